This design comes from an exercise in tuning for a short achievable clock period and few clock cycles on the open sky130 flow, not from production work.
Only simulation tests tie the RTL to the original design; equivalence was not proved.
The runs stand in the order in which they began. Some may have run side by side, so a run need not build on the results above it, and the first need not be the original design.
Not every run is shown, and edits may drop behaviour that the tests do not exercise.

<file path="config.mk">
export PLATFORM = sky130hd
export DESIGN_NAME = cpu_top
export DESIGN_NICKNAME = cpu_top
export VERILOG_FILES = /design/flow/design.v
export SDC_FILE = /design/flow/constraint.sdc
export NUM_CORES = 4
export LEC_CHECK = 0
export CAP_MARGIN = 20
export CORE_MARGIN = 2
export CORE_UTILIZATION = 40
export SLEW_MARGIN = 20
</file>
<file path="constraint.sdc">
create_clock -name core_clock -period 7.5 [get_ports {clock}]
set_input_delay 1.5000 -clock core_clock [delete_from_list [all_inputs] [get_ports {clock}]]
set_output_delay 1.5000 -clock core_clock [all_outputs]
set_load 0.01 [all_outputs]
</file>
<file path="design.v">
package isa_pkg;
    localparam int WORD_W   = 64;
    localparam int IMM_W    = 32;
    localparam int SEL_W    = 3;
    localparam int OP_W     = 6;
    localparam int NUM_REGS = 1 << SEL_W;
    localparam int PAD_W = WORD_W - IMM_W - 1 - 3 * SEL_W - OP_W;
    typedef logic [WORD_W-1:0] word_t;
    typedef logic [IMM_W-1:0]  imm_t;
    typedef logic [SEL_W-1:0]  reg_sel_t;
    typedef logic [OP_W-1:0]   opcode_t;
    typedef struct packed {
        imm_t             imm;
        logic [PAD_W-1:0] unused;
        logic             hilo;
        reg_sel_t         dst;
        reg_sel_t         src_b;
        reg_sel_t         src_a;
        opcode_t          op;
    } instr_t;
    typedef enum logic [2:0] {
        FETCH_REQ,
        FETCH_REL,
        EXECUTE,
        STORE_REQ,
        STORE_REL,
        ADVANCE,
        HALTED
    } seq_state_t;
    localparam opcode_t OP_LDI   = 6'd0;
    localparam opcode_t OP_ADD   = 6'd1;
    localparam opcode_t OP_SUB   = 6'd2;
    localparam opcode_t OP_AND   = 6'd3;
    localparam opcode_t OP_OR    = 6'd4;
    localparam opcode_t OP_XOR   = 6'd5;
    localparam opcode_t OP_SHL   = 6'd6;
    localparam opcode_t OP_STORE = 6'd7;
    localparam opcode_t OP_FEQ   = 6'd8;
    localparam opcode_t OP_FLT   = 6'd9;
    localparam opcode_t OP_FAND  = 6'd10;
    localparam opcode_t OP_JMP   = 6'd11;
    localparam opcode_t OP_JF    = 6'd12;
    localparam opcode_t OP_HALT  = 6'd13;
endpackage
package bus_pkg;
    localparam int ADDR_W = 64;
    localparam int DATA_W = 64;
    typedef logic [ADDR_W-1:0] addr_t;
    typedef logic [DATA_W-1:0] data_t;
    typedef struct packed {
        addr_t addr;
        data_t wdata;
        logic  write;
    } mem_req_t;
endpackage
`timescale 1ns/1ps
module reg_bank
(
    input  logic   clock,
    input  logic   rst,
    input  isa_pkg::instr_t fields,
    input  logic   reg_we,
    input  isa_pkg::word_t  reg_wdata,
    input  logic   flag_we,
    input  logic   flag_wdata,
    output isa_pkg::word_t  opnd_a,
    output isa_pkg::word_t  opnd_b,
    output logic   flag_a,
    output logic   flag_b
);
    isa_pkg::word_t               regs [0:isa_pkg::NUM_REGS-1];
    logic [isa_pkg::NUM_REGS-1:0] flags;
    always_ff @(posedge clock)
    begin
        if (rst)
        begin
            for (int i = 0; i < isa_pkg::NUM_REGS; i++)
            begin
                regs[i] <= '0;
            end
            flags <= '0;
        end
        else
        begin
            if (reg_we)
            begin
                regs[fields.dst] <= reg_wdata;
            end
            if (flag_we)
            begin
                flags[fields.dst] <= flag_wdata;
            end
        end
    end
    assign opnd_a = regs[fields.src_a];
    assign opnd_b = regs[fields.src_b];
    assign flag_a = flags[fields.src_a];
    assign flag_b = flags[fields.src_b];
endmodule
`timescale 1ns/1ps
module exec_unit
(
    input  isa_pkg::instr_t fields,
    input  isa_pkg::word_t  opnd_a,
    input  isa_pkg::word_t  opnd_b,
    input  logic   flag_a,
    input  logic   flag_b,
    output isa_pkg::word_t  result,
    output logic   flag_result,
    output logic   reg_we,
    output logic   flag_we,
    output logic   pc_load,
    output logic   store,
    output logic   halt
);
    isa_pkg::word_t imm_ext;
    assign imm_ext = {{(isa_pkg::WORD_W - isa_pkg::IMM_W){1'b0}}, fields.imm};
    always_comb
    begin
        result      = '0;
        flag_result = 1'b0;
        reg_we      = 1'b0;
        flag_we     = 1'b0;
        pc_load     = 1'b0;
        store       = 1'b0;
        halt        = 1'b0;
        case (fields.op)
            isa_pkg::OP_LDI:
            begin
                reg_we = 1'b1;
                if (fields.hilo)
                begin
                    result = {fields.imm, opnd_a[isa_pkg::IMM_W-1:0]};
                end
                else
                begin
                    result = imm_ext;
                end
            end
            isa_pkg::OP_ADD:
            begin
                reg_we = 1'b1;
                result = opnd_a + opnd_b;
            end
            isa_pkg::OP_SUB:
            begin
                reg_we = 1'b1;
                result = opnd_a - opnd_b;
            end
            isa_pkg::OP_AND:
            begin
                reg_we = 1'b1;
                result = opnd_a & opnd_b;
            end
            isa_pkg::OP_OR:
            begin
                reg_we = 1'b1;
                result = opnd_a | opnd_b;
            end
            isa_pkg::OP_XOR:
            begin
                reg_we = 1'b1;
                result = opnd_a ^ opnd_b;
            end
            isa_pkg::OP_SHL:
            begin
                reg_we = 1'b1;
                result = opnd_a << opnd_b[5:0];
            end
            isa_pkg::OP_STORE:
            begin
                store = 1'b1;
            end
            isa_pkg::OP_FEQ:
            begin
                flag_we     = 1'b1;
                flag_result = (opnd_a == opnd_b);
            end
            isa_pkg::OP_FLT:
            begin
                flag_we     = 1'b1;
                flag_result = (opnd_a < opnd_b);
            end
            isa_pkg::OP_FAND:
            begin
                flag_we     = 1'b1;
                flag_result = flag_a & flag_b;
            end
            isa_pkg::OP_JMP:
            begin
                result  = imm_ext;
                pc_load = 1'b1;
            end
            isa_pkg::OP_JF:
            begin
                result  = imm_ext;
                pc_load = flag_a;
            end
            isa_pkg::OP_HALT:
            begin
                halt = 1'b1;
            end
            default:
            begin
                result = '0;
            end
        endcase
    end
endmodule
`timescale 1ns/1ps
module sequencer
(
    input  logic     clock,
    input  logic     rst,
    input  logic     ack,
    input  isa_pkg::word_t    rdata,
    input  isa_pkg::word_t    result,
    input  isa_pkg::word_t    opnd_a,
    input  isa_pkg::word_t    opnd_b,
    input  logic     reg_we_dec,
    input  logic     flag_we_dec,
    input  logic     pc_load,
    input  logic     store,
    input  logic     halt,
    output logic     req,
    output bus_pkg::mem_req_t mem_req,
    output isa_pkg::instr_t   fields,
    output logic     reg_we,
    output logic     flag_we,
    output logic     halted
);
    isa_pkg::seq_state_t state;
    bus_pkg::addr_t      pc;
    isa_pkg::instr_t     ir;
    always_ff @(posedge clock)
    begin
        if (rst)
        begin
            state <= isa_pkg::FETCH_REQ;
            pc    <= '0;
            req   <= 1'b0;
        end
        else
        begin
            case (state)
                isa_pkg::FETCH_REQ:
                begin
                    if (req && ack)
                    begin
                        req   <= 1'b0;
                        state <= isa_pkg::FETCH_REL;
                    end
                    else if (!ack)
                    begin
                        req <= 1'b1;
                    end
                end
                isa_pkg::FETCH_REL:
                begin
                    if (!ack)
                    begin
                        state <= isa_pkg::EXECUTE;
                    end
                end
                isa_pkg::EXECUTE:
                begin
                    if (halt)
                    begin
                        state <= isa_pkg::HALTED;
                    end
                    else if (store)
                    begin
                        state <= isa_pkg::STORE_REQ;
                    end
                    else
                    begin
                        state <= isa_pkg::ADVANCE;
                    end
                end
                isa_pkg::STORE_REQ:
                begin
                    if (req && ack)
                    begin
                        req   <= 1'b0;
                        state <= isa_pkg::STORE_REL;
                    end
                    else if (!ack)
                    begin
                        req <= 1'b1;
                    end
                end
                isa_pkg::STORE_REL:
                begin
                    if (!ack)
                    begin
                        state <= isa_pkg::ADVANCE;
                    end
                end
                isa_pkg::ADVANCE:
                begin
                    if (pc_load)
                    begin
                        pc <= result;
                    end
                    else
                    begin
                        pc <= pc + bus_pkg::addr_t'(1);
                    end
                    state <= isa_pkg::FETCH_REQ;
                end
                default:
                begin
                    req <= 1'b0;
                end
            endcase
        end
    end
    always_ff @(posedge clock)
    begin
        if (state == isa_pkg::FETCH_REQ && req && ack)
        begin
            ir <= isa_pkg::instr_t'(rdata);
        end
    end
    always_comb
    begin
        mem_req.addr  = pc;
        mem_req.wdata = '0;
        mem_req.write = 1'b0;
        if (state == isa_pkg::STORE_REQ || state == isa_pkg::STORE_REL)
        begin
            mem_req.addr  = opnd_b;
            mem_req.wdata = opnd_a;
            mem_req.write = 1'b1;
        end
    end
    assign fields  = ir;
    assign reg_we  = reg_we_dec && (state == isa_pkg::EXECUTE);
    assign flag_we = flag_we_dec && (state == isa_pkg::EXECUTE);
    assign halted  = (state == isa_pkg::HALTED);
endmodule
`timescale 1ns/1ps
module cpu_top
(
    input  logic     clock,
    input  logic     rst,
    input  logic     ack,
    input  isa_pkg::word_t    rdata,
    output logic     req,
    output bus_pkg::mem_req_t mem_req,
    output logic     halted
);
    isa_pkg::instr_t fields;
    isa_pkg::word_t  opnd_a;
    isa_pkg::word_t  opnd_b;
    logic   flag_a;
    logic   flag_b;
    isa_pkg::word_t  result;
    logic   flag_result;
    logic   reg_we_dec;
    logic   flag_we_dec;
    logic   pc_load;
    logic   store;
    logic   halt;
    logic   reg_we;
    logic   flag_we;
    sequencer u_sequencer (
        .clock       (clock),
        .rst         (rst),
        .ack         (ack),
        .rdata       (rdata),
        .result      (result),
        .opnd_a      (opnd_a),
        .opnd_b      (opnd_b),
        .reg_we_dec  (reg_we_dec),
        .flag_we_dec (flag_we_dec),
        .pc_load     (pc_load),
        .store       (store),
        .halt        (halt),
        .req         (req),
        .mem_req     (mem_req),
        .fields      (fields),
        .reg_we      (reg_we),
        .flag_we     (flag_we),
        .halted      (halted)
    );
    reg_bank u_reg_bank (
        .clock      (clock),
        .rst        (rst),
        .fields     (fields),
        .reg_we     (reg_we),
        .reg_wdata  (result),
        .flag_we    (flag_we),
        .flag_wdata (flag_result),
        .opnd_a     (opnd_a),
        .opnd_b     (opnd_b),
        .flag_a     (flag_a),
        .flag_b     (flag_b)
    );
    exec_unit u_exec_unit (
        .fields      (fields),
        .opnd_a      (opnd_a),
        .opnd_b      (opnd_b),
        .flag_a      (flag_a),
        .flag_b      (flag_b),
        .result      (result),
        .flag_result (flag_result),
        .reg_we      (reg_we_dec),
        .flag_we     (flag_we_dec),
        .pc_load     (pc_load),
        .store       (store),
        .halt        (halt)
    );
endmodule
</file>
<file path="run.sh">
#!/bin/bash
# synth_recipe.tcl (not shown) runs the flow's synth.tcl, then flattens the netlist and writes it again
# the make line also repeats each setting of config.mk as NAME=value (left out here)
make -C /OpenROAD-flow-scripts/flow DESIGN_CONFIG=/design/flow/config.mk WORK_HOME=/design/flow/orfs CLKGATE_MAP_FILE= SYNTH_SCRIPT=/design/flow/synth_recipe.tcl finish
</file>
==> results_dict.tcl, run 1 <==
set metrics [dict create \
    critical-path-top-cell-by-count "buf_4" \
    synth_area_mm2 0.0480 \
    synth_comb_area_leader "multiplexers" \
    antenna_violating_nets_post_route 0 \
    core_area_mm2 0.119 \
    synthesis.nets 5195 \
    cts_made_buffers 76 \
    worst_path_maximum_fanout 76 \
    clock.fmax_ghz 0.150 \
    first_global_vias 41200 \
    drt-vias-per-instance 6.59 \
    hold_path.startpoint "u_reg_bank.flags[1]" \
    layout.core_utilization 0.463 \
    final_layout_size_suffix_gt1_frac 0.158 \
    place.detailed.instances 6618 \
    start_util 0.402 \
    synth-adder-area-share 0.0529 \
    fin_nets 5356 \
    synth_compound_area_frac 0.177 \
    most_used_standard_cell_by_instance_count_after_synthesis "nor2_1" \
    prevailing_post_synth_register_cell "edfxtp_1" \
    place_congestion 1.07 \
    root_buffer "clkbuf_16" \
    total_congestion_overflow_after_global_routing 0 \
    fp-row-count 127 \
    placement.io_buffers 181 \
    critical_path.startpoint_type "flop" \
    cts.hold.buffers_added 0 \
    synth_xor_xnor_area_share 0.00346 \
    largest_registers "u_reg_bank.regs: 512 flops, u_sequencer.pc: 64 flops, u_sequencer.ir: 48 flops" \
    htree_levels 3 \
    pin_count 198 \
    setup_viol 0 \
    highest_cell_delay_on_the_worst_timing_path_ns 0.80 \
    post_synth_inst_count 4926 \
    detailroute.wirelength.met3_um 29300 \
    clk_pin_slew_worst_paths_ns 0.06 \
    worst_slew_pin_slew_ns 1.20 \
    synthSimpleGateAreaFrac 0.150 \
    syn2layout_area_growth_pct 15.2 \
    worstPathBufferInverterCount 3 \
    async_flop_share 0 \
    final_min_period_over_clock_period 0.890 \
    clkSinkCount 642 \
    slew_headroom 0.199 \
    highest_metal_used "met5" \
    post-route-drc-count 0 \
    crit_arrival_ns 7.09 \
    global_route_wire_length_before_repair_um 311000 \
    synthTopCellsByArea "edfxtp_1 35%, mux4_2 12%, nor2_1 7.2%" \
    most_instantiated_cells_after_synthesis "926 x nor2_1, 560 x edfxtp_1, 385 x a21oi_1, 367 x nand2_1, 267 x clkbuf_1" \
    critical_path.cell_chain "buf_12, buf_4, mux4_2, mux2i_1, buf_4, ha_1, nor4_1, o211ai_1, a21oi_1, nand2_1, a41oi_1, a311oi_1, a221o_1, a21oi_2, nor2_1" \
    clock_skew_ns 0.0544 \
    yosys.area.top_type_share 0.350 \
    hold_violations 0 \
    sort_of_element_at_the_end_of_the_critical_path "flop" \
    clkLatencyLatePin_ns 0.72 \
    count_of_vias_placed_by_the_detailed_router 44600 \
    drt-wirelength-per-cell_um 33.1 \
    critical_path_data_required_time_ns 7.91 \
    die_h_um 351 \
    synth_seq_cells 642 \
    timing.setup.tns_ns 0 \
    synth_sequential_area_ratio 0.384 \
    detail_route.wirelength.met1_um 87000 \
    cts.path.max_buffers 3 \
    reported_max_cap_violation_count 0 \
    setup_repair_after_global_routing_missed_its_margin "false" \
    drt_first_iter_violations 6367 \
    cts_tree "done" \
    critical_path_class "reg2reg" \
    quantity_of_gates_resized_following_cts 0 \
    hp-class "reg2reg" \
    grt_start_max_net_pins 77 \
    globalRouteTotalUtil 0.356 \
    totalWireLength_um 224000 \
    post-route-cell-area_mm2 0.0553 \
    first_pass_iters 6 \
    fp.dieW_um 351 \
    die_area_mm2 0.123 \
    route.met2.wl_um 92600 \
    postCtsSetupBuffers 0 \
    registers.top_by_ff_count "u_reg_bank.regs" \
    synth.area.mux_share 0.182 \
    outcome "timing/DRC/antenna clean" \
    initial_antenna_violation_count 15 \
    largest_reg_flops 512 \
    final_cells 6766 \
    detailed_place.area_mm2 0.0527 \
    netlist-cell-type-count 108 \
    detailed_place_hpwl_um 164000 \
    finalCriticalPeriod_ns 6.68 \
    post_synthesis_average_cell_area_um2 9.75 \
    synth_warnings 3 \
    critical_path.slowest_cell "nor4_1" \
    finalMaxSlewViolations 0 \
    synth_edf_count 560 \
    synth_largest_area_cell "edfxtp_1" \
    dominant_delay_contributor_by_cell_family_on_the_critical_path "compound AO/OA/AOI/OAI gates" \
]
path summary, 6_finish.rpt:
| check | end | slack [ns] | depth (start not counted) |
|---|---|---|---|
| worst min-delay path | u_reg_bank.flags[1] | 0.49 | 2 |
| worst max register to register | u_reg_bank.regs[7][61] | 0.82 | 15 |
| worst min register to register | u_reg_bank.flags[1] | 0.49 | 2 |
| worst max-delay path | u_reg_bank.regs[7][61] | 0.82 | 15 |
stage by stage:
stage / setup slack [ns] / hold WS, ns
final: 0.823 / 0.488
after global routing: 0.758 / 0.525
after CTS: 1.13 / 0.490
after detailed placement: 1.18 / 0.482
after global placement: 1.22 / 0.478
after floorplan: 1.72 / 0.454
metal layers:
| metal | vias to the layer above | track usage |
|---|---|---|
| met5 | - | 0.0118 |
| met2 | 2946 | 0.502 |
| met4 | 12 | 0.204 |
| met1 | 22300 | 0.478 |
| li1 | 18800 | - |
| met3 | 553 | 0.111 |
placed cells by master, fill, tap and decap left out, types with 17 or more instances in the layout:
master | synthesis | layout
mux2i_2 | 18 | 31
mux2_2 | 19 | 19
o31ai_1 | 29 | 29
edfxtp_1 | 560 | 560
nor3_1 | 70 | 69
o21bai_1 | 35 | 35
o21ai_1 | 16 | 17
buf_12 | 2 | 17
nand4_1 | 54 | 54
a211oi_1 | 46 | 46
ha_1 | 200 | 200
inv_1 | 206 | 203
a221o_1 | 34 | 34
a21oi_1 | 385 | 385
mux4_2 | 260 | 260
o22ai_1 | 31 | 30
nor2b_1 | 27 | 27
mux2i_1 | 228 | 214
o21ai_0 | 243 | 242
and3_1 | 24 | 24
clkbuf_16 | 0 | 76
buf_4 | 4 | 257
o21a_1 | 19 | 18
dfxtp_1 | 82 | 76
o221ai_1 | 44 | 44
a221oi_1 | 49 | 49
nor4_1 | 45 | 45
nand2_1 | 367 | 350
clkdlybuf4s50_1 | 0 | 180
o211ai_1 | 45 | 45
a21o_1 | 31 | 31
nor2_1 | 926 | 922
clkbuf_1 | 267 | 19
a22oi_1 | 56 | 56
nand3_1 | 79 | 76
a31oi_1 | 45 | 45
kinds of logic (layout without fill, tap and decap cells):
logic type      count (synthesis)  count (layout)
flops                         642             642
xor+xnor                       19              19
simple gates                 1682            1682
buf+inv                       583             803
fa+ha+maj                     202             202
mux                           531             531
compound gates               1267            1267
other cells                     0               8
layout make-up:
cell class	instances	area, um^2
flip-flops and latches	642	18500
clock inverters	37	541
repair buffers	456	4080
diodes	8	20.0
multi-input cells	3701	27400
well taps	1612	2020
inverters	210	798
clock buffers	100	2030
fillers	11400	64200
worst register-to-register path, delay by kind of cell, from the launching register on:
family	cells	cell delay [ns]
adders and majority gates	1	0.45
DFF	1	0.69
and+or+nand+nor	3	1.14
AOI/OAI and AO/OA	6	2.33
buffers and inverters	3	1.27
muxes	2	0.52
Testbench counts, summed over its fixed seeds: cycles 188,167.
Power of run 1 is not shown: the default activity estimate is doubtful for this run.
==> run 2, diff against run 1 <==
==> design.v (replaced) <==
package isa_pkg;
    localparam int WORD_W   = 64;
    localparam int IMM_W    = 32;
    localparam int SEL_W    = 3;
    localparam int OP_W     = 6;
    localparam int NUM_REGS = 1 << SEL_W;
    localparam int PAD_W = WORD_W - IMM_W - 1 - 3 * SEL_W - OP_W;
    typedef logic [WORD_W-1:0] word_t;
    typedef logic [IMM_W-1:0]  imm_t;
    typedef logic [SEL_W-1:0]  reg_sel_t;
    typedef logic [OP_W-1:0]   opcode_t;
    typedef struct packed {
        imm_t             imm;
        logic [PAD_W-1:0] unused;
        logic             hilo;
        reg_sel_t         dst;
        reg_sel_t         src_b;
        reg_sel_t         src_a;
        opcode_t          op;
    } instr_t;
    typedef enum logic [2:0] {
        FETCH_REQ,
        FETCH_REL,
        EXECUTE,
        STORE_REQ,
        STORE_REL,
        ADVANCE,
        HALTED
    } seq_state_t;
    localparam opcode_t OP_LDI   = 6'd0;
    localparam opcode_t OP_ADD   = 6'd1;
    localparam opcode_t OP_SUB   = 6'd2;
    localparam opcode_t OP_AND   = 6'd3;
    localparam opcode_t OP_OR    = 6'd4;
    localparam opcode_t OP_XOR   = 6'd5;
    localparam opcode_t OP_SHL   = 6'd6;
    localparam opcode_t OP_STORE = 6'd7;
    localparam opcode_t OP_FEQ   = 6'd8;
    localparam opcode_t OP_FLT   = 6'd9;
    localparam opcode_t OP_FAND  = 6'd10;
    localparam opcode_t OP_JMP   = 6'd11;
    localparam opcode_t OP_JF    = 6'd12;
    localparam opcode_t OP_HALT  = 6'd13;
endpackage
package bus_pkg;
    localparam int ADDR_W = 64;
    localparam int DATA_W = 64;
    typedef logic [ADDR_W-1:0] addr_t;
    typedef logic [DATA_W-1:0] data_t;
    typedef struct packed {
        addr_t addr;
        data_t wdata;
        logic  write;
    } mem_req_t;
endpackage
`timescale 1ns/1ps
module reg_bank
(
    input  logic                  clock,
    input  logic                  rst,
    input  isa_pkg::reg_sel_t     sel_a,
    input  isa_pkg::reg_sel_t     sel_b,
    input  logic                  reg_we,
    input  isa_pkg::reg_sel_t     reg_wsel,
    input  isa_pkg::word_t        reg_wdata,
    input  logic                  flag_we,
    input  isa_pkg::reg_sel_t     flag_wsel,
    input  logic                  flag_wdata,
    output isa_pkg::word_t        opnd_a,
    output isa_pkg::word_t        opnd_b,
    output logic                  flag_a,
    output logic                  flag_b
);
    isa_pkg::word_t               regs [0:isa_pkg::NUM_REGS-1];
    logic [isa_pkg::NUM_REGS-1:0] flags;
    always_ff @(posedge clock)
    begin
        if (rst)
        begin
            for (int i = 0; i < isa_pkg::NUM_REGS; i++)
            begin
                regs[i] <= '0;
            end
            flags <= '0;
        end
        else
        begin
            if (reg_we)
            begin
                regs[reg_wsel] <= reg_wdata;
            end
            if (flag_we)
            begin
                flags[flag_wsel] <= flag_wdata;
            end
        end
    end
    assign opnd_a = regs[sel_a];
    assign opnd_b = regs[sel_b];
    assign flag_a = flags[sel_a];
    assign flag_b = flags[sel_b];
endmodule
`timescale 1ns/1ps
module exec_unit
(
    input  logic              clock,
    input  logic              rst,
    input  logic              issue,
    input  isa_pkg::instr_t   fields,
    input  isa_pkg::word_t    opnd_a,
    input  isa_pkg::word_t    opnd_b,
    input  logic              flag_a,
    input  logic              flag_b,
    output logic              reg_we,
    output isa_pkg::reg_sel_t reg_wsel,
    output isa_pkg::word_t    result,
    output logic              flag_we,
    output isa_pkg::reg_sel_t flag_wsel,
    output logic              flag_result
);
    logic              v0_reg;
    logic              v0_flag;
    logic              c_ldi;
    logic              c_sum;
    logic              c_sub;
    logic              c_and;
    logic              c_or;
    logic              c_shl;
    logic              c_feq;
    logic              c_flt;
    logic              hilo0;
    isa_pkg::reg_sel_t dst0;
    isa_pkg::imm_t     imm0;
    isa_pkg::word_t    a0;
    isa_pkg::word_t    b0;
    logic              fand0;
    always_ff @(posedge clock)
    begin
        if (rst)
        begin
            v0_reg  <= 1'b0;
            v0_flag <= 1'b0;
        end
        else
        begin
            v0_reg  <= issue && (fields.op <= isa_pkg::OP_SHL);
            v0_flag <= issue && (fields.op == isa_pkg::OP_FEQ || fields.op == isa_pkg::OP_FLT
                                 || fields.op == isa_pkg::OP_FAND);
        end
    end
    always_ff @(posedge clock)
    begin
        if (issue)
        begin
            c_ldi <= (fields.op == isa_pkg::OP_LDI);
            c_sum <= (fields.op == isa_pkg::OP_ADD) || (fields.op == isa_pkg::OP_SUB);
            c_sub <= (fields.op == isa_pkg::OP_SUB) || (fields.op == isa_pkg::OP_FLT);
            c_and <= (fields.op == isa_pkg::OP_AND);
            c_or  <= (fields.op == isa_pkg::OP_OR);
            c_shl <= (fields.op == isa_pkg::OP_SHL);
            c_feq <= (fields.op == isa_pkg::OP_FEQ);
            c_flt <= (fields.op == isa_pkg::OP_FLT);
            hilo0 <= fields.hilo;
            dst0  <= fields.dst;
            imm0  <= fields.imm;
            a0    <= opnd_a;
            b0    <= opnd_b;
            fand0 <= flag_a & flag_b;
        end
    end
    isa_pkg::word_t bx;
    isa_pkg::word_t sum;
    logic           carry;
    isa_pkg::word_t misc;
    isa_pkg::word_t sh1;
    assign bx           = c_sub ? ~b0 : b0;
    assign {carry, sum} = {1'b0, a0} + {1'b0, bx} + {64'b0, c_sub};
    assign sh1          = a0 << b0[2:0];
    always_comb
    begin
        if (c_ldi)
        begin
            misc = hilo0 ? {imm0, a0[isa_pkg::IMM_W-1:0]} : {32'b0, imm0};
        end
        else if (c_and)
        begin
            misc = a0 & b0;
        end
        else if (c_or)
        begin
            misc = a0 | b0;
        end
        else
        begin
            misc = a0 ^ b0;
        end
    end
    logic              v1_reg;
    logic              v1_flag;
    logic              s1_sum;
    logic              s1_shl;
    isa_pkg::reg_sel_t dst1;
    isa_pkg::word_t    sum1;
    isa_pkg::word_t    misc1;
    isa_pkg::word_t    sh1_1;
    logic [2:0]        shb1;
    logic              fres1;
    always_ff @(posedge clock)
    begin
        if (rst)
        begin
            v1_reg  <= 1'b0;
            v1_flag <= 1'b0;
        end
        else
        begin
            v1_reg  <= v0_reg;
            v1_flag <= v0_flag;
        end
    end
    always_ff @(posedge clock)
    begin
        s1_sum <= c_sum;
        s1_shl <= c_shl;
        dst1   <= dst0;
        sum1   <= sum;
        misc1  <= misc;
        sh1_1  <= sh1;
        shb1   <= b0[5:3];
        fres1  <= c_feq ? (a0 == b0) : c_flt ? ~carry : fand0;
    end
    isa_pkg::word_t sh2;
    assign sh2 = sh1_1 << {shb1, 3'b000};
    assign reg_we      = v1_reg;
    assign reg_wsel    = dst1;
    assign result      = s1_sum ? sum1 : s1_shl ? sh2 : misc1;
    assign flag_we     = v1_flag;
    assign flag_wsel   = dst1;
    assign flag_result = fres1;
endmodule
`timescale 1ns/1ps
module sequencer
(
    input  logic              clock,
    input  logic              rst,
    input  logic              ack,
    input  isa_pkg::word_t    rdata,
    input  isa_pkg::word_t    opnd_a,
    input  isa_pkg::word_t    opnd_b,
    input  logic              flag_a,
    output logic              req,
    output bus_pkg::mem_req_t mem_req,
    output isa_pkg::instr_t   fields,
    output logic              issue,
    output logic              halted
);
    logic            st_fetch;
    logic            st_cap;
    logic            st_dec;
    logic            st_store;
    logic            req_q;
    logic            halted_q;
    bus_pkg::addr_t  pc;
    bus_pkg::addr_t  pc_inc;
    bus_pkg::addr_t  addr_q;
    bus_pkg::data_t  wdata_q;
    logic            write_q;
    isa_pkg::instr_t ir;
    logic            is_store;
    logic            taken;
    bus_pkg::addr_t  target;
    assign is_store = (ir.op == isa_pkg::OP_STORE);
    assign taken    = (ir.op == isa_pkg::OP_JMP) || ((ir.op == isa_pkg::OP_JF) && flag_a);
    assign target   = taken ? {32'b0, ir.imm} : pc_inc;
    always_ff @(posedge clock)
    begin
        if (rst)
        begin
            st_fetch <= 1'b1;
            st_cap   <= 1'b0;
            st_dec   <= 1'b0;
            st_store <= 1'b0;
            req_q    <= 1'b0;
            halted_q <= 1'b0;
            pc       <= '0;
            addr_q   <= '0;
            write_q  <= 1'b0;
        end
        else
        begin
            if (st_fetch)
            begin
                if (req_q && ack)
                begin
                    req_q    <= 1'b0;
                    st_fetch <= 1'b0;
                    if (rdata[isa_pkg::OP_W-1:0] == isa_pkg::OP_HALT)
                    begin
                        halted_q <= 1'b1;
                    end
                    else
                    begin
                        st_cap <= 1'b1;
                    end
                end
                else if (!ack)
                begin
                    req_q <= 1'b1;
                end
            end
            if (st_cap)
            begin
                st_cap <= 1'b0;
                st_dec <= 1'b1;
            end
            if (st_dec)
            begin
                st_dec <= 1'b0;
                req_q  <= !ack;
                if (is_store)
                begin
                    st_store <= 1'b1;
                    addr_q   <= opnd_b;
                    write_q  <= 1'b1;
                end
                else
                begin
                    st_fetch <= 1'b1;
                    addr_q   <= target;
                    pc       <= target;
                end
            end
            if (st_store)
            begin
                if (req_q && ack)
                begin
                    req_q    <= 1'b0;
                    st_store <= 1'b0;
                    st_fetch <= 1'b1;
                    addr_q   <= pc_inc;
                    pc       <= pc_inc;
                    write_q  <= 1'b0;
                end
                else if (!ack)
                begin
                    req_q <= 1'b1;
                end
            end
        end
    end
    always_ff @(posedge clock)
    begin
        pc_inc <= pc + bus_pkg::addr_t'(1);
        if (st_cap)
        begin
            ir <= isa_pkg::instr_t'(rdata);
        end
        if (st_dec && is_store)
        begin
            wdata_q <= opnd_a;
        end
    end
    assign req           = req_q;
    assign mem_req.addr  = addr_q;
    assign mem_req.wdata = wdata_q;
    assign mem_req.write = write_q;
    assign fields        = ir;
    assign issue         = st_dec;
    assign halted        = halted_q;
endmodule
`timescale 1ns/1ps
module cpu_top
(
    input  logic     clock,
    input  logic     rst,
    input  logic     ack,
    input  isa_pkg::word_t    rdata,
    output logic     req,
    output bus_pkg::mem_req_t mem_req,
    output logic     halted
);
    isa_pkg::instr_t   fields;
    isa_pkg::word_t    opnd_a;
    isa_pkg::word_t    opnd_b;
    logic              flag_a;
    logic              flag_b;
    logic              issue;
    logic              reg_we;
    isa_pkg::reg_sel_t reg_wsel;
    isa_pkg::word_t    result;
    logic              flag_we;
    isa_pkg::reg_sel_t flag_wsel;
    logic              flag_result;
    sequencer u_sequencer (
        .clock   (clock),
        .rst     (rst),
        .ack     (ack),
        .rdata   (rdata),
        .opnd_a  (opnd_a),
        .opnd_b  (opnd_b),
        .flag_a  (flag_a),
        .req     (req),
        .mem_req (mem_req),
        .fields  (fields),
        .issue   (issue),
        .halted  (halted)
    );
    reg_bank u_reg_bank (
        .clock      (clock),
        .rst        (rst),
        .sel_a      (fields.src_a),
        .sel_b      (fields.src_b),
        .reg_we     (reg_we),
        .reg_wsel   (reg_wsel),
        .reg_wdata  (result),
        .flag_we    (flag_we),
        .flag_wsel  (flag_wsel),
        .flag_wdata (flag_result),
        .opnd_a     (opnd_a),
        .opnd_b     (opnd_b),
        .flag_a     (flag_a),
        .flag_b     (flag_b)
    );
    exec_unit u_exec_unit (
        .clock       (clock),
        .rst         (rst),
        .issue       (issue),
        .fields      (fields),
        .opnd_a      (opnd_a),
        .opnd_b      (opnd_b),
        .flag_a      (flag_a),
        .flag_b      (flag_b),
        .reg_we      (reg_we),
        .reg_wsel    (reg_wsel),
        .result      (result),
        .flag_we     (flag_we),
        .flag_wsel   (flag_wsel),
        .flag_result (flag_result)
    );
endmodule
==> run 2 against run 1 <==
Against the previous run: design area rose by 24%; flip-flop and latch count rose by 573; sequential share of layout area rose by 14 points; worst hold slack got worse by 0.15 ns; core utilization fell by 0.61 points; final cell count rose by 6.5%; non-clock buffer count fell by 207; global-route usage fell by 9.8 points; still clean on timing, DRC and antenna; via count fell by 5.1%; critical endpoint is now u_exec_unit.fres1; critical path type unchanged; wire length fell by 11%.
==> results_dict.tcl, run 2 <==
set metrics [dict create \
    outcome "timing/DRC/antenna clean" \
    initial_antenna_violation_count 10 \
    worst_path_maximum_fanout 38 \
    grt_start_max_net_pins 75 \
    totalWireLength_um 199000 \
    critical_path.cell_chain "buf_4, xor2_1, inv_1, fa_1, nor2b_1, o31a_1, o2111ai_1, a211o_1, nand4_1, nand4b_1, a211oi_2, a31oi_1, o22a_1" \
    count_of_vias_placed_by_the_detailed_router 42400 \
    htree_levels 4 \
    synthTopCellsByArea "edfxtp_1 40%, dfxtp_1 14%, mux4_2 12%" \
    first_pass_iters 6 \
    hold_path.startpoint "u_exec_unit.dst0[1]" \
    syn2layout_area_growth_pct 13.4 \
    post-route-drc-count 0 \
    slew_headroom 0.199 \
    worst_slew_pin_slew_ns 1.20 \
    clkLatencyLatePin_ns 0.80 \
    most_common_library_cell_in_the_layout_ignoring_fill_and_taps "edfxtp_1" \
    root_buffer "clkbuf_16" \
    cts_tree "done" \
    synth_seq_cells 1215 \
    pin_count 198 \
    die_area_mm2 0.154 \
    drt_first_iter_violations 4721 \
    globalRouteTotalUtil 0.257 \
    cts.path.max_buffers 3 \
    regArea_mm2 0.0323 \
    timing.setup.tns_ns 0 \
    async_flop_share 0 \
    synth_largest_area_cell "edfxtp_1" \
    synth_compound_area_frac 0.0964 \
    synth_comb_area_leader "multiplexers" \
    num-fill-cells 13500 \
    most_instantiated_cells_after_synthesis "797 x edfxtp_1, 709 x nor2_1, 418 x dfxtp_1, 376 x a21oi_1, 362 x nand2_1" \
    hold_slack_ns 0.340 \
    critical_path.startpoint_type "flop" \
    crit_arrival_ns 5.72 \
    fp-row-count 142 \
    rr_endpoint "u_exec_unit.fres1" \
    clock_skew_ns 0.0401 \
    synth.area.mux_share 0.172 \
    critical_path_class "reg2reg" \
    detailed_place_hpwl_um 138000 \
    finalCriticalPeriod_ns 5.04 \
    whs_endpoint "u_exec_unit.dst1[1]" \
    synth_sequential_area_ratio 0.535 \
    post_synth_inst_count 5037 \
    die_h_um 393 \
    reported_max_cap_violation_count 0 \
    fin_nets 5341 \
    netlist-cell-type-count 86 \
    synthSimpleGateAreaFrac 0.0945 \
    clkSinkCount 1215 \
    synth-adder-area-share 0.0409 \
    fp.dieW_um 393 \
    highest_cell_delay_on_the_worst_timing_path_ns 0.77 \
    setup_viol 0 \
    post_synthesis_average_cell_area_um2 12.0 \
    quantity_of_gates_resized_following_cts 0 \
    hp-class "reg2reg" \
    hold_violations 0 \
    drt-vias-per-instance 5.88 \
    core_area_mm2 0.150 \
    clk_pin_slew_worst_paths_ns 0.06 \
    finalMaxSlewViolations 0 \
    whs_path_depth 0 \
    synth_warnings 3 \
    synth_xor_xnor_area_share 0.0264 \
    most_used_standard_cell_by_instance_count_after_synthesis "edfxtp_1" \
    yosys.area.top_type_share 0.396 \
    first_global_vias 41500 \
    synthesis.nets 5301 \
    ff2ff_setup_slack_ns 2.46 \
    antenna_violating_nets_post_route 0 \
    reg2reg_from "u_exec_unit.c_sub" \
    cts.hold.buffers_added 0 \
    postCtsSetupBuffers 0 \
    sort_of_element_at_the_end_of_the_critical_path "flop" \
    rr_worst_depth 13 \
    clock.fmax_ghz 0.198 \
    synth_edf_count 797 \
    place_congestion 0.991 \
    most-common-layout-cells "797 x edfxtp_1, 707 x nor2_1, 406 x dfxtp_1, 376 x a21oi_1, 361 x nand2_1" \
    largest_reg_flops 512 \
    total_congestion_overflow_after_global_routing 0 \
    final_min_period_over_clock_period 0.673 \
    multi_input_gate_area_mm2 0.0261 \
    critical_path_data_required_time_ns 8.18 \
    prevailing_post_synth_register_cell "edfxtp_1" \
    placement.io_buffers 181 \
    synth_area_mm2 0.0604 \
    drt-wirelength-per-cell_um 27.7 \
    cts_made_buffers 131 \
    global_route_wire_length_before_repair_um 286000 \
    critical_path.slowest_cell "edfxtp_1" \
    registers.top_by_ff_count "u_reg_bank.regs" \
    setup_repair_after_global_routing_missed_its_margin "false" \
    final_layout_size_suffix_gt1_frac 0.160 \
    start_util 0.403 \
]
## run 2: cell count changes after synthesis, moves of 48 or more
cell / delta
dfxtp_1: +336
edfxtp_1: +237
nor2_1: -217
mux2_2: +156
mux2i_1: -101
xor2_1: +97
o21ai_0: -94
xnor2_1: +66
mux4_2: +56
a211oi_1: +53
a221oi_1: -48
## run 2: final cells by class
| type | instances | area share |
|---|---|---|
| inverters | 212 | 0.0116 |
| repair buffers | 249 | 0.0343 |
| flip-flops and latches | 1215 | 0.472 |
| clock buffers | 176 | 0.0528 |
| well taps | 2016 | 0.0369 |
| multi-input cells | 3268 | 0.382 |
| diodes | 4 | 0.000146 |
| clock inverters | 65 | 0.0102 |
## run 2: how the worst max path moves through the flow
| stage | endpoint | slack [ns] | cells after the start | from |
|---|---|---|---|---|
| after floorplan | u_sequencer.addr_q[25] | 1.71 | 6 | u_sequencer.st_dec |
| after global placement | u_reg_bank.regs[6][53] | 2.20 | 5 | rst |
| after detailed placement | u_reg_bank.regs[6][53] | 2.17 | 5 | rst |
| after CTS | u_exec_unit.fres1 | 2.52 | 13 | u_exec_unit.c_sub |
| after global routing | u_exec_unit.fres1 | 2.28 | 13 | u_exec_unit.c_sub |
| final | u_exec_unit.fres1 | 2.46 | 13 | u_exec_unit.c_sub |
## run 2: worst max-delay path: cells and delay by family (launching register included)
kind	cells	cell delay, ns
AOI/OAI and AO/OA	6	2.00
xor gates and xnor gates	1	0.25
adders and majority gates	1	0.40
buffers and inverters	2	0.75
DFF	1	0.77
and+or+nand+nor	3	0.76
## run 2: kinds of logic (layout without fill, tap and decap cells)
kind of cell               count (synthesis)  after routing
and+or+nand+nor                         1340           1340
DFF                                     1215           1215
AOI/OAI and AO/OA                        930            930
muxes                                    619            619
buffers and inverters                    554            702
adders and majority gates                197            197
xor gates and xnor gates                 182            182
other                                      0              4
## run 2: layer usage
| metal | share of wire | GRT usage | vias to the layer above |
|---|---|---|---|
| li1 | - | - | 18700 |
| met3 | 0.078 | 0.0432 | 392 |
| met2 | 0.47 | 0.411 | 1910 |
| met5 | 0.00028 | 0 | - |
| met4 | 0.050 | 0.121 | 8 |
| met1 | 0.40 | 0.341 | 21400 |
## run 2: stage by stage
step	std cells	utilization	worst slack, ns	instance area (um^2)
finish	7205	0.457	2.46	68400
global route	7201	0.457	2.28	68400
CTS	7201	0.457	2.52	68400
detailed placement	6960	0.428	2.17	64100
global placement	6960	0.428	2.20	64100
floorplan	5037	-	1.71	60400
Testbench counts for the RTL of run 2, summed over its fixed seeds: cycles 122,077.
Power of run 2 is not shown: the default activity estimate is doubtful for this run.
==> run 3, diff against run 2 <==
--- a/config.mk
+++ b/config.mk
@@ -5,7 +5,10 @@
 export SDC_FILE = /design/flow/constraint.sdc
 export NUM_CORES = 4
 export LEC_CHECK = 0
+export ABC_CLOCK_PERIOD_IN_PS = 2000
 export CAP_MARGIN = 20
 export CORE_MARGIN = 2
-export CORE_UTILIZATION = 40
+export CORE_UTILIZATION = 60
+export PLACE_DENSITY = 0.7
+export SETUP_SLACK_MARGIN = 5
 export SLEW_MARGIN = 20
==> run 3 against run 2 <==
Against the previous run: design area grew 6.9%; first-iteration DRC count grew 38%; register-to-register slack gained 1.4 ns; global-route usage grew 15 points; critical endpoint is now u_exec_unit.sum1[49]; still clean; non-clock buffer count grew 237; area after synthesis is the same; wire length grew 8.4%.
==> results_dict.tcl, run 3 <==
set metrics [dict create \
    synth_largest_area_cell "edfxtp_1" \
    num-fill-cells 6614 \
    highest_metal_used "met5" \
    async_flop_share 0 \
    cts.path.max_buffers 3 \
    crit_arrival_ns 4.32 \
    post_synthesis_average_cell_area_um2 12.0 \
    worst_slew_pin_slew_ns 1.10 \
    hp-class "reg2reg" \
    cts.hold.buffers_added 0 \
    grt_start_max_net_pins 85 \
    outcome "timing/DRC/antenna clean" \
    clkSinkCount 1215 \
    synthesis.nets 5301 \
    post-route-drc-count 0 \
    placement.io_buffers 181 \
    final_layout_size_suffix_gt1_frac 0.298 \
    die_h_um 321 \
    root_buffer "clkbuf_16" \
    core_area_mm2 0.0999 \
    final.setup.worst_slack_ns 3.86 \
    synth_edf_count 797 \
    initial_antenna_violation_count 13 \
    hold_violations 0 \
    count_of_vias_placed_by_the_detailed_router 46100 \
    fin_nets 5592 \
    worstPathBufferInverterCount 2 \
    die_area_mm2 0.103 \
    slew_headroom 0.257 \
    netlist-cell-type-count 86 \
    setup_viol 0 \
    fp.dieW_um 321 \
    drt_first_iter_violations 6498 \
    synth_seq_cells 1215 \
    registers.top_by_ff_count "u_reg_bank.regs" \
    global_route_wire_length_before_repair_um 303000 \
    first_global_vias 43900 \
    largest_reg_flops 512 \
    critical_path_class "reg2reg" \
    dominant_delay_contributor_by_cell_family_on_the_critical_path "compound AO/OA/AOI/OAI gates" \
    preCtsSetupSlack_ns 2.63 \
    start_util 0.605 \
    most_used_standard_cell_by_instance_count_after_synthesis "edfxtp_1" \
    synth_sequential_area_ratio 0.535 \
    cts_tree "done" \
    timing.setup.tns_ns 0 \
    syn2layout_area_growth_pct 21.1 \
    finalCriticalPeriod_ns 3.64 \
    globalRouteTotalUtil 0.411 \
    pin_count 198 \
    setup_repair_after_global_routing_missed_its_margin "true" \
    first_pass_iters 6 \
    finalMaxSlewViolations 0 \
    yosys.area.top_type_share 0.396 \
    synth_area_mm2 0.0604 \
    totalWireLength_um 216000 \
    total_congestion_overflow_after_global_routing 0 \
    most-common-layout-cells "797 x edfxtp_1, 686 x nor2_1, 325 x nand2_1, 325 x dfxtp_1, 316 x mux4_2" \
    sort_of_element_at_the_end_of_the_critical_path "flop" \
    prevailing_post_synth_register_cell "edfxtp_1" \
    reported_max_cap_violation_count 0 \
    detail_route.wirelength.met1_um 78000 \
    critical_path.cell_chain "buf_6, buf_12, xor2_1, ha_1, a211oi_2, nand2_1, o311a_4, o211ai_4, a31oi_4, a211o_4, o31ai_4, mux2i_1, and4_1" \
    synthTopCellsByArea "edfxtp_1 40%, dfxtp_1 14%, mux4_2 12%" \
    drt-wirelength-per-cell_um 32.1 \
    clkLatencyLatePin_ns 0.77 \
    detailed_place_hpwl_um 133000 \
    clock.fmax_ghz 0.274 \
    place_congestion 1.02 \
    clk_pin_slew_worst_paths_ns 0.06 \
    highest_cell_delay_on_the_worst_timing_path_ns 0.45 \
    htree_levels 4 \
    most_instantiated_cells_after_synthesis "797 x edfxtp_1, 709 x nor2_1, 418 x dfxtp_1, 376 x a21oi_1, 362 x nand2_1" \
    post_synth_inst_count 5037 \
    final_min_period_over_clock_period 0.486 \
    critical_path.startpoint_type "flop" \
    detailroute.wirelength.met3_um 30500 \
    antenna_violating_nets_post_route 0 \
    route.met2.wl_um 94500 \
    critical_path_data_required_time_ns 8.18 \
    worst_path_maximum_fanout 8 \
    cts_made_buffers 130 \
    fp-row-count 116 \
    drt-vias-per-instance 6.84 \
    most_common_library_cell_in_the_layout_ignoring_fill_and_taps "edfxtp_1" \
    critical_path.slowest_cell "edfxtp_1" \
    synth_warnings 3 \
    clock_skew_ns 0.0325 \
]
[run 3: logic make-up (layout without fill, tap and decap cells)]
logic type               count (synthesis)  after routing  synth area share
AND/OR/NAND/NOR                       1340           1355            0.0945
XOR/XNOR                               182            182            0.0264
flip-flops                            1215           1215             0.535
buffers and inverters                  554            937            0.0349
adder cells (fa/ha/maj)                197            197            0.0409
AO/OA/AOI/OAI                          930            930            0.0964
multiplexers                           619            619             0.172
other                                    0              5                 0
[run 3: what timing repair did]
action                                   CTS  global route
setup buffers                            156            57
endpoints found under the setup margin  1587          1154
gates resized for setup                 1068           240
pin swaps                                 79           101
cloned                                    33            10
[run 3: metrics by stage]
| step | cell area (um^2) | hold WS (ns) | util | cells |
|---|---|---|---|---|
| global route | 73100 | 0.360 | 0.732 | 6734 |
| global placement | 63500 | 0.327 | 0.636 | 6238 |
| finish | 73100 | 0.344 | 0.733 | 6738 |
| CTS | 71400 | 0.344 | 0.715 | 6666 |
| detailed placement | 63500 | 0.329 | 0.636 | 6238 |
| floorplan | 61100 | 0.323 | - | 5037 |
[run 3: layout make-up]
type | count | area (um^2) | share of cell area
Antenna cell | 5 | 12.5 | 0.000171
Clock buffer | 175 | 3580 | 0.0489
Clock inverter | 64 | 701 | 0.00958
Inverter | 212 | 810 | 0.0111
Multi-Input combinational cell | 3283 | 28600 | 0.391
Sequential cell | 1215 | 32500 | 0.444
Tap cell | 1298 | 1620 | 0.0222
Timing Repair Buffer | 486 | 5330 | 0.0728
[run 3: final timing paths]
path,start,endpoint,slack [ns],cells past startpoint
max,u_exec_unit.c_sub,u_exec_unit.sum1[49],3.86,13
min,u_exec_unit.c_sum,u_exec_unit.s1_sum,0.34,0
max reg2reg,u_exec_unit.c_sub,u_exec_unit.sum1[49],3.86,13
min reg2reg,u_exec_unit.c_sum,u_exec_unit.s1_sum,0.34,0
[run 3: metal layers]
metal	GRT usage	up-vias
li1	-	19200
met1	0.557	22900
met2	0.602	3343
met3	0.118	644
met4	0.220	8
met5	0	-
Power of run 3 is not shown: the default activity estimate is doubtful for this run.
==> run 4, diff against run 3 <==
--- a/config.mk
+++ b/config.mk
@@ -8,7 +8,6 @@
 export ABC_CLOCK_PERIOD_IN_PS = 2000
 export CAP_MARGIN = 20
 export CORE_MARGIN = 2
-export CORE_UTILIZATION = 60
-export PLACE_DENSITY = 0.7
+export CORE_UTILIZATION = 40
 export SETUP_SLACK_MARGIN = 5
 export SLEW_MARGIN = 20
==> run 4 against run 3 <==
Against the previous run: clock skew rose by 0.013 ns; die area rose by 49%; still clean on timing, DRC and antenna; first-iteration DRC count fell by 19%; final cell count rose by 11%; via count fell by 2.3%; flip-flop and latch count did not move; setup slack got worse by 0.11 ns; largest cell class unchanged; register-to-register slack got worse by 0.11 ns; global-route usage fell by 13 points; core utilization fell by 24 points.
==> results_dict.tcl, run 4 <==
set metrics [dict create \
    outcome "timing/DRC/antenna clean" \
    synth_seq_cells 1215 \
    clk_pin_slew_worst_paths_ns 0.06 \
    synth_area_mm2 0.0604 \
    detailed_place_hpwl_um 140000 \
    start_util 0.403 \
    drt-wirelength-per-cell_um 29.7 \
    clock.fmax_ghz 0.267 \
    most_common_library_cell_in_the_layout_ignoring_fill_and_taps "edfxtp_1" \
    root_buffer "clkbuf_16" \
    final_cells 7456 \
    highest_cell_delay_on_the_worst_timing_path_ns 0.51 \
    finalCriticalPeriod_ns 3.75 \
    synth_warnings 3 \
    reported_max_cap_violation_count 0 \
    crit_arrival_ns 4.43 \
    clkSinkCount 1215 \
    critical_path_data_required_time_ns 8.18 \
    syn2layout_area_growth_pct 23.2 \
    drt-vias-per-instance 6.04 \
    cts.hold.buffers_added 0 \
    clock_skew_ns 0.0453 \
    prevailing_post_synth_register_cell "edfxtp_1" \
    post-route-drc-count 0 \
    globalRouteTotalUtil 0.282 \
    critical_path.cell_chain "buf_12, buf_12, buf_4, xor2_2, ha_4, o211ai_1, a32oi_2, o311a_4, o211ai_4, a31oi_4, a211o_4, o31ai_4, or3_4, a221oi_2" \
    netlist-cell-type-count 86 \
    first_pass_iters 6 \
    synth_largest_area_cell "edfxtp_1" \
    hp-class "reg2reg" \
    initial_antenna_violation_count 7 \
    synth_edf_count 797 \
    post_synth_inst_count 5037 \
    drt_first_iter_violations 5255 \
    yosys.area.top_type_share 0.396 \
    fin_nets 5595 \
    htree_levels 4 \
    cts.path.max_buffers 3 \
    largest_reg_flops 512 \
    timing.setup.tns_ns 0 \
    async_flop_share 0 \
    die_h_um 393 \
    critical-path-top-cell-by-count "buf_12" \
    core_area_mm2 0.150 \
    fp.dieW_um 393 \
    setup_viol 0 \
    placement.io_buffers 181 \
    final_layout_size_suffix_gt1_frac 0.304 \
    clkLatencyLatePin_ns 0.81 \
    final_min_period_over_clock_period 0.500 \
    critical_path.startpoint_type "flop" \
    die_area_mm2 0.154 \
    most-common-layout-cells "797 x edfxtp_1, 695 x nor2_1, 322 x dfxtp_1, 320 x nand2_1, 316 x mux4_2" \
    cts_tree "done" \
    most_used_standard_cell_by_instance_count_after_synthesis "edfxtp_1" \
    worst_path_maximum_fanout 7 \
    antenna_violating_nets_post_route 0 \
    preCtsSetupSlack_ns 2.44 \
    synthTopCellsByArea "edfxtp_1 40%, dfxtp_1 14%, mux4_2 12%" \
    fp-row-count 142 \
    critical_path_class "reg2reg" \
    synthesis.nets 5301 \
    cts_made_buffers 132 \
    synth_sequential_area_ratio 0.535 \
    post_synthesis_average_cell_area_um2 12.0 \
    total_congestion_overflow_after_global_routing 0 \
    first_global_vias 43500 \
    worst_slew_pin_slew_ns 1.13 \
    setup_repair_after_global_routing_missed_its_margin "true" \
    sort_of_element_at_the_end_of_the_critical_path "flop" \
    place_congestion 1.02 \
    count_of_vias_placed_by_the_detailed_router 45000 \
    registers.top_by_ff_count "u_reg_bank.regs" \
    final.setup.worst_slack_ns 3.75 \
    most_instantiated_cells_after_synthesis "797 x edfxtp_1, 709 x nor2_1, 418 x dfxtp_1, 376 x a21oi_1, 362 x nand2_1" \
    global_route_wire_length_before_repair_um 311000 \
    num-fill-cells 13000 \
    totalWireLength_um 222000 \
    critical_path.slowest_cell "edfxtp_1" \
    slew_headroom 0.240 \
    finalMaxSlewViolations 0 \
    grt_start_max_net_pins 75 \
    hold_violations 0 \
    pin_count 198 \
    place.detailed.instances 6963 \
]
[run 4: cell counts after synthesis]
Identical to the previous run, type by type.
[run 4: cells by family after synthesis]
family | synth area share
simple gates | 0.0945
compound gates | 0.0964
fa+ha+maj | 0.0409
mux | 0.172
flops | 0.535
xor+xnor | 0.0264
buf+inv | 0.0349
[run 4: per-stage QoR]
stage | hold WS (ns) | utilization | instance area, um^2
final | 0.341 | 0.496 | 74400
after global placement | 0.323 | 0.430 | 64400
after CTS | 0.342 | 0.484 | 72500
after detailed placement | 0.328 | 0.430 | 64400
after floorplan | 0.323 | - | 61100
after global routing | 0.349 | 0.496 | 74400
[run 4: final timing paths]
path | start | endpoint | slack [ns] | depth (start not counted)
setup / recovery | u_exec_unit.c_sub | u_exec_unit.sum1[61] | 3.75 | 14
hold / removal | u_exec_unit.dst0[2] | u_exec_unit.dst1[2] | 0.34 | 0
setup reg to reg | u_exec_unit.c_sub | u_exec_unit.sum1[61] | 3.75 | 14
hold reg to reg | u_exec_unit.dst0[2] | u_exec_unit.dst1[2] | 0.34 | 0
[run 4: timing repair]
item                       in CTS  in global routing
pin swaps                     126                 81
cloned                         29                  9
setup endpoints to repair    1630                869
resized for setup            1109                255
setup buffers                 153                 59
[run 4: worst max-delay path, delay by kind of cell, from the launching register on]
family | cells | cell delay [ns]
flops | 1 | 0.51
buf+inv | 3 | 0.49
xor+xnor | 1 | 0.18
simple gates | 1 | 0.41
compound gates | 8 | 1.69
fa+ha+maj | 1 | 0.33
[run 4: cell type report]
| type | instances | area [um^2] | share of cell area |
|---|---|---|---|
| antenna | 2 | 5.00 | 0.0000673 |
| sequential | 1215 | 32500 | 0.437 |
| multi-input combinational | 3284 | 28900 | 0.389 |
| clock inverter | 57 | 666 | 0.00895 |
| timing repair inverter | 1 | 5.00 | 0.0000673 |
| timing repair buffer | 485 | 5220 | 0.0702 |
| inverter | 212 | 815 | 0.0110 |
| tap | 2016 | 2520 | 0.0339 |
| clock buffer | 184 | 3760 | 0.0506 |
[run 4: routing by layer]
layer	global-route usage	vias up	routed length (um)
met5	0	-	8
met4	0.146	2	12400
met2	0.436	2457	101000
met1	0.376	22900	86400
met3	0.0581	486	22200
li1	-	19200	-
Power of run 4 is not shown: the default activity estimate is doubtful for this run.
==> run 5, diff against run 4 <==
--- a/design.v
+++ b/design.v
@@ -111,6 +111,7 @@
     input  isa_pkg::word_t    opnd_b,
     input  logic              flag_a,
     input  logic              flag_b,
+    input  isa_pkg::word_t    a_q,
     output logic              reg_we,
     output isa_pkg::reg_sel_t reg_wsel,
     output isa_pkg::word_t    result,
@@ -118,8 +119,11 @@
     output isa_pkg::reg_sel_t flag_wsel,
     output logic              flag_result
 );
+    logic              dec_sub;
     logic              v0_reg;
     logic              v0_flag;
+    logic              v1_reg;
+    logic              v1_flag;
     logic              c_ldi;
     logic              c_sum;
     logic              c_sub;
@@ -131,21 +135,25 @@
     logic              hilo0;
     isa_pkg::reg_sel_t dst0;
     isa_pkg::imm_t     imm0;
-    isa_pkg::word_t    a0;
-    isa_pkg::word_t    b0;
+    isa_pkg::word_t    b_q;
     logic              fand0;
+    assign dec_sub = (fields.op == isa_pkg::OP_SUB) || (fields.op == isa_pkg::OP_FLT);
     always_ff @(posedge clock)
     begin
         if (rst)
         begin
             v0_reg  <= 1'b0;
             v0_flag <= 1'b0;
+            v1_reg  <= 1'b0;
+            v1_flag <= 1'b0;
         end
         else
         begin
             v0_reg  <= issue && (fields.op <= isa_pkg::OP_SHL);
             v0_flag <= issue && (fields.op == isa_pkg::OP_FEQ || fields.op == isa_pkg::OP_FLT
                                  || fields.op == isa_pkg::OP_FAND);
+            v1_reg  <= v0_reg;
+            v1_flag <= v0_flag;
         end
     end
     always_ff @(posedge clock)
@@ -154,7 +162,7 @@
         begin
             c_ldi <= (fields.op == isa_pkg::OP_LDI);
             c_sum <= (fields.op == isa_pkg::OP_ADD) || (fields.op == isa_pkg::OP_SUB);
-            c_sub <= (fields.op == isa_pkg::OP_SUB) || (fields.op == isa_pkg::OP_FLT);
+            c_sub <= dec_sub;
             c_and <= (fields.op == isa_pkg::OP_AND);
             c_or  <= (fields.op == isa_pkg::OP_OR);
             c_shl <= (fields.op == isa_pkg::OP_SHL);
@@ -163,80 +171,53 @@
             hilo0 <= fields.hilo;
             dst0  <= fields.dst;
             imm0  <= fields.imm;
-            a0    <= opnd_a;
-            b0    <= opnd_b;
+            b_q   <= dec_sub ? ~opnd_b : opnd_b;
             fand0 <= flag_a & flag_b;
         end
     end
-    isa_pkg::word_t bx;
-    isa_pkg::word_t sum;
+    logic           c32;
+    isa_pkg::word_t sh1;
+    logic [31:0]    lo_unused;
+    assign {c32_d, lo_unused} = {1'b0, a_q[31:0]} + {1'b0, b_q[31:0]} + {32'b0, c_sub};
+    logic c32_d;
+    always_ff @(posedge clock)
+    begin
+        c32 <= c32_d;
+        sh1 <= a_q << b_q[2:0];
+    end
+    logic [31:0]    sum_lo;
+    logic [31:0]    sum_hi;
     logic           carry;
     isa_pkg::word_t misc;
-    isa_pkg::word_t sh1;
-    assign bx           = c_sub ? ~b0 : b0;
-    assign {carry, sum} = {1'b0, a0} + {1'b0, bx} + {64'b0, c_sub};
-    assign sh1          = a0 << b0[2:0];
+    isa_pkg::word_t shl;
+    assign sum_lo          = a_q[31:0] + b_q[31:0] + {31'b0, c_sub};
+    assign {carry, sum_hi} = {1'b0, a_q[63:32]} + {1'b0, b_q[63:32]} + {32'b0, c32};
+    assign shl             = sh1 << {b_q[5:3], 3'b000};
     always_comb
     begin
         if (c_ldi)
         begin
-            misc = hilo0 ? {imm0, a0[isa_pkg::IMM_W-1:0]} : {32'b0, imm0};
+            misc = hilo0 ? {imm0, a_q[isa_pkg::IMM_W-1:0]} : {32'b0, imm0};
         end
         else if (c_and)
         begin
-            misc = a0 & b0;
+            misc = a_q & b_q;
         end
         else if (c_or)
         begin
-            misc = a0 | b0;
-        end
-        else
-        begin
-            misc = a0 ^ b0;
-        end
-    end
-    logic              v1_reg;
-    logic              v1_flag;
-    logic              s1_sum;
-    logic              s1_shl;
-    isa_pkg::reg_sel_t dst1;
-    isa_pkg::word_t    sum1;
-    isa_pkg::word_t    misc1;
-    isa_pkg::word_t    sh1_1;
-    logic [2:0]        shb1;
-    logic              fres1;
-    always_ff @(posedge clock)
-    begin
-        if (rst)
-        begin
-            v1_reg  <= 1'b0;
-            v1_flag <= 1'b0;
+            misc = a_q | b_q;
         end
         else
         begin
-            v1_reg  <= v0_reg;
-            v1_flag <= v0_flag;
+            misc = a_q ^ b_q;
         end
     end
-    always_ff @(posedge clock)
-    begin
-        s1_sum <= c_sum;
-        s1_shl <= c_shl;
-        dst1   <= dst0;
-        sum1   <= sum;
-        misc1  <= misc;
-        sh1_1  <= sh1;
-        shb1   <= b0[5:3];
-        fres1  <= c_feq ? (a0 == b0) : c_flt ? ~carry : fand0;
-    end
-    isa_pkg::word_t sh2;
-    assign sh2 = sh1_1 << {shb1, 3'b000};
     assign reg_we      = v1_reg;
-    assign reg_wsel    = dst1;
-    assign result      = s1_sum ? sum1 : s1_shl ? sh2 : misc1;
+    assign reg_wsel    = dst0;
+    assign result      = c_sum ? {sum_hi, sum_lo} : c_shl ? shl : misc;
     assign flag_we     = v1_flag;
-    assign flag_wsel   = dst1;
-    assign flag_result = fres1;
+    assign flag_wsel   = dst0;
+    assign flag_result = c_feq ? (a_q == b_q) : c_flt ? ~carry : fand0;
 endmodule
 `timescale 1ns/1ps
 module sequencer
@@ -252,15 +233,16 @@
     output bus_pkg::mem_req_t mem_req,
     output isa_pkg::instr_t   fields,
     output logic              issue,
+    output isa_pkg::word_t    a_q,
     output logic              halted
 );
     logic            st_fetch;
     logic            st_cap;
     logic            st_dec;
     logic            st_store;
+    logic            st_post;
     logic            req_q;
     logic            halted_q;
-    bus_pkg::addr_t  pc;
     bus_pkg::addr_t  pc_inc;
     bus_pkg::addr_t  addr_q;
     bus_pkg::data_t  wdata_q;
@@ -280,9 +262,9 @@
             st_cap   <= 1'b0;
             st_dec   <= 1'b0;
             st_store <= 1'b0;
+            st_post  <= 1'b0;
             req_q    <= 1'b0;
             halted_q <= 1'b0;
-            pc       <= '0;
             addr_q   <= '0;
             write_q  <= 1'b0;
         end
@@ -327,7 +309,6 @@
                 begin
                     st_fetch <= 1'b1;
                     addr_q   <= target;
-                    pc       <= target;
                 end
             end
             if (st_store)
@@ -336,26 +317,30 @@
                 begin
                     req_q    <= 1'b0;
                     st_store <= 1'b0;
-                    st_fetch <= 1'b1;
-                    addr_q   <= pc_inc;
-                    pc       <= pc_inc;
-                    write_q  <= 1'b0;
+                    st_post  <= 1'b1;
                 end
                 else if (!ack)
                 begin
                     req_q <= 1'b1;
                 end
             end
+            if (st_post)
+            begin
+                st_post  <= 1'b0;
+                st_fetch <= 1'b1;
+                addr_q   <= pc_inc;
+                write_q  <= 1'b0;
+            end
         end
     end
     always_ff @(posedge clock)
     begin
-        pc_inc <= pc + bus_pkg::addr_t'(1);
         if (st_cap)
         begin
-            ir <= isa_pkg::instr_t'(rdata);
+            ir     <= isa_pkg::instr_t'(rdata);
+            pc_inc <= addr_q + bus_pkg::addr_t'(1);
         end
-        if (st_dec && is_store)
+        if (st_dec)
         begin
             wdata_q <= opnd_a;
         end
@@ -366,6 +351,7 @@
     assign mem_req.write = write_q;
     assign fields        = ir;
     assign issue         = st_dec;
+    assign a_q           = wdata_q;
     assign halted        = halted_q;
 endmodule
 `timescale 1ns/1ps
@@ -385,6 +371,7 @@
     logic              flag_a;
     logic              flag_b;
     logic              issue;
+    isa_pkg::word_t    a_q;
     logic              reg_we;
     isa_pkg::reg_sel_t reg_wsel;
     isa_pkg::word_t    result;
@@ -403,6 +390,7 @@
         .mem_req (mem_req),
         .fields  (fields),
         .issue   (issue),
+        .a_q     (a_q),
         .halted  (halted)
     );
     reg_bank u_reg_bank (
@@ -430,6 +418,7 @@
         .opnd_b      (opnd_b),
         .flag_a      (flag_a),
         .flag_b      (flag_b),
+        .a_q         (a_q),
         .reg_we      (reg_we),
         .reg_wsel    (reg_wsel),
         .result      (result),
--- a/config.mk
+++ b/config.mk
@@ -8,6 +8,7 @@
 export ABC_CLOCK_PERIOD_IN_PS = 2000
 export CAP_MARGIN = 20
 export CORE_MARGIN = 2
-export CORE_UTILIZATION = 40
+export CORE_UTILIZATION = 60
+export PLACE_DENSITY = 0.7
 export SETUP_SLACK_MARGIN = 5
 export SLEW_MARGIN = 20
==> run 5 against run 4 <==
Against the previous run: worst hold slack gained 0.12 ns; design area is 7.4% lower; final cell count fell by 16%; first-iteration DRC count is 33% higher; setup slack better by 0.071 ns; maximum frequency rose by 1.9%; critical endpoint is now u_reg_bank.regs[3][22].
==> results_dict.tcl, run 5 <==
set metrics [dict create \
    first_global_vias 41100 \
    slew_headroom 0.0617 \
    reported_max_cap_violation_count 0 \
    fin_nets 5220 \
    critical_path.slowest_cell "edfxtp_1" \
    critical_path.startpoint_type "flop" \
    synth_comb_area_leader "multiplexers" \
    async_flop_share 0 \
    cts.hold.buffers_added 0 \
    cts_made_buffers 99 \
    synth-adder-area-share 0.0330 \
    final_min_period_over_clock_period 0.490 \
    most_common_library_cell_in_the_layout_ignoring_fill_and_taps "edfxtp_1" \
    worst_path_maximum_fanout 8 \
    worstPathBufferInverterCount 7 \
    start_util 0.608 \
    synthesis.nets 4722 \
    count_of_vias_placed_by_the_detailed_router 44100 \
    most_instantiated_cells_after_synthesis "797 x edfxtp_1, 685 x nor2_1, 332 x nand2_1, 316 x mux4_2, 268 x clkbuf_1" \
    drt-vias-per-instance 7.05 \
    antenna_violating_nets_post_route 0 \
    place_congestion 1.03 \
    prevailing_post_synth_register_cell "edfxtp_1" \
    synth_compound_area_frac 0.0924 \
    clock_skew_ns 0.0559 \
    first_pass_iters 6 \
    clk_pin_slew_worst_paths_ns 0.06 \
    critical_path.cell_chain "buf_12, inv_16, fa_2, inv_2, fa_2, a21o_1, a21oi_2, o211a_1, o31ai_4, buf_12, buf_4, a31oi_4, buf_6, o311ai_4, xnor2_2, a21oi_2, buf_6, nor2_1" \
    setup_repair_after_global_routing_missed_its_margin "true" \
    synth_xor_xnor_area_share 0.0288 \
    drt_first_iter_violations 7015 \
    fp.dieW_um 301 \
    sort_of_element_at_the_end_of_the_critical_path "flop" \
    highest_cell_delay_on_the_worst_timing_path_ns 0.46 \
    hold_violations 0 \
    synth_area_mm2 0.0529 \
    syn2layout_area_growth_pct 30.1 \
    pin_count 198 \
    htree_levels 3 \
    synth_edf_count 797 \
    registers.top_by_ff_count "u_reg_bank.regs" \
    clock.fmax_ghz 0.272 \
    most-common-layout-cells "797 x edfxtp_1, 546 x nor2_1, 316 x mux4_2, 286 x nand2_1, 284 x buf_4" \
    critical_path_class "reg2reg" \
    grt_start_max_net_pins 78 \
    placement.io_buffers 181 \
    setup_viol 0 \
    cts.path.max_buffers 3 \
    yosys.area.top_type_share 0.452 \
    num-fill-cells 4987 \
    post_synth_inst_count 4518 \
    totalWireLength_um 208000 \
    total_congestion_overflow_after_global_routing 0 \
    synth.area.mux_share 0.190 \
    synth_sequential_area_ratio 0.510 \
    final_layout_size_suffix_gt1_frac 0.368 \
    cts_tree "done" \
    hp-class "reg2reg" \
    synthTopCellsByArea "edfxtp_1 45%, mux4_2 13%, dfxtp_1 5.7%" \
    crit_arrival_ns 4.12 \
    globalRouteTotalUtil 0.437 \
    detailed_place_hpwl_um 118000 \
    die_h_um 301 \
    synth_seq_cells 949 \
    clkSinkCount 949 \
    largest_reg_flops 512 \
    post_synthesis_average_cell_area_um2 11.7 \
    clkLatencyLatePin_ns 0.74 \
    initial_antenna_violation_count 3 \
    fp-row-count 108 \
    synthSimpleGateAreaFrac 0.107 \
    dominant_delay_contributor_by_cell_family_on_the_critical_path "compound AO/OA/AOI/OAI gates" \
    most_used_standard_cell_by_instance_count_after_synthesis "edfxtp_1" \
    finalMaxSlewViolations 0 \
    synth_largest_area_cell "edfxtp_1" \
    root_buffer "clkbuf_16" \
    critical_path_data_required_time_ns 7.94 \
    global_route_wire_length_before_repair_um 283000 \
    synth_warnings 3 \
    netlist-cell-type-count 77 \
    finalCriticalPeriod_ns 3.68 \
    worst_slew_pin_slew_ns 1.40 \
    core_area_mm2 0.0870 \
    timing.setup.tns_ns 0 \
    post-route-drc-count 0 \
    outcome "timing/DRC/antenna clean" \
    drt-wirelength-per-cell_um 33.2 \
    die_area_mm2 0.0906 \
]
-- run 5: worst paths after layout --
path / startpoint / end / slack, ns / cells after the start
min reg2reg: u_sequencer.ir[14] / u_exec_unit.dst0[2] / 0.46 / 0
max: u_exec_unit.b_q[0] / u_reg_bank.regs[3][22] / 3.82 / 18
min: u_sequencer.ir[14] / u_exec_unit.dst0[2] / 0.46 / 0
max reg2reg: u_exec_unit.b_q[0] / u_reg_bank.regs[3][22] / 3.82 / 18
-- run 5: cell type report --
| class | count | area, um^2 | area share |
|---|---|---|---|
| multi-input combinational | 3031 | 27700 | 0.402 |
| clock inverter | 64 | 702 | 0.0102 |
| inverter | 207 | 816 | 0.0118 |
| clock buffer | 124 | 2650 | 0.0385 |
| antenna | 3 | 7.51 | 0.000109 |
| tap | 1155 | 1450 | 0.0210 |
| timing repair buffer | 728 | 8360 | 0.121 |
| sequential | 949 | 27200 | 0.395 |
-- run 5: cell families (layout without fill, tap and decap cells) --
| family | Yosys count | count (layout) |
|---|---|---|
| compound gates | 782 | 782 |
| xor+xnor | 174 | 174 |
| fa+ha+maj | 137 | 137 |
| buf+inv | 555 | 1123 |
| flops | 949 | 949 |
| mux | 598 | 598 |
| other cells | 0 | 3 |
| simple gates | 1323 | 1340 |
-- run 5: repair_timing --
action / 4_1_cts / 5_1_grt
gates cloned: 45 / 9
hold endpoints to repair: 0 / 0
setup buffers: 348 / 91
setup endpoints to repair: 1430 / 1056
resized for setup: 1155 / 557
pin swaps: 110 / 194
-- run 5: layer usage --
layer  vias to the layer above  global-route usage  routed length (um)
met5                         -                   0                  38
met2                      3786               0.629               90100
met4                         8               0.262               15600
met1                     21700               0.598               71100
li1                      17800                   -                   -
met3                       812               0.115               31000
-- run 5: per-stage QoR --
step | instance area (um^2) | instances | hold WS (ns) | worst slack (ns) | utilization
2_1_floorplan | 53600 | 4518 | 0.400 | 4.07 | -
3_3_place_gp | 56100 | 5577 | 0.420 | 2.57 | 0.644
3_5_place_dp | 56100 | 5577 | 0.427 | 2.54 | 0.644
4_1_cts | 65600 | 6158 | 0.442 | 3.92 | 0.754
5_1_grt | 68900 | 6258 | 0.463 | 3.73 | 0.791
6_report | 68900 | 6261 | 0.460 | 3.82 | 0.791
Testbench counts for the RTL of run 5, summed over its fixed seeds: cycles 122,077.
Power of run 5 is not shown: the default activity estimate is doubtful for this run.
==> run 6, diff against run 5 <==
--- a/design.v
+++ b/design.v
@@ -111,7 +111,6 @@
     input  isa_pkg::word_t    opnd_b,
     input  logic              flag_a,
     input  logic              flag_b,
-    input  isa_pkg::word_t    a_q,
     output logic              reg_we,
     output isa_pkg::reg_sel_t reg_wsel,
     output isa_pkg::word_t    result,
@@ -124,6 +123,8 @@
     logic              v0_flag;
     logic              v1_reg;
     logic              v1_flag;
+    logic              v2_reg;
+    logic              v2_flag;
     logic              c_ldi;
     logic              c_sum;
     logic              c_sub;
@@ -135,6 +136,7 @@
     logic              hilo0;
     isa_pkg::reg_sel_t dst0;
     isa_pkg::imm_t     imm0;
+    isa_pkg::word_t    a_q;
     isa_pkg::word_t    b_q;
     logic              fand0;
     assign dec_sub = (fields.op == isa_pkg::OP_SUB) || (fields.op == isa_pkg::OP_FLT);
@@ -146,6 +148,8 @@
             v0_flag <= 1'b0;
             v1_reg  <= 1'b0;
             v1_flag <= 1'b0;
+            v2_reg  <= 1'b0;
+            v2_flag <= 1'b0;
         end
         else
         begin
@@ -154,6 +158,8 @@
                                  || fields.op == isa_pkg::OP_FAND);
             v1_reg  <= v0_reg;
             v1_flag <= v0_flag;
+            v2_reg  <= v1_reg;
+            v2_flag <= v1_flag;
         end
     end
     always_ff @(posedge clock)
@@ -171,15 +177,22 @@
             hilo0 <= fields.hilo;
             dst0  <= fields.dst;
             imm0  <= fields.imm;
+            a_q   <= opnd_a;
             b_q   <= dec_sub ? ~opnd_b : opnd_b;
             fand0 <= flag_a & flag_b;
         end
     end
     logic           c32;
     isa_pkg::word_t sh1;
+    logic           c32_d;
     logic [31:0]    lo_unused;
-    assign {c32_d, lo_unused} = {1'b0, a_q[31:0]} + {1'b0, b_q[31:0]} + {32'b0, c_sub};
-    logic c32_d;
+    prefix_add #(.W(32)) u_add_c32 (
+        .a    (a_q[31:0]),
+        .b    (b_q[31:0]),
+        .cin  (c_sub),
+        .sum  (lo_unused),
+        .cout (c32_d)
+    );
     always_ff @(posedge clock)
     begin
         c32 <= c32_d;
@@ -188,10 +201,23 @@
     logic [31:0]    sum_lo;
     logic [31:0]    sum_hi;
     logic           carry;
+    logic           carry_lo;
     isa_pkg::word_t misc;
     isa_pkg::word_t shl;
-    assign sum_lo          = a_q[31:0] + b_q[31:0] + {31'b0, c_sub};
-    assign {carry, sum_hi} = {1'b0, a_q[63:32]} + {1'b0, b_q[63:32]} + {32'b0, c32};
+    prefix_add #(.W(32)) u_add_lo (
+        .a    (a_q[31:0]),
+        .b    (b_q[31:0]),
+        .cin  (c_sub),
+        .sum  (sum_lo),
+        .cout (carry_lo)
+    );
+    prefix_add #(.W(32)) u_add_hi (
+        .a    (a_q[63:32]),
+        .b    (b_q[63:32]),
+        .cin  (c32),
+        .sum  (sum_hi),
+        .cout (carry)
+    );
     assign shl             = sh1 << {b_q[5:3], 3'b000};
     always_comb
     begin
@@ -212,12 +238,60 @@
             misc = a_q ^ b_q;
         end
     end
-    assign reg_we      = v1_reg;
+    isa_pkg::word_t    res_q;
+    logic              fres_q;
+    always_ff @(posedge clock)
+    begin
+        res_q  <= c_sum ? {sum_hi, sum_lo} : c_shl ? shl : misc;
+        fres_q <= c_feq ? (a_q == b_q) : c_flt ? ~carry : fand0;
+    end
+    assign reg_we      = v2_reg;
     assign reg_wsel    = dst0;
-    assign result      = c_sum ? {sum_hi, sum_lo} : c_shl ? shl : misc;
-    assign flag_we     = v1_flag;
+    assign result      = res_q;
+    assign flag_we     = v2_flag;
     assign flag_wsel   = dst0;
-    assign flag_result = c_feq ? (a_q == b_q) : c_flt ? ~carry : fand0;
+    assign flag_result = fres_q;
+endmodule
+module prefix_add
+#(
+    parameter int W = 32
+)
+(
+    input  logic [W-1:0] a,
+    input  logic [W-1:0] b,
+    input  logic         cin,
+    output logic [W-1:0] sum,
+    output logic         cout
+);
+    localparam int L = 5;   
+    logic [W-1:0] p;
+    logic [W-1:0] gg [0:L];
+    logic [W-1:0] pp [0:L];
+    assign p = a ^ b;
+    always_comb
+    begin
+        gg[0]    = a & b;
+        pp[0]    = p;
+        gg[0][0] = (a[0] & b[0]) | (p[0] & cin);
+        for (int l = 1; l <= L; l++)
+        begin
+            for (int i = 0; i < W; i++)
+            begin
+                if (i >= (1 << (l - 1)))
+                begin
+                    gg[l][i] = gg[l-1][i] | (pp[l-1][i] & gg[l-1][i - (1 << (l - 1))]);
+                    pp[l][i] = pp[l-1][i] & pp[l-1][i - (1 << (l - 1))];
+                end
+                else
+                begin
+                    gg[l][i] = gg[l-1][i];
+                    pp[l][i] = pp[l-1][i];
+                end
+            end
+        end
+    end
+    assign sum  = p ^ {gg[L][W-2:0], cin};
+    assign cout = gg[L][W-1];
 endmodule
 `timescale 1ns/1ps
 module sequencer
@@ -233,7 +307,6 @@
     output bus_pkg::mem_req_t mem_req,
     output isa_pkg::instr_t   fields,
     output logic              issue,
-    output isa_pkg::word_t    a_q,
     output logic              halted
 );
     logic            st_fetch;
@@ -251,6 +324,9 @@
     logic            is_store;
     logic            taken;
     bus_pkg::addr_t  target;
+    logic            ld_store;
+    logic            ld_fetch;
+    logic            ld_hold;
     assign is_store = (ir.op == isa_pkg::OP_STORE);
     assign taken    = (ir.op == isa_pkg::OP_JMP) || ((ir.op == isa_pkg::OP_JF) && flag_a);
     assign target   = taken ? {32'b0, ir.imm} : pc_inc;
@@ -265,8 +341,6 @@
             st_post  <= 1'b0;
             req_q    <= 1'b0;
             halted_q <= 1'b0;
-            addr_q   <= '0;
-            write_q  <= 1'b0;
         end
         else
         begin
@@ -302,13 +376,10 @@
                 if (is_store)
                 begin
                     st_store <= 1'b1;
-                    addr_q   <= opnd_b;
-                    write_q  <= 1'b1;
                 end
                 else
                 begin
                     st_fetch <= 1'b1;
-                    addr_q   <= target;
                 end
             end
             if (st_store)
@@ -328,11 +399,19 @@
             begin
                 st_post  <= 1'b0;
                 st_fetch <= 1'b1;
-                addr_q   <= pc_inc;
-                write_q  <= 1'b0;
             end
         end
     end
+    assign ld_store = st_dec && is_store;
+    assign ld_fetch = st_dec && !is_store;
+    assign ld_hold  = !st_dec && !st_post;
+    always_ff @(posedge clock)
+    begin
+        addr_q  <= {64{!rst}} & (({64{ld_store}} & opnd_b) | ({64{ld_fetch}} & target)
+                                 | ({64{st_post}} & pc_inc) | ({64{ld_hold}} & addr_q));
+        write_q <= !rst && (ld_store || (ld_hold && write_q));
+        wdata_q <= ({64{ld_store}} & opnd_a) | ({64{!ld_store}} & wdata_q);
+    end
     always_ff @(posedge clock)
     begin
         if (st_cap)
@@ -340,10 +419,6 @@
             ir     <= isa_pkg::instr_t'(rdata);
             pc_inc <= addr_q + bus_pkg::addr_t'(1);
         end
-        if (st_dec)
-        begin
-            wdata_q <= opnd_a;
-        end
     end
     assign req           = req_q;
     assign mem_req.addr  = addr_q;
@@ -351,7 +426,6 @@
     assign mem_req.write = write_q;
     assign fields        = ir;
     assign issue         = st_dec;
-    assign a_q           = wdata_q;
     assign halted        = halted_q;
 endmodule
 `timescale 1ns/1ps
@@ -371,7 +445,6 @@
     logic              flag_a;
     logic              flag_b;
     logic              issue;
-    isa_pkg::word_t    a_q;
     logic              reg_we;
     isa_pkg::reg_sel_t reg_wsel;
     isa_pkg::word_t    result;
@@ -390,7 +463,6 @@
         .mem_req (mem_req),
         .fields  (fields),
         .issue   (issue),
-        .a_q     (a_q),
         .halted  (halted)
     );
     reg_bank u_reg_bank (
@@ -418,7 +490,6 @@
         .opnd_b      (opnd_b),
         .flag_a      (flag_a),
         .flag_b      (flag_b),
-        .a_q         (a_q),
         .reg_we      (reg_we),
         .reg_wsel    (reg_wsel),
         .result      (result),
==> run 6 against run 5 <==
Against the previous run: still clean; clock skew down 0.032 ns; sequential share of layout area grew 4.5 points; critical path depth shrank 10; synthesized cell count increased by 0.77%; flip-flop and latch count increased by 134; non-clock buffer count decreased by 202; critical path type unchanged; critical endpoint is now u_exec_unit.res_q[24]; highest routed layer unchanged.
==> results_dict.tcl, run 6 <==
set metrics [dict create \
    outcome "timing/DRC/antenna clean" \
    synth_edf_count 861 \
    synth_sequential_area_ratio 0.524 \
    slew_headroom 0.222 \
    syn2layout_area_growth_pct 20.3 \
    antenna_violating_nets_post_route 0 \
    cts_tree "done" \
    hold_violations 0 \
    most_used_standard_cell_by_instance_count_after_synthesis "edfxtp_1" \
    post-route-drc-count 0 \
    worst_path_maximum_fanout 7 \
    critical_path.startpoint_type "flop" \
    start_util 0.607 \
    fp.dieW_um 314 \
    die_h_um 314 \
    highest_cell_delay_on_the_worst_timing_path_ns 0.79 \
    fp-row-count 113 \
    most_instantiated_cells_after_synthesis "861 x edfxtp_1, 523 x and2_1, 330 x mux4_2, 272 x nand2_1, 229 x clkbuf_1" \
    globalRouteTotalUtil 0.415 \
    synthTopCellsByArea "edfxtp_1 45%, mux4_2 13%, dfxtp_1 7.7%" \
    num-fill-cells 6271 \
    count_of_vias_placed_by_the_detailed_router 43400 \
    critical_path.cell_chain "inv_1, ha_2, nand2_1, o21ai_0, o21ai_4, o31a_1, o21a_1, o221a_4" \
    core_area_mm2 0.0952 \
    registers.top_by_ff_count "u_reg_bank.regs" \
    crit_arrival_ns 3.68 \
    detailed_place_hpwl_um 125000 \
    die_area_mm2 0.0988 \
    synth_seq_cells 1083 \
    drt-wirelength-per-cell_um 33.6 \
    synth_warnings 6 \
    clock.fmax_ghz 0.325 \
    sort_of_element_at_the_end_of_the_critical_path "flop" \
    synth_largest_area_cell "edfxtp_1" \
    critical_path.slowest_cell "o21ai_0" \
    synthesis.nets 4758 \
    most_common_library_cell_in_the_layout_ignoring_fill_and_taps "edfxtp_1" \
    final_min_period_over_clock_period 0.410 \
    hold_path.startpoint "u_sequencer.ir[12]" \
    clk_pin_slew_worst_paths_ns 0.06 \
    clock_skew_ns 0.0235 \
    final_layout_size_suffix_gt1_frac 0.300 \
    global_route_wire_length_before_repair_um 292000 \
    clkSinkCount 1083 \
    post_synth_inst_count 4553 \
    setup_repair_after_global_routing_missed_its_margin "true" \
    drt-vias-per-instance 6.99 \
    root_buffer "clkbuf_16" \
    timing.setup.tns_ns 0 \
    setup_viol 0 \
    post_synthesis_average_cell_area_um2 12.7 \
    yosys.area.top_type_share 0.448 \
    fin_nets 5058 \
    htree_levels 3 \
    netlist-cell-type-count 96 \
    finalMaxSlewViolations 0 \
    totalWireLength_um 209000 \
    finalCriticalPeriod_ns 3.08 \
    most-common-layout-cells "861 x edfxtp_1, 522 x and2_1, 330 x mux4_2, 265 x nand2_1, 223 x buf_4" \
    largest_reg_flops 512 \
    async_flop_share 0 \
    critical_path.startpoint "u_exec_unit.b_q[9]" \
    grt_start_max_net_pins 107 \
    total_congestion_overflow_after_global_routing 0 \
    synth_area_mm2 0.0578 \
    cts_made_buffers 110 \
    placement.io_buffers 181 \
    pin_count 198 \
    worst_slew_pin_slew_ns 1.16 \
    critical_path_class "reg2reg" \
    drt_first_iter_violations 6601 \
    first_global_vias 41100 \
    clkLatencyLatePin_ns 0.73 \
    hp-class "reg2reg" \
    reported_max_cap_violation_count 0 \
    cts.path.max_buffers 3 \
    first_pass_iters 6 \
    place_congestion 1.07 \
    reg2reg_from "u_exec_unit.b_q[9]" \
    prevailing_post_synth_register_cell "edfxtp_1" \
    initial_antenna_violation_count 12 \
    critical_path_data_required_time_ns 8.11 \
]
## run 6: changes by cell type after synthesis, sizes merged, moves of 38 or more
cell / before / now
nand2: 333 / 273
a21oi: 241 / 165
a211oi: 127 / 89
a221oi: 32 / 88
nor2: 685 / 194
and2: 13 / 528
dfxtp: 152 / 222
edfxtp: 797 / 861
## run 6: layout make-up
class / count / area (um^2) / area share
Clock inverter: 70 / 787 / 0.0113
Clock buffer: 140 / 2930 / 0.0421
Antenna cell: 4 / 10.0 / 0.000144
Sequential cell: 1083 / 30600 / 0.440
Multi-Input combinational cell: 2954 / 27300 / 0.392
Tap cell: 1265 / 1580 / 0.0228
Inverter: 178 / 722 / 0.0104
Timing Repair Buffer: 526 / 5660 / 0.0814
## run 6: repair_timing
action	4_1_cts	5_1_grt
resized for setup	1072	179
setup endpoints to repair	1423	843
setup buffers	156	88
hold endpoints to repair	0	0
pin swaps	77	74
cloned	30	7
hold buffers	0	0
## run 6: stage by stage
step | setup slack [ns] | util | std cells | instance area, um^2 | hold slack, ns
2_1_floorplan | 4.20 | - | 4553 | 58500 | 0.400
3_3_place_gp | 3.44 | 0.639 | 5725 | 60800 | 0.409
3_5_place_dp | 3.46 | 0.639 | 5725 | 60800 | 0.414
4_1_cts | 4.46 | 0.713 | 6121 | 67800 | 0.429
5_1_grt | 4.43 | 0.730 | 6216 | 69500 | 0.451
6_report | 4.42 | 0.731 | 6220 | 69500 | 0.432
## run 6: critical path, delay by kind of cell, from the launching register on
| kind | cells | cell delay [ns] |
|---|---|---|
| AOI/OAI and AO/OA | 5 | 1.87 |
| and+or+nand+nor | 1 | 0.07 |
| DFF | 1 | 0.45 |
| adders and majority gates | 1 | 0.49 |
| buffers and inverters | 1 | 0.07 |
## run 6: cells by family after synthesis
kind of cell	Yosys count	share of synthesized area
xor gates and xnor gates	165	0.0250
DFF	1083	0.524
AOI/OAI and AO/OA	746	0.0855
muxes	607	0.179
buffers and inverters	527	0.0378
and+or+nand+nor	1287	0.118
adders and majority gates	138	0.0304
## run 6: per-layer routing
metal	track usage	wire (um)
met5	0	40
met4	0.179	10700
met3	0.116	29300
met2	0.607	91100
met1	0.587	77900
## run 6: final timing paths
check / slack [ns] / cells after the start / end
hold / removal: 0.43 / 0 / u_exec_unit.dst0[0]
hold reg to reg: 0.43 / 0 / u_exec_unit.dst0[0]
setup reg to reg: 4.42 / 8 / u_exec_unit.res_q[24]
setup / recovery: 4.42 / 8 / u_exec_unit.res_q[24]
Testbench counts for the RTL of run 6, summed over its fixed seeds: cycles 122,077.
Power of run 6 is not shown: the default activity estimate is doubtful for this run.
==> run 7, diff against run 6 <==
--- a/design.v
+++ b/design.v
@@ -265,15 +265,21 @@
 );
     localparam int L = 5;   
     logic [W-1:0] p;
-    logic [W-1:0] gg [0:L];
-    logic [W-1:0] pp [0:L];
+    logic [W-1:0] t;
+    logic [W-1:0] gg [1:L];
+    logic [W-1:0] pp [1:L];
     assign p = a ^ b;
+    assign t = a | b;
     always_comb
     begin
-        gg[0]    = a & b;
-        pp[0]    = p;
-        gg[0][0] = (a[0] & b[0]) | (p[0] & cin);
-        for (int l = 1; l <= L; l++)
+        gg[1][0] = (a[0] & b[0]) | (t[0] & cin);
+        pp[1][0] = p[0];
+        for (int i = 1; i < W; i++)
+        begin
+            gg[1][i] = (a[i] & b[i]) | (((t[i] & a[i-1])) & b[i-1]) | ((t[i] & t[i-1]) & (i == 1 ? cin : 1'b0));
+            pp[1][i] = p[i] & p[i-1];
+        end
+        for (int l = 2; l <= L; l++)
         begin
             for (int i = 0; i < W; i++)
             begin
@@ -410,7 +416,7 @@
         addr_q  <= {64{!rst}} & (({64{ld_store}} & opnd_b) | ({64{ld_fetch}} & target)
                                  | ({64{st_post}} & pc_inc) | ({64{ld_hold}} & addr_q));
         write_q <= !rst && (ld_store || (ld_hold && write_q));
-        wdata_q <= ({64{ld_store}} & opnd_a) | ({64{!ld_store}} & wdata_q);
+        wdata_q <= ({64{ld_store}} & opnd_a) | ({64{!st_dec}} & wdata_q);
     end
     always_ff @(posedge clock)
     begin
==> run 7 against run 6 <==
Against the previous run: wire length down 0.79%; design area up 0.91%; core utilization up 1.0 points; worst hold slack worse by 0.011 ns; via count up 0.37%; maximum frequency up 3.8%; critical path depth up 3.
==> results_dict.tcl, run 7 <==
set metrics [dict create \
    synth_edf_count 797 \
    drt_first_iter_violations 6664 \
    fp.dieW_um 313 \
    first_pass_iters 9 \
    prevailing_post_synth_register_cell "edfxtp_1" \
    antenna_violating_nets_post_route 0 \
    most-common-layout-cells "797 x edfxtp_1, 523 x and2_1, 327 x mux4_2, 284 x buf_4, 258 x nand2_1" \
    slew_headroom 0.208 \
    critical_path.startpoint_type "flop" \
    hold_path.startpoint "u_sequencer.ir[14]" \
    most_common_library_cell_in_the_layout_ignoring_fill_and_taps "edfxtp_1" \
    root_buffer "clkbuf_16" \
    largest_reg_flops 512 \
    registers.top_by_ff_count "u_reg_bank.regs" \
    pin_count 198 \
    outcome "timing/DRC/antenna clean" \
    drt-wirelength-per-cell_um 32.8 \
    finalCriticalPeriod_ns 2.96 \
    initial_antenna_violation_count 13 \
    synth_sequential_area_ratio 0.518 \
    clock.fmax_ghz 0.337 \
    most_used_standard_cell_by_instance_count_after_synthesis "edfxtp_1" \
    clkSinkCount 1083 \
    place_congestion 1.04 \
    hold_violations 0 \
    crit_arrival_ns 3.59 \
    cts_made_buffers 109 \
    worst_path_maximum_fanout 3 \
    grt_start_max_net_pins 163 \
    hp-class "reg2reg" \
    global_route_wire_length_before_repair_um 289000 \
    post-route-cell-area_mm2 0.0701 \
    fin_nets 5148 \
    cts.path.max_buffers 3 \
    drt-vias-per-instance 6.91 \
    timing.setup.tns_ns 0 \
    final_min_period_over_clock_period 0.395 \
    cts_tree "done" \
    total_congestion_overflow_after_global_routing 0 \
    post_synth_inst_count 4572 \
    synth_warnings 6 \
    detailed_place.area_mm2 0.0604 \
    placement.io_buffers 181 \
    yosys.area.top_type_share 0.418 \
    synthTopCellsByArea "edfxtp_1 42%, mux4_2 13%, dfxtp_1 10%" \
    cts.hold.buffers_added 0 \
    clock_skew_ns 0.0339 \
    critical_path_data_required_time_ns 8.13 \
    first_global_vias 41500 \
    sort_of_element_at_the_end_of_the_critical_path "flop" \
    syn2layout_area_growth_pct 22.6 \
    final_layout_size_suffix_gt1_frac 0.324 \
    worst_slew_pin_slew_ns 1.19 \
    whs_endpoint "u_exec_unit.dst0[2]" \
    clk_pin_slew_worst_paths_ns 0.07 \
    finalMaxSlewViolations 0 \
    start_util 0.604 \
    rr_endpoint "u_exec_unit.res_q[59]" \
    critical_path_class "reg2reg" \
    clkLatencyLatePin_ns 0.75 \
    post-route-drc-count 0 \
    setup_viol 0 \
    die_area_mm2 0.0978 \
    netlist-cell-type-count 91 \
    async_flop_share 0 \
    layout.core_utilization 0.740 \
    most_instantiated_cells_after_synthesis "797 x edfxtp_1, 526 x and2_1, 327 x mux4_2, 286 x dfxtp_1, 266 x nand2_1" \
    rr_worst_depth 11 \
    totalWireLength_um 207000 \
    num-fill-cells 6200 \
    htree_levels 3 \
    die_h_um 313 \
    count_of_vias_placed_by_the_detailed_router 43600 \
    globalRouteTotalUtil 0.411 \
    whs_path_depth 0 \
    core_area_mm2 0.0947 \
    synth_area_mm2 0.0572 \
    post_synthesis_average_cell_area_um2 12.5 \
    setup_repair_after_global_routing_missed_its_margin "true" \
    hold_slack_ns 0.421 \
    synth_seq_cells 1083 \
    ff2ff_setup_slack_ns 4.54 \
    synthesis.nets 4774 \
    reg2reg_from "u_exec_unit.a_q[33]" \
    detailed_place_hpwl_um 124000 \
    fp-row-count 113 \
    synth_largest_area_cell "edfxtp_1" \
    reported_max_cap_violation_count 0 \
]
## run 7: cell count changes in the layout (fill, tap and decap cells not counted), moves of 57 or more
cell	before	now
a22o_1	0	67
buf_2	60	0
buf_4	223	284
buf_6	107	164
dfxtp_2	7	77
edfxtp_1	861	797
mux2_2	86	144
## run 7: how the worst max path moves through the flow
stage / from / end / cells after the start
CTS: u_exec_unit.a_q[35] / u_exec_unit.res_q[61] / 11
global route: u_exec_unit.a_q[35] / u_exec_unit.res_q[59] / 11
finish: u_exec_unit.a_q[33] / u_exec_unit.res_q[59] / 11
floorplan: u_sequencer.st_dec / u_sequencer.wdata_q[35] / 5
detailed placement: rst / u_reg_bank.regs[6][15] / 4
global placement: rst / u_reg_bank.regs[6][15] / 4
## run 7: cell families (layout without fill, tap and decap cells)
| logic type | after synthesis | in the layout | synth area share |
|---|---|---|---|
| muxes | 612 | 612 | 0.182 |
| buffers and inverters | 535 | 999 | 0.0359 |
| AOI/OAI and AO/OA | 787 | 787 | 0.0914 |
| and+or+nand+nor | 1240 | 1247 | 0.115 |
| xor gates and xnor gates | 180 | 180 | 0.0276 |
| adders and majority gates | 135 | 135 | 0.0298 |
| other | 0 | 6 | 0 |
| DFF | 1083 | 1083 | 0.518 |
## run 7: timing repair
| action | in CTS | in global routing |
|---|---|---|
| setup buffers | 207 | 92 |
| gates resized for setup | 1214 | 148 |
| endpoints found under the setup margin | 1288 | 788 |
| gates cloned | 25 | 9 |
| pin swaps | 80 | 92 |
## run 7: worst max-delay path, stage by stage (launching register included)
cell	delay [ns]
edfxtp_1	0.43
inv_2	0.11
ha_4	0.21
nor2b_4	0.14
a311oi_4	0.37
a2111oi_4	0.11
buf_4	0.17
o311ai_4	0.45
nand2_2	0.16
a41oi_2	0.25
xor2_1	0.11
o21ai_2	0.33
## run 7: layout make-up
| cell class | count | area [um^2] | share of cell area |
|---|---|---|---|
| antenna | 6 | 15.0 | 0.000214 |
| clock buffer | 150 | 3060 | 0.0436 |
| clock inverter | 58 | 672 | 0.00958 |
| inverter | 207 | 811 | 0.0116 |
| multi-input combinational | 2961 | 27500 | 0.392 |
| sequential | 1083 | 30000 | 0.428 |
| tap | 1265 | 1580 | 0.0226 |
| timing repair buffer | 584 | 6520 | 0.0930 |
## run 7: layer usage
layer  wire length [um]  track usage  share of wire
met5                 88            0        0.00042
met4              13800        0.223          0.067
met3              28100        0.111           0.14
met2              89900        0.598           0.43
met1              75500        0.566           0.36
## run 7: through the flow
stage               std cells  setup slack (ns)
detailed placement       5767              3.12
finish                   6314              4.54
floorplan                4572              4.46
CTS                      6207              4.66
global route             6308              4.53
global placement         5767              3.15
Testbench counts for the RTL of run 7, summed over its fixed seeds: cycles 122,077.
Power of run 7 is not shown: the default activity estimate is doubtful for this run.
==> run 8, diff against run 7 <==
--- a/config.mk
+++ b/config.mk
@@ -9,6 +9,8 @@
 export CAP_MARGIN = 20
 export CORE_MARGIN = 2
 export CORE_UTILIZATION = 60
+export CTS_CLUSTER_DIAMETER = 60
+export CTS_CLUSTER_SIZE = 20
 export PLACE_DENSITY = 0.7
 export SETUP_SLACK_MARGIN = 5
 export SLEW_MARGIN = 20
==> run 8 against run 7 <==
Against the previous run: still clean; non-clock buffer count rose by 8; design area fell by 0.84%; first-iteration DRC count fell by 3.2%; count of clock-buffer cells in the layout fell by 53; critical path type unchanged; highest routed layer unchanged.
==> results_dict.tcl, run 8 <==
set metrics [dict create \
    synth_seq_cells 1083 \
    place_congestion 1.04 \
    setup_repair_after_global_routing_missed_its_margin "true" \
    global_route_wire_length_before_repair_um 288000 \
    drt-vias-per-instance 6.96 \
    hp-class "reg2reg" \
    hold_violations 0 \
    die_area_mm2 0.0978 \
    worst_path_maximum_fanout 3 \
    synth_area_mm2 0.0572 \
    initial_antenna_violation_count 13 \
    globalRouteTotalUtil 0.410 \
    clkSinkCount 1083 \
    fin_nets 5137 \
    die_h_um 313 \
    netlist-cell-type-count 91 \
    registers.top_by_ff_count "u_reg_bank.regs" \
    prevailing_post_synth_register_cell "edfxtp_1" \
    synth_largest_area_cell "edfxtp_1" \
    yosys.area.top_type_share 0.418 \
    htree_levels 3 \
    cts.path.max_buffers 3 \
    critical_path.startpoint_type "flop" \
    cts_tree "done" \
    final_min_period_over_clock_period 0.392 \
    post_synthesis_average_cell_area_um2 12.5 \
    post_synth_inst_count 4572 \
    synth_warnings 6 \
    root_buffer "clkbuf_16" \
    largest_reg_flops 512 \
    clock_skew_ns 0.0328 \
    final_layout_size_suffix_gt1_frac 0.327 \
    most-common-layout-cells "797 x edfxtp_1, 523 x and2_1, 327 x mux4_2, 287 x buf_4, 258 x nand2_1" \
    totalWireLength_um 206000 \
    most_used_standard_cell_by_instance_count_after_synthesis "edfxtp_1" \
    synth_edf_count 797 \
    sort_of_element_at_the_end_of_the_critical_path "flop" \
    finalCriticalPeriod_ns 2.94 \
    async_flop_share 0 \
    cts.hold.buffers_added 0 \
    pin_count 198 \
    drt_first_iter_violations 6450 \
    first_global_vias 41100 \
    synthesis.nets 4774 \
    total_congestion_overflow_after_global_routing 0 \
    clk_pin_slew_worst_paths_ns 0.08 \
    start_util 0.604 \
    core_area_mm2 0.0947 \
    count_of_vias_placed_by_the_detailed_router 43700 \
    most_common_library_cell_in_the_layout_ignoring_fill_and_taps "edfxtp_1" \
    critical_path_class "reg2reg" \
    most_instantiated_cells_after_synthesis "797 x edfxtp_1, 526 x and2_1, 327 x mux4_2, 286 x dfxtp_1, 266 x nand2_1" \
    drt-wirelength-per-cell_um 32.8 \
    post-route-drc-count 0 \
    clkLatencyLatePin_ns 0.73 \
    setup_viol 0 \
    outcome "timing/DRC/antenna clean" \
    synthTopCellsByArea "edfxtp_1 42%, mux4_2 13%, dfxtp_1 10%" \
    synth_sequential_area_ratio 0.518 \
    worst_slew_pin_slew_ns 1.16 \
    first_pass_iters 6 \
    fp-row-count 113 \
    clock.fmax_ghz 0.340 \
    fp.dieW_um 313 \
    reported_max_cap_violation_count 0 \
    cts_made_buffers 90 \
    detailed_place_hpwl_um 124000 \
    syn2layout_area_growth_pct 21.6 \
    placement.io_buffers 181 \
    finalMaxSlewViolations 0 \
    num-fill-cells 6299 \
    timing.setup.tns_ns 0 \
    grt_start_max_net_pins 163 \
    antenna_violating_nets_post_route 0 \
    crit_arrival_ns 3.53 \
    slew_headroom 0.229 \
    critical_path_data_required_time_ns 8.09 \
]
-- run 8: kinds of logic after synthesis --
family                     share of synthesized area
adders and majority gates                     0.0298
xor gates and xnor gates                      0.0276
muxes                                          0.182
and+or+nand+nor                                0.115
AOI/OAI and AO/OA                             0.0914
DFF                                            0.518
buffers and inverters                         0.0359
-- run 8: metal layers --
layer / part of all wire / vias up / GRT usage
li1: - / 17900 / -
met4: 0.061 / 12 / 0.196
met2: 0.44 / 3230 / 0.611
met3: 0.13 / 633 / 0.108
met1: 0.37 / 21900 / 0.564
met5: 0.00049 / - / 0
-- run 8: final cells by class --
type	count	area, um^2	area share
Sequential cell	1083	30000	0.431
Timing Repair Buffer	592	6590	0.0947
Multi-Input combinational cell	2961	27400	0.394
Antenna cell	3	7.51	0.000108
Clock inverter	73	875	0.0126
Inverter	207	808	0.0116
Clock buffer	97	2310	0.0332
Tap cell	1265	1580	0.0228
-- run 8: timing repair --
action | in CTS | in global routing
pin swaps | 86 | 96
endpoints found under the setup margin | 1290 | 620
resized for setup | 1236 | 125
cloned | 28 | 6
setup buffers | 212 | 95
-- run 8: metrics by stage --
stage | area [um^2] | std cells | util | hold slack, ns | worst slack (ns)
floorplan | 57800 | 4572 | - | 0.400 | 4.46
global placement | 60400 | 5767 | 0.637 | 0.405 | 3.15
detailed placement | 60400 | 5767 | 0.637 | 0.405 | 3.12
CTS | 68100 | 6177 | 0.719 | 0.422 | 4.67
global route | 69600 | 6278 | 0.734 | 0.445 | 4.52
finish | 69600 | 6281 | 0.734 | 0.418 | 4.56
-- run 8: path summary, 6_finish.rpt --
| check | endpoint | depth (start not counted) | slack [ns] | startpoint |
|---|---|---|---|---|
| hold / removal | u_exec_unit.dst0[2] | 0 | 0.42 | u_sequencer.ir[14] |
| setup reg to reg | u_exec_unit.res_q[59] | 11 | 4.56 | u_exec_unit.b_q[33] |
| setup / recovery | u_exec_unit.res_q[59] | 11 | 4.56 | u_exec_unit.b_q[33] |
| hold reg to reg | u_exec_unit.dst0[2] | 0 | 0.42 | u_sequencer.ir[14] |
-- run 8: critical path, cell delays in order, from the launching register on --
cell and delay, ns:
edfxtp_1 0.45, inv_2 0.10, ha_4 0.20, nor2b_4 0.14, a311oi_4 0.37, a2111oi_4 0.11
buf_4 0.18, o311ai_4 0.41, nand2_2 0.15, a41oi_2 0.24, xor2_1 0.11, o21ai_2 0.34
Power of run 8 is not shown: the default activity estimate is doubtful for this run.
==> run 9, diff against run 8 <==
--- a/design.v
+++ b/design.v
@@ -72,22 +72,20 @@
     output logic                  flag_b
 );
     isa_pkg::word_t               regs [0:isa_pkg::NUM_REGS-1];
+    logic [isa_pkg::NUM_REGS-1:0] valid;
     logic [isa_pkg::NUM_REGS-1:0] flags;
     always_ff @(posedge clock)
     begin
         if (rst)
         begin
-            for (int i = 0; i < isa_pkg::NUM_REGS; i++)
-            begin
-                regs[i] <= '0;
-            end
+            valid <= '0;
             flags <= '0;
         end
         else
         begin
             if (reg_we)
             begin
-                regs[reg_wsel] <= reg_wdata;
+                valid[reg_wsel] <= 1'b1;
             end
             if (flag_we)
             begin
@@ -95,8 +93,15 @@
             end
         end
     end
-    assign opnd_a = regs[sel_a];
-    assign opnd_b = regs[sel_b];
+    always_ff @(posedge clock)
+    begin
+        if (reg_we)
+        begin
+            regs[reg_wsel] <= reg_wdata;
+        end
+    end
+    assign opnd_a = valid[sel_a] ? regs[sel_a] : '0;
+    assign opnd_b = valid[sel_b] ? regs[sel_b] : '0;
     assign flag_a = flags[sel_a];
     assign flag_b = flags[sel_b];
 endmodule
@@ -182,43 +187,53 @@
             fand0 <= flag_a & flag_b;
         end
     end
+    logic [31:0]    lo_d;
+    logic           c32_d;
+    logic [31:0]    hi0_d;
+    logic           co0_d;
+    logic [31:0]    sum_lo;
     logic           c32;
+    logic [31:0]    hi0;
+    logic           co0;
     isa_pkg::word_t sh1;
-    logic           c32_d;
-    logic [31:0]    lo_unused;
-    prefix_add #(.W(32)) u_add_c32 (
+    prefix_add #(.W(32)) u_add_lo (
         .a    (a_q[31:0]),
         .b    (b_q[31:0]),
         .cin  (c_sub),
-        .sum  (lo_unused),
+        .sum  (lo_d),
         .cout (c32_d)
     );
+    prefix_add #(.W(32)) u_add_hi (
+        .a    (a_q[63:32]),
+        .b    (b_q[63:32]),
+        .cin  (1'b0),
+        .sum  (hi0_d),
+        .cout (co0_d)
+    );
     always_ff @(posedge clock)
     begin
-        c32 <= c32_d;
-        sh1 <= a_q << b_q[2:0];
+        sum_lo <= lo_d;
+        c32    <= c32_d;
+        hi0    <= hi0_d;
+        co0    <= co0_d;
+        sh1    <= a_q << b_q[2:0];
     end
-    logic [31:0]    sum_lo;
+    logic [31:0]    run;
     logic [31:0]    sum_hi;
     logic           carry;
-    logic           carry_lo;
     isa_pkg::word_t misc;
     isa_pkg::word_t shl;
-    prefix_add #(.W(32)) u_add_lo (
-        .a    (a_q[31:0]),
-        .b    (b_q[31:0]),
-        .cin  (c_sub),
-        .sum  (sum_lo),
-        .cout (carry_lo)
-    );
-    prefix_add #(.W(32)) u_add_hi (
-        .a    (a_q[63:32]),
-        .b    (b_q[63:32]),
-        .cin  (c32),
-        .sum  (sum_hi),
-        .cout (carry)
-    );
-    assign shl             = sh1 << {b_q[5:3], 3'b000};
+    always_comb
+    begin
+        run[0] = c32;
+        for (int i = 1; i < 32; i++)
+        begin
+            run[i] = c32 & (&(hi0 & ((32'd1 << i) - 32'd1) | ~((32'd1 << i) - 32'd1)));
+        end
+    end
+    assign sum_hi = hi0 ^ run;
+    assign carry  = co0 | (c32 & (&hi0));
+    assign shl    = sh1 << {b_q[5:3], 3'b000};
     always_comb
     begin
         if (c_ldi)
@@ -324,6 +339,7 @@
     logic            halted_q;
     bus_pkg::addr_t  pc_inc;
     bus_pkg::addr_t  addr_q;
+    bus_pkg::addr_t  pc_q;
     bus_pkg::data_t  wdata_q;
     logic            write_q;
     isa_pkg::instr_t ir;
@@ -415,6 +431,8 @@
     begin
         addr_q  <= {64{!rst}} & (({64{ld_store}} & opnd_b) | ({64{ld_fetch}} & target)
                                  | ({64{st_post}} & pc_inc) | ({64{ld_hold}} & addr_q));
+        pc_q    <= {64{!rst}} & (({64{ld_fetch}} & target) | ({64{st_post}} & pc_inc)
+                                 | ({64{!ld_fetch && !st_post}} & pc_q));
         write_q <= !rst && (ld_store || (ld_hold && write_q));
         wdata_q <= ({64{ld_store}} & opnd_a) | ({64{!st_dec}} & wdata_q);
     end
@@ -423,7 +441,7 @@
         if (st_cap)
         begin
             ir     <= isa_pkg::instr_t'(rdata);
-            pc_inc <= addr_q + bus_pkg::addr_t'(1);
+            pc_inc <= pc_q + bus_pkg::addr_t'(1);
         end
     end
     assign req           = req_q;
--- a/config.mk
+++ b/config.mk
@@ -8,9 +8,9 @@
 export ABC_CLOCK_PERIOD_IN_PS = 2000
 export CAP_MARGIN = 20
 export CORE_MARGIN = 2
-export CORE_UTILIZATION = 60
+export CORE_UTILIZATION = 72
 export CTS_CLUSTER_DIAMETER = 60
 export CTS_CLUSTER_SIZE = 20
-export PLACE_DENSITY = 0.7
+export PLACE_DENSITY = 0.8
 export SETUP_SLACK_MARGIN = 5
 export SLEW_MARGIN = 20
==> run 9 against run 8 <==
Against the previous run: core utilization is 13 points higher; global-route usage is 7.2 points higher; flip-flop and latch count is 137 higher; non-clock buffer count is 65 lower; worst hold slack better by 0.0097 ns; sequential share of layout area is 4.2 points higher; area after synthesis is 1.5% higher.
==> results_dict.tcl, run 9 <==
set metrics [dict create \
    cts_made_buffers 82 \
    synth_area_mm2 0.0580 \
    clock_skew_ns 0.0347 \
    fp-row-count 104 \
    place_congestion 1.04 \
    most_instantiated_cells_after_synthesis "797 x edfxtp_1, 423 x dfxtp_1, 344 x nand2_1, 335 x nor2_1, 320 x mux4_2" \
    synth_warnings 6 \
    synthesis.nets 4758 \
    outcome "timing/DRC/antenna clean" \
    finalCriticalPeriod_ns 3.05 \
    globalRouteTotalUtil 0.482 \
    hold_violations 0 \
    synth_edf_count 797 \
    cts_tree "done" \
    total_congestion_overflow_after_global_routing 0 \
    prevailing_post_synth_register_cell "edfxtp_1" \
    timing.setup.tns_ns 0 \
    reported_max_cap_violation_count 0 \
    largest_reg_flops 512 \
    most-common-layout-cells "797 x edfxtp_1, 336 x nand2_1, 322 x mux4_2, 309 x nor2_1, 269 x dfxtp_1" \
    async_flop_share 0 \
    post_synthesis_average_cell_area_um2 12.7 \
    final_layout_size_suffix_gt1_frac 0.289 \
    critical_path_class "reg2reg" \
    post-route-drc-count 0 \
    synth_sequential_area_ratio 0.558 \
    initial_antenna_violation_count 20 \
    grt_start_max_net_pins 126 \
    most_used_standard_cell_by_instance_count_after_synthesis "edfxtp_1" \
    fp.dieW_um 288 \
    detailed_place_hpwl_um 122000 \
    sort_of_element_at_the_end_of_the_critical_path "flop" \
    htree_levels 3 \
    pin_count 198 \
    die_area_mm2 0.0829 \
    worst_slew_pin_slew_ns 1.16 \
    yosys.area.top_type_share 0.412 \
    setup_viol 0 \
    antenna_violating_nets_post_route 0 \
    die_h_um 288 \
    start_util 0.724 \
    registers.top_by_ff_count "u_reg_bank.regs" \
    setup_repair_after_global_routing_missed_its_margin "true" \
    syn2layout_area_growth_pct 18.8 \
    drt_first_iter_violations 8366 \
    most_common_library_cell_in_the_layout_ignoring_fill_and_taps "edfxtp_1" \
    clock.fmax_ghz 0.328 \
    finalMaxSlewViolations 0 \
    first_global_vias 42600 \
    hp-class "reg2reg" \
    global_route_wire_length_before_repair_um 287000 \
    post_synth_inst_count 4556 \
    core_area_mm2 0.0802 \
    layout.core_utilization 0.860 \
    critical_path.startpoint_type "flop" \
    totalWireLength_um 216000 \
    clkLatencyLatePin_ns 0.69 \
    cts.path.max_buffers 3 \
    crit_arrival_ns 3.47 \
    netlist-cell-type-count 86 \
    clk_pin_slew_worst_paths_ns 0.09 \
    synthTopCellsByArea "edfxtp_1 41%, dfxtp_1 15%, mux4_2 12%" \
    drt-wirelength-per-cell_um 36.0 \
    synth_largest_area_cell "edfxtp_1" \
    num-fill-cells 3589 \
    placement.io_buffers 181 \
    slew_headroom 0.219 \
    root_buffer "clkbuf_16" \
    critical_path_data_required_time_ns 7.93 \
    first_pass_iters 14 \
    final_min_period_over_clock_period 0.406 \
    fin_nets 5062 \
    synth_seq_cells 1220 \
    clkSinkCount 1220 \
    drt-vias-per-instance 7.69 \
    worst_path_maximum_fanout 5 \
    count_of_vias_placed_by_the_detailed_router 46100 \
]
run 9: changes by cell type in the layout (fill, tap and decap cells not counted), sizes merged, moves of 20 or more:
cell	previous run	this run
buf	521	465
dfxtp	286	423
nor2	237	336
a22oi	34	101
clkbuf	103	123
a21oi	162	286
and2	527	22
a211oi	99	137
mux2i	141	173
nand2	267	345
xnor2	111	159
mux2	144	27
o21ai	207	163
nand2b	7	77
run 9: area by class of cell:
| class | instances | area, um^2 | share of cell area |
|---|---|---|---|
| clock buffers | 121 | 2300 | 0.0334 |
| repair buffers | 527 | 5910 | 0.0857 |
| well taps | 1060 | 1330 | 0.0192 |
| flip-flops and latches | 1220 | 32700 | 0.474 |
| diodes | 9 | 22.5 | 0.000327 |
| repair inverters | 2 | 17.5 | 0.000254 |
| multi-input cells | 2812 | 25500 | 0.369 |
| inverters | 215 | 863 | 0.0125 |
| clock inverters | 31 | 397 | 0.00575 |
run 9: final timing paths:
| kind | from | to | depth (start not counted) | slack [ns] |
|---|---|---|---|---|
| setup / recovery | u_sequencer.pc_q[25] | u_sequencer.pc_inc[34] | 6 | 4.45 |
| hold / removal | u_sequencer.ir[12] | u_exec_unit.dst0[0] | 0 | 0.43 |
| setup reg to reg | u_sequencer.pc_q[25] | u_sequencer.pc_inc[34] | 6 | 4.45 |
| hold reg to reg | u_sequencer.ir[12] | u_exec_unit.dst0[0] | 0 | 0.43 |
run 9: metal layers:
layer  global-route usage  wire, um  vias to the layer above
met1                0.627     68600                    22200
met4                0.271     17900                       28
met5                    0       342                        -
met2                0.708     92800                     4791
li1                     -         -                    17800
met3                0.173     36000                     1250
run 9: kinds of logic after synthesis:
family	count (synthesis)	share of synthesized area
DFF	1220	0.558
xor gates and xnor gates	215	0.0324
and+or+nand+nor	987	0.0774
adders and majority gates	135	0.0292
AOI/OAI and AO/OA	946	0.107
muxes	522	0.160
buffers and inverters	531	0.0358
run 9: stage by stage:
stage                     instance area [um^2]  setup WS [ns]  cells  hold slack, ns
after global placement                   60900           3.64   5549           0.404
after CTS                                67300           4.76   5884           0.427
after floorplan                          58700           4.69   4556           0.400
final                                    69000           4.45   5997           0.428
after global routing                     68900           4.58   5988           0.445
after detailed placement                 60900           3.59   5549           0.408
run 9: worst max-delay path: stages (launching register included):
cell and delay [ns]:
dfxtp_1 0.47, and3_1 0.31, and3_1 0.33, nand3_4 0.32, nor4_4 0.94, nand3_1 0.23
xnor2_1 0.18
run 9: timing repair:
action,in CTS,in global routing
hold buffers,0,0
cloned,24,5
setup buffers,159,99
pin swaps,103,95
setup endpoints to repair,875,744
gates resized for setup,1115,206
Testbench counts for the RTL of run 9, summed over its fixed seeds: cycles 122,077.
Power of run 9 is not shown: the default activity estimate is doubtful for this run.
==> run 10, diff against run 9 <==
--- a/config.mk
+++ b/config.mk
@@ -8,9 +8,9 @@
 export ABC_CLOCK_PERIOD_IN_PS = 2000
 export CAP_MARGIN = 20
 export CORE_MARGIN = 2
-export CORE_UTILIZATION = 72
+export CORE_UTILIZATION = 60
 export CTS_CLUSTER_DIAMETER = 60
 export CTS_CLUSTER_SIZE = 20
-export PLACE_DENSITY = 0.8
+export PLACE_DENSITY = 0.7
 export SETUP_SLACK_MARGIN = 5
 export SLEW_MARGIN = 20
==> run 10 against run 9 <==
Against the previous run: still clean on timing, DRC and antenna; sequential share of layout area shrank 0.54 points; worst hold slack lost 0.0057 ns; via count shrank 9.1%; design area grew 1.1%; setup slack gained 0.26 ns; synthesized cell count is the same; maximum frequency grew 9.4%; area after synthesis is the same; wire length shrank 11%; core utilization shrank 14 points; largest cell class unchanged; highest routed layer unchanged.
==> results_dict.tcl, run 10 <==
set metrics [dict create \
    outcome "timing/DRC/antenna clean" \
    first_pass_iters 8 \
    synthesis.nets 4758 \
    clock.fmax_ghz 0.359 \
    setup_repair_after_global_routing_missed_its_margin "true" \
    post-route-drc-count 0 \
    cts.hold.buffers_added 0 \
    hold_slack_ns 0.423 \
    worst_path_maximum_fanout 5 \
    totalWireLength_um 193000 \
    registers.top_by_ff_count "u_reg_bank.regs" \
    setup_viol 0 \
    most_instantiated_cells_after_synthesis "797 x edfxtp_1, 423 x dfxtp_1, 344 x nand2_1, 335 x nor2_1, 320 x mux4_2" \
    total_congestion_overflow_after_global_routing 0 \
    prevailing_post_synth_register_cell "edfxtp_1" \
    globalRouteTotalUtil 0.375 \
    sort_of_element_at_the_end_of_the_critical_path "flop" \
    detailed_place.area_mm2 0.0611 \
    global_route_wire_length_before_repair_um 268000 \
    drt-vias-per-instance 6.74 \
    fin_nets 5054 \
    pin_count 198 \
    reg2reg_from "u_exec_unit.b_q[4]" \
    cts.path.max_buffers 3 \
    cts_made_buffers 94 \
    synth_largest_area_cell "edfxtp_1" \
    finalCriticalPeriod_ns 2.78 \
    async_flop_share 0 \
    post_synthesis_average_cell_area_um2 12.7 \
    drt-wirelength-per-cell_um 31.0 \
    core_area_mm2 0.0963 \
    highest_metal_used "met5" \
    most_used_standard_cell_by_instance_count_after_synthesis "edfxtp_1" \
    fp-row-count 114 \
    whs_path_depth 0 \
    netlist-cell-type-count 86 \
    route.met2.wl_um 87300 \
    post_synth_inst_count 4556 \
    clk_pin_slew_worst_paths_ns 0.09 \
    detailroute.wirelength.met3_um 18300 \
    reported_max_cap_violation_count 0 \
    hold_violations 0 \
    worst_slew_pin_slew_ns 1.12 \
    start_util 0.603 \
    die_h_um 315 \
    synthTopCellsByArea "edfxtp_1 41%, dfxtp_1 15%, mux4_2 12%" \
    synth_edf_count 797 \
    die_area_mm2 0.0993 \
    synth_sequential_area_ratio 0.558 \
    final_min_period_over_clock_period 0.371 \
    drt_first_iter_violations 5838 \
    hp-class "reg2reg" \
    grt_start_max_net_pins 102 \
    placement.io_buffers 181 \
    critical_path_class "reg2reg" \
    post-route-cell-area_mm2 0.0697 \
    final_layout_size_suffix_gt1_frac 0.297 \
    place_congestion 1.03 \
    rr_worst_depth 10 \
    slew_headroom 0.256 \
    critical_path.startpoint "u_exec_unit.b_q[4]" \
    count_of_vias_placed_by_the_detailed_router 41900 \
    clkSinkCount 1220 \
    most-common-layout-cells "797 x edfxtp_1, 340 x nand2_1, 321 x mux4_2, 291 x nor2_1, 276 x dfxtp_1" \
    first_global_vias 39700 \
    ff2ff_setup_slack_ns 4.72 \
    detailed_place_hpwl_um 121000 \
    yosys.area.top_type_share 0.412 \
    clkLatencyLatePin_ns 0.73 \
    crit_arrival_ns 3.45 \
    synth_area_mm2 0.0580 \
    synth_seq_cells 1220 \
    syn2layout_area_growth_pct 20.1 \
    initial_antenna_violation_count 13 \
    clock_skew_ns 0.0357 \
    antenna_violating_nets_post_route 0 \
    most_common_library_cell_in_the_layout_ignoring_fill_and_taps "edfxtp_1" \
    critical_path.startpoint_type "flop" \
    cts_tree "done" \
    htree_levels 3 \
    timing.setup.tns_ns 0 \
    finalMaxSlewViolations 0 \
    hold_path.startpoint "u_sequencer.ir[14]" \
    largest_reg_flops 512 \
    critical_path_data_required_time_ns 8.17 \
    synth_warnings 6 \
    detail_route.wirelength.met1_um 72300 \
    fp.dieW_um 315 \
    root_buffer "clkbuf_16" \
]
==> run 10: final timing paths <==
check                           end
min reg2reg     u_exec_unit.dst0[2]
max          u_exec_unit.sum_lo[30]
max reg2reg  u_exec_unit.sum_lo[30]
min             u_exec_unit.dst0[2]
==> run 10: per-layer routing <==
| layer | vias to the layer above | global-route usage |
|---|---|---|
| met5 | - | 0 |
| met1 | 21100 | 0.507 |
| met4 | 6 | 0.243 |
| met2 | 2440 | 0.567 |
| met3 | 503 | 0.0636 |
| li1 | 17800 | - |
==> run 10: worst max-delay path, stage by stage (launching register included) <==
cell	delay [ns]
edfxtp_1	0.49
clkinvlp_4	0.22
ha_4	0.39
o311a_1	0.18
o41a_1	0.31
o21ai_4	0.11
o31ai_4	0.34
a31oi_4	0.18
buf_4	0.19
o31ai_4	0.17
xor2_1	0.15
==> run 10: logic make-up after synthesis <==
family | synth area share
AND/OR/NAND/NOR | 0.0774
adder cells (fa/ha/maj) | 0.0292
XOR/XNOR | 0.0324
flip-flops | 0.558
multiplexers | 0.160
buffers and inverters | 0.0358
AO/OA/AOI/OAI | 0.107
==> run 10: stage by stage <==
stage | utilization | setup WS (ns) | cells
final | 0.724 | 4.72 | 6217
after global routing | 0.724 | 4.68 | 6210
after CTS | 0.709 | 4.74 | 6123
after detailed placement | 0.635 | 3.49 | 5758
after global placement | 0.634 | 3.48 | 5754
after floorplan | - | 4.69 | 4556
==> run 10: area by class of cell <==
class | instances | area, um^2
Sequential cell | 1220 | 32600
Fill cell | 6361 | 26600
Multi-Input combinational cell | 2811 | 25500
Timing Repair Buffer | 508 | 5690
Clock buffer | 109 | 2480
Tap cell | 1276 | 1600
Inverter | 215 | 872
Clock inverter | 69 | 866
Timing Repair inverter | 2 | 17.5
Antenna cell | 7 | 17.5
==> run 10: repair_timing <==
| action | 4_1_cts | 5_1_grt |
|---|---|---|
| endpoints found under the setup margin | 818 | 563 |
| gates resized for setup | 1110 | 173 |
| gates cloned | 26 | 6 |
| hold endpoints to repair | 0 | 0 |
| setup buffers | 161 | 80 |
| pin swaps | 120 | 119 |
Power of run 10 is not shown: the default activity estimate is doubtful for this run.
==> run 11, diff against run 10 <==
--- a/design.v
+++ b/design.v
@@ -116,6 +116,8 @@
     input  isa_pkg::word_t    opnd_b,
     input  logic              flag_a,
     input  logic              flag_b,
+    output isa_pkg::word_t    a_q,
+    output isa_pkg::word_t    b_q,
     output logic              reg_we,
     output isa_pkg::reg_sel_t reg_wsel,
     output isa_pkg::word_t    result,
@@ -141,8 +143,6 @@
     logic              hilo0;
     isa_pkg::reg_sel_t dst0;
     isa_pkg::imm_t     imm0;
-    isa_pkg::word_t    a_q;
-    isa_pkg::word_t    b_q;
     logic              fand0;
     assign dec_sub = (fields.op == isa_pkg::OP_SUB) || (fields.op == isa_pkg::OP_FLT);
     always_ff @(posedge clock)
@@ -187,53 +187,50 @@
             fand0 <= flag_a & flag_b;
         end
     end
-    logic [31:0]    lo_d;
-    logic           c32_d;
-    logic [31:0]    hi0_d;
-    logic           co0_d;
-    logic [31:0]    sum_lo;
-    logic           c32;
-    logic [31:0]    hi0;
-    logic           co0;
+    logic [63:0]    blk_d;
+    logic [3:0]     gen_d;
+    logic [63:0]    blk;
+    logic [3:0]     gen;
     isa_pkg::word_t sh1;
-    prefix_add #(.W(32)) u_add_lo (
-        .a    (a_q[31:0]),
-        .b    (b_q[31:0]),
-        .cin  (c_sub),
-        .sum  (lo_d),
-        .cout (c32_d)
-    );
-    prefix_add #(.W(32)) u_add_hi (
-        .a    (a_q[63:32]),
-        .b    (b_q[63:32]),
-        .cin  (1'b0),
-        .sum  (hi0_d),
-        .cout (co0_d)
-    );
+    for (genvar k = 0; k < 4; k++)
+    begin : g_blk
+        prefix_add #(.W(16)) u_add (
+            .a    (a_q[16*k +: 16]),
+            .b    (b_q[16*k +: 16]),
+            .cin  (k == 0 ? c_sub : 1'b0),
+            .sum  (blk_d[16*k +: 16]),
+            .cout (gen_d[k])
+        );
+    end
     always_ff @(posedge clock)
     begin
-        sum_lo <= lo_d;
-        c32    <= c32_d;
-        hi0    <= hi0_d;
-        co0    <= co0_d;
-        sh1    <= a_q << b_q[2:0];
+        blk <= blk_d;
+        gen <= gen_d;
+        sh1 <= a_q << b_q[2:0];
     end
-    logic [31:0]    run;
-    logic [31:0]    sum_hi;
+    logic [4:0]     cin;
+    isa_pkg::word_t sum;
     logic           carry;
     isa_pkg::word_t misc;
     isa_pkg::word_t shl;
     always_comb
     begin
-        run[0] = c32;
-        for (int i = 1; i < 32; i++)
+        cin[0] = 1'b0;
+        for (int k = 1; k <= 4; k++)
+        begin
+            cin[k] = gen[k-1] | (cin[k-1] & (&blk[16*(k-1) +: 16]));
+        end
+        for (int k = 0; k < 4; k++)
         begin
-            run[i] = c32 & (&(hi0 & ((32'd1 << i) - 32'd1) | ~((32'd1 << i) - 32'd1)));
+            for (int i = 0; i < 16; i++)
+            begin
+                sum[16*k+i] = blk[16*k+i]
+                              ^ (cin[k] & (&(blk[16*k +: 16] | ~((16'd1 << i) - 16'd1))));
+            end
         end
     end
-    assign sum_hi = hi0 ^ run;
-    assign carry  = co0 | (c32 & (&hi0));
-    assign shl    = sh1 << {b_q[5:3], 3'b000};
+    assign carry = cin[4];
+    assign shl   = sh1 << {b_q[5:3], 3'b000};
     always_comb
     begin
         if (c_ldi)
@@ -253,11 +250,11 @@
             misc = a_q ^ b_q;
         end
     end
-    isa_pkg::word_t    res_q;
-    logic              fres_q;
+    isa_pkg::word_t res_q;
+    logic           fres_q;
     always_ff @(posedge clock)
     begin
-        res_q  <= c_sum ? {sum_hi, sum_lo} : c_shl ? shl : misc;
+        res_q  <= c_sum ? sum : c_shl ? shl : misc;
         fres_q <= c_feq ? (a_q == b_q) : c_flt ? ~carry : fand0;
     end
     assign reg_we      = v2_reg;
@@ -269,7 +266,7 @@
 endmodule
 module prefix_add
 #(
-    parameter int W = 32
+    parameter int W = 16
 )
 (
     input  logic [W-1:0] a,
@@ -278,7 +275,7 @@
     output logic [W-1:0] sum,
     output logic         cout
 );
-    localparam int L = 5;   
+    localparam int L = 4;   
     logic [W-1:0] p;
     logic [W-1:0] t;
     logic [W-1:0] gg [1:L];
@@ -321,12 +318,11 @@
     input  logic              rst,
     input  logic              ack,
     input  isa_pkg::word_t    rdata,
-    input  isa_pkg::word_t    opnd_a,
-    input  isa_pkg::word_t    opnd_b,
+    input  isa_pkg::word_t    a_q,
+    input  isa_pkg::word_t    b_q,
     input  logic              flag_a,
     output logic              req,
     output bus_pkg::mem_req_t mem_req,
-    output isa_pkg::instr_t   fields,
     output logic              issue,
     output logic              halted
 );
@@ -343,6 +339,7 @@
     bus_pkg::data_t  wdata_q;
     logic            write_q;
     isa_pkg::instr_t ir;
+    logic            fa_q;
     logic            is_store;
     logic            taken;
     bus_pkg::addr_t  target;
@@ -350,7 +347,7 @@
     logic            ld_fetch;
     logic            ld_hold;
     assign is_store = (ir.op == isa_pkg::OP_STORE);
-    assign taken    = (ir.op == isa_pkg::OP_JMP) || ((ir.op == isa_pkg::OP_JF) && flag_a);
+    assign taken    = (ir.op == isa_pkg::OP_JMP) || ((ir.op == isa_pkg::OP_JF) && fa_q);
     assign target   = taken ? {32'b0, ir.imm} : pc_inc;
     always_ff @(posedge clock)
     begin
@@ -429,18 +426,19 @@
     assign ld_hold  = !st_dec && !st_post;
     always_ff @(posedge clock)
     begin
-        addr_q  <= {64{!rst}} & (({64{ld_store}} & opnd_b) | ({64{ld_fetch}} & target)
+        addr_q  <= {64{!rst}} & (({64{ld_store}} & b_q) | ({64{ld_fetch}} & target)
                                  | ({64{st_post}} & pc_inc) | ({64{ld_hold}} & addr_q));
         pc_q    <= {64{!rst}} & (({64{ld_fetch}} & target) | ({64{st_post}} & pc_inc)
                                  | ({64{!ld_fetch && !st_post}} & pc_q));
         write_q <= !rst && (ld_store || (ld_hold && write_q));
-        wdata_q <= ({64{ld_store}} & opnd_a) | ({64{!st_dec}} & wdata_q);
+        wdata_q <= ({64{ld_store}} & a_q) | ({64{!st_dec}} & wdata_q);
     end
     always_ff @(posedge clock)
     begin
         if (st_cap)
         begin
             ir     <= isa_pkg::instr_t'(rdata);
+            fa_q   <= flag_a;
             pc_inc <= pc_q + bus_pkg::addr_t'(1);
         end
     end
@@ -448,8 +446,7 @@
     assign mem_req.addr  = addr_q;
     assign mem_req.wdata = wdata_q;
     assign mem_req.write = write_q;
-    assign fields        = ir;
-    assign issue         = st_dec;
+    assign issue         = st_cap;
     assign halted        = halted_q;
 endmodule
 `timescale 1ns/1ps
@@ -469,23 +466,25 @@
     logic              flag_a;
     logic              flag_b;
     logic              issue;
+    isa_pkg::word_t    a_q;
+    isa_pkg::word_t    b_q;
     logic              reg_we;
     isa_pkg::reg_sel_t reg_wsel;
     isa_pkg::word_t    result;
     logic              flag_we;
     isa_pkg::reg_sel_t flag_wsel;
     logic              flag_result;
+    assign fields = isa_pkg::instr_t'(rdata);
     sequencer u_sequencer (
         .clock   (clock),
         .rst     (rst),
         .ack     (ack),
         .rdata   (rdata),
-        .opnd_a  (opnd_a),
-        .opnd_b  (opnd_b),
+        .a_q     (a_q),
+        .b_q     (b_q),
         .flag_a  (flag_a),
         .req     (req),
         .mem_req (mem_req),
-        .fields  (fields),
         .issue   (issue),
         .halted  (halted)
     );
@@ -514,6 +513,8 @@
         .opnd_b      (opnd_b),
         .flag_a      (flag_a),
         .flag_b      (flag_b),
+        .a_q         (a_q),
+        .b_q         (b_q),
         .reg_we      (reg_we),
         .reg_wsel    (reg_wsel),
         .result      (result),
==> run 11 against run 10 <==
Against the previous run: flip-flop and latch count down 45; count of clock-buffer cells in the layout up 3; non-clock buffer count rose by 35; global-route usage grew 2.2 points; final cell count decreased by 2.0%; maximum frequency fell by 0.34%; first-iteration DRC count up 29%; die area down 2.7%; register-to-register slack barely moved; sequential share of layout area shrank 1.1 points; via count is 0.92% higher; setup slack got worse by 0.0094 ns.
==> results_dict.tcl, run 11 <==
set metrics [dict create \
    outcome "timing/DRC/antenna clean" \
    syn2layout_area_growth_pct 21.2 \
    detailed_place_hpwl_um 116000 \
    die_area_mm2 0.0966 \
    cts_tree "done" \
    clkSinkCount 1175 \
    clkLatencyLatePin_ns 0.72 \
    async_flop_share 0 \
    critical-path-top-cell-by-count "nor4_4" \
    most_instantiated_cells_after_synthesis "756 x edfxtp_1, 419 x dfxtp_1, 377 x nand2_1, 339 x mux4_2, 335 x nor2_1" \
    critical_path.cell_chain "inv_1, ha_2, nor4_4, nand2_2, nor4_4, nand3_2, nor4_4, a21oi_1, o21ai_0" \
    whs_path_depth 1 \
    root_buffer "clkbuf_16" \
    synth_area_mm2 0.0565 \
    synth_largest_area_cell "edfxtp_1" \
    clock.fmax_ghz 0.358 \
    most_common_library_cell_in_the_layout_ignoring_fill_and_taps "edfxtp_1" \
    sort_of_element_at_the_end_of_the_critical_path "flop" \
    placement.io_buffers 181 \
    finalMaxSlewViolations 0 \
    synth_edf_count 756 \
    crit_arrival_ns 3.41 \
    drt-wirelength-per-cell_um 32.6 \
    pin_count 198 \
    netlist-cell-type-count 74 \
    hp-class "reg2reg" \
    registers.top_by_ff_count "u_reg_bank.regs" \
    global_route_wire_length_before_repair_um 277000 \
    setup_viol 0 \
    setup_repair_after_global_routing_missed_its_margin "true" \
    slew_headroom 0.286 \
    total_congestion_overflow_after_global_routing 0 \
    place_congestion 1.02 \
    reported_max_cap_violation_count 0 \
    synth_sequential_area_ratio 0.551 \
    die_h_um 311 \
    count_of_vias_placed_by_the_detailed_router 42300 \
    post-route-drc-count 0 \
    yosys.area.top_type_share 0.402 \
    final.setup.worst_slack_ns 4.71 \
    post_synthesis_average_cell_area_um2 12.8 \
    core_area_mm2 0.0933 \
    layout.core_utilization 0.733 \
    worst_path_maximum_fanout 5 \
    synthTopCellsByArea "edfxtp_1 40%, dfxtp_1 15%, mux4_2 14%" \
    fin_nets 4944 \
    most-common-layout-cells "756 x edfxtp_1, 371 x nand2_1, 339 x mux4_2, 269 x dfxtp_1, 257 x nor2_1" \
    post_synth_inst_count 4401 \
    htree_levels 3 \
    initial_antenna_violation_count 19 \
    clock_skew_ns 0.0348 \
    first_pass_iters 9 \
    first_global_vias 39400 \
    clk_pin_slew_worst_paths_ns 0.08 \
    fp-row-count 112 \
    drt-vias-per-instance 6.94 \
    final_min_period_over_clock_period 0.373 \
    hold_violations 0 \
    preCtsSetupSlack_ns 2.98 \
    start_util 0.605 \
    drt_first_iter_violations 7515 \
    fp.dieW_um 311 \
    timing.setup.tns_ns 0 \
    synth_warnings 6 \
    critical_path.slowest_cell "edfxtp_1" \
    globalRouteTotalUtil 0.398 \
    worst_slew_pin_slew_ns 1.07 \
    critical_path_data_required_time_ns 8.12 \
    prevailing_post_synth_register_cell "edfxtp_1" \
    antenna_violating_nets_post_route 0 \
    cts_made_buffers 92 \
    grt_start_max_net_pins 133 \
    rr_worst_depth 9 \
    critical_path_class "reg2reg" \
    synthesis.nets 4605 \
    highest_cell_delay_on_the_worst_timing_path_ns 0.54 \
    cts.path.max_buffers 3 \
    synth_seq_cells 1175 \
    finalCriticalPeriod_ns 2.79 \
    totalWireLength_um 198000 \
    largest_reg_flops 512 \
    final_layout_size_suffix_gt1_frac 0.292 \
    critical_path.startpoint_type "flop" \
    most_used_standard_cell_by_instance_count_after_synthesis "edfxtp_1" \
]
run 11: worst paths after layout:
path | start | endpoint | slack, ns
worst max-delay path | u_exec_unit.a_q[44] | u_exec_unit.fres_q | 4.71
worst max register to register | u_exec_unit.a_q[44] | u_exec_unit.fres_q | 4.71
worst min register to register | u_exec_unit.v1_flag | u_exec_unit.v2_flag | 0.44
worst min-delay path | u_exec_unit.v1_flag | u_exec_unit.v2_flag | 0.44
run 11: cell type report:
class	count	area [um^2]
Clock inverter	62	779
Timing Repair Buffer	543	6470
Tap cell	1254	1570
Multi-Input combinational cell	2721	24900
Clock buffer	112	2500
Inverter	206	820
Timing Repair inverter	1	16.3
Sequential cell	1175	31300
Fill cell	6113	24900
Antenna cell	16	40.0
run 11: worst max-delay path, delay by kind of cell, from the launching register on:
| family | cells | cell delay (ns) |
|---|---|---|
| buffers and inverters | 1 | 0.16 |
| AND/OR/NAND/NOR | 5 | 1.49 |
| AO/OA/AOI/OAI | 2 | 0.17 |
| flip-flops | 1 | 0.54 |
| adder cells (fa/ha/maj) | 1 | 0.33 |
run 11: what timing repair did:
item	CTS	global route
cloned	40	8
endpoints found under the setup margin	795	486
gates resized for setup	1052	143
hold buffers	0	0
setup buffers	171	79
pin swaps	49	61
run 11: routing by layer:
metal | vias up | wire length [um] | global-route usage
met5 | - | 92 | 0
met4 | 14 | 11000 | 0.186
met3 | 617 | 26300 | 0.102
met2 | 3027 | 88000 | 0.594
met1 | 21200 | 73100 | 0.550
li1 | 17400 | - | -
run 11: stage by stage:
stage          cells  hold slack [ns]  instance area, um^2
2_1_floorplan   4401            0.406                57500
3_3_place_gp    5602            0.417                59800
3_5_place_dp    5602            0.422                59800
4_1_cts         5987            0.442                67000
5_1_grt         6074            0.472                68400
6_report        6090            0.443                68400
run 11: cell families (layout without fill, tap and decap cells):
kind of cell,count (synthesis),in the layout,synth area share
AND/OR/NAND/NOR,966,968,0.0753
flip-flops,1175,1175,0.551
other,0,16,0
AO/OA/AOI/OAI,811,812,0.0962
XOR/XNOR,216,216,0.0335
buffers and inverters,508,924,0.0341
adder cells (fa/ha/maj),137,137,0.0305
multiplexers,588,588,0.180
Testbench counts for the RTL of run 11, summed over its fixed seeds: cycles 122,077.
Power of run 11 is not shown: the default activity estimate is doubtful for this run.
==> run 12, diff against run 11 <==
--- a/config.mk
+++ b/config.mk
@@ -9,8 +9,8 @@
 export CAP_MARGIN = 20
 export CORE_MARGIN = 2
 export CORE_UTILIZATION = 60
-export CTS_CLUSTER_DIAMETER = 60
-export CTS_CLUSTER_SIZE = 20
+export CTS_CLUSTER_DIAMETER = 70
+export CTS_CLUSTER_SIZE = 24
 export PLACE_DENSITY = 0.7
 export SETUP_SLACK_MARGIN = 5
 export SLEW_MARGIN = 20
==> run 12 against run 11 <==
Against the previous run: still clean; die area unchanged; core utilization down 0.59 points; count of clock-buffer cells in the layout down 20; critical path depth down 2; global-route usage about the same; clock skew down 0.0052 ns; first-iteration DRC count down 8.1%; area after synthesis unchanged; setup slack better by 0.014 ns; sequential share of layout area up 0.37 points; via count down 0.79%; highest routed layer unchanged.
==> results_dict.tcl, run 12 <==
set metrics [dict create \
    worst_slew_pin_slew_ns 1.04 \
    post-route-drc-count 0 \
    most_common_library_cell_in_the_layout_ignoring_fill_and_taps "edfxtp_1" \
    synth_compound_area_frac 0.0962 \
    final_min_period_over_clock_period 0.371 \
    clk_pin_slew_worst_paths_ns 0.09 \
    prevailing_post_synth_register_cell "edfxtp_1" \
    largest_reg_flops 512 \
    place_congestion 1.02 \
    critical_path_class "reg2reg" \
    finalMaxSlewViolations 0 \
    totalWireLength_um 198000 \
    reported_max_cap_violation_count 0 \
    setup_viol 0 \
    cts_made_buffers 70 \
    clock.fmax_ghz 0.360 \
    outcome "timing/DRC/antenna clean" \
    globalRouteTotalUtil 0.397 \
    reg2reg_from "u_exec_unit.b_q[3]" \
    synth_area_mm2 0.0565 \
    netlist-cell-type-count 74 \
    registers.top_by_ff_count "u_reg_bank.regs" \
    ff2ff_setup_slack_ns 4.72 \
    finalCriticalPeriod_ns 2.78 \
    slew_headroom 0.307 \
    root_buffer "clkbuf_16" \
    count_of_vias_placed_by_the_detailed_router 41900 \
    final_layout_size_suffix_gt1_frac 0.288 \
    pin_count 198 \
    synth_xor_xnor_area_share 0.0335 \
    post_synthesis_average_cell_area_um2 12.8 \
    initial_antenna_violation_count 16 \
    drt-vias-per-instance 6.93 \
    synth.area.mux_share 0.180 \
    yosys.area.top_type_share 0.402 \
    synth_seq_cells 1175 \
    drt_first_iter_violations 6910 \
    worst_path_maximum_fanout 6 \
    sort_of_element_at_the_end_of_the_critical_path "flop" \
    critical_path.startpoint_type "flop" \
    die_area_mm2 0.0966 \
    hold_path.startpoint "u_exec_unit.v0_flag" \
    setup_repair_after_global_routing_missed_its_margin "true" \
    clock_skew_ns 0.0296 \
    syn2layout_area_growth_pct 20.2 \
    grt_start_max_net_pins 133 \
    drt-wirelength-per-cell_um 32.7 \
    clkSinkCount 1175 \
    crit_arrival_ns 3.40 \
    fin_nets 4937 \
    post_synth_inst_count 4401 \
    fp-row-count 112 \
    core_area_mm2 0.0933 \
    critical_path_data_required_time_ns 8.12 \
    rr_worst_depth 7 \
    cts_tree "done" \
    detailed_place_hpwl_um 116000 \
    antenna_violating_nets_post_route 0 \
    whs_path_depth 1 \
    synth_edf_count 756 \
    synth-adder-area-share 0.0305 \
    synth_largest_area_cell "edfxtp_1" \
    htree_levels 3 \
    synthTopCellsByArea "edfxtp_1 40%, dfxtp_1 15%, mux4_2 14%" \
    start_util 0.605 \
    hold_violations 0 \
    clkLatencyLatePin_ns 0.70 \
    first_pass_iters 8 \
    cts.path.max_buffers 3 \
    synth_comb_area_leader "multiplexers" \
    async_flop_share 0 \
    rr_endpoint "u_exec_unit.fres_q" \
    synthSimpleGateAreaFrac 0.0753 \
    first_global_vias 39300 \
    synth_sequential_area_ratio 0.551 \
    die_h_um 311 \
    global_route_wire_length_before_repair_um 277000 \
    timing.setup.tns_ns 0 \
    hp-class "reg2reg" \
    fp.dieW_um 311 \
    most_used_standard_cell_by_instance_count_after_synthesis "edfxtp_1" \
    cts.hold.buffers_added 0 \
    placement.io_buffers 181 \
    synth_warnings 6 \
    critical_path.startpoint "u_exec_unit.b_q[3]" \
    most-common-layout-cells "756 x edfxtp_1, 370 x nand2_1, 339 x mux4_2, 268 x dfxtp_1, 257 x nor2_1" \
    synthesis.nets 4605 \
    total_congestion_overflow_after_global_routing 0 \
    most_instantiated_cells_after_synthesis "756 x edfxtp_1, 419 x dfxtp_1, 377 x nand2_1, 339 x mux4_2, 335 x nor2_1" \
    whs_endpoint "u_exec_unit.v1_flag" \
]
==> run 12: cell count changes in the layout (fill, tap and decap cells not counted), sizes merged <==
cell	previous run	this run
buf	471	490
bufbuf	21	15
clkinv	22	20
dlygate4sd2	6	5
clkinvlp	5	3
dlymetal6s2s	0	1
clkbuf	120	102
inv	236	219
diode	16	13
bufinv	6	2
==> run 12: how the worst max path moves through the flow <==
stage	end
after floorplan	u_exec_unit.b_q[21]
after global placement	u_exec_unit.a_q[22]
after detailed placement	u_exec_unit.a_q[55]
after CTS	mem_req[48]
after global routing	u_exec_unit.fres_q
final	u_exec_unit.fres_q
==> run 12: worst max-delay path: stages, from the launching register on <==
cell and delay, ns:
edfxtp_1 0.45, inv_1 0.18, ha_1 0.47, nor4_4 0.47, nand4_1 0.50, nor4_4 0.44, a21oi_1 0.07, o21ai_0 0.10
==> run 12: through the flow <==
stage / instance area [um^2] / utilization / std cells / setup WS (ns) / hold WS [ns]
after global placement: 59800 / 0.641 / 5602 / 2.99 / 0.417
after detailed placement: 59800 / 0.641 / 5602 / 2.98 / 0.422
after floorplan: 57500 / - / 4401 / 4.24 / 0.406
final: 67900 / 0.727 / 6057 / 4.72 / 0.445
after CTS: 66500 / 0.712 / 5954 / 4.78 / 0.445
after global routing: 67800 / 0.727 / 6045 / 4.77 / 0.466
==> run 12: logic make-up (layout without fill, tap and decap cells) <==
| kind of cell | count (synthesis) | count (layout) |
|---|---|---|
| xor gates and xnor gates | 216 | 216 |
| and+or+nand+nor | 966 | 968 |
| adders and majority gates | 137 | 137 |
| DFF | 1175 | 1175 |
| buffers and inverters | 508 | 894 |
| muxes | 588 | 588 |
| AOI/OAI and AO/OA | 811 | 812 |
| other | 0 | 13 |
==> run 12: what timing repair did <==
item,4_1_cts,5_1_grt
cloned,43,10
gates resized for setup,1102,138
pin swaps,72,52
setup endpoints to repair,802,497
setup buffers,180,80
==> run 12: per-layer routing <==
metal | GRT usage | vias to the layer above | share of wire
met3 | 0.104 | 576 | 0.13
li1 | - | 17400 | -
met2 | 0.598 | 2786 | 0.45
met4 | 0.185 | 4 | 0.055
met1 | 0.544 | 21200 | 0.37
met5 | 0 | - | 0.00012
==> run 12: cell type report <==
| type | count | area, um^2 |
|---|---|---|
| antenna | 13 | 32.5 |
| clock inverter | 37 | 475 |
| fill | 6200 | 25500 |
| timing repair inverter | 1 | 16.3 |
| clock buffer | 92 | 1920 |
| inverter | 206 | 822 |
| timing repair buffer | 558 | 6710 |
| multi-input combinational | 2721 | 25000 |
| tap | 1254 | 1570 |
| sequential | 1175 | 31300 |
Power of run 12 is not shown: the default activity estimate is doubtful for this run.
==> run 13, diff against run 12 <==
--- a/design.v
+++ b/design.v
@@ -191,6 +191,7 @@
     logic [3:0]     gen_d;
     logic [63:0]    blk;
     logic [3:0]     gen;
+    logic [3:0]     eqb;
     isa_pkg::word_t sh1;
     for (genvar k = 0; k < 4; k++)
     begin : g_blk
@@ -207,6 +208,10 @@
         blk <= blk_d;
         gen <= gen_d;
         sh1 <= a_q << b_q[2:0];
+        for (int k = 0; k < 4; k++)
+        begin
+            eqb[k] <= (a_q[16*k +: 16] == b_q[16*k +: 16]);
+        end
     end
     logic [4:0]     cin;
     isa_pkg::word_t sum;
@@ -255,7 +260,7 @@
     always_ff @(posedge clock)
     begin
         res_q  <= c_sum ? sum : c_shl ? shl : misc;
-        fres_q <= c_feq ? (a_q == b_q) : c_flt ? ~carry : fand0;
+        fres_q <= c_feq ? (&eqb) : c_flt ? ~carry : fand0;
     end
     assign reg_we      = v2_reg;
     assign reg_wsel    = dst0;
@@ -439,7 +444,10 @@
         begin
             ir     <= isa_pkg::instr_t'(rdata);
             fa_q   <= flag_a;
-            pc_inc <= pc_q + bus_pkg::addr_t'(1);
+            for (int i = 0; i < bus_pkg::ADDR_W; i++)
+            begin
+                pc_inc[i] <= pc_q[i] ^ (&(pc_q | ~((64'd1 << i) - 64'd1)));
+            end
         end
     end
     assign req           = req_q;
--- a/config.mk
+++ b/config.mk
@@ -9,8 +9,8 @@
 export CAP_MARGIN = 20
 export CORE_MARGIN = 2
 export CORE_UTILIZATION = 60
-export CTS_CLUSTER_DIAMETER = 70
-export CTS_CLUSTER_SIZE = 24
+export CTS_CLUSTER_DIAMETER = 60
+export CTS_CLUSTER_SIZE = 20
 export PLACE_DENSITY = 0.7
 export SETUP_SLACK_MARGIN = 5
 export SLEW_MARGIN = 20
==> run 13 against run 12 <==
Against the previous run: synthesized cell count grew 0.27%; still clean; register-to-register slack gained 0.20 ns; clock skew shrank 0.0090 ns; sequential share of layout area grew 0.56 points; flip-flop and latch count grew 4; maximum frequency grew 3.5%; global-route usage shrank 1.6 points; setup slack gained 0.094 ns; critical endpoint is now mem_req[65].
==> results_dict.tcl, run 13 <==
set metrics [dict create \
    whs_path_depth 1 \
    dominant_delay_contributor_by_cell_family_on_the_critical_path "flip-flops" \
    antenna_violating_nets_post_route 0 \
    synth.area.mux_share 0.175 \
    crit_arrival_ns 1.19 \
    prevailing_post_synth_register_cell "edfxtp_1" \
    synth_seq_cells 1179 \
    syn2layout_area_growth_pct 19.2 \
    cts.path.max_buffers 3 \
    reported_max_cap_violation_count 0 \
    first_global_vias 38200 \
    synthesis.nets 4622 \
    fin_nets 4889 \
    die_area_mm2 0.0964 \
    first_pass_iters 9 \
    synth-adder-area-share 0.0317 \
    rr_worst_depth 8 \
    initial_antenna_violation_count 12 \
    grtUsageMet3 0.102 \
    count_of_vias_placed_by_the_detailed_router 41300 \
    root_buffer "clkbuf_16" \
    num-fill-cells 6250 \
    critical_path.slowest_cell "dfxtp_2" \
    final_min_period_over_clock_period 0.358 \
    synth_area_mm2 0.0564 \
    worst_path_maximum_fanout 2 \
    clock.fmax_ghz 0.372 \
    most_common_library_cell_in_the_layout_ignoring_fill_and_taps "edfxtp_1" \
    highest_cell_delay_on_the_worst_timing_path_ns 0.37 \
    fp-row-count 112 \
    setup_viol 0 \
    synth_sequential_area_ratio 0.553 \
    clkSinkCount 1179 \
    worstPathBufferInverterCount 1 \
    total_congestion_overflow_after_global_routing 0 \
    globalRouteTotalUtil 0.381 \
    multi_input_gate_area_mm2 0.0247 \
    post_synth_inst_count 4413 \
    detailed_place_hpwl_um 110000 \
    clkLatencyLatePin_ns 0.71 \
    cts_made_buffers 90 \
    pin_count 198 \
    grt_util_met2 0.554 \
    hold_violations 0 \
    synth_xor_xnor_area_share 0.0348 \
    place_congestion 1.08 \
    regArea_mm2 0.0314 \
    post_synthesis_average_cell_area_um2 12.8 \
    critical_path.cell_chain "buf_6" \
    critical_path_data_required_time_ns 6.00 \
    setup_repair_after_global_routing_missed_its_margin "true" \
    global_route_wire_length_before_repair_um 262000 \
    most_used_standard_cell_by_instance_count_after_synthesis "edfxtp_1" \
    worst_slew_pin_slew_ns 0.982 \
    outcome "timing/DRC/antenna clean" \
    async_flop_share 0 \
    largest_reg_flops 512 \
    sort_of_element_at_the_end_of_the_critical_path "primary output" \
    hold_path.startpoint "u_exec_unit.v1_reg" \
    core_area_mm2 0.0932 \
    drt-vias-per-instance 6.86 \
    cts_tree "done" \
    timing.setup.tns_ns 0 \
    die_h_um 310 \
    synth_compound_area_frac 0.0974 \
    fp.dieW_um 310 \
    cts.hold.buffers_added 0 \
    post-route-drc-count 0 \
    synthTopCellsByArea "edfxtp_1 40%, dfxtp_1 15%, mux4_2 13%" \
    final_layout_size_suffix_gt1_frac 0.277 \
    start_util 0.605 \
    placement.io_buffers 181 \
    ff2ff_setup_slack_ns 4.92 \
    yosys.area.top_type_share 0.403 \
    htree_levels 3 \
    critical_path.startpoint "u_sequencer.addr_q[0]" \
    most-common-layout-cells "756 x edfxtp_1, 329 x nand2_1, 313 x mux4_2, 296 x nor2_1, 283 x dfxtp_1" \
    grt_start_max_net_pins 129 \
    netlist-cell-type-count 67 \
    most_instantiated_cells_after_synthesis "756 x edfxtp_1, 423 x dfxtp_1, 374 x nor2_1, 333 x nand2_1, 313 x mux4_2" \
    critical_path.startpoint_type "flop" \
    synth_comb_area_leader "multiplexers" \
    drt_first_iter_violations 6857 \
    grt_util_met1 0.553 \
    drt-wirelength-per-cell_um 31.2 \
    registers.top_by_ff_count "u_reg_bank.regs" \
    totalWireLength_um 188000 \
    reg2reg_from "u_exec_unit.b_q[4]" \
    synthSimpleGateAreaFrac 0.0740 \
    finalCriticalPeriod_ns 2.69 \
    clock_skew_ns 0.0206 \
    clk_pin_slew_worst_paths_ns 0.08 \
    busiest_layer "met2" \
    hp-class "reg2reg" \
    whs_endpoint "u_exec_unit.v2_reg" \
    critical_path_class "reg2out" \
    slew_headroom 0.345 \
    synth_largest_area_cell "edfxtp_1" \
    rr_endpoint "u_exec_unit.blk[15]" \
    finalMaxSlewViolations 0 \
    synth_warnings 6 \
    synth_edf_count 756 \
]
## run 13: layout make-up
| class | instances | area share |
|---|---|---|
| antenna | 6 | 0.000223 |
| clock buffer | 110 | 0.0357 |
| clock inverter | 59 | 0.0110 |
| inverter | 197 | 0.0113 |
| multi-input combinational | 2736 | 0.368 |
| sequential | 1179 | 0.467 |
| tap | 1254 | 0.0234 |
| timing repair buffer | 476 | 0.0838 |
## run 13: worst max-delay path by stage
stage / to / depth (start not counted)
floorplan: u_exec_unit.b_q[53] / 6
global placement: u_exec_unit.b_q[11] / 6
detailed placement: u_exec_unit.b_q[8] / 6
CTS: mem_req[43] / 1
global route: mem_req[43] / 1
finish: mem_req[65] / 1
## run 13: cells by family after synthesis
logic type               after synthesis
AO/OA/AOI/OAI                        826
XOR/XNOR                             223
adder cells (fa/ha/maj)              142
buffers and inverters                505
flip-flops                          1179
multiplexers                         589
AND/OR/NAND/NOR                      949
## run 13: timing repair
item / in CTS / in global routing
setup endpoints to repair: 853 / 461
gates cloned: 34 / 8
setup buffers: 133 / 72
pin swaps: 27 / 49
resized for setup: 987 / 149
## run 13: through the flow
step	hold slack [ns]	utilization	cell area (um^2)	setup slack, ns	instances
6_report	0.461	0.721	67200	4.81	6017
5_1_grt	0.469	0.721	67200	4.78	6011
4_1_cts	0.459	0.707	65900	4.78	5931
3_5_place_dp	0.430	0.641	59700	3.42	5595
3_3_place_gp	0.422	0.641	59700	3.46	5594
2_1_floorplan	0.406	-	57500	4.20	4413
## run 13: layer usage
metal / part of all wire / up-vias
li1: - / 17200
met1: 0.38 / 20800
met2: 0.43 / 2862
met3: 0.14 / 412
met4: 0.042 / 4
met5: 0.00014 / -
Testbench counts for the RTL of run 13, summed over its fixed seeds: cycles 122,077.
Power of run 13 is not shown: the default activity estimate is doubtful for this run.
==> run 14, diff against run 13 <==
--- a/config.mk
+++ b/config.mk
@@ -9,8 +9,8 @@
 export CAP_MARGIN = 20
 export CORE_MARGIN = 2
 export CORE_UTILIZATION = 60
-export CTS_CLUSTER_DIAMETER = 60
-export CTS_CLUSTER_SIZE = 20
+export CTS_CLUSTER_DIAMETER = 70
+export CTS_CLUSTER_SIZE = 24
 export PLACE_DENSITY = 0.7
 export SETUP_SLACK_MARGIN = 5
 export SLEW_MARGIN = 20
==> run 14 against run 13 <==
Against the previous run: still clean; final cell count decreased by 0.53%; area after synthesis unchanged; worst hold slack improved by 0.00083 ns; design area decreased by 1.1%; first-iteration DRC count increased by 0.20%; register-to-register slack got worse by 0.06 ns.
==> results_dict.tcl, run 14 <==
set metrics [dict create \
    synth_sequential_area_ratio 0.553 \
    first_global_vias 37900 \
    synth-adder-area-share 0.0317 \
    clkLatencyLatePin_ns 0.68 \
    count_of_vias_placed_by_the_detailed_router 40900 \
    clock.fmax_ghz 0.373 \
    grtUsageMet3 0.107 \
    synthSimpleGateAreaFrac 0.0740 \
    finalCriticalPeriod_ns 2.68 \
    slew_headroom 0.309 \
    critical_path.startpoint_type "input port" \
    grt_start_max_net_pins 129 \
    registers.top_by_ff_count "u_reg_bank.regs" \
    cts.hold.buffers_added 0 \
    cts_tree "done" \
    highest_cell_delay_on_the_worst_timing_path_ns 0.54 \
    most_instantiated_cells_after_synthesis "756 x edfxtp_1, 423 x dfxtp_1, 374 x nor2_1, 333 x nand2_1, 313 x mux4_2" \
    detailed_place_hpwl_um 110000 \
    largest_reg_flops 512 \
    drt-vias-per-instance 6.83 \
    global_route_wire_length_before_repair_um 262000 \
    initial_antenna_violation_count 19 \
    sort_of_element_at_the_end_of_the_critical_path "flop" \
    drt_first_iter_violations 6871 \
    fp-row-count 112 \
    most_common_library_cell_in_the_layout_ignoring_fill_and_taps "edfxtp_1" \
    post_synthesis_average_cell_area_um2 12.8 \
    synth_largest_area_cell "edfxtp_1" \
    globalRouteTotalUtil 0.382 \
    cts.path.max_buffers 3 \
    prevailing_post_synth_register_cell "edfxtp_1" \
    placement.io_buffers 181 \
    synth_area_mm2 0.0564 \
    core_area_mm2 0.0932 \
    totalWireLength_um 188000 \
    cts_made_buffers 67 \
    htree_levels 3 \
    synthTopCellsByArea "edfxtp_1 40%, dfxtp_1 15%, mux4_2 13%" \
    finalMaxSlewViolations 0 \
    synth_compound_area_frac 0.0974 \
    async_flop_share 0 \
    root_buffer "clkbuf_16" \
    setup_viol 0 \
    timing.setup.tns_ns 0 \
    detailed_place.area_mm2 0.0597 \
    hp-class "reg2reg" \
    synth.area.mux_share 0.175 \
    hold_violations 0 \
    synth_warnings 6 \
    most-common-layout-cells "756 x edfxtp_1, 329 x nand2_1, 313 x mux4_2, 295 x nor2_1, 282 x dfxtp_1" \
    first_pass_iters 8 \
    clkSinkCount 1179 \
    synth_xor_xnor_area_share 0.0348 \
    fp.dieW_um 310 \
    pin_count 198 \
    total_congestion_overflow_after_global_routing 0 \
    critical_path.slowest_cell "mux4_2" \
    grt_util_met2 0.558 \
    critical_path_class "in2reg" \
    critical_path_data_required_time_ns 7.92 \
    crit_arrival_ns 3.10 \
    fin_nets 4881 \
    grt_util_met1 0.552 \
    most_used_standard_cell_by_instance_count_after_synthesis "edfxtp_1" \
    clock_skew_ns 0.0368 \
    post_synth_inst_count 4413 \
    setup_repair_after_global_routing_missed_its_margin "true" \
    synth_seq_cells 1179 \
    clk_pin_slew_worst_paths_ns 0.09 \
    critical_path.cell_chain "buf_16, mux4_2, mux2i_4, buf_12, buf_12, buf_16, nor2_4, xor2_1" \
    die_h_um 310 \
    worst_path_maximum_fanout 8 \
    synthesis.nets 4622 \
    yosys.area.top_type_share 0.403 \
    die_area_mm2 0.0964 \
    final_min_period_over_clock_period 0.357 \
    final_layout_size_suffix_gt1_frac 0.270 \
    place_congestion 1.08 \
    reported_max_cap_violation_count 0 \
    outcome "timing/DRC/antenna clean" \
    post-route-cell-area_mm2 0.0665 \
    netlist-cell-type-count 67 \
    post-route-drc-count 0 \
    antenna_violating_nets_post_route 0 \
    syn2layout_area_growth_pct 17.9 \
    start_util 0.605 \
    synth_edf_count 756 \
    worst_slew_pin_slew_ns 1.03 \
    busiest_layer "met2" \
    drt-wirelength-per-cell_um 31.4 \
    synth_comb_area_leader "multiplexers" \
]
run 14: cell counts after synthesis:
Identical to the previous run, type by type.
run 14: critical path: cells and delay by family:
| kind | cells | cell delay, ns |
|---|---|---|
| multiplexers | 2 | 0.72 |
| XOR/XNOR | 1 | 0.14 |
| buffers and inverters | 4 | 0.67 |
| AND/OR/NAND/NOR | 1 | 0.04 |
run 14: logic make-up after synthesis:
logic type,after synthesis
buffers and inverters,505
AND/OR/NAND/NOR,949
adder cells (fa/ha/maj),142
AO/OA/AOI/OAI,826
flip-flops,1179
multiplexers,589
XOR/XNOR,223
run 14: layout make-up:
cell class / count / area [um^2]
Sequential cell: 1179 / 31400
Tap cell: 1254 / 1570
Timing Repair Buffer: 493 / 5900
Fill cell: 6273 / 26700
Clock inverter: 32 / 324
Clock buffer: 91 / 1810
Multi-Input combinational cell: 2734 / 24700
Antenna cell: 5 / 12.5
Inverter: 197 / 764
run 14: metal layers:
layer  vias up  wire [um]  share of wire
met3       403      25800           0.14
met5         -         73        0.00039
met2      2790      82100           0.44
met4        10       7430          0.039
li1      17200          -              -
met1     20500      72700           0.39
run 14: what timing repair did:
| action | in CTS | in global routing |
|---|---|---|
| gates resized for setup | 998 | 149 |
| endpoints found under the hold margin | 0 | 0 |
| setup buffers | 132 | 85 |
| endpoints found under the setup margin | 853 | 407 |
| cloned | 39 | 6 |
| pin swaps | 37 | 41 |
run 14: metrics by stage:
stage	std cells	util	setup slack, ns	hold WS [ns]
2_1_floorplan	4413	-	4.20	0.406
3_3_place_gp	5594	0.641	3.46	0.422
5_1_grt	5982	0.713	4.80	0.471
3_5_place_dp	5595	0.641	3.42	0.430
6_report	5985	0.713	4.82	0.462
4_1_cts	5889	0.698	4.80	0.462
run 14: worst paths after layout:
| check | to | cells past startpoint | slack (ns) | startpoint |
|---|---|---|---|---|
| setup / recovery | u_exec_unit.b_q[32] | 8 | 4.82 | rdata[9] |
| hold / removal | u_exec_unit.v2_reg | 1 | 0.46 | u_exec_unit.v1_reg |
| setup reg to reg | u_exec_unit.res_q[56] | 8 | 4.86 | u_exec_unit.b_q[4] |
| hold reg to reg | u_exec_unit.v2_reg | 1 | 0.46 | u_exec_unit.v1_reg |
Power of run 14 is not shown: the default activity estimate is doubtful for this run.
==> run 15, diff against run 14 <==
--- a/design.v
+++ b/design.v
@@ -72,20 +72,22 @@
     output logic                  flag_b
 );
     isa_pkg::word_t               regs [0:isa_pkg::NUM_REGS-1];
-    logic [isa_pkg::NUM_REGS-1:0] valid;
     logic [isa_pkg::NUM_REGS-1:0] flags;
     always_ff @(posedge clock)
     begin
         if (rst)
         begin
-            valid <= '0;
+            for (int i = 0; i < isa_pkg::NUM_REGS; i++)
+            begin
+                regs[i] <= '0;
+            end
             flags <= '0;
         end
         else
         begin
             if (reg_we)
             begin
-                valid[reg_wsel] <= 1'b1;
+                regs[reg_wsel] <= reg_wdata;
             end
             if (flag_we)
             begin
@@ -93,15 +95,8 @@
             end
         end
     end
-    always_ff @(posedge clock)
-    begin
-        if (reg_we)
-        begin
-            regs[reg_wsel] <= reg_wdata;
-        end
-    end
-    assign opnd_a = valid[sel_a] ? regs[sel_a] : '0;
-    assign opnd_b = valid[sel_b] ? regs[sel_b] : '0;
+    assign opnd_a = regs[sel_a];
+    assign opnd_b = regs[sel_b];
     assign flag_a = flags[sel_a];
     assign flag_b = flags[sel_b];
 endmodule
==> run 15 against run 14 <==
Against the previous run: count of clock-buffer cells in the layout grew 5; final cell count grew 6.5%; global-route usage grew 1.8 points; setup slack is essentially flat; flip-flop and latch count shrank 8; critical endpoint is now mem_req[97]; design area grew 4.1%; via count grew 7.0%.
==> results_dict.tcl, run 15 <==
set metrics [dict create \
    outcome "timing/DRC/antenna clean" \
    setup_viol 0 \
    antenna_violating_nets_post_route 0 \
    clk_pin_slew_worst_paths_ns 0.10 \
    highest_cell_delay_on_the_worst_timing_path_ns 0.38 \
    placement.io_buffers 181 \
    registers.top_by_ff_count "u_reg_bank.regs" \
    layout.core_utilization 0.706 \
    synth_largest_area_cell "edfxtp_1" \
    dominant_delay_contributor_by_cell_family_on_the_critical_path "flip-flops" \
    htree_levels 3 \
    sort_of_element_at_the_end_of_the_critical_path "primary output" \
    rr_worst_depth 9 \
    start_util 0.602 \
    finalCriticalPeriod_ns 2.68 \
    drt-vias-per-instance 6.87 \
    critical_path.startpoint_type "flop" \
    fp.dieW_um 318 \
    fp-row-count 115 \
    grtUsageMet3 0.110 \
    yosys.area.top_type_share 0.385 \
    most-common-layout-cells "756 x edfxtp_1, 524 x and2_1, 367 x nand2_1, 337 x mux4_2, 272 x dfxtp_1" \
    post_synth_inst_count 4756 \
    hold_slack_ns 0.457 \
    reg2reg_from "u_exec_unit.blk[21]" \
    detailed_place_hpwl_um 121000 \
    synth_edf_count 756 \
    globalRouteTotalUtil 0.401 \
    synth_seq_cells 1171 \
    post_synthesis_average_cell_area_um2 12.4 \
    whs_endpoint "u_exec_unit.v1_reg" \
    netlist-cell-type-count 71 \
    async_flop_share 0 \
    cts_tree "done" \
    most_used_standard_cell_by_instance_count_after_synthesis "edfxtp_1" \
    drt_first_iter_violations 7052 \
    prevailing_post_synth_register_cell "edfxtp_1" \
    total_congestion_overflow_after_global_routing 0 \
    place_congestion 1.05 \
    most_instantiated_cells_after_synthesis "756 x edfxtp_1, 524 x and2_1, 415 x dfxtp_1, 372 x nand2_1, 337 x mux4_2" \
    worstPathBufferInverterCount 1 \
    critical_path_class "reg2out" \
    die_h_um 318 \
    ff2ff_setup_slack_ns 4.87 \
    synth_area_mm2 0.0590 \
    core_area_mm2 0.0980 \
    syn2layout_area_growth_pct 17.3 \
    clkSinkCount 1171 \
    final_cells 6374 \
    grt_util_met2 0.576 \
    finalMaxSlewViolations 0 \
    global_route_wire_length_before_repair_um 290000 \
    synth_sequential_area_ratio 0.526 \
    critical_path.cell_chain "buf_6" \
    grt_util_met1 0.565 \
    clkLatencyLatePin_ns 0.69 \
    synthesis.nets 4965 \
    rr_endpoint "u_exec_unit.fres_q" \
    hold_path.startpoint "u_exec_unit.v0_reg" \
    synth_warnings 6 \
    final_layout_size_suffix_gt1_frac 0.270 \
    cts_made_buffers 71 \
    clock_skew_ns 0.0392 \
    first_global_vias 41000 \
    critical_path_data_required_time_ns 6.00 \
    first_pass_iters 6 \
    critical_path.slowest_cell "dfxtp_2" \
    timing.setup.tns_ns 0 \
    cts.path.max_buffers 3 \
    final_min_period_over_clock_period 0.357 \
    slew_headroom 0.229 \
    count_of_vias_placed_by_the_detailed_router 43800 \
    grt_start_max_net_pins 136 \
    pin_count 198 \
    fin_nets 5237 \
    busiest_layer "met2" \
    root_buffer "clkbuf_16" \
    worst_slew_pin_slew_ns 1.16 \
    crit_arrival_ns 1.18 \
    post-route-drc-count 0 \
    totalWireLength_um 207000 \
    initial_antenna_violation_count 21 \
    clock.fmax_ghz 0.373 \
    hold_violations 0 \
    drt-wirelength-per-cell_um 32.5 \
    largest_reg_flops 512 \
    synthTopCellsByArea "edfxtp_1 38%, dfxtp_1 14%, mux4_2 13%" \
    most_common_library_cell_in_the_layout_ignoring_fill_and_taps "edfxtp_1" \
    hp-class "reg2reg" \
    worst_path_maximum_fanout 2 \
    die_area_mm2 0.101 \
    place.detailed.instances 5947 \
    reported_max_cap_violation_count 0 \
    setup_repair_after_global_routing_missed_its_margin "true" \
    whs_path_depth 1 \
]
## run 15: cell count changes after synthesis, sizes merged, moves of 20 or more
cell,previous run,this run
mux2i,256,176
clkbuf,211,263
xnor2,83,147
buf,97,77
a211oi,120,93
and2,14,526
xor2,140,77
nand2,333,372
mux2,20,70
mux4,313,337
nor2,374,181
## run 15: final cells by class
class / count / area, um^2
Antenna cell: 4 / 10.0
Clock buffer: 96 / 1980
Clock inverter: 32 / 385
Fill cell: 6757 / 28800
Inverter: 195 / 785
Multi-Input combinational cell: 3075 / 27400
Sequential cell: 1171 / 31200
Tap cell: 1287 / 1610
Timing Repair Buffer: 514 / 5830
## run 15: kinds of logic after synthesis
| family | Yosys count | share of synthesized area |
|---|---|---|
| adder cells (fa/ha/maj) | 142 | 0.0302 |
| buffers and inverters | 535 | 0.0350 |
| multiplexers | 583 | 0.172 |
| XOR/XNOR | 224 | 0.0333 |
| AND/OR/NAND/NOR | 1325 | 0.117 |
| flip-flops | 1171 | 0.526 |
| AO/OA/AOI/OAI | 776 | 0.0872 |
## run 15: how the worst max path moves through the flow
stage                                start                  end  cells past startpoint  slack (ns)
finish              u_sequencer.addr_q[32]          mem_req[97]                      1        4.82
global route        u_sequencer.addr_q[32]          mem_req[97]                      1        4.80
CTS                 u_sequencer.addr_q[48]         mem_req[113]                      1        4.79
detailed placement                rdata[3]  u_exec_unit.b_q[19]                      6        2.97
global placement                  rdata[3]  u_exec_unit.b_q[25]                      6        3.07
floorplan                         rdata[6]  u_exec_unit.a_q[10]                      5        4.41
## run 15: timing repair
action,CTS,global route
setup buffers,135,109
gates resized for setup,1092,172
cloned,46,5
pin swaps,43,66
hold buffers,0,0
setup endpoints to repair,1537,708
## run 15: per-stage QoR
step / worst slack [ns] / area (um^2)
finish: 4.82 / 69200
global route: 4.80 / 69200
CTS: 4.79 / 67600
detailed placement: 2.97 / 61800
global placement: 3.07 / 61800
floorplan: 4.41 / 59500
## run 15: routing by layer
metal / wire length, um / up-vias
met2: 88900 / 3091
met4: 12100 / 12
li1: - / 18200
met3: 28400 / 577
met1: 77500 / 21900
met5: 75 / -
Testbench counts for the RTL of run 15, summed over its fixed seeds: cycles 122,077.
Power of run 15 is not shown: the default activity estimate is doubtful for this run.
==> run 16, diff against run 15 <==
--- a/design.v
+++ b/design.v
@@ -72,22 +72,20 @@
     output logic                  flag_b
 );
     isa_pkg::word_t               regs [0:isa_pkg::NUM_REGS-1];
+    logic [isa_pkg::NUM_REGS-1:0] valid;
     logic [isa_pkg::NUM_REGS-1:0] flags;
     always_ff @(posedge clock)
     begin
         if (rst)
         begin
-            for (int i = 0; i < isa_pkg::NUM_REGS; i++)
-            begin
-                regs[i] <= '0;
-            end
+            valid <= '0;
             flags <= '0;
         end
         else
         begin
             if (reg_we)
             begin
-                regs[reg_wsel] <= reg_wdata;
+                valid[reg_wsel] <= 1'b1;
             end
             if (flag_we)
             begin
@@ -95,8 +93,15 @@
             end
         end
     end
-    assign opnd_a = regs[sel_a];
-    assign opnd_b = regs[sel_b];
+    always_ff @(posedge clock)
+    begin
+        if (reg_we)
+        begin
+            regs[reg_wsel] <= reg_wdata;
+        end
+    end
+    assign opnd_a = valid[sel_a] ? regs[sel_a] : '0;
+    assign opnd_b = valid[sel_b] ? regs[sel_b] : '0;
     assign flag_a = flags[sel_a];
     assign flag_b = flags[sel_b];
 endmodule
--- a/config.mk
+++ b/config.mk
@@ -8,9 +8,9 @@
 export ABC_CLOCK_PERIOD_IN_PS = 2000
 export CAP_MARGIN = 20
 export CORE_MARGIN = 2
-export CORE_UTILIZATION = 60
-export CTS_CLUSTER_DIAMETER = 70
-export CTS_CLUSTER_SIZE = 24
-export PLACE_DENSITY = 0.7
+export CORE_UTILIZATION = 50
+export CTS_CLUSTER_DIAMETER = 60
+export CTS_CLUSTER_SIZE = 20
+export PLACE_DENSITY = 0.6
 export SETUP_SLACK_MARGIN = 5
 export SLEW_MARGIN = 20
==> run 16 against run 15 <==
Against the previous run: still clean on timing, DRC and antenna; global-route usage decreased by 6.7 points; non-clock buffer count decreased by 26; worst hold slack got worse by 0.028 ns; via count decreased by 7.0%; critical path depth unchanged; final cell count decreased by 1.3%; flip-flop and latch count increased by 8; count of clock-buffer cells in the layout increased by 13; wire length decreased by 5.4%; synthesized cell count decreased by 7.2%; design area decreased by 1.3%; critical path type unchanged; critical endpoint is now mem_req[75].
==> results_dict.tcl, run 16 <==
set metrics [dict create \
    outcome "timing/DRC/antenna clean" \
    largest_reg_flops 512 \
    synth_area_mm2 0.0564 \
    antenna_violating_nets_post_route 0 \
    reg2reg_from "u_exec_unit.b_q[39]" \
    hold_slack_ns 0.429 \
    whs_endpoint "u_sequencer.st_cap" \
    drt-vias-per-instance 6.47 \
    drt-wirelength-per-cell_um 31.1 \
    final_layout_size_suffix_gt1_frac 0.284 \
    hold_violations 0 \
    worstSetupPathDepth 1 \
    drt_first_iter_violations 5682 \
    slew_headroom 0.391 \
    synth_seq_cells 1179 \
    initial_antenna_violation_count 16 \
    critical_path_data_required_time_ns 6.00 \
    clk_pin_slew_worst_paths_ns 0.08 \
    synth_largest_area_cell "edfxtp_1" \
    clock.fmax_ghz 0.369 \
    critical_path_class "reg2out" \
    timing.setup.tns_ns 0 \
    most_common_library_cell_in_the_layout_ignoring_fill_and_taps "edfxtp_1" \
    hold_path.startpoint "u_sequencer.st_cap" \
    ff2ff_setup_slack_ns 4.92 \
    fp-row-count 123 \
    highest_cell_delay_on_the_worst_timing_path_ns 0.37 \
    count_of_vias_placed_by_the_detailed_router 40700 \
    finalCriticalPeriod_ns 2.71 \
    most_instantiated_cells_after_synthesis "756 x edfxtp_1, 423 x dfxtp_1, 374 x nor2_1, 333 x nand2_1, 313 x mux4_2" \
    setup_viol 0 \
    synth_sequential_area_ratio 0.553 \
    sort_of_element_at_the_end_of_the_critical_path "primary output" \
    synth_edf_count 756 \
    die_area_mm2 0.115 \
    synthTopCellsByArea "edfxtp_1 40%, dfxtp_1 15%, mux4_2 13%" \
    worstPathBufferInverterCount 1 \
    global_route_wire_length_before_repair_um 277000 \
    place_congestion 1.01 \
    finalMaxSlewViolations 0 \
    detailed_place_hpwl_um 116000 \
    netlist-cell-type-count 67 \
    worst_path_maximum_fanout 2 \
    pin_count 198 \
    setup_repair_after_global_routing_missed_its_margin "true" \
    rr_endpoint "u_exec_unit.res_q[39]" \
    start_util 0.502 \
    dominant_delay_contributor_by_cell_family_on_the_critical_path "flip-flops" \
    post-route-drc-count 0 \
    totalWireLength_um 196000 \
    crit_arrival_ns 1.21 \
    reported_max_cap_violation_count 0 \
    die_h_um 340 \
    final_min_period_over_clock_period 0.362 \
    clkSinkCount 1179 \
    clock_skew_ns 0.0310 \
    grt_start_max_net_pins 129 \
    fin_nets 4909 \
    worst_slew_pin_slew_ns 0.914 \
    htree_levels 3 \
    cts.path.max_buffers 3 \
    post_synth_inst_count 4413 \
    fp.dieW_um 340 \
    whs_path_depth 1 \
    syn2layout_area_growth_pct 21.1 \
    yosys.area.top_type_share 0.403 \
    critical_path.cell_chain "buf_6" \
    critical_path.startpoint_type "flop" \
    most-common-layout-cells "756 x edfxtp_1, 329 x nand2_1, 313 x mux4_2, 294 x nor2_1, 287 x dfxtp_1" \
    most_used_standard_cell_by_instance_count_after_synthesis "edfxtp_1" \
    synth_warnings 6 \
    first_pass_iters 8 \
    rr_worst_depth 8 \
    globalRouteTotalUtil 0.333 \
    cts.hold.buffers_added 0 \
    clkLatencyLatePin_ns 0.73 \
    critical_path.slowest_cell "dfxtp_4" \
    cts_tree "done" \
    total_congestion_overflow_after_global_routing 0 \
    first_global_vias 38300 \
    root_buffer "clkbuf_16" \
    prevailing_post_synth_register_cell "edfxtp_1" \
    hp-class "reg2reg" \
    post_synthesis_average_cell_area_um2 12.8 \
    core_area_mm2 0.112 \
    cts_made_buffers 100 \
    async_flop_share 0 \
    placement.io_buffers 181 \
    synthesis.nets 4622 \
    registers.top_by_ff_count "u_reg_bank.regs" \
]
## run 16: cells by family after synthesis
logic type                 synth area share
buffers and inverters                0.0346
and+or+nand+nor                      0.0740
DFF                                   0.553
muxes                                 0.175
AOI/OAI and AO/OA                    0.0974
adders and majority gates            0.0317
xor gates and xnor gates             0.0348
## run 16: metal layers
layer  vias to the layer above  GRT usage  share of wire
met4                         6      0.116          0.037
met5                         -          0        0.00017
li1                      17300          -              -
met1                     20800      0.491           0.41
met3                       338     0.0705           0.12
met2                      2285      0.491           0.44
## run 16: area by class of cell
cell class	count	area, um^2
antenna	2	5.00
clock buffer	109	2590
clock inverter	79	908
fill	8576	43900
inverter	197	759
multi-input combinational	2734	24900
sequential	1179	31400
tap	1500	1880
timing repair buffer	488	5870
## run 16: worst max-delay path by stage
stage / startpoint / end / slack (ns)
2_1_floorplan: rdata[9] / u_exec_unit.b_q[53] / 4.20
3_3_place_gp: rdata[7] / u_exec_unit.a_q[3] / 2.97
3_5_place_dp: rdata[7] / u_exec_unit.a_q[15] / 2.92
4_1_cts: u_sequencer.wdata_q[14] / mem_req[15] / 4.76
5_1_grt: u_sequencer.wdata_q[14] / mem_req[15] / 4.77
6_report: u_sequencer.addr_q[10] / mem_req[75] / 4.79
## run 16: repair_timing
action,in CTS,in global routing
cloned,39,3
endpoints found under the setup margin,661,414
hold endpoints to repair,0,0
setup buffers,132,78
pin swaps,42,40
gates resized for setup,1015,161
## run 16: metrics by stage
step	utilization	instance area, um^2	setup WS [ns]	std cells
after global routing	0.608	68300	4.77	6286
after floorplan	-	57500	4.20	4413
final	0.608	68300	4.79	6288
after CTS	0.596	66900	4.76	6205
after global placement	0.535	60100	2.97	5846
after detailed placement	0.535	60100	2.92	5846
Testbench counts for the RTL of run 16, summed over its fixed seeds: cycles 122,077.
Power of run 16 is not shown: the default activity estimate is doubtful for this run.
==> run 17, diff against run 16 <==
--- a/design.v
+++ b/design.v
@@ -429,14 +429,17 @@
     assign ld_store = st_dec && is_store;
     assign ld_fetch = st_dec && !is_store;
     assign ld_hold  = !st_dec && !st_post;
+    bus_pkg::addr_t pc_d;
+    logic           write_d;
+    assign pc_d    = {64{!rst}} & (({64{ld_fetch}} & target) | ({64{st_post}} & pc_inc)
+                                   | ({64{!ld_fetch && !st_post}} & pc_q));
+    assign write_d = !rst && (ld_store || (ld_hold && write_q));
     always_ff @(posedge clock)
     begin
-        addr_q  <= {64{!rst}} & (({64{ld_store}} & b_q) | ({64{ld_fetch}} & target)
-                                 | ({64{st_post}} & pc_inc) | ({64{ld_hold}} & addr_q));
-        pc_q    <= {64{!rst}} & (({64{ld_fetch}} & target) | ({64{st_post}} & pc_inc)
-                                 | ({64{!ld_fetch && !st_post}} & pc_q));
-        write_q <= !rst && (ld_store || (ld_hold && write_q));
-        wdata_q <= ({64{ld_store}} & a_q) | ({64{!st_dec}} & wdata_q);
+        pc_q    <= pc_d;
+        write_q <= write_d;
+        addr_q  <= write_d ? b_q : pc_d;
+        wdata_q <= {64{write_d}} & a_q;
     end
     always_ff @(posedge clock)
     begin
--- a/config.mk
+++ b/config.mk
@@ -8,9 +8,9 @@
 export ABC_CLOCK_PERIOD_IN_PS = 2000
 export CAP_MARGIN = 20
 export CORE_MARGIN = 2
-export CORE_UTILIZATION = 50
+export CORE_UTILIZATION = 60
 export CTS_CLUSTER_DIAMETER = 60
 export CTS_CLUSTER_SIZE = 20
-export PLACE_DENSITY = 0.6
+export PLACE_DENSITY = 0.7
 export SETUP_SLACK_MARGIN = 5
 export SLEW_MARGIN = 20
==> run 17 against run 16 <==
Against the previous run: highest routed layer unchanged; register-to-register slack improved by 0.03 ns; clock skew barely moved; critical path depth rose by 7; core utilization rose by 9.9 points; still clean on timing, DRC and antenna; global-route usage rose by 2.6 points; worst hold slack improved by 0.0088 ns; synthesized cell count fell by 2.7%; count of clock-buffer cells in the layout fell by 6.
==> results_dict.tcl, run 17 <==
set metrics [dict create \
    yosys.area.top_type_share 0.407 \
    async_flop_share 0 \
    htree_levels 3 \
    outcome "timing/DRC/antenna clean" \
    detailroute.wirelength.met3_um 19700 \
    timing.setup.tns_ns 0 \
    post_synth_inst_count 4296 \
    synthTopCellsByArea "edfxtp_1 41%, dfxtp_1 15%, mux4_2 13%" \
    registers.top_by_ff_count "u_reg_bank.regs" \
    most_common_library_cell_in_the_layout_ignoring_fill_and_taps "edfxtp_1" \
    totalWireLength_um 175000 \
    finalCriticalPeriod_ns 2.71 \
    route.met2.wl_um 79900 \
    netlist-cell-type-count 72 \
    synth_edf_count 756 \
    prevailing_post_synth_register_cell "edfxtp_1" \
    start_util 0.607 \
    count_of_vias_placed_by_the_detailed_router 38700 \
    synth_sequential_area_ratio 0.559 \
    detail_route.wirelength.met1_um 67400 \
    largest_reg_flops 512 \
    reported_max_cap_violation_count 0 \
    highest_cell_delay_on_the_worst_timing_path_ns 0.54 \
    fp-row-count 111 \
    critical_path.cell_chain "clkbuf_16, mux4_2, mux2i_4, buf_12, buf_12, buf_16, nor2_4, xor2_1" \
    critical-path-top-cell-by-count "buf_12" \
    highest_metal_used "met5" \
    setup_viol 0 \
    die_h_um 309 \
    synth_area_mm2 0.0557 \
    grt_start_max_net_pins 135 \
    post_synthesis_average_cell_area_um2 13.0 \
    setup_repair_after_global_routing_missed_its_margin "true" \
    multi_input_gate_area_mm2 0.0239 \
    pin_count 198 \
    drt-vias-per-instance 6.66 \
    global_route_wire_length_before_repair_um 247000 \
    most_used_standard_cell_by_instance_count_after_synthesis "edfxtp_1" \
    post-route-drc-count 0 \
    detailed_place_hpwl_um 106000 \
    final_cells 5810 \
    cts_made_buffers 87 \
    place.detailed.instances 5488 \
    clkSinkCount 1179 \
    placement.io_buffers 181 \
    cts.path.max_buffers 3 \
    fp.dieW_um 309 \
    most-common-layout-cells "756 x edfxtp_1, 354 x dfxtp_1, 313 x mux4_2, 286 x nor2_1, 273 x nand2_1" \
    root_buffer "clkbuf_16" \
    fin_nets 4698 \
    clkLatencyLatePin_ns 0.71 \
    synthesis.nets 4505 \
    slew_headroom 0.340 \
    initial_antenna_violation_count 13 \
    place_congestion 0.983 \
    critical_path.startpoint_type "input port" \
    most_instantiated_cells_after_synthesis "756 x edfxtp_1, 423 x dfxtp_1, 361 x nor2_1, 313 x mux4_2, 277 x nand2_1" \
    critical_path_class "in2reg" \
    worst_slew_pin_slew_ns 0.980 \
    total_congestion_overflow_after_global_routing 0 \
    drt-wirelength-per-cell_um 30.2 \
    final_layout_size_suffix_gt1_frac 0.245 \
    synth_warnings 6 \
    regArea_mm2 0.0313 \
    drt_first_iter_violations 5028 \
    critical_path_data_required_time_ns 7.95 \
    num-fill-cells 6332 \
    core_area_mm2 0.0918 \
    sort_of_element_at_the_end_of_the_critical_path "flop" \
    cts_tree "done" \
    critical_path.slowest_cell "mux4_2" \
    globalRouteTotalUtil 0.360 \
    worst_path_maximum_fanout 8 \
    clock_skew_ns 0.0307 \
    synth_seq_cells 1179 \
    syn2layout_area_growth_pct 16.5 \
    final_min_period_over_clock_period 0.362 \
    crit_arrival_ns 3.16 \
    first_global_vias 36300 \
    synth_largest_area_cell "edfxtp_1" \
    clk_pin_slew_worst_paths_ns 0.08 \
    first_pass_iters 7 \
    hold_violations 0 \
    cts.hold.buffers_added 0 \
    die_area_mm2 0.0953 \
    antenna_violating_nets_post_route 0 \
    hp-class "reg2reg" \
    clock.fmax_ghz 0.368 \
    finalMaxSlewViolations 0 \
]
run 17: cell count changes after synthesis, sizes merged, moves of 14 or more:
cell	before	now
and2	14	80
o31ai	6	72
a22oi	98	33
o2bb2ai	64	0
nand2	333	277
a21oi	180	127
clkbuf	211	193
and3	14	28
run 17: final cells by class:
type,count,area share
flip-flops and latches,1179,0.481
multi-input cells,2631,0.368
repair buffers,395,0.0707
clock buffers,103,0.0351
well taps,1243,0.0239
inverters,195,0.0115
clock inverters,60,0.00892
diodes,4,0.000154
run 17: final timing paths:
kind	from	endpoint	slack, ns	cells past startpoint
min	u_exec_unit.blk[15]	u_exec_unit.res_q[15]	0.44	2
min reg2reg	u_exec_unit.blk[15]	u_exec_unit.res_q[15]	0.44	2
max reg2reg	u_exec_unit.b_q[3]	u_exec_unit.res_q[58]	4.95	8
max	rdata[9]	u_exec_unit.b_q[46]	4.79	8
run 17: what timing repair did:
item                       CTS  global route
gates resized for setup    809           158
gates cloned                29             7
pin swaps                   31            34
setup endpoints to repair  788           467
setup buffers               55            64
run 17: stage by stage:
step / util / setup WS (ns) / hold WS [ns] / instance area, um^2
global route: 0.707 / 4.80 / 0.452 / 64900
detailed placement: 0.643 / 3.09 / 0.422 / 59100
global placement: 0.643 / 3.13 / 0.414 / 59100
finish: 0.708 / 4.79 / 0.438 / 64900
floorplan: - / 4.20 / 0.406 / 56900
CTS: 0.694 / 4.80 / 0.441 / 63700
run 17: kinds of logic after synthesis:
| kind of cell | synth area share |
|---|---|
| flip-flops | 0.559 |
| buffers and inverters | 0.0338 |
| multiplexers | 0.176 |
| AO/OA/AOI/OAI | 0.0849 |
| adder cells (fa/ha/maj) | 0.0320 |
| AND/OR/NAND/NOR | 0.0791 |
| XOR/XNOR | 0.0349 |
run 17: worst max-delay path: cells and delay by family:
family	cells	cell delay, ns
xor+xnor	1	0.13
buf+inv	4	0.70
mux	2	0.72
simple gates	1	0.05
run 17: layer usage:
metal  GRT usage  vias to the layer above
met1       0.489                    19500
li1            -                    16600
met4       0.144                       16
met5           0                        -
met2       0.553                     2206
met3      0.0990                      415
Testbench counts for the RTL of run 17, summed over its fixed seeds: cycles 122,077.
Power of run 17 is not shown: the default activity estimate is doubtful for this run.
==> run 18, diff against run 17 <==
--- a/design.v
+++ b/design.v
@@ -72,20 +72,22 @@
     output logic                  flag_b
 );
     isa_pkg::word_t               regs [0:isa_pkg::NUM_REGS-1];
-    logic [isa_pkg::NUM_REGS-1:0] valid;
     logic [isa_pkg::NUM_REGS-1:0] flags;
     always_ff @(posedge clock)
     begin
         if (rst)
         begin
-            valid <= '0;
+            for (int i = 0; i < isa_pkg::NUM_REGS; i++)
+            begin
+                regs[i] <= '0;
+            end
             flags <= '0;
         end
         else
         begin
             if (reg_we)
             begin
-                valid[reg_wsel] <= 1'b1;
+                regs[reg_wsel] <= reg_wdata;
             end
             if (flag_we)
             begin
@@ -93,15 +95,8 @@
             end
         end
     end
-    always_ff @(posedge clock)
-    begin
-        if (reg_we)
-        begin
-            regs[reg_wsel] <= reg_wdata;
-        end
-    end
-    assign opnd_a = valid[sel_a] ? regs[sel_a] : '0;
-    assign opnd_b = valid[sel_b] ? regs[sel_b] : '0;
+    assign opnd_a = regs[sel_a];
+    assign opnd_b = regs[sel_b];
     assign flag_a = flags[sel_a];
     assign flag_b = flags[sel_b];
 endmodule
==> run 18 against run 17 <==
Against the previous run: core utilization is essentially flat; clock skew grew 0.0052 ns; non-clock buffer count is 56 higher; critical endpoint is now mem_req[113]; still clean on timing, DRC and antenna; design area up 5.1%; wire length up 13%; first-iteration DRC count is 23% higher; via count is 7.5% higher; global-route usage grew 3.1 points.
==> results_dict.tcl, run 18 <==
set metrics [dict create \
    critical_path.cell_chain "buf_6" \
    start_util 0.603 \
    async_flop_share 0 \
    critical_path.slowest_cell "dfxtp_2" \
    synth_area_mm2 0.0582 \
    synth-adder-area-share 0.0307 \
    cts.path.max_buffers 3 \
    final_min_period_over_clock_period 0.357 \
    reg2reg_from "u_exec_unit.a_q[5]" \
    registers.top_by_ff_count "u_reg_bank.regs" \
    die_h_um 315 \
    core_area_mm2 0.0964 \
    slew_headroom 0.282 \
    final_layout_size_suffix_gt1_frac 0.268 \
    crit_arrival_ns 1.18 \
    synthTopCellsByArea "edfxtp_1 39%, dfxtp_1 14%, mux4_2 12%" \
    cts_tree "done" \
    placement.io_buffers 181 \
    first_global_vias 39300 \
    clkSinkCount 1171 \
    htree_levels 3 \
    critPathCapture "mem_req[113]" \
    outcome "timing/DRC/antenna clean" \
    clock.fmax_ghz 0.373 \
    totalWireLength_um 198000 \
    synth_comb_area_leader "multiplexers" \
    hold_violations 0 \
    post_synthesis_average_cell_area_um2 12.6 \
    root_buffer "clkbuf_16" \
    reported_max_cap_violation_count 0 \
    synth_largest_area_cell "edfxtp_1" \
    sort_of_element_at_the_end_of_the_critical_path "primary output" \
    clkLatencyLatePin_ns 0.73 \
    critical_path.startpoint_type "flop" \
    dominant_delay_contributor_by_cell_family_on_the_critical_path "flip-flops" \
    fin_nets 5062 \
    drt-vias-per-instance 6.68 \
    timing.setup.tns_ns 0 \
    fp-row-count 114 \
    synthSimpleGateAreaFrac 0.118 \
    setup_repair_after_global_routing_missed_its_margin "true" \
    clk_pin_slew_worst_paths_ns 0.08 \
    synth_warnings 6 \
    most_used_standard_cell_by_instance_count_after_synthesis "edfxtp_1" \
    cts_made_buffers 105 \
    finalMaxSlewViolations 0 \
    initial_antenna_violation_count 24 \
    ff2ff_setup_slack_ns 4.85 \
    highest_cell_delay_on_the_worst_timing_path_ns 0.36 \
    critical_path_class "reg2out" \
    prevailing_post_synth_register_cell "edfxtp_1" \
    setup_viol 0 \
    critical_path_data_required_time_ns 6.00 \
    synth_xor_xnor_area_share 0.0336 \
    count_of_vias_placed_by_the_detailed_router 41600 \
    synth_compound_area_frac 0.0712 \
    drt-wirelength-per-cell_um 31.9 \
    worst_slew_pin_slew_ns 1.08 \
    finalCriticalPeriod_ns 2.68 \
    synth_sequential_area_ratio 0.533 \
    syn2layout_area_growth_pct 17.4 \
    rr_worst_depth 8 \
    pin_count 198 \
    fp.dieW_um 315 \
    most-common-layout-cells "756 x edfxtp_1, 528 x and2_1, 327 x dfxtp_1, 310 x mux4_2, 269 x nand2_1" \
    post_synth_inst_count 4600 \
    hp-class "reg2reg" \
    synth_edf_count 756 \
    yosys.area.top_type_share 0.390 \
    global_route_wire_length_before_repair_um 277000 \
    globalRouteTotalUtil 0.391 \
    grt_start_max_net_pins 141 \
    worst_path_maximum_fanout 1 \
    antenna_violating_nets_post_route 0 \
    post-route-drc-count 0 \
    largest_reg_flops 512 \
    drt_first_iter_violations 6180 \
    most_common_library_cell_in_the_layout_ignoring_fill_and_taps "edfxtp_1" \
    synth.area.mux_share 0.179 \
    place_congestion 1.04 \
    synthesis.nets 4809 \
    critical_path.startpoint "u_sequencer.addr_q[48]" \
    die_area_mm2 0.0994 \
    netlist-cell-type-count 82 \
    synth_seq_cells 1171 \
    first_pass_iters 7 \
    worstSetupPathDepth 1 \
    worstPathBufferInverterCount 1 \
    total_congestion_overflow_after_global_routing 0 \
    detailed_place_hpwl_um 121000 \
    whs_path_depth 1 \
    most_instantiated_cells_after_synthesis "756 x edfxtp_1, 528 x and2_1, 415 x dfxtp_1, 310 x mux4_2, 271 x nand2_1" \
    clock_skew_ns 0.0359 \
    rr_endpoint "u_exec_unit.blk[15]" \
]
run 18: cell count changes after synthesis, moves of 63 or more:
cell,before,now
and2_1,79,528
mux2_2,21,143
mux2i_1,252,183
nor2_1,361,209
nor3_1,36,100
o31ai_1,72,6
xnor2_1,85,148
run 18: area by class of cell:
type / count / area [um^2]
sequential: 1171 / 31100
fill: 6726 / 28200
multi-input combinational: 2931 / 26000
timing repair buffer: 451 / 5060
clock buffer: 110 / 2670
tap: 1276 / 1600
clock inverter: 89 / 961
inverter: 193 / 785
antenna: 6 / 15.0
run 18: what timing repair did:
action                                  4_1_cts  5_1_grt
pin swaps                                    43       49
setup buffers                               103       69
cloned                                       28        7
endpoints found under the setup margin     1262      478
hold buffers                                  0        0
resized for setup                           823      184
run 18: worst min path at each step:
stage                        start              endpoint  slack [ns]
3_5_place_dp    u_exec_unit.blk[6]  u_exec_unit.res_q[6]        0.42
3_3_place_gp   u_exec_unit.v1_flag   u_exec_unit.v2_flag        0.42
4_1_cts         u_exec_unit.blk[6]  u_exec_unit.res_q[6]        0.45
5_1_grt         u_exec_unit.v1_reg    u_exec_unit.v2_reg        0.47
2_1_floorplan   u_exec_unit.blk[1]  u_exec_unit.res_q[1]        0.40
6_report        u_exec_unit.v1_reg    u_exec_unit.v2_reg        0.47
run 18: per-layer routing:
layer	GRT usage	up-vias	wire length, um
met1	0.545	20800	74600
met5	0	-	77
met2	0.590	2723	88100
met4	0.163	12	9440
met3	0.0979	467	26200
li1	-	17600	-
run 18: logic make-up (layout without fill, tap and decap cells):
kind of cell / Yosys count / count (layout)
xor gates and xnor gates: 223 / 223
and+or+nand+nor: 1291 / 1295
AOI/OAI and AO/OA: 633 / 635
adders and majority gates: 142 / 142
buffers and inverters: 504 / 843
other: 0 / 6
DFF: 1171 / 1171
muxes: 636 / 636
run 18: through the flow:
stage | worst slack [ns] | instances | cell area [um^2] | util | hold slack [ns]
2_1_floorplan | 4.11 | 4600 | 58900 | - | 0.401
3_3_place_gp | 3.24 | 5813 | 61200 | 0.634 | 0.424
3_5_place_dp | 3.19 | 5815 | 61200 | 0.635 | 0.418
4_1_cts | 4.79 | 6145 | 66800 | 0.693 | 0.446
5_1_grt | 4.79 | 6222 | 68200 | 0.708 | 0.470
6_report | 4.82 | 6227 | 68200 | 0.708 | 0.465
Testbench counts for the RTL of run 18, summed over its fixed seeds: cycles 122,077.
Power of run 18 is not shown: the default activity estimate is doubtful for this run.
==> run 19, diff against run 18 <==
--- a/config.mk
+++ b/config.mk
@@ -9,8 +9,8 @@
 export CAP_MARGIN = 20
 export CORE_MARGIN = 2
 export CORE_UTILIZATION = 60
-export CTS_CLUSTER_DIAMETER = 60
-export CTS_CLUSTER_SIZE = 20
+export CTS_CLUSTER_DIAMETER = 70
+export CTS_CLUSTER_SIZE = 24
 export PLACE_DENSITY = 0.7
 export SETUP_SLACK_MARGIN = 5
 export SLEW_MARGIN = 20
==> run 19 against run 18 <==
Against the previous run: still clean on timing, DRC and antenna; highest routed layer unchanged; critical path type unchanged; count of clock-buffer cells in the layout is 12 lower; register-to-register slack gained 0.07 ns; setup slack gained 0.023 ns; maximum frequency up 0.85%.
==> results_dict.tcl, run 19 <==
set metrics [dict create \
    outcome "timing/DRC/antenna clean" \
    synth_area_mm2 0.0582 \
    dominant_delay_contributor_by_cell_family_on_the_critical_path "flip-flops" \
    clk_pin_slew_worst_paths_ns 0.10 \
    cts.path.max_buffers 3 \
    fp-row-count 114 \
    worst_slew_pin_slew_ns 1.02 \
    rr_endpoint "u_exec_unit.blk[46]" \
    prevailing_post_synth_register_cell "edfxtp_1" \
    synth_sequential_area_ratio 0.533 \
    critical_path_class "reg2out" \
    largest_reg_flops 512 \
    placement.io_buffers 181 \
    grt_start_max_net_pins 141 \
    critical_path.startpoint "u_sequencer.addr_q[35]" \
    post-route-drc-count 0 \
    place_congestion 1.04 \
    synthesis.nets 4809 \
    slew_headroom 0.320 \
    cts.hold.buffers_added 0 \
    totalWireLength_um 201000 \
    final_min_period_over_clock_period 0.354 \
    most_instantiated_cells_after_synthesis "756 x edfxtp_1, 528 x and2_1, 415 x dfxtp_1, 310 x mux4_2, 271 x nand2_1" \
    clkSinkCount 1171 \
    hp-class "reg2reg" \
    detailed_place_hpwl_um 121000 \
    drt_first_iter_violations 6554 \
    sort_of_element_at_the_end_of_the_critical_path "primary output" \
    whs_path_depth 2 \
    total_congestion_overflow_after_global_routing 0 \
    first_pass_iters 8 \
    critical_path.slowest_cell "dfxtp_2" \
    core_area_mm2 0.0964 \
    worstPathBufferInverterCount 1 \
    most_common_library_cell_in_the_layout_ignoring_fill_and_taps "edfxtp_1" \
    die_area_mm2 0.0994 \
    synthTopCellsByArea "edfxtp_1 39%, dfxtp_1 14%, mux4_2 12%" \
    rr_worst_depth 10 \
    crit_arrival_ns 1.16 \
    netlist-cell-type-count 82 \
    global_route_wire_length_before_repair_um 279000 \
    die_h_um 315 \
    antenna_violating_nets_post_route 0 \
    worst_path_maximum_fanout 1 \
    drt-vias-per-instance 6.74 \
    synth_seq_cells 1171 \
    synth_warnings 6 \
    finalMaxSlewViolations 0 \
    clock_skew_ns 0.0300 \
    start_util 0.603 \
    pin_count 198 \
    first_global_vias 39200 \
    ff2ff_setup_slack_ns 4.92 \
    synth_largest_area_cell "edfxtp_1" \
    reg2reg_from "u_exec_unit.a_q[33]" \
    final_layout_size_suffix_gt1_frac 0.264 \
    root_buffer "clkbuf_16" \
    post_synth_inst_count 4600 \
    preCtsSetupSlack_ns 3.19 \
    synth_edf_count 756 \
    timing.setup.tns_ns 0 \
    htree_levels 3 \
    most-common-layout-cells "756 x edfxtp_1, 527 x and2_1, 327 x dfxtp_1, 310 x mux4_2, 269 x nand2_1" \
    hold_path.startpoint "u_exec_unit.blk[6]" \
    clkLatencyLatePin_ns 0.70 \
    count_of_vias_placed_by_the_detailed_router 41700 \
    critical_path_data_required_time_ns 6.00 \
    finalCriticalPeriod_ns 2.66 \
    hold_violations 0 \
    setup_repair_after_global_routing_missed_its_margin "true" \
    critical_path.cell_chain "buf_6" \
    fp.dieW_um 315 \
    cts_tree "done" \
    syn2layout_area_growth_pct 16.4 \
    reported_max_cap_violation_count 0 \
    fin_nets 5058 \
    drt-wirelength-per-cell_um 32.5 \
    cts_made_buffers 72 \
    most_used_standard_cell_by_instance_count_after_synthesis "edfxtp_1" \
    async_flop_share 0 \
    registers.top_by_ff_count "u_reg_bank.regs" \
    initial_antenna_violation_count 20 \
    post_synthesis_average_cell_area_um2 12.6 \
    clock.fmax_ghz 0.377 \
    critical_path.startpoint_type "flop" \
    setup_viol 0 \
    whs_endpoint "u_exec_unit.res_q[6]" \
    highest_cell_delay_on_the_worst_timing_path_ns 0.36 \
    yosys.area.top_type_share 0.390 \
    globalRouteTotalUtil 0.395 \
    final.setup.worst_slack_ns 4.84 \
]
-- run 19: cell counts after synthesis --
Identical to the previous run, type by type.
-- run 19: worst max path at each step --
stage                     slack, ns                    end  cells past startpoint
after floorplan                4.11  u_reg_bank.regs[2][0]                      4
after global placement         3.24    u_exec_unit.b_q[24]                      6
after detailed placement       3.19    u_exec_unit.b_q[30]                      6
after CTS                      4.82           mem_req[100]                      1
after global routing           4.77    u_exec_unit.blk[46]                     10
final                          4.84           mem_req[100]                      1
-- run 19: cells by family after synthesis --
family / share of synthesized area
adder cells (fa/ha/maj): 0.0307
XOR/XNOR: 0.0336
buffers and inverters: 0.0337
multiplexers: 0.179
flip-flops: 0.533
AO/OA/AOI/OAI: 0.0712
AND/OR/NAND/NOR: 0.118
-- run 19: cell type report --
cell class	instances	area [um^2]
flip-flops and latches	1171	31100
multi-input cells	2931	26100
clock inverters	35	459
inverters	193	783
clock buffers	98	2070
diodes	5	12.5
fillers	6835	28700
repair buffers	480	5560
well taps	1276	1600
-- run 19: timing repair --
action	4_1_cts	5_1_grt
gates resized for setup	863	188
pin swaps	48	52
setup endpoints to repair	1274	639
gates cloned	35	6
setup buffers	111	84
-- run 19: metal layers --
layer,up-vias,routed length (um),GRT usage
met2,2819,88600,0.594
met4,6,11500,0.191
met1,20900,75700,0.550
li1,17500,-,-
met5,-,36,0
met3,509,25300,0.0881
-- run 19: stage by stage --
| step | cell area, um^2 | util | hold WS, ns | instances |
|---|---|---|---|---|
| 3_3_place_gp | 61200 | 0.634 | 0.424 | 5813 |
| 3_5_place_dp | 61200 | 0.635 | 0.418 | 5815 |
| 4_1_cts | 66200 | 0.686 | 0.450 | 6094 |
| 5_1_grt | 67700 | 0.702 | 0.480 | 6185 |
| 2_1_floorplan | 58900 | - | 0.401 | 4600 |
| 6_report | 67700 | 0.702 | 0.450 | 6189 |
Power of run 19 is not shown: the default activity estimate is doubtful for this run.

[re-timing with driven ports]
Ports are ideal in the flow. The routed layouts listed here were re-timed in OpenROAD. Step 1 assumes that a clkbuf_16 drives the clock port and a buf_2 every other input. Step 2, shift: input delay + t, output delay - t, t = (earliest + latest rising clock arrival at the registers) / 2. This alone moves slack from input paths to output paths. Slacks: ideal ports / drivers / drivers and shift; pairs: ideal ports / drivers.
| run | t (ns) | setup WS [ns] | hold slack, ns |
|---|---|---|---|
| run 1 | 0.772 | 0.823 / 0.823 / 0.823 | 0.488 / 0.488 / 0.488 |
| run 2 | 0.862 | 2.456 / 2.456 / 2.110 | 0.340 / 0.340 / 0.340 |
| run 3 | 0.833 | 3.856 / 3.856 / 3.856 | 0.344 / 0.344 / 0.344 |
| run 4 | 0.877 | 3.751 / 3.751 / 3.751 | 0.341 / 0.341 / 0.341 |
| run 5 | 0.785 | 3.822 / 3.822 / 3.822 | 0.460 / 0.460 / 0.460 |
| run 6 | 0.793 | 4.424 / 4.424 / 4.205 | 0.432 / 0.432 / 0.432 |
| run 7 | 0.809 | 4.535 / 4.535 / 4.009 | 0.421 / 0.421 / 0.421 |
| run 8 | 0.787 | 4.561 / 4.561 / 4.196 | 0.418 / 0.418 / 0.418 |
| run 9 | 0.744 | 4.453 / 4.453 / 4.268 | 0.428 / 0.428 / 0.428 |
| run 10 | 0.782 | 4.716 / 4.694 / 4.407 | 0.423 / 0.423 / 0.423 |
| run 11 | 0.782 | 4.706 / 4.537 / 3.755 | 0.443 / 0.443 / 0.443 |
| run 12 | 0.763 | 4.721 / 4.521 / 3.758 | 0.445 / 0.445 / 0.445 |
| run 13 | 0.764 | 4.814 / 4.700 / 3.936 | 0.461 / 0.461 / 0.461 |
| run 14 | 0.734 | 4.821 / 4.652 / 3.918 | 0.462 / 0.462 / 0.462 |
| run 15 | 0.748 | 4.821 / 4.744 / 4.061 | 0.457 / 0.457 / 0.457 |
| run 16 | 0.790 | 4.788 / 4.711 / 3.920 | 0.429 / 0.429 / 0.429 |
| run 17 | 0.764 | 4.786 / 4.658 / 3.894 | 0.438 / 0.438 / 0.438 |
| run 18 | 0.783 | 4.822 / 4.716 / 3.933 | 0.465 / 0.465 / 0.465 |
| run 19 | 0.758 | 4.844 / 4.719 / 3.961 | 0.450 / 0.450 / 0.450 |
After both steps setup and hold are still met in every run listed. For run 12, which loses most, drivers alone change the setup slack by -0.200 ns; drivers and shift together by -0.963 ns.
